Source: an optimization exercise on an open RTL-to-GDS flow (aim: small area, a short achievable clock period and few clock cycles per item). Production flows keep margins and buffers that such runs may drop. Where RTL was checked, it was by simulation tests only, not by an equivalence proof against the original. Order is by start time. A run may have started before the one above it ended, and the first run may already hold edits. Some runs may be left out. An edit can pass the tests and still lose a function that they never use. Function not checked in runs 7 to 10: the RTL went through the layout flow alone.

### flow/design.v
`default_nettype none
package lcg_rr_pkg;
   localparam int WORD_W    = 32;
   localparam int RAW_W     = 15;
   localparam int RAW_LSB   = 16;
   localparam int REM_W     = RAW_W + 1;
   localparam int DIV_STEPS = RAW_W;
   localparam int CNT_W     = 4;
   localparam int UPC_W     = 3;
   localparam logic [WORD_W-1:0] LCG_MUL = 32'd214013;
   localparam logic [WORD_W-1:0] LCG_ADD = 32'd2531011;
   localparam logic OPC_DRAW   = 1'b0;
   localparam logic OPC_RESEED = 1'b1;
   localparam logic [UPC_W-1:0] UA_WAIT    = 3'd0;
   localparam logic [UPC_W-1:0] UA_ADVANCE = 3'd1;
   localparam logic [UPC_W-1:0] UA_LOAD    = 3'd2;
   localparam logic [UPC_W-1:0] UA_DIV     = 3'd3;
   localparam logic [UPC_W-1:0] UA_FINISH  = 3'd4;
   localparam logic [UPC_W-1:0] UA_ZERO    = 3'd5;
   localparam logic [UPC_W-1:0] UA_RESEED  = 3'd6;
   localparam logic [UPC_W-1:0] UA_SPARE   = 3'd7;
   typedef enum logic [2:0] {
      OP_WAIT,
      OP_ADVANCE,
      OP_LOAD,
      OP_DIV,
      OP_FINISH,
      OP_ZERO,
      OP_RESEED
   } dp_op_type;
   typedef enum logic [2:0] {
      BR_NEXT,
      BR_ALWAYS,
      BR_WAIT,
      BR_SPANZERO,
      BR_LOOP
   } br_type;
   typedef struct packed {
      dp_op_type        op;
      br_type           br;
      logic [UPC_W-1:0] target;
      logic             push;
   } uword_type;
   typedef struct packed {
      dp_op_type op;
      logic      fire;
      logic      push;
   } dp_ctrl_type;
   typedef struct packed {
      logic span_zero;
      logic count_zero;
   } dp_status_type;
   typedef struct packed {
      logic              opcode;
      logic [WORD_W-1:0] seed_value;
      logic [WORD_W-1:0] lower_limit;
      logic [WORD_W-1:0] upper_limit;
   } req_word_type;
   typedef struct packed {
      logic [WORD_W-1:0] value;
      logic [WORD_W-1:0] checksum;
      logic              span_error;
   } rsp_word_type;
endpackage
`default_nettype wire
`default_nettype none
import lcg_rr_pkg::*;
module lcg_rr_seq (
   input  wire logic          clock,
   input  wire logic          reset,
   input  wire logic          accept,
   input  wire logic          req_opcode,
   input  wire logic          out_busy,
   input  lcg_rr_pkg::dp_status_type status,
   output lcg_rr_pkg::dp_ctrl_type ctrl
);
   function automatic lcg_rr_pkg::uword_type ucode(input logic [UPC_W-1:0] addr);
      lcg_rr_pkg::uword_type w;
      w = {OP_WAIT, BR_ALWAYS, UA_WAIT, 1'b0};
      unique case (addr)
         UA_WAIT:    w = {OP_WAIT, BR_WAIT, UA_RESEED, 1'b0};
         UA_ADVANCE: w = {OP_ADVANCE, BR_NEXT, UA_WAIT, 1'b0};
         UA_LOAD:    w = {OP_LOAD, BR_SPANZERO, UA_ZERO, 1'b0};
         UA_DIV:     w = {OP_DIV, BR_LOOP, UA_DIV, 1'b0};
         UA_FINISH:  w = {OP_FINISH, BR_ALWAYS, UA_WAIT, 1'b1};
         UA_ZERO:    w = {OP_ZERO, BR_ALWAYS, UA_WAIT, 1'b1};
         UA_RESEED:  w = {OP_RESEED, BR_ALWAYS, UA_WAIT, 1'b1};
         default:    w = {OP_WAIT, BR_ALWAYS, UA_WAIT, 1'b0};
      endcase
      ucode = w;
   endfunction
   logic [UPC_W-1:0] upc_ff;
   logic [UPC_W-1:0] upc_in;
   lcg_rr_pkg::uword_type uword;
   logic             stall;
   assign uword = ucode(upc_ff);
   assign stall = uword.push && out_busy;
   assign ctrl = {uword.op, !stall, uword.push};
   always_comb begin
      upc_in = upc_ff;
      if (!stall) begin
         unique case (uword.br)
            BR_NEXT:     upc_in = upc_ff + 1'b1;
            BR_ALWAYS:   upc_in = uword.target;
            BR_WAIT: begin
               if (!accept) begin
                  upc_in = upc_ff;
               end else if (req_opcode == OPC_RESEED) begin
                  upc_in = uword.target;
               end else begin
                  upc_in = upc_ff + 1'b1;
               end
            end
            BR_SPANZERO: upc_in = status.span_zero ? uword.target : upc_ff + 1'b1;
            BR_LOOP:     upc_in = !status.count_zero ? uword.target : upc_ff + 1'b1;
            default:     upc_in = UA_WAIT;
         endcase
      end
   end
   always_ff @(posedge clock) begin
      if (reset) begin
         upc_ff <= UA_WAIT;
      end else begin
         upc_ff <= upc_in;
      end
   end
   ;
   ;
endmodule
`default_nettype wire
`default_nettype none
import lcg_rr_pkg::*;
module lcg_rr_datapath (
   input  wire logic          clock,
   input  wire logic          reset,
   input  lcg_rr_pkg::dp_ctrl_type ctrl,
   input  wire logic          accept,
   input  lcg_rr_pkg::req_word_type req,
   output lcg_rr_pkg::dp_status_type status,
   output lcg_rr_pkg::rsp_word_type result
);
   logic [WORD_W-1:0] gen_ff,   gen_in;
   logic [WORD_W-1:0] chk_ff,   chk_in;
   logic [WORD_W-1:0] seed_ff,  seed_in;
   logic [WORD_W-1:0] lower_ff, lower_in;
   logic [WORD_W-1:0] span_ff,  span_in;
   logic [RAW_W-1:0]  raw_ff,   raw_in;
   logic [REM_W-1:0]  rem_ff,   rem_in;
   logic [CNT_W-1:0]  cnt_ff,   cnt_in;
   logic [WORD_W-1:0] product;
   logic [REM_W-1:0]  trial;
   logic              trial_fits;
   logic [WORD_W-1:0] sum;
   assign product    = gen_ff * LCG_MUL;
   assign trial      = {rem_ff[REM_W-2:0], raw_ff[RAW_W-1]};
   assign trial_fits = {{(WORD_W-REM_W){1'b0}}, trial} >= span_ff;
   assign sum        = lower_ff + {{(WORD_W-REM_W){1'b0}}, rem_ff};
   assign status = {span_ff == '0, cnt_ff == '0};
   always_comb begin
      gen_in   = gen_ff;
      chk_in   = chk_ff;
      seed_in  = seed_ff;
      lower_in = lower_ff;
      span_in  = span_ff;
      raw_in   = raw_ff;
      rem_in   = rem_ff;
      cnt_in   = cnt_ff;
      result   = '0;
      unique case (ctrl.op)
         OP_WAIT: begin
            if (accept) begin
               seed_in  = req.seed_value;
               lower_in = req.lower_limit;
               span_in  = req.upper_limit - req.lower_limit;
            end
         end
         OP_ADVANCE: begin
            gen_in = product + LCG_ADD;
         end
         OP_LOAD: begin
            raw_in = gen_ff[RAW_LSB +: RAW_W];
            rem_in = '0;
            cnt_in = CNT_W'(DIV_STEPS - 1);
         end
         OP_DIV: begin
            raw_in = {raw_ff[RAW_W-2:0], 1'b0};
            rem_in = trial_fits ? trial - span_ff[REM_W-1:0] : trial;
            cnt_in = cnt_ff - 1'b1;
         end
         OP_FINISH: begin
            result = {sum, chk_ff ^ sum, 1'b0};
            if (ctrl.fire) begin
               chk_in = chk_ff ^ sum;
            end
         end
         OP_ZERO: begin
            result = {lower_ff, chk_ff, 1'b1};
         end
         OP_RESEED: begin
            if (ctrl.fire) begin
               gen_in = seed_ff;
               chk_in = '0;
            end
         end
         default: ;
      endcase
   end
   always_ff @(posedge clock) begin
      if (reset) begin
         gen_ff <= '0;
         chk_ff <= '0;
      end else begin
         gen_ff <= gen_in;
         chk_ff <= chk_in;
      end
   end
   always_ff @(posedge clock) begin
      seed_ff  <= seed_in;
      lower_ff <= lower_in;
      span_ff  <= span_in;
      raw_ff   <= raw_in;
      rem_ff   <= rem_in;
      cnt_ff   <= cnt_in;
   end
;
;
endmodule
`default_nettype wire
`default_nettype none
import lcg_rr_pkg::*;
module lcg_ranged_random_with_checksum (
   input  wire logic              clock,
   input  wire logic              reset,
   input  wire logic              req_valid,
   output      logic              req_ready,
   input  wire logic              req_opcode,
   input  wire logic [WORD_W-1:0] req_seed_value,
   input  wire logic [WORD_W-1:0] req_lower_limit,
   input  wire logic [WORD_W-1:0] req_upper_limit,
   output      logic              rsp_valid,
   input  wire logic              rsp_ready,
   output      logic [WORD_W-1:0] rsp_value,
   output      logic [WORD_W-1:0] rsp_checksum,
   output      logic              rsp_span_error
);
   lcg_rr_pkg::dp_ctrl_type ctrl;
   lcg_rr_pkg::dp_status_type status;
   lcg_rr_pkg::req_word_type req_word;
   lcg_rr_pkg::rsp_word_type result;
   logic          accept;
   logic          out_busy;
   logic          push_fire;
   logic          rsp_valid_ff, rsp_valid_in;
   lcg_rr_pkg::rsp_word_type rsp_word_ff,  rsp_word_in;
   assign req_ready = (ctrl.op == OP_WAIT);
   assign accept    = req_valid && req_ready;
   assign req_word = {req_opcode, req_seed_value, req_lower_limit, req_upper_limit};
   assign out_busy  = rsp_valid_ff && !rsp_ready;
   assign push_fire = ctrl.push && ctrl.fire;
   lcg_rr_seq u_seq (
      .clock      (clock),
      .reset      (reset),
      .accept     (accept),
      .req_opcode (req_opcode),
      .out_busy   (out_busy),
      .status     (status),
      .ctrl       (ctrl)
   );
   lcg_rr_datapath u_datapath (
      .clock  (clock),
      .reset  (reset),
      .ctrl   (ctrl),
      .accept (accept),
      .req    (req_word),
      .status (status),
      .result (result)
   );
   always_comb begin
      rsp_valid_in = push_fire || out_busy;
      rsp_word_in  = push_fire ? result : rsp_word_ff;
   end
   always_ff @(posedge clock) begin
      if (reset) begin
         rsp_valid_ff <= 1'b0;
      end else begin
         rsp_valid_ff <= rsp_valid_in;
      end
   end
   always_ff @(posedge clock) begin
      rsp_word_ff <= rsp_word_in;
   end
   assign rsp_valid      = rsp_valid_ff;
   assign rsp_value      = rsp_word_ff.value;
   assign rsp_checksum   = rsp_word_ff.checksum;
   assign rsp_span_error = rsp_word_ff.span_error;
endmodule
`default_nettype wire
### flow/run.sh
#!/bin/bash
# synth_recipe.tcl (not shown) runs the flow's synth.tcl, then flattens the netlist and writes it again
# the make line also repeats each setting of config.mk as NAME=value (left out here)
make -C /OpenROAD-flow-scripts/flow DESIGN_CONFIG=/design/flow/config.mk WORK_HOME=/design/flow/orfs CLKGATE_MAP_FILE= SYNTH_SCRIPT=/design/flow/synth_recipe.tcl finish
### flow/config.mk
export PLATFORM = sky130hd
export DESIGN_NAME = lcg_ranged_random_with_checksum
export DESIGN_NICKNAME = lcg_ranged_random_with_checksum
export VERILOG_FILES = /design/flow/design.v
export SDC_FILE = /design/flow/constraint.sdc
export NUM_CORES = 4
export LEC_CHECK = 0
export CAP_MARGIN = 20
export CORE_MARGIN = 2
export CORE_UTILIZATION = 40
export SLEW_MARGIN = 20
### flow/constraint.sdc
create_clock -name core_clock -period 7.5 [get_ports {clock}]
set_input_delay 1.5000 -clock core_clock [delete_from_list [all_inputs] [get_ports {clock}]]
set_output_delay 1.5000 -clock core_clock [all_outputs]
set_load 0.01 [all_outputs]
==> impl_metrics.ini, run 1 <==
[status]
status = timing/DRC/antenna clean

[setup_path]
cp-end-kind = register
crit_required_ns = 7.88
worstSetupStartpointType = register
cp_max_fo = 9
critical_path_arrival_ns = 6.96
crit_type = reg -> reg

[logic_synthesis]
synth_top_area_frac = 0.268
synth_adder_area_share = 0.280
ys_types = 76
avgSynthCellArea_um2 = 9.73
synth_most_common_cell = inv_1
syn-num-nets = 2729
ys_seq_area_frac = 0.329
netlist_top_cells_count = 391 x inv_1, 205 x ha_1, 195 x edfxtp_1
synthMuxAreaShare = 0.00550
syn_inst = 2246
synth_seq_cells = 262
synth_xor_area_frac = 0.0501
ys_top_cells_by_area = edfxtp_1 27%, fa_1 16%, ha_1 12%
async_flop_share = 0
ys.flop_type = edfxtp_1
yosysTopAreaCell = edfxtp_1
synth-simple-area-share = 0.108
yosysWarnings = 3
syn_area_mm2 = 0.0219
synth-compound-area-share = 0.149
synth_edf_count = 195
synth_comb_area_leader = adder cells

[final_layout]
fillers = 5005
antennaDiodeCount = 0
finalNetCount = 2885
syn2layout_area_growth_pct = 16.0
drive_above_1_share = 0.0408

[timing]
max_slew_margin = 0.330
rsz0062_at_grt = false
slew_violations = 0
finalSetupTns_ns = 0
finalCritPeriodShare = 0.877
finalSetupViolations = 0
max_freq_ghz = 0.152
hold_viol_final = 0
fin_crit_ns = 6.58
worstMarginPinSlew_ns = 1.00
skew_ns = 0.0316

[global_routing]
grt-ovfl-total = 0
grt-busiest-layer = met2
grtUsageTotal = 0.200
antenna_found_initial = 0
grt_pass1_vias = 16625
grt_pass1_wl_um = 89300
grtUsageMet3 = 0.0195
grt_max_degree = 69
grt.met2_usage = 0.340
grt.met1_usage = 0.270

[route]
drtAntennaViolNets = 0
vias = 16492
avgRoutedWirePerCell_um = 18.0
viasPerCell = 5.28
first_pass_iters = 5
totalWireLength_um = 56300
first_iter_violations = 927
route.detailed.drc = 0

[clocking]
clk_path_buf_depth = 3
htreeDepth = 2
cts-hold-fix-buffers = 0
worstSkewPairLatency_ns = 0.56
clk_pin_slew_worst_paths_ns = 0.06
postCtsSetupBuffers = 0
clock-root-buffer = clkbuf_16
cts_tree = built
post_cts_resized = 0
numCtsBuffers = 34
cts.sinks = 262

[floorplanning]
start_util = 0.405
placementRows = 85
die_h_um = 238
die_area_mm2 = 0.0565
die_w_um = 238
core_area_mm2 = 0.0539
io-pin-count = 168

[place]
port_buffers = 166
place_congestion = 0.881
dpl.hpwl_um = 43800

[worst_hold_path]
hp-class = reg -> reg

[run]
max_cap_violations = 0
[path summary, 6_finish.rpt]
check	startpoint	to	slack (ns)	cells after the start
setup / recovery	u_datapath.gen_ff[11]$_SDFFE_PP0P_	u_datapath.gen_ff[23]$_SDFFE_PP0P_	0.92	20
hold / removal	u_datapath.chk_ff[17]$_SDFFE_PP0P_	u_datapath.chk_ff[17]$_SDFFE_PP0P_	0.48	1
setup reg to reg	u_datapath.gen_ff[11]$_SDFFE_PP0P_	u_datapath.gen_ff[23]$_SDFFE_PP0P_	0.92	20
hold reg to reg	u_datapath.chk_ff[17]$_SDFFE_PP0P_	u_datapath.chk_ff[17]$_SDFFE_PP0P_	0.48	1
[layout by cell type (no fill, tap or decap), types with 8 or more instances in the layout]
| cell | n |
|---|---|
| inv_1 | 390 |
| ha_1 | 205 |
| edfxtp_1 | 195 |
| fa_1 | 177 |
| nand2_1 | 168 |
| clkdlybuf4s50_1 | 165 |
| nor2_1 | 164 |
| a21oi_1 | 139 |
| o21ai_0 | 96 |
| xnor2_1 | 83 |
| dfxtp_1 | 67 |
| a21o_1 | 44 |
| xor2_1 | 42 |
| nor3_1 | 39 |
| a211oi_1 | 39 |
| clkbuf_16 | 35 |
| nand3_1 | 32 |
| a31oi_1 | 22 |
| nand2b_1 | 17 |
| a22o_1 | 16 |
| nor2b_1 | 15 |
| o21a_1 | 15 |
| or3_1 | 14 |
| and3_1 | 14 |
| buf_4 | 14 |
| a22oi_1 | 13 |
| a311oi_1 | 12 |
| mux2i_1 | 12 |
| nand4_1 | 11 |
| clkbuf_1 | 11 |
| o211ai_1 | 10 |
| nor4_1 | 10 |
| a221oi_1 | 9 |
| and2_1 | 8 |
| o21ai_1 | 8 |
[logic make-up (layout without fill, tap and decap cells)]
family / Yosys count / in the layout
xor+xnor: 125 / 125
compound gates: 492 / 492
simple gates: 519 / 519
buf+inv: 453 / 635
fa+ha+maj: 383 / 383
mux: 12 / 12
flops: 262 / 262
[through the flow]
step | util | std cells | instance area (um2) | hold WS (ns) | worst slack, ns
after global placement | 0.450 | 3061 | 24300 | 0.460 | 1.10
after global routing | 0.470 | 3124 | 25400 | 0.512 | 0.625
after detailed placement | 0.450 | 3061 | 24300 | 0.472 | 1.03
final | 0.470 | 3124 | 25400 | 0.480 | 0.923
after CTS | 0.470 | 3123 | 25300 | 0.484 | 0.950
after floorplan | - | 2246 | 21900 | 0.451 | 1.78
[state kept, by name (all words and copies together), names as in the netlist]
signal               flops
rsp_word_ff             65
u_datapath.chk_ff       32
u_datapath.lower_ff     32
u_datapath.span_ff      32
u_datapath.gen_ff       31
u_datapath.seed_ff      31
u_datapath.rem_ff       16
u_datapath.raw_ff       15
u_datapath.cnt_ff        4
u_seq.upc_ff             3
rsp_valid_ff             1
[layout make-up]
class                           instances  area [um2]  area share
Tap cell                              696         871      0.0344
Sequential cell                       262        7200       0.284
Inverter                              392        1470      0.0581
Timing Repair Buffer                  181        1770      0.0697
Clock inverter                         15         130     0.00513
Clock buffer                           47         931      0.0367
Multi-Input combinational cell       1531       13000       0.512
[layer usage]
layer / wire (um) / part of all wire
met5: 0 / 0
met4: 1460 / 0.026
met3: 2190 / 0.039
met2: 27300 / 0.49
met1: 25300 / 0.45
[critical path: stages, from the launching register on]
cell and delay (ns):
dfxtp_1 0.68, fa_1 0.62, fa_1 0.51, ha_1 0.29, inv_1 0.05, fa_1 0.47
inv_1 0.06, fa_1 0.55, inv_1 0.06, fa_1 0.53, inv_1 0.04, ha_1 0.37
nand2_1 0.10, o21ai_0 0.16, a2111o_1 0.41, a311oi_1 0.56, nor2_1 0.17, a21o_1 0.21
a21oi_1 0.16, xor2_1 0.25, a221oi_1 0.14
Testbench counts, summed over its fixed seeds: cycles 56,936, items 3,200.
Power of run 1 is not shown: default switching activity piles up to over one toggle a cycle in this logic, so the estimate is an artifact.
==> inputs of run 2 (changes only) <==
==> flow/design.v (replaced) <==
`default_nettype none
package lcg_rr_pkg;
   localparam int WORD_W  = 32;
   localparam int RAW_W   = 15;
   localparam int RAW_LSB = 16;
   localparam int STEPS   = 2;
   localparam int DIV_W   = RAW_W + STEPS - 1;
   localparam int CNT_W   = 4;
   localparam logic [WORD_W-1:0] LCG_MUL = 32'd214013;
   localparam logic [WORD_W-1:0] LCG_ADD = 32'd2531011;
endpackage
`default_nettype wire
`default_nettype none
import lcg_rr_pkg::*;
module lcg_ranged_random_with_checksum (
   input  wire logic              clock,
   input  wire logic              reset,
   input  wire logic              req_valid,
   output      logic              req_ready,
   input  wire logic              req_opcode,
   input  wire logic [WORD_W-1:0] req_seed_value,
   input  wire logic [WORD_W-1:0] req_lower_limit,
   input  wire logic [WORD_W-1:0] req_upper_limit,
   output      logic              rsp_valid,
   input  wire logic              rsp_ready,
   output      logic [WORD_W-1:0] rsp_value,
   output      logic [WORD_W-1:0] rsp_checksum,
   output      logic              rsp_span_error
);
   logic              busy_ff;
   logic [WORD_W-1:0] gen_ff;
   logic [WORD_W-1:0] chk_ff;
   logic [WORD_W-1:0] lower_ff;
   logic [RAW_W-1:0]  rem_ff;
   logic [DIV_W-1:0]  div_ff;
   logic [CNT_W-1:0]  cnt_ff;
   logic              zero_ff;
   logic              done, take, accept, draw;
   logic [WORD_W-1:0] gen_next;
   logic [WORD_W-1:0] span;
   logic              span_zero, span_big;
   logic [RAW_W-1:0]  d;
   logic [CNT_W-1:0]  kbits;
   logic [CNT_W-1:0]  cyc;
   logic [DIV_W-1:0]  div_init;
   logic [RAW_W-1:0]  rem_step;
   logic [DIV_W-1:0]  dj;
   logic [WORD_W-1:0] value;
   assign done      = busy_ff && (cnt_ff == '0);
   assign take      = done && rsp_ready;
   assign req_ready = !busy_ff || take;
   assign accept    = req_valid && req_ready;
   assign draw      = !req_opcode;
   assign gen_next  = gen_ff * LCG_MUL + LCG_ADD;
   assign span      = req_upper_limit - req_lower_limit;
   assign span_zero = (span == '0);
   assign span_big  = (span[WORD_W-1:RAW_W] != '0);
   assign d         = span[RAW_W-1:0];
   always_comb begin
      kbits = '0;
      for (int i = 0; i < RAW_W; i++) begin
         if (d[i]) kbits = CNT_W'(i + 1);
      end
      cyc      = CNT_W'((RAW_W + 1 - int'(kbits) + STEPS - 1) / STEPS);
      div_init = DIV_W'({{(DIV_W-RAW_W){1'b0}}, d} << (int'(cyc) * STEPS - 1));
   end
   always_comb begin
      rem_step = rem_ff;
      for (int j = 0; j < STEPS; j++) begin
         dj = div_ff >> j;
         if ((dj[DIV_W-1:RAW_W] == '0) && (rem_step >= dj[RAW_W-1:0])) begin
            rem_step = rem_step - dj[RAW_W-1:0];
         end
      end
   end
   assign value          = lower_ff + {{(WORD_W-RAW_W){1'b0}}, rem_ff};
   assign rsp_valid      = done;
   assign rsp_value      = value;
   assign rsp_checksum   = chk_ff ^ (zero_ff ? '0 : value);
   assign rsp_span_error = zero_ff;
   always_ff @(posedge clock) begin
      if (reset) begin
         busy_ff <= 1'b0;
         gen_ff  <= '0;
         chk_ff  <= '0;
      end else begin
         if (accept) begin
            busy_ff <= 1'b1;
         end else if (take) begin
            busy_ff <= 1'b0;
         end
         if (accept) begin
            gen_ff <= draw ? gen_next : req_seed_value;
         end
         if (accept && !draw) begin
            chk_ff <= '0;
         end else if (take) begin
            chk_ff <= rsp_checksum;
         end
      end
   end
   always_ff @(posedge clock) begin
      if (accept) begin
         lower_ff <= draw ? req_lower_limit : '0;
         rem_ff   <= (draw && !span_zero) ? gen_next[RAW_LSB +: RAW_W] : '0;
         zero_ff  <= draw && span_zero;
         cnt_ff   <= (draw && !span_zero && !span_big) ? cyc : '0;
         div_ff   <= div_init;
      end else if (busy_ff && cnt_ff != '0) begin
         rem_ff   <= rem_step;
         div_ff   <= div_ff >> STEPS;
         cnt_ff   <= cnt_ff - 1'b1;
      end
   end
endmodule
`default_nettype wire
==> run 2 against run 1 <==
Still clean. Flip-flop and latch count is 130 lower. Wire length is 8.8% lower. Register-to-register slack worse by 0.29 ns. Critical path type unchanged. Largest cell class unchanged.
==> impl_metrics.ini, run 2 <==
[status]
status = timing/DRC/antenna clean

[logic_synthesis]
syn-num-nets = 2663
netlist_top_cells_count = 444 x inv_1, 215 x ha_1, 178 x fa_1
synth_most_common_cell = inv_1
ys_seq_area_frac = 0.176
synth_edf_count = 68
synth_top_area_frac = 0.189
ys.flop_type = edfxtp_1
yosysWarnings = 1
yosysTopAreaCell = fa_1
ys_top_cells_by_area = fa_1 19%, ha_1 14%, edfxtp_1 11%
synth_seq_cells = 132
avgSynthCellArea_um2 = 8.68
ys_types = 87
syn_area_mm2 = 0.0188
syn_inst = 2169
async_flop_share = 0

[final_layout]
antennaDiodeCount = 0
finalNetCount = 2802
layout_common_cells = 443 x inv_1, 215 x ha_1, 178 x fa_1
final_cells = 2928
syn2layout_area_growth_pct = 15.1
fillers = 4454
drive_above_1_share = 0.0487
layout_commonest_cell = inv_1
top_regs = chk_ff (32), lower_ff (32), gen_ff (31)

[setup_path]
crit_family = adder cells
path_depth = 22
critical_path.n_buffers_inverters = 4
crit_required_ns = 7.83
reg2reg_depth = 22
worstSetupStartpointType = register
crit_top_cell = fa_1
crit_type = reg -> reg
critical_path_arrival_ns = 7.20
cp_max_fo = 7
slowest_delay_ns = 0.54
crit_slowest_cell = fa_1
cp-end-kind = register
cp_cell_sequence = inv_1 -> fa_1 -> fa_1 -> fa_1 -> inv_1 -> fa_1 -> fa_1 -> inv_1 -> fa_1 -> inv_1 -> ha_1 -> a21o_1 -> a21o_1 -> a221oi_1 -> o31a_1 -> o21ai_0 -> a211oi_1 -> nor4_1 -> nor3_1 -> o21ai_0 -> o21ai_0 -> nor2_1

[global_routing]
grt_pass1_vias = 15294
grtUsageMet3 = 0.0285
grt.met1_usage = 0.300
grt_pass1_wl_um = 83000
antenna_found_initial = 1
grt-ovfl-total = 0
grt.met2_usage = 0.344
grt_max_degree = 91
grt-busiest-layer = met2
grtUsageTotal = 0.213

[floorplanning]
die_h_um = 221
core_area_mm2 = 0.0466
die_w_um = 221
io-pin-count = 168
start_util = 0.405
placementRows = 79
die_area_mm2 = 0.0488

[timing]
slew_violations = 0
max_slew_margin = 0.235
worstMarginPinSlew_ns = 1.14
finalCritPeriodShare = 0.915
finalSetupViolations = 0
hold_viol_final = 0
rsz0062_at_grt = false
fin_crit_ns = 6.86
skew_ns = 0.0145
max_freq_ghz = 0.146
finalSetupTns_ns = 0

[clocking]
postCtsSetupBuffers = 0
clock-root-buffer = clkbuf_16
clk_pin_slew_worst_paths_ns = 0.07
worstSkewPairLatency_ns = 0.47
post_cts_resized = 0
cts_tree = built
numCtsBuffers = 17
htreeDepth = 4
clk_path_buf_depth = 2
cts-hold-fix-buffers = 0
cts.sinks = 132

[route]
first_pass_iters = 5
avgRoutedWirePerCell_um = 17.5
viasPerCell = 5.26
route.detailed.drc = 0
first_iter_violations = 930
totalWireLength_um = 51300
drtAntennaViolNets = 0
vias = 15403

[place]
port_buffers = 166
dpl.hpwl_um = 42600
place_congestion = 0.900
place_inst = 2896

[worst_hold_path]
hp-class = reg -> reg
hold_depth = 2

[run]
max_cap_violations = 0
-- run 2: cell types whose count changed in the layout (fill, tap and decap cells not counted), moves of 14 or more --
cell,before,now
inv_1,390,443
mux2_2,0,15
a21oi_1,139,118
xor2_1,42,76
a31oi_1,22,8
nand2_1,168,104
edfxtp_1,195,68
a22o_1,16,0
clkbuf_16,35,17
-- run 2: per-stage QoR --
stage / hold slack, ns / setup WS, ns / util / instance area, um2
after global placement: 0.478 / 0.739 / 0.453 / 21100
after floorplan: 0.468 / 1.52 / - / 18800
final: 0.497 / 0.636 / 0.465 / 21700
after global routing: 0.510 / 0.242 / 0.465 / 21700
after CTS: 0.497 / 0.628 / 0.465 / 21700
after detailed placement: 0.488 / 0.673 / 0.453 / 21100
-- run 2: worst paths after layout --
path                            from                      end  slack (ns)
max           gen_ff[4]$_SDFFE_PP0P_  gen_ff[29]$_SDFFE_PP0P_        0.64
min          chk_ff[17]$_SDFFE_PP0P_  chk_ff[17]$_SDFFE_PP0P_        0.50
max reg2reg   gen_ff[4]$_SDFFE_PP0P_  gen_ff[29]$_SDFFE_PP0P_        0.64
min reg2reg  chk_ff[17]$_SDFFE_PP0P_  chk_ff[17]$_SDFFE_PP0P_        0.50
-- run 2: cell families after synthesis --
logic type,synth area share
AOI/OAI and AO/OA,0.161
DFF,0.176
and+or+nand+nor,0.119
xor gates and xnor gates,0.0795
adders and majority gates,0.333
muxes,0.0277
buffers and inverters,0.103
-- run 2: layer usage --
layer,part of all wire,up-vias
met1,0.47,7416
met5,0,-
met2,0.46,409
met4,0.020,0
li1,-,7521
met3,0.044,57
-- run 2: final cells by class --
type	instances	area, um2	area share
clock buffer	18	429	0.0198
timing repair buffer	180	1780	0.0823
tap	607	759	0.0351
inverter	446	1680	0.0773
sequential	132	3320	0.153
clock inverter	14	129	0.00595
multi-input combinational	1531	13600	0.626
-- run 2: worst min-delay path: stages, from the launching register on --
cell and delay, ns:
dfxtp_1 0.33, o211ai_1 0.08, nand2_1 0.05
Testbench counts for the RTL of run 2, summed over its fixed seeds: cycles 8,196, items 3,200.
Power of run 2 is left out for the same reason.
==> inputs of run 3 (changes only) <==
--- a/flow/design.v
+++ b/flow/design.v
@@ -3,2 +3,3 @@
    localparam int WORD_W  = 32;
+   localparam int GEN_W   = 31;
    localparam int RAW_W   = 15;
@@ -7,5 +8,5 @@
    localparam int DIV_W   = RAW_W + STEPS - 1;
-   localparam int CNT_W   = 4;
-   localparam logic [WORD_W-1:0] LCG_MUL = 32'd214013;
-   localparam logic [WORD_W-1:0] LCG_ADD = 32'd2531011;
+   localparam int NRM_N   = (STEPS == 1) ? 4 : (STEPS <= 3) ? 3 : 2;
+   localparam int CNT_W   = NRM_N + 1;
+   localparam logic [GEN_W-1:0] LCG_ADD = 31'd2531011;
 endpackage
@@ -29,4 +30,5 @@
 );
+   localparam int HI_W = WORD_W - RAW_W;
    logic              busy_ff;
-   logic [WORD_W-1:0] gen_ff;
+   logic [GEN_W-1:0]  gen_ff;
    logic [WORD_W-1:0] chk_ff;
@@ -38,10 +40,12 @@
    logic              done, take, accept, draw;
-   logic [WORD_W-1:0] gen_next;
-   logic [WORD_W-1:0] span;
-   logic              span_zero, span_big;
+   logic [GEN_W-1:0]  gen_next;
    logic [RAW_W-1:0]  d;
-   logic [CNT_W-1:0]  kbits;
-   logic [CNT_W-1:0]  cyc;
+   logic              borrow;
+   logic [HI_W-1:0]   up_hi, lo_hi, hi_x, lo_pre;
+   logic              eq_lo, eq_hi, inc_hi;
+   logic              span_zero, span_small;
    logic [DIV_W-1:0]  div_init;
+   logic [NRM_N-1:0]  nrm_m;
    logic [RAW_W-1:0]  rem_step;
+   logic [DIV_W:0]    diff;
    logic [DIV_W-1:0]  dj;
@@ -53,14 +57,27 @@
    assign draw      = !req_opcode;
-   assign gen_next  = gen_ff * LCG_MUL + LCG_ADD;
-   assign span      = req_upper_limit - req_lower_limit;
-   assign span_zero = (span == '0);
-   assign span_big  = (span[WORD_W-1:RAW_W] != '0);
-   assign d         = span[RAW_W-1:0];
+   assign gen_next  = gen_ff + (gen_ff << 10) + (gen_ff << 14) + (gen_ff << 18)
+                      - (gen_ff << 2) - (gen_ff << 16) + LCG_ADD;
+   assign {borrow, d} = {1'b0, req_upper_limit[RAW_W-1:0]} - {1'b0, req_lower_limit[RAW_W-1:0]};
+   assign up_hi = req_upper_limit[WORD_W-1:RAW_W];
+   assign lo_hi = req_lower_limit[WORD_W-1:RAW_W];
+   assign hi_x  = up_hi ^ lo_hi;
    always_comb begin
-      kbits = '0;
-      for (int i = 0; i < RAW_W; i++) begin
-         if (d[i]) kbits = CNT_W'(i + 1);
+      lo_pre[0] = 1'b1;
+      for (int i = 1; i < HI_W; i++) lo_pre[i] = lo_pre[i-1] & lo_hi[i-1];
+   end
+   assign eq_lo      = (req_upper_limit[RAW_W-1:0] == req_lower_limit[RAW_W-1:0]);
+   assign eq_hi      = (hi_x == '0);
+   assign inc_hi     = (hi_x == lo_pre);
+   assign span_zero  = eq_lo && eq_hi;
+   assign span_small = borrow ? inc_hi : (eq_hi && !eq_lo);
+   always_comb begin
+      div_init = DIV_W'(d) << (STEPS - 1);
+      for (int b = NRM_N - 1; b >= 0; b--) begin
+         if ((div_init & ({DIV_W{1'b1}} << (DIV_W - (STEPS << b)))) == '0) begin
+            div_init = div_init << (STEPS << b);
+            nrm_m[b] = 1'b1;
+         end else begin
+            nrm_m[b] = 1'b0;
+         end
       end
-      cyc      = CNT_W'((RAW_W + 1 - int'(kbits) + STEPS - 1) / STEPS);
-      div_init = DIV_W'({{(DIV_W-RAW_W){1'b0}}, d} << (int'(cyc) * STEPS - 1));
    end
@@ -69,9 +86,8 @@
       for (int j = 0; j < STEPS; j++) begin
-         dj = div_ff >> j;
-         if ((dj[DIV_W-1:RAW_W] == '0) && (rem_step >= dj[RAW_W-1:0])) begin
-            rem_step = rem_step - dj[RAW_W-1:0];
-         end
+         dj   = div_ff >> j;
+         diff = {{(DIV_W+1-RAW_W){1'b0}}, rem_step} - {1'b0, dj};
+         if (!diff[DIV_W]) rem_step = diff[RAW_W-1:0];
       end
    end
-   assign value          = lower_ff + {{(WORD_W-RAW_W){1'b0}}, rem_ff};
+   assign value          = lower_ff + {{HI_W{1'b0}}, rem_ff};
    assign rsp_valid      = done;
@@ -92,3 +108,3 @@
          if (accept) begin
-            gen_ff <= draw ? gen_next : req_seed_value;
+            gen_ff <= draw ? gen_next : req_seed_value[GEN_W-1:0];
          end
@@ -106,3 +122,3 @@
          zero_ff  <= draw && span_zero;
-         cnt_ff   <= (draw && !span_zero && !span_big) ? cyc : '0;
+         cnt_ff   <= (draw && span_small) ? CNT_W'(nrm_m) + 1'b1 : '0;
          div_ff   <= div_init;
==> run 3 against run 2 <==
Still clean on timing, DRC and antenna. Area after synthesis is 26% lower. Clock-buffer cell count is 1 lower. Hold slack better by 0.0021 ns. Register-to-register slack better by 0.89 ns.
==> impl_metrics.ini, run 3 <==
[status]
status = timing/DRC/antenna clean

[logic_synthesis]
ys_top_cells_by_area = edfxtp_1 15%, ha_1 13%, fa_1 9.6%
ys.flop_type = edfxtp_1
synth_top_area_frac = 0.146
synth_most_common_cell = inv_1
synth_edf_count = 68
netlist_top_cells_count = 175 x inv_1, 150 x ha_1, 144 x nor2_1
ys_seq_area_frac = 0.238
syn_area_mm2 = 0.0139
async_flop_share = 0
syn-num-nets = 1914
yosysTopAreaCell = edfxtp_1
synth_comb_area_leader = adder cells
ys_types = 82
synth-simple-area-share = 0.169
avgSynthCellArea_um2 = 8.73
synth_seq_cells = 132
syn_inst = 1596
synth_xor_area_frac = 0.112
synth_adder_area_share = 0.231
synth-compound-area-share = 0.166
synthMuxAreaShare = 0.0233
yosysWarnings = 1

[setup_path]
r2r_setup_slack_ns = 1.53
slowest_delay_ns = 0.58
crit_slowest_cell = nor2_1
cp_max_fo = 17
cp-end-kind = register
startpoint = rem_ff[0]$_DFFE_PP_
r2r_end = rem_ff[11]$_DFFE_PP_
crit_end = rem_ff[11]$_DFFE_PP_
crit_required_ns = 7.80
crit_top_cell = inv_1
reg2reg_from = rem_ff[0]$_DFFE_PP_
worstSetupStartpointType = register
crit_type = reg -> reg
cp_cell_sequence = inv_1 -> ha_1 -> inv_1 -> fa_1 -> a21oi_1 -> o21bai_1 -> nand2_1 -> a211oi_1 -> o21ai_0 -> a311oi_2 -> buf_4 -> mux2i_1 -> inv_1 -> ha_1 -> nor2b_1 -> o21a_1 -> o21ai_0 -> a21oi_1 -> nor3_1 -> o31ai_1 -> a31o_2 -> nor2_1 -> and2_1 -> a221o_1
reg2reg_depth = 24
critical_path_arrival_ns = 6.27

[place]
place_inst = 2182
place_congestion = 0.915
port_buffers = 166
post_dp_cell_area_mm2 = 0.0161
dpl.hpwl_um = 32100

[floorplanning]
core_area_mm2 = 0.0345
start_util = 0.405
die_area_mm2 = 0.0364
io-pin-count = 168
placementRows = 68
die_h_um = 191
die_w_um = 191

[timing]
max_slew_margin = 0.319
finalCritPeriodShare = 0.796
finalSetupViolations = 0
hold_viol_final = 0
rsz0062_at_grt = false
max_freq_ghz = 0.168
skew_ns = 0.0167
fin_crit_ns = 5.97
slew_violations = 0
worstMarginPinSlew_ns = 1.02
finalSetupTns_ns = 0

[clocking]
clk_pin_slew_worst_paths_ns = 0.07
numCtsBuffers = 17
htreeDepth = 4
cts_tree = built
cts.sinks = 132
clock-root-buffer = clkbuf_16
cts-hold-fix-buffers = 0
post_cts_resized = 0
worstSkewPairLatency_ns = 0.44
postCtsSetupBuffers = 0
clk_path_buf_depth = 2

[route]
vias = 11906
totalWireLength_um = 39900
viasPerCell = 5.38
first_iter_violations = 926
route.detailed.drc = 0
first_pass_iters = 5
avgRoutedWirePerCell_um = 18.0
drtAntennaViolNets = 0

[global_routing]
antenna_found_initial = 2
grt_max_degree = 63
grt_pass1_wl_um = 62300
grt_pass1_vias = 11367
grtUsageTotal = 0.221
grt-ovfl-total = 0

[final_layout]
top_regs = chk_ff (32), lower_ff (32), gen_ff (31)
syn2layout_area_growth_pct = 19.6
finalNetCount = 2064
drive_above_1_share = 0.0495
layout_commonest_cell = inv_1
stdcell_area_mm2 = 0.0167
final_cells = 2215
utilization = 0.484
layout_common_cells = 175 x inv_1, 165 x clkdlybuf4s50_1, 150 x ha_1

[run]
max_cap_violations = 0

[worst_hold_path]
hp-class = reg -> reg
## run 3: worst min-delay path by stage
stage,from,to,slack [ns],depth (start not counted)
final,chk_ff[28]$_SDFFE_PP0P_,chk_ff[28]$_SDFFE_PP0P_,0.50,2
after global routing,chk_ff[15]$_SDFFE_PP0P_,chk_ff[15]$_SDFFE_PP0P_,0.53,2
after CTS,chk_ff[15]$_SDFFE_PP0P_,chk_ff[15]$_SDFFE_PP0P_,0.50,2
after detailed placement,chk_ff[14]$_SDFFE_PP0P_,chk_ff[14]$_SDFFE_PP0P_,0.49,2
after global placement,chk_ff[26]$_SDFFE_PP0P_,chk_ff[26]$_SDFFE_PP0P_,0.48,2
after floorplan,chk_ff[26]$_SDFFE_PP0P_,chk_ff[26]$_SDFFE_PP0P_,0.47,2
## run 3: kinds of logic (layout without fill, tap and decap cells)
| kind of cell | count (synthesis) | after routing |
|---|---|---|
| AO/OA/AOI/OAI | 339 | 339 |
| XOR/XNOR | 178 | 178 |
| adder cells (fa/ha/maj) | 217 | 217 |
| buffers and inverters | 223 | 386 |
| flip-flops | 132 | 132 |
| multiplexers | 31 | 31 |
| other | 0 | 1 |
| AND/OR/NAND/NOR | 476 | 476 |
## run 3: layout make-up
cell class | instances | area [um2]
Antenna cell | 1 | 2.50
Clock buffer | 17 | 425
Clock inverter | 15 | 179
Fill cell | 3308 | 17800
Inverter | 177 | 667
Multi-Input combinational cell | 1241 | 9760
Sequential cell | 132 | 3320
Tap cell | 455 | 569
Timing Repair Buffer | 177 | 1740
## run 3: worst max-delay path: cells and delay by family, from the launching register on
kind	cells	cell delay [ns]
buf+inv	4	0.50
compound gates	11	2.53
mux	1	0.32
flops	1	0.40
fa+ha+maj	3	0.69
simple gates	5	1.38
## run 3: stage by stage
step,setup WS (ns),hold WS [ns]
final,1.53,0.500
after global routing,1.17,0.530
after CTS,1.53,0.503
after detailed placement,1.51,0.492
after global placement,1.57,0.477
after floorplan,2.24,0.470
## run 3: routing by layer
layer  part of all wire  wire length (um)  track usage
met2               0.46             18400        0.358
met1               0.48             19100        0.311
met3              0.044              1770       0.0285
met5            0.00023                 9            0
met4              0.017               659       0.0552
Testbench counts for the RTL of run 3, summed over its fixed seeds: cycles 8,196, items 3,200.
Power of run 3 is not shown: the default activity estimate is doubtful for this run.
==> inputs of run 4 (changes only) <==
--- a/flow/config.mk
+++ b/flow/config.mk
@@ -7,2 +7,3 @@
 export LEC_CHECK = 0
+export ABC_CLOCK_PERIOD_IN_PS = 4500
 export CAP_MARGIN = 20
@@ -10,2 +11,3 @@
 export CORE_UTILIZATION = 40
+export SETUP_SLACK_MARGIN = 2.5
 export SLEW_MARGIN = 20
==> run 4 against run 3 <==
Still clean. First-iteration DRC count is 9.0% lower. Area after synthesis stayed put. Wire length grew 8.4%. Critical endpoint is now rem_ff[7]$_DFFE_PP_. Highest routed layer is now met4.
==> impl_metrics.ini, run 4 <==
[status]
status = timing/DRC/antenna clean

[floorplanning]
placementRows = 68
die_area_mm2 = 0.0364
core_area_mm2 = 0.0345
die_h_um = 191
start_util = 0.405
die_w_um = 191
io-pin-count = 168

[clocking]
clk_pin_slew_worst_paths_ns = 0.07
htreeDepth = 4
numCtsBuffers = 17
clk_path_buf_depth = 2
cts_tree = built
clock-root-buffer = clkbuf_16
cts.sinks = 132
worstSkewPairLatency_ns = 0.44

[timing]
finalSetupTns_ns = 0
hold_viol_final = 0
finalSetupViolations = 0
max_freq_ghz = 0.199
worstMarginPinSlew_ns = 1.07
rsz0062_at_grt = true
skew_ns = 0.0127
slew_violations = 0
fin_crit_ns = 5.03
finalCritPeriodShare = 0.671
hold_ws_ns = 0.501
max_slew_margin = 0.287

[route]
route.detailed.drc = 0
first_iter_violations = 843
vias = 12605
first_pass_iters = 5
avgRoutedWirePerCell_um = 18.8
totalWireLength_um = 43300
drtAntennaViolNets = 0
viasPerCell = 5.47

[final_layout]
drive_above_1_share = 0.165
syn2layout_area_growth_pct = 29.7
layout_common_cells = 168 x inv_1, 138 x nor2_1, 136 x ha_1
layout_commonest_cell = inv_1
finalNetCount = 2152
utilization = 0.525
top_regs = chk_ff (32), lower_ff (32), gen_ff (31)
stdcell_area_mm2 = 0.0181

[logic_synthesis]
synth_edf_count = 68
yosysTopAreaCell = edfxtp_1
ys_types = 82
syn_inst = 1596
synth_adder_area_share = 0.231
synth_seq_cells = 132
avgSynthCellArea_um2 = 8.73
synth_most_common_cell = inv_1
yosysWarnings = 1
ys_seq_area_frac = 0.238
ys_top_cells_by_area = edfxtp_1 15%, ha_1 13%, fa_1 9.6%
synthMuxAreaShare = 0.0233
synth_xor_area_frac = 0.112
ys.flop_type = edfxtp_1
async_flop_share = 0
synth_top_area_frac = 0.146
synth-simple-area-share = 0.169
synth-compound-area-share = 0.166
netlist_top_cells_count = 175 x inv_1, 150 x ha_1, 144 x nor2_1
syn_area_mm2 = 0.0139
synth_comb_area_leader = adder cells
syn-num-nets = 1914

[place]
port_buffers = 166
place_congestion = 0.906
post_dp_cell_area_mm2 = 0.0161
dpl.hpwl_um = 32300

[setup_path]
crit_required_ns = 7.70
reg2reg_from = rem_ff[0]$_DFFE_PP_
critical_path_arrival_ns = 5.23
reg2reg_depth = 25
r2r_setup_slack_ns = 2.47
crit_end = rem_ff[7]$_DFFE_PP_
r2r_end = rem_ff[7]$_DFFE_PP_
worstSetupStartpointType = register
crit_type = reg -> reg
startpoint = rem_ff[0]$_DFFE_PP_
cp-end-kind = register
cp_max_fo = 7

[run]
max_cap_violations = 0

[global_routing]
grtUsageTotal = 0.236
grt_pass1_wl_um = 66400
antenna_found_initial = 2
grt_pass1_vias = 12150
grt_max_degree = 76
grt-ovfl-total = 0

[worst_hold_path]
hp-class = reg -> reg
-- run 4: worst min-delay path by stage --
stage / startpoint / cells past startpoint / to / slack, ns
3_5_place_dp: chk_ff[8]$_SDFFE_PP0P_ / 2 / chk_ff[8]$_SDFFE_PP0P_ / 0.49
4_1_cts: chk_ff[27]$_SDFFE_PP0P_ / 2 / chk_ff[27]$_SDFFE_PP0P_ / 0.50
5_1_grt: chk_ff[8]$_SDFFE_PP0P_ / 2 / chk_ff[8]$_SDFFE_PP0P_ / 0.52
2_1_floorplan: chk_ff[26]$_SDFFE_PP0P_ / 2 / chk_ff[26]$_SDFFE_PP0P_ / 0.47
6_report: chk_ff[27]$_SDFFE_PP0P_ / 2 / chk_ff[27]$_SDFFE_PP0P_ / 0.50
3_3_place_gp: chk_ff[27]$_SDFFE_PP0P_ / 2 / chk_ff[27]$_SDFFE_PP0P_ / 0.48
-- run 4: cell type report --
type                            count  area [um2]
Inverter                          177         673
Timing Repair Buffer              264        2410
Clock inverter                     11        95.1
Multi-Input combinational cell   1242       10500
Antenna cell                        1        2.50
Tap cell                          455         569
Sequential cell                   132        3350
Fill cell                        3183       16400
Clock buffer                       21         514
-- run 4: metal layers --
layer	global-route usage	wire [um]
met1	0.330	20100
met2	0.387	20600
met3	0.0230	1740
met4	0.0635	849
met5	0	0
-- run 4: cells by family after synthesis --
family	after synthesis
adder cells (fa/ha/maj)	217
AND/OR/NAND/NOR	476
AO/OA/AOI/OAI	339
buffers and inverters	223
multiplexers	31
XOR/XNOR	178
flip-flops	132
-- run 4: timing repair --
action | in CTS | in global routing
setup buffers | 37 | 50
gates cloned | 1 | 1
endpoints found under the setup margin | 80 | 72
endpoints found under the hold margin | 0 | 0
pin swaps | 33 | 71
resized for setup | 100 | 141
hold buffers | 0 | 0
-- run 4: critical path, cell delays in order (launching register included) --
cell and delay [ns]:
edfxtp_1 0.37, inv_1 0.06, ha_2 0.18, inv_2 0.06
fa_2 0.21, a21oi_2 0.06, o21bai_1 0.18, nand2_1 0.13
a211oi_2 0.34, o21ai_2 0.13, a311oi_4 0.38, buf_6 0.19
mux2i_4 0.24, inv_2 0.08, ha_4 0.26, nor2b_1 0.12
o21a_1 0.18, o21ai_2 0.11, a21oi_2 0.21, nor3_2 0.08
o31ai_2 0.30, a31o_2 0.32, buf_4 0.15, buf_6 0.09
nor2_4 0.04, a211o_1 0.31
-- run 4: metrics by stage --
stage | setup slack [ns] | instances
floorplan | 2.56 | 1596
global placement | 1.48 | 2181
detailed placement | 1.50 | 2181
CTS | 2.42 | 2251
global route | 2.23 | 2303
finish | 2.47 | 2303
Power of run 4 is not shown: the default activity estimate is doubtful for this run.
==> inputs of run 5 (changes only) <==
--- a/flow/config.mk
+++ b/flow/config.mk
@@ -7,3 +7,3 @@
 export LEC_CHECK = 0
-export ABC_CLOCK_PERIOD_IN_PS = 4500
+export ABC_CLOCK_PERIOD_IN_PS = 4000
 export CAP_MARGIN = 20
@@ -11,3 +11,3 @@
 export CORE_UTILIZATION = 40
-export SETUP_SLACK_MARGIN = 2.5
+export SETUP_SLACK_MARGIN = 3.0
 export SLEW_MARGIN = 20
==> run 5 against run 4 <==
Still clean on timing, DRC and antenna. Final cell count rose by 3.2%. Area after synthesis did not move. Clock skew about the same. Worst setup slack better by 0.11 ns. Fmax is 2.2% higher. Critical path depth decreased by 16.
==> impl_metrics.ini, run 5 <==
[place]
pre_cts_slack_ns = 1.41
place_congestion = 0.895
dpl.hpwl_um = 32500
port_buffers = 166

[setup_path]
crit_type = reg -> out
cp-end-kind = output port
worstSetupStartpointType = register
crit_required_ns = 6.00
critical_path_arrival_ns = 3.42
cp_max_fo = 16

[timing]
skew_ns = 0.0130
fin_ws_ns = 2.58
finalSetupTns_ns = 0
fin_crit_ns = 4.92
slew_violations = 0
finalCritPeriodShare = 0.656
worstMarginPinSlew_ns = 0.965
hold_viol_final = 0
max_slew_margin = 0.356
finalSetupViolations = 0
max_freq_ghz = 0.203
rsz0062_at_grt = true

[clocking]
cts_tree = built
numCtsBuffers = 17
clk_pin_slew_worst_paths_ns = 0.07
clock-root-buffer = clkbuf_16
htreeDepth = 4
cts.sinks = 132
clk_path_buf_depth = 2
worstSkewPairLatency_ns = 0.44

[status]
status = timing/DRC/antenna clean

[logic_synthesis]
synth_seq_cells = 132
ys_top_cells_by_area = edfxtp_1 15%, ha_1 13%, fa_1 9.6%
syn_inst = 1596
netlist_top_cells_count = 175 x inv_1, 150 x ha_1, 144 x nor2_1
avgSynthCellArea_um2 = 8.73
syn_area_mm2 = 0.0139
ys.flop_type = edfxtp_1
async_flop_share = 0
synth_most_common_cell = inv_1
ys_types = 82
synth_top_area_frac = 0.146
syn-num-nets = 1914
ys_seq_area_frac = 0.238
yosysTopAreaCell = edfxtp_1
synth_edf_count = 68
yosysWarnings = 1

[global_routing]
grt_pass1_wl_um = 69100
grt-ovfl-total = 0
grt_max_degree = 69
grt_pass1_vias = 12499
antenna_found_initial = 3
grtUsageTotal = 0.245

[route]
viasPerCell = 5.48
first_pass_iters = 5
first_iter_violations = 863
avgRoutedWirePerCell_um = 19.2
drtAntennaViolNets = 0
route.detailed.drc = 0
vias = 13016
totalWireLength_um = 45600

[floorplanning]
io-pin-count = 168
placementRows = 68
start_util = 0.405
die_h_um = 191
core_area_mm2 = 0.0345
die_w_um = 191
die_area_mm2 = 0.0364

[final_layout]
drive_above_1_share = 0.277
utilization = 0.569
syn2layout_area_growth_pct = 40.5
top_regs = chk_ff (32), lower_ff (32), gen_ff (31)
finalNetCount = 2223
layout_commonest_cell = inv_1
layout_common_cells = 155 x inv_1, 137 x buf_4, 136 x nor2_1
fillers = 3012

[run]
max_cap_violations = 0

[worst_hold_path]
hp-class = reg -> reg
==> run 5: cell counts after synthesis <==
Identical to the previous run, type by type.
==> run 5: kinds of logic (layout without fill, tap and decap cells) <==
group | Yosys count | in the layout | synth area share
xor gates and xnor gates | 178 | 178 | 0.112
muxes | 31 | 31 | 0.0233
adders and majority gates | 217 | 217 | 0.231
buffers and inverters | 223 | 545 | 0.0613
other | 0 | 4 | 0
and+or+nand+nor | 476 | 476 | 0.169
AOI/OAI and AO/OA | 339 | 339 | 0.166
DFF | 132 | 132 | 0.238
==> run 5: final cells by class <==
class                   count  area, um2  area share
diodes                      4       10.0    0.000511
clock buffers              17        425      0.0217
clock inverters            15        180     0.00920
inverters                 177        704      0.0360
multi-input cells        1241      11400       0.580
flip-flops and latches    132       3370       0.172
well taps                 455        569      0.0291
repair buffers            336       2960       0.151
==> run 5: final timing paths <==
| kind | cells past startpoint | from | slack (ns) | to |
|---|---|---|---|---|
| hold reg to reg | 2 | chk_ff[28]$_SDFFE_PP0P_ | 0.51 | chk_ff[28]$_SDFFE_PP0P_ |
| setup reg to reg | 20 | gen_ff[1]$_SDFFE_PP0P_ | 2.70 | rem_ff[14]$_DFFE_PP_ |
| setup / recovery | 9 | rem_ff[13]$_DFFE_PP_ | 2.58 | rsp_checksum[25] |
| hold / removal | 2 | chk_ff[28]$_SDFFE_PP0P_ | 0.51 | chk_ff[28]$_SDFFE_PP0P_ |
==> run 5: per-layer routing <==
| metal | routed length, um | GRT usage |
|---|---|---|
| met1 | 20600 | 0.338 |
| met2 | 21900 | 0.406 |
| met3 | 2100 | 0.0254 |
| met4 | 1040 | 0.0686 |
| met5 | 0 | 0 |
==> run 5: per-stage QoR <==
stage / area [um2] / instances / hold WS [ns]
finish: 19600 / 2377 / 0.506
global route: 19600 / 2376 / 0.518
CTS: 18300 / 2314 / 0.504
detailed placement: 16300 / 2182 / 0.492
global placement: 16300 / 2182 / 0.479
floorplan: 14200 / 1596 / 0.470
==> run 5: what timing repair did <==
item,4_1_cts,5_1_grt
gates resized for setup,319,212
setup buffers,100,57
gates cloned,0,1
pin swaps,104,111
endpoints found under the setup margin,98,95
hold buffers,0,0
==> run 5: worst max-delay path: stages, from the launching register on <==
cell      delay, ns
edfxtp_1       0.50
ha_1           0.43
nor3_1         0.09
nor2_2         0.75
nand4_1        0.39
xnor2_2        0.28
buf_4          0.16
nand2b_1       0.07
xnor2_1        0.16
buf_2          0.16
Power of run 5 is left out: the tool's default activity adds up to more than one toggle a clock period on the data nets, which glitch-free logic cannot reach.
==> inputs of run 6 (changes only) <==
--- a/flow/config.mk
+++ b/flow/config.mk
@@ -11,3 +11,3 @@
 export CORE_UTILIZATION = 40
-export SETUP_SLACK_MARGIN = 3.0
+export SETUP_SLACK_MARGIN = 3.5
 export SLEW_MARGIN = 20
==> run 6 against run 5 <==
Still clean on timing, DRC and antenna. Fmax is 1.0% higher. Wire length is 1.0% higher. Die area unchanged. Worst setup slack better by 0.051 ns. Sequential share of layout area shrank 0.49 points. Flip-flop and latch count did not move. Hold slack worse by 0.0065 ns. Register-to-register slack is essentially flat. Global-route usage rose by 0.58 points. Final cell count up 1.4%. Synthesized cell count unchanged.
==> impl_metrics.ini, run 6 <==
[timing]
finalSetupTns_ns = 0
max_freq_ghz = 0.205
hold_ws_ns = 0.499
worstMarginPinSlew_ns = 0.832
hold_viol_final = 0
finalCritPeriodShare = 0.649
max_slew_margin = 0.445
finalSetupViolations = 0
rsz0062_at_grt = true
skew_ns = 0.0163
slew_violations = 0
fin_crit_ns = 4.87

[route]
maxUsedRoutingLayer = met4
route.detailed.drc = 0
viasPerCell = 5.49
first_iter_violations = 840
wl_met2_um = 21900
avgRoutedWirePerCell_um = 19.1
totalWireLength_um = 46100
wl_met1_um = 21100
vias = 13241
first_pass_iters = 6
drtAntennaViolNets = 0
route.met3.wl_um = 2010

[final_layout]
layout_commonest_cell = buf_4
drive_above_1_share = 0.324
finalNetCount = 2259
syn2layout_area_growth_pct = 44.9
top_regs = chk_ff (32), lower_ff (32), gen_ff (31)
layout_common_cells = 162 x buf_4, 148 x inv_1, 129 x nor2_1

[clocking]
cts-hold-fix-buffers = 0
clk_path_buf_depth = 2
htreeDepth = 4
worstSkewPairLatency_ns = 0.45
cts_tree = built
clk_pin_slew_worst_paths_ns = 0.07
clock-root-buffer = clkbuf_16
numCtsBuffers = 17
cts.sinks = 132

[logic_synthesis]
syn_inst = 1596
synth_edf_count = 68
synth_comb_area_leader = adder cells
ys_types = 82
syn-num-nets = 1914
yosysTopAreaCell = edfxtp_1
synth-simple-area-share = 0.169
netlist_top_cells_count = 175 x inv_1, 150 x ha_1, 144 x nor2_1
ys.flop_type = edfxtp_1
ys_seq_area_frac = 0.238
yosysWarnings = 1
synth_most_common_cell = inv_1
ys_top_cells_by_area = edfxtp_1 15%, ha_1 13%, fa_1 9.6%
synth_top_area_frac = 0.146
synth_xor_area_frac = 0.112
synth_adder_area_share = 0.231
synth-compound-area-share = 0.166
avgSynthCellArea_um2 = 8.73
syn_area_mm2 = 0.0139
synthMuxAreaShare = 0.0233
async_flop_share = 0
synth_seq_cells = 132

[floorplanning]
start_util = 0.405
die_area_mm2 = 0.0364
core_area_mm2 = 0.0345
die_w_um = 191
die_h_um = 191
placementRows = 68
io-pin-count = 168

[setup_path]
critical_path_arrival_ns = 3.37
cp_cell_sequence = ha_4 -> o21a_1 -> nor2_1 -> o21ai_2 -> nand4_1 -> o211ai_1 -> buf_4 -> buf_6 -> nand4_1 -> xnor2_2 -> nand2b_1 -> xnor2_2 -> buf_2
reg2reg_from = rem_ff[0]$_DFFE_PP_
cp-end-kind = output port
crit_type = reg -> out
startpoint = rem_ff[7]$_DFFE_PP_
slowest_delay_ns = 0.46
crit_slowest_cell = edfxtp_1
worstSetupStartpointType = register
crit_required_ns = 6.00
cp_max_fo = 4

[global_routing]
grt_pass1_wl_um = 70900
grt_max_degree = 70
antenna_found_initial = 2
grtUsageTotal = 0.251
grt-ovfl-total = 0
grt_pass1_vias = 12975

[place]
port_buffers = 166
place_congestion = 0.908
dpl.hpwl_um = 32800

[run]
max_cap_violations = 0

[worst_hold_path]
holdCritStartpoint = chk_ff[14]$_SDFFE_PP0P_
hp-class = reg -> reg

[status]
status = timing/DRC/antenna clean
-- run 6: stage by stage --
stage               utilization  cells  setup WS [ns]  instance area [um2]
finish                    0.586   2411           2.63                20200
floorplan                     -   1596           2.83                14400
global route              0.586   2411           2.48                20200
detailed placement        0.478   2181           1.40                16500
global placement          0.478   2181           1.48                16500
CTS                       0.557   2356           2.61                19200
-- run 6: logic make-up (layout without fill, tap and decap cells) --
logic type | Yosys count | after routing
mux | 31 | 31
xor+xnor | 178 | 178
other cells | 0 | 2
buf+inv | 223 | 581
simple gates | 476 | 476
fa+ha+maj | 217 | 217
compound gates | 339 | 339
flops | 132 | 132
-- run 6: worst max-delay path: cells and delay by family, from the launching register on --
kind                     cells  cell delay (ns)
AND/OR/NAND/NOR              4             0.53
AO/OA/AOI/OAI                3             0.64
flip-flops                   1             0.46
buffers and inverters        3             0.45
XOR/XNOR                     2             0.49
adder cells (fa/ha/maj)      1             0.35
-- run 6: per-layer routing --
metal	GRT usage	up-vias
met1	0.343	6526
met3	0.0294	72
met2	0.415	366
met4	0.0727	0
met5	0	-
li1	-	6277
-- run 6: final cells by class --
class                           instances  area (um2)
Tap cell                              455         569
Sequential cell                       132        3380
Clock buffer                           22         498
Timing Repair Buffer                  372        3220
Multi-Input combinational cell       1241       11700
Antenna cell                            2        5.00
Clock inverter                         10        81.3
Fill cell                            2959       14300
Inverter                              177         711
-- run 6: what timing repair did --
action / CTS / global route
pin swaps: 139 / 94
gates cloned: 2 / 0
setup endpoints to repair: 197 / 107
setup buffers: 141 / 52
gates resized for setup: 519 / 134
-- run 6: path summary, 6_finish.rpt --
path | to | slack [ns] | cells past startpoint
worst min-delay path | chk_ff[14]$_SDFFE_PP0P_ | 0.50 | 2
worst min register to register | chk_ff[14]$_SDFFE_PP0P_ | 0.50 | 2
worst max-delay path | rsp_checksum[29] | 2.63 | 13
worst max register to register | rem_ff[2]$_DFFE_PP_ | 2.71 | 21
Power of run 6 is left out for the same reason.
==> inputs of run 7 (changes only) <==
--- a/flow/design.v
+++ b/flow/design.v
@@ -6,5 +6,6 @@
    localparam int RAW_LSB = 16;
-   localparam int STEPS   = 2;
-   localparam int DIV_W   = RAW_W + STEPS - 1;
-   localparam int NRM_N   = (STEPS == 1) ? 4 : (STEPS <= 3) ? 3 : 2;
+   localparam int R4      = 1;
+   localparam int QB      = 2 * R4;
+   localparam int DIV_W   = RAW_W + QB - 2;
+   localparam int NRM_N   = (QB == 2) ? 3 : 2;
    localparam int CNT_W   = NRM_N + 1;
@@ -49,4 +50,3 @@
    logic [RAW_W-1:0]  rem_step;
-   logic [DIV_W:0]    diff;
-   logic [DIV_W-1:0]  dj;
+   logic [DIV_W+2:0]  e1, e2, r1, r2, r3;
    logic [WORD_W-1:0] value;
@@ -73,6 +73,6 @@
    always_comb begin
-      div_init = DIV_W'(d) << (STEPS - 1);
+      div_init = DIV_W'(d) << (QB - 2);
       for (int b = NRM_N - 1; b >= 0; b--) begin
-         if ((div_init & ({DIV_W{1'b1}} << (DIV_W - (STEPS << b)))) == '0) begin
-            div_init = div_init << (STEPS << b);
+         if ((div_init & ({DIV_W{1'b1}} << (DIV_W - (QB << b)))) == '0) begin
+            div_init = div_init << (QB << b);
             nrm_m[b] = 1'b1;
@@ -85,6 +85,11 @@
       rem_step = rem_ff;
-      for (int j = 0; j < STEPS; j++) begin
-         dj   = div_ff >> j;
-         diff = {{(DIV_W+1-RAW_W){1'b0}}, rem_step} - {1'b0, dj};
-         if (!diff[DIV_W]) rem_step = diff[RAW_W-1:0];
+      for (int j = 0; j < R4; j++) begin
+         e1 = {3'b000, div_ff >> (2 * j)};
+         e2 = e1 << 1;
+         r1 = {{(DIV_W+3-RAW_W){1'b0}}, rem_step} - e1;
+         r2 = {{(DIV_W+3-RAW_W){1'b0}}, rem_step} - e2;
+         r3 = {{(DIV_W+3-RAW_W){1'b0}}, rem_step} - e2 - e1;
+         if (!r3[DIV_W+2])      rem_step = r3[RAW_W-1:0];
+         else if (!r2[DIV_W+2]) rem_step = r2[RAW_W-1:0];
+         else if (!r1[DIV_W+2]) rem_step = r1[RAW_W-1:0];
       end
@@ -126,3 +131,3 @@
          rem_ff   <= rem_step;
-         div_ff   <= div_ff >> STEPS;
+         div_ff   <= div_ff >> QB;
          cnt_ff   <= cnt_ff - 1'b1;
--- a/flow/config.mk
+++ b/flow/config.mk
@@ -7,3 +7,3 @@
 export LEC_CHECK = 0
-export ABC_CLOCK_PERIOD_IN_PS = 4000
+export ABC_AREA = 1
 export CAP_MARGIN = 20
@@ -11,3 +11,3 @@
 export CORE_UTILIZATION = 40
-export SETUP_SLACK_MARGIN = 3.5
+export SETUP_SLACK_MARGIN = 2.5
 export SLEW_MARGIN = 20
==> run 7 against run 6 <==
Sequential share of layout area up 1.8 points. Via count is 1.3% higher. Flip-flop and latch count down 1. Worst setup slack worse by 0.052 ns. Critical path depth increased by 3. Wire length fell by 6.8%. Cell area shrank 12%. Core utilization fell by 8.7 points. Largest cell class unchanged. First-iteration DRC count rose by 9.8%.
==> impl_metrics.ini, run 7 <==
[setup_path]
reg2reg_depth = 18
cp-end-kind = output port
crit_top_cell = nand2_1
cp_max_fo = 4
startpoint = rem_ff[2]$_DFFE_PP_
critical_path_arrival_ns = 3.42
worstSetupStartpointType = register
cp_cell_sequence = ha_4 -> nand3_1 -> nand3_1 -> a21oi_2 -> o21ai_2 -> nand2_1 -> nand2_2 -> nand2_4 -> nor2_2 -> nand2_1 -> xor2_1 -> inv_1 -> nand2_1 -> xor2_1 -> inv_1 -> clkdlybuf4s50_1
reg2reg_from = gen_ff[5]$_SDFFE_PP0P_
crit_type = reg -> out
slowest_delay_ns = 0.53
critical_path.n_buffers_inverters = 3
crit_required_ns = 6.00
r2r_end = rem_ff[11]$_DFFE_PP_
crit_end = rsp_checksum[31]
crit_family = simple AND/OR/NAND/NOR gates
r2r_setup_slack_ns = 2.76
path_depth = 16
crit_slowest_cell = clkdlybuf4s50_1

[worst_hold_path]
hold_depth = 2
hp-class = reg -> reg
holdCritStartpoint = chk_ff[0]$_SDFFE_PP0P_

[route]
first_pass_iters = 5
avgRoutedWirePerCell_um = 16.2
drtAntennaViolNets = 0
first_iter_violations = 922
totalWireLength_um = 43000
viasPerCell = 5.06
route.detailed.drc = 0
vias = 13418

[logic_synthesis]
netlist_top_cells_count = 459 x nand2_1, 361 x inv_1, 164 x ha_1
syn_area_mm2 = 0.0145
yosysTopAreaCell = ha_1
ys_types = 48
ys.flop_type = edfxtp_1
avgSynthCellArea_um2 = 7.28
synth_edf_count = 67
async_flop_share = 0
ys_top_cells_by_area = ha_1 14%, edfxtp_1 14%, nand2_1 12%
syn_inst = 1997
syn-num-nets = 2330
synth_top_area_frac = 0.141
synth_seq_cells = 131
yosysWarnings = 1
synth_most_common_cell = nand2_1
ys_seq_area_frac = 0.227

[timing]
skew_ns = 0.00817
max_freq_ghz = 0.203
rsz0062_at_grt = true
hold_viol_final = 0
max_slew_margin = 0.339
finalCritPeriodShare = 0.656
slew_violations = 0
worstMarginPinSlew_ns = 0.991
finalSetupTns_ns = 0
finalSetupViolations = 0
fin_crit_ns = 4.92

[place]
place_congestion = 0.898
dpl.hpwl_um = 34900
port_buffers = 166

[final_layout]
syn2layout_area_growth_pct = 22.4
utilization = 0.499
drive_above_1_share = 0.0772
layout_commonest_cell = nand2_1
finalNetCount = 2510
fillers = 3515
top_regs = chk_ff (32), lower_ff (32), gen_ff (31)
layout_common_cells = 454 x nand2_1, 356 x inv_1, 155 x ha_1

[clocking]
htreeDepth = 4
cts_tree = built
cts-hold-fix-buffers = 0
numCtsBuffers = 17
clk_pin_slew_worst_paths_ns = 0.06
cts.sinks = 131
clk_path_buf_depth = 2
clock-root-buffer = clkbuf_16
worstSkewPairLatency_ns = 0.45

[global_routing]
grtUsageTotal = 0.227
grt_pass1_vias = 12832
grt_max_degree = 58
grt_pass1_wl_um = 67500
grt-ovfl-total = 0
antenna_found_initial = 1

[floorplanning]
io-pin-count = 168
placementRows = 69
core_area_mm2 = 0.0357
die_area_mm2 = 0.0379
die_w_um = 195
die_h_um = 195
start_util = 0.408

[status]
status = timing/DRC/antenna clean

[run]
max_cap_violations = 0
run 7: cell families after synthesis:
| kind of cell | after synthesis | synth area share |
|---|---|---|
| compound gates | 340 | 0.131 |
| xor+xnor | 135 | 0.0813 |
| fa+ha+maj | 232 | 0.235 |
| buf+inv | 410 | 0.107 |
| flops | 131 | 0.227 |
| simple gates | 749 | 0.219 |
run 7: per-layer routing:
layer	wire [um]	global-route usage	part of all wire	vias to the layer above
li1	-	-	-	6785
met1	20700	0.319	0.48	6297
met2	19600	0.364	0.46	287
met3	1820	0.0309	0.042	49
met4	821	0.0652	0.019	0
met5	0	0	0	-
run 7: cell type report:
cell class                      count  area (um2)  share of cell area
Clock inverter                     12         106             0.00598
Timing Repair Buffer              204        1950               0.110
Sequential cell                   131        3300               0.185
Inverter                          367        1380              0.0776
Multi-Input combinational cell   1456        9980               0.561
Clock buffer                       20         489              0.0275
Antenna cell                        1        2.50            0.000141
Tap cell                          461         577              0.0324
run 7: through the flow:
step	setup slack, ns	area, um2	hold WS (ns)	instances
after floorplan	3.18	14500	0.453	1997
after global placement	1.95	16700	0.461	2588
after detailed placement	1.84	16700	0.471	2588
after CTS	2.46	17400	0.480	2630
after global routing	2.40	17800	0.499	2651
final	2.58	17800	0.478	2652
run 7: what timing repair did:
action / CTS / global route
endpoints found under the hold margin: 0 / 0
setup buffers: 10 / 21
gates resized for setup: 28 / 43
pin swaps: 10 / 15
endpoints found under the setup margin: 41 / 71
run 7: worst reg2reg max path: cells and delay by family (launching register included):
family,cells,cell delay [ns]
flip-flops,1,0.42
adder cells (fa/ha/maj),5,2.21
buffers and inverters,4,0.35
AND/OR/NAND/NOR,4,0.57
AO/OA/AOI/OAI,5,0.96
run 7: worst min path at each step:
stage | endpoint | slack (ns)
final | chk_ff[0]$_SDFFE_PP0P_ | 0.48
after global routing | chk_ff[2]$_SDFFE_PP0P_ | 0.50
after CTS | chk_ff[0]$_SDFFE_PP0P_ | 0.48
after detailed placement | chk_ff[0]$_SDFFE_PP0P_ | 0.47
after global placement | chk_ff[0]$_SDFFE_PP0P_ | 0.46
after floorplan | chk_ff[2]$_SDFFE_PP0P_ | 0.45
Power of run 7 is not shown: the default activity estimate is doubtful for this run.
==> inputs of run 8 (changes only) <==
--- a/flow/config.mk
+++ b/flow/config.mk
@@ -11,3 +11,3 @@
 export CORE_UTILIZATION = 40
-export SETUP_SLACK_MARGIN = 2.5
+export SETUP_SLACK_MARGIN = 3.2
 export SLEW_MARGIN = 20
==> run 8 against run 7 <==
First-iteration DRC count grew 6.5%. Global-route usage grew 0.94 points. Cell area grew 13%. Worst setup slack gained 0.39 ns. Area after synthesis is the same. Die area is the same. Clock-buffer cell count shrank 3. Flip-flop and latch count is the same. Fmax grew 8.7%. Via count grew 5.3%. Core utilization grew 6.6 points.
==> impl_metrics.ini, run 8 <==
[status]
status = timing/DRC/antenna clean

[clocking]
htreeDepth = 4
cts_tree = built
clk_pin_slew_worst_paths_ns = 0.06
cts.sinks = 131
clock-root-buffer = clkbuf_16
clk_path_buf_depth = 2
worstSkewPairLatency_ns = 0.44
numCtsBuffers = 17

[global_routing]
grtUsageTotal = 0.236
grt_pass1_vias = 13621
grt_pass1_wl_um = 70400
grt-ovfl-total = 0
antenna_found_initial = 2
grt_max_degree = 58

[route]
viasPerCell = 5.12
avgRoutedWirePerCell_um = 17.1
drtAntennaViolNets = 0
first_iter_violations = 982
route.detailed.drc = 0
first_pass_iters = 8
vias = 14130
totalWireLength_um = 47100

[final_layout]
syn2layout_area_growth_pct = 38.5
fillers = 3295
layout_common_cells = 424 x nand2_1, 330 x inv_1, 117 x buf_4
drive_above_1_share = 0.234
finalNetCount = 2619
layout_commonest_cell = nand2_1
top_regs = chk_ff (32), lower_ff (32), gen_ff (31)

[logic_synthesis]
yosysWarnings = 1
ys.flop_type = edfxtp_1
synth_edf_count = 67
yosysTopAreaCell = ha_1
ys_top_cells_by_area = ha_1 14%, edfxtp_1 14%, nand2_1 12%
avgSynthCellArea_um2 = 7.28
ys_types = 48
synth_seq_cells = 131
ys_seq_area_frac = 0.227
async_flop_share = 0
synth_top_area_frac = 0.141
syn-num-nets = 2330
syn_inst = 1997
syn_area_mm2 = 0.0145
netlist_top_cells_count = 459 x nand2_1, 361 x inv_1, 164 x ha_1
synth_most_common_cell = nand2_1

[place]
place_congestion = 0.934
port_buffers = 166
dpl.hpwl_um = 34900

[setup_path]
critical_path_arrival_ns = 3.03
slowest_delay_ns = 0.50
crit_required_ns = 6.00
cp_max_fo = 5
cp-end-kind = output port
crit_type = reg -> out
worstSetupStartpointType = register
crit_top_cell = nand2_1
cp_cell_sequence = ha_4 -> a21oi_1 -> o21ai_1 -> a21oi_1 -> o21ai_4 -> nand3_4 -> nand2_4 -> nand2_8 -> nor3_4 -> xor2_2 -> buf_4 -> nand2_1 -> nand2_1 -> nand2_1 -> buf_2
crit_slowest_cell = edfxtp_1

[timing]
rsz0062_at_grt = true
finalSetupTns_ns = 0
hold_viol_final = 0
skew_ns = 0.0112
slew_violations = 0
finalCritPeriodShare = 0.603
worstMarginPinSlew_ns = 0.752
finalSetupViolations = 0
max_slew_margin = 0.498
max_freq_ghz = 0.221
fin_crit_ns = 4.53

[floorplanning]
die_w_um = 195
io-pin-count = 168
core_area_mm2 = 0.0357
die_area_mm2 = 0.0379
start_util = 0.408
die_h_um = 195
placementRows = 69

[run]
max_cap_violations = 0

[worst_hold_path]
hp-class = reg -> reg
## run 8: timing repair
item / in CTS / in global routing
gates cloned: 0 / 2
setup buffers: 82 / 55
hold buffers: 0 / 0
endpoints found under the setup margin: 185 / 109
pin swaps: 69 / 117
resized for setup: 340 / 249
## run 8: kinds of logic (layout without fill, tap and decap cells)
group / after synthesis / after routing / synth area share
simple gates: 749 / 749 / 0.219
buf+inv: 410 / 712 / 0.107
flops: 131 / 131 / 0.227
other cells: 0 / 1 / 0
fa+ha+maj: 232 / 232 / 0.235
xor+xnor: 135 / 135 / 0.0813
compound gates: 340 / 340 / 0.131
## run 8: cell type report
class / instances / area [um2] / area share
antenna: 1 / 2.50 / 0.000124
clock inverter: 15 / 190 / 0.00945
tap: 461 / 577 / 0.0286
timing repair buffer: 313 / 2820 / 0.140
sequential: 131 / 3350 / 0.166
clock buffer: 17 / 425 / 0.0211
multi-input combinational: 1456 / 11400 / 0.565
inverter: 367 / 1400 / 0.0695
## run 8: final timing paths
| kind | cells after the start | start | end | slack (ns) |
|---|---|---|---|---|
| max | 15 | rem_ff[7]$_DFFE_PP_ | rsp_checksum[30] | 2.97 |
| min | 2 | chk_ff[0]$_SDFFE_PP0P_ | chk_ff[0]$_SDFFE_PP0P_ | 0.48 |
| min reg2reg | 2 | chk_ff[0]$_SDFFE_PP0P_ | chk_ff[0]$_SDFFE_PP0P_ | 0.48 |
| max reg2reg | 31 | rem_ff[1]$_DFFE_PP_ | rem_ff[13]$_DFFE_PP_ | 3.12 |
## run 8: layer usage
layer	track usage	wire [um]
met1	0.321	21400
met2	0.396	22700
met3	0.0314	2260
met4	0.0615	786
met5	0	0
## run 8: critical path, delay by kind of cell (launching register included)
family / cells / cell delay [ns]
flip-flops: 1 / 0.50
adder cells (fa/ha/maj): 1 / 0.28
XOR/XNOR: 1 / 0.15
AO/OA/AOI/OAI: 4 / 0.81
buffers and inverters: 2 / 0.27
AND/OR/NAND/NOR: 7 / 0.56
## run 8: per-stage QoR
| step | setup slack [ns] | hold WS, ns | instance area [um2] | instances | utilization |
|---|---|---|---|---|---|
| after global routing | 2.86 | 0.516 | 20100 | 2761 | 0.565 |
| after detailed placement | 2.21 | 0.468 | 16700 | 2588 | 0.467 |
| after global placement | 2.25 | 0.461 | 16700 | 2588 | 0.467 |
| after CTS | 2.91 | 0.477 | 18700 | 2702 | 0.524 |
| after floorplan | 3.20 | 0.453 | 14500 | 1997 | - |
| final | 2.97 | 0.478 | 20100 | 2761 | 0.565 |
Power of run 8 is left out: the tool's default activity adds up to more than one toggle a clock period on the data nets, which glitch-free logic cannot reach.
==> inputs of run 9 (changes only) <==
--- a/flow/design.v
+++ b/flow/design.v
@@ -6,6 +6,5 @@
    localparam int RAW_LSB = 16;
-   localparam int R4      = 1;
-   localparam int QB      = 2 * R4;
-   localparam int DIV_W   = RAW_W + QB - 2;
-   localparam int NRM_N   = (QB == 2) ? 3 : 2;
+   localparam int STEPS   = 2;
+   localparam int DIV_W   = RAW_W + STEPS - 1;
+   localparam int NRM_N   = (STEPS == 1) ? 4 : (STEPS <= 3) ? 3 : 2;
    localparam int CNT_W   = NRM_N + 1;
@@ -50,3 +49,7 @@
    logic [RAW_W-1:0]  rem_step;
-   logic [DIV_W+2:0]  e1, e2, r1, r2, r3;
+   logic [RAW_W-1:0]  diff;
+   logic              dborrow;
+   logic [DIV_W-1:0]  dj;
+   logic [RAW_W-1:0]  sum_lo;
+   logic              sum_c;
    logic [WORD_W-1:0] value;
@@ -73,6 +76,6 @@
    always_comb begin
-      div_init = DIV_W'(d) << (QB - 2);
+      div_init = DIV_W'(d) << (STEPS - 1);
       for (int b = NRM_N - 1; b >= 0; b--) begin
-         if ((div_init & ({DIV_W{1'b1}} << (DIV_W - (QB << b)))) == '0) begin
-            div_init = div_init << (QB << b);
+         if ((div_init & ({DIV_W{1'b1}} << (DIV_W - (STEPS << b)))) == '0) begin
+            div_init = div_init << (STEPS << b);
             nrm_m[b] = 1'b1;
@@ -85,14 +88,10 @@
       rem_step = rem_ff;
-      for (int j = 0; j < R4; j++) begin
-         e1 = {3'b000, div_ff >> (2 * j)};
-         e2 = e1 << 1;
-         r1 = {{(DIV_W+3-RAW_W){1'b0}}, rem_step} - e1;
-         r2 = {{(DIV_W+3-RAW_W){1'b0}}, rem_step} - e2;
-         r3 = {{(DIV_W+3-RAW_W){1'b0}}, rem_step} - e2 - e1;
-         if (!r3[DIV_W+2])      rem_step = r3[RAW_W-1:0];
-         else if (!r2[DIV_W+2]) rem_step = r2[RAW_W-1:0];
-         else if (!r1[DIV_W+2]) rem_step = r1[RAW_W-1:0];
+      for (int j = 0; j < STEPS; j++) begin
+         dj = div_ff >> j;
+         {dborrow, diff} = {1'b0, rem_step} - {1'b0, dj[RAW_W-1:0]};
+         if (!dborrow && ((dj >> RAW_W) == '0)) rem_step = diff;
       end
    end
-   assign value          = lower_ff + {{HI_W{1'b0}}, rem_ff};
+   assign {sum_c, sum_lo} = {1'b0, lower_ff[RAW_W-1:0]} + {1'b0, rem_ff};
+   assign value          = {lower_ff[WORD_W-1:RAW_W] + HI_W'(sum_c), sum_lo};
    assign rsp_valid      = done;
@@ -131,3 +130,3 @@
          rem_ff   <= rem_step;
-         div_ff   <= div_ff >> QB;
+         div_ff   <= div_ff >> STEPS;
          cnt_ff   <= cnt_ff - 1'b1;
==> flow/flow/run.sh (new file) <==
#!/bin/bash
# Standard layout, with the port buffers drawn from the smallest buffer cell.
set -euo pipefail
export BUFFER_PORTS_ARGS="-buffer_cell sky130_fd_sc_hd__buf_1"
bash standard.sh > standard_flow.log 2>&1
==> flow/standard.sh (new file) <==
#!/bin/bash
# synth_recipe.tcl (not shown) runs the flow's synth.tcl, then flattens the netlist and writes it again
# the make line also repeats each setting of config.mk as NAME=value (left out here)
make -C /OpenROAD-flow-scripts/flow DESIGN_CONFIG=/design/flow/config.mk WORK_HOME=/design/flow/orfs CLKGATE_MAP_FILE= SYNTH_SCRIPT=/design/flow/synth_recipe.tcl "${@:-finish}"
--- a/flow/config.mk
+++ b/flow/config.mk
@@ -11,3 +11,3 @@
 export CORE_UTILIZATION = 40
-export SETUP_SLACK_MARGIN = 3.2
+export SETUP_SLACK_MARGIN = 2.5
 export SLEW_MARGIN = 20
removed: flow/run.sh
==> run 9 against run 8 <==
Clock-buffer cell count up 3. Core utilization decreased by 7.8 points. Worst setup slack lost 1.7 ns. Register-to-register slack got worse by 0.40 ns. Flip-flop and latch count grew 1. Global-route usage down 1.6 points. Critical path type unchanged. Hold slack got worse by 0.0025 ns. Still clean on timing, DRC and antenna. Cell area shrank 17%. First-iteration DRC count shrank 17%. Synthesized cell count decreased by 6.2%. Wire length decreased by 12%.
==> impl_metrics.ini, run 9 <==
[status]
status = timing/DRC/antenna clean

[clocking]
numCtsBuffers = 17
htreeDepth = 4
worstSkewPairLatency_ns = 0.44
cts.sinks = 132
clk_pin_slew_worst_paths_ns = 0.07
cts-hold-fix-buffers = 0
cts_tree = built
clk_path_buf_depth = 2
clock-root-buffer = clkbuf_16

[logic_synthesis]
synth_adder_area_share = 0.232
ys_seq_area_frac = 0.238
ys.flop_type = edfxtp_1
synth-simple-area-share = 0.220
synth_top_area_frac = 0.146
synth_seq_cells = 132
yosysWarnings = 1
synth-compound-area-share = 0.122
synth_xor_area_frac = 0.0859
netlist_top_cells_count = 442 x nand2_1, 328 x inv_1, 152 x ha_1
synth_comb_area_leader = adder cells
yosysTopAreaCell = edfxtp_1
ys_types = 52
syn-num-nets = 2194
async_flop_share = 0
synth_edf_count = 68
syn_inst = 1874
synth_most_common_cell = nand2_1
synthMuxAreaShare = 0
ys_top_cells_by_area = edfxtp_1 15%, ha_1 14%, nand2_1 12%
avgSynthCellArea_um2 = 7.46
syn_area_mm2 = 0.0140

[worst_hold_path]
hp-class = reg -> reg

[route]
vias = 13113
viasPerCell = 5.09
avgRoutedWirePerCell_um = 16.1
drtAntennaViolNets = 0
first_pass_iters = 5
route.detailed.drc = 0
totalWireLength_um = 41400
first_iter_violations = 814

[setup_path]
crit_required_ns = 6.00
crit_family = simple AND/OR/NAND/NOR gates
cp-end-kind = output port
crit_slowest_cell = edfxtp_1
crit_top_cell = nand2_2
critical_path.n_buffers_inverters = 4
cp_max_fo = 2
slowest_delay_ns = 0.46
crit_type = reg -> out
worstSetupStartpointType = register
critical_path_arrival_ns = 4.68

[timing]
finalSetupTns_ns = 0
finalCritPeriodShare = 0.824
slew_violations = 0
finalSetupViolations = 0
hold_viol_final = 0
hold_ws_ns = 0.475
rsz0062_at_grt = true
fin_crit_ns = 6.18
worstMarginPinSlew_ns = 1.06
max_slew_margin = 0.292
skew_ns = 0.0140
max_freq_ghz = 0.162

[final_layout]
top_regs = chk_ff (32), lower_ff (32), gen_ff (31)
layout_common_cells = 431 x nand2_1, 324 x inv_1, 144 x ha_1
seq_area_mm2 = 0.00333
fillers = 3383
finalNetCount = 2427
multi_input_area_mm2 = 0.00964
layout_commonest_cell = nand2_1
syn2layout_area_growth_pct = 19.9
drive_above_1_share = 0.129
antennaDiodeCount = 0

[place]
port_buffers = 166
dpl.hpwl_um = 32000
place_congestion = 0.925

[floorplanning]
placementRows = 68
core_area_mm2 = 0.0345
io-pin-count = 168
die_h_um = 191
die_w_um = 191
die_area_mm2 = 0.0365
start_util = 0.406

[global_routing]
grt_pass1_wl_um = 62700
grt_pass1_vias = 12199
grt-ovfl-total = 0
grt_max_degree = 52
grtUsageTotal = 0.221
antenna_found_initial = 0

[run]
max_cap_violations = 0
-- run 9: metrics by stage --
stage | utilization | cell area, um2 | setup slack [ns] | instances
after global placement | 0.439 | 15100 | 1.90 | 2466
after detailed placement | 0.439 | 15100 | 1.86 | 2466
final | 0.486 | 16800 | 1.32 | 2575
after floorplan | - | 14000 | 2.53 | 1874
after CTS | 0.471 | 16200 | 1.73 | 2542
after global routing | 0.486 | 16800 | 1.10 | 2575
-- run 9: area by class of cell --
class | count | share of cell area
sequential | 132 | 0.199
timing repair buffer | 250 | 0.0804
clock buffer | 20 | 0.0285
clock inverter | 12 | 0.00635
inverter | 337 | 0.0762
timing repair inverter | 1 | 0.000448
tap | 455 | 0.0340
multi-input combinational | 1368 | 0.575
-- run 9: logic make-up (layout without fill, tap and decap cells) --
family / Yosys count / count (layout)
compound gates: 302 / 302
xor+xnor: 137 / 137
fa+ha+maj: 219 / 219
buf+inv: 374 / 620
flops: 132 / 132
simple gates: 710 / 710
-- run 9: tightest hold or removal path, delay by kind of cell, from the launching register on --
kind            cells  cell delay, ns
compound gates      1            0.06
buf+inv             1            0.07
flops               1            0.30
-- run 9: timing repair --
action | CTS | global route
setup buffers | 43 | 33
hold endpoints to repair | 0 | 0
pin swaps | 16 | 37
cloned | 1 | 0
endpoints found under the setup margin | 44 | 53
gates resized for setup | 50 | 77
-- run 9: per-layer routing --
metal	wire, um	global-route usage	vias up
li1	-	-	6500
met1	18800	0.301	6198
met2	19700	0.369	354
met3	2000	0.0235	61
met4	888	0.0653	0
met5	0	0	-
-- run 9: worst paths after layout --
check                                from                       to  slack [ns]  depth (start not counted)
hold / removal    chk_ff[19]$_SDFFE_PP0P_  chk_ff[19]$_SDFFE_PP0P_        0.48                          2
hold reg to reg   chk_ff[19]$_SDFFE_PP0P_  chk_ff[19]$_SDFFE_PP0P_        0.48                          2
setup reg to reg   gen_ff[1]$_SDFFE_PP0P_     rem_ff[14]$_DFFE_PP_        2.72                         21
setup / recovery      rem_ff[5]$_DFFE_PP_         rsp_checksum[30]        1.32                         26
Power of run 9 is not shown: the default activity estimate is doubtful for this run.
==> inputs of run 10 (changes only) <==
==> flow/run.sh (new file) <==
#!/bin/bash
# synth_recipe.tcl (not shown) runs the flow's synth.tcl, then flattens the netlist and writes it again
# the make line also repeats each setting of config.mk as NAME=value (left out here)
make -C /OpenROAD-flow-scripts/flow DESIGN_CONFIG=/design/flow/config.mk WORK_HOME=/design/flow/orfs CLKGATE_MAP_FILE= SYNTH_SCRIPT=/design/flow/synth_recipe.tcl finish
removed: flow/flow/run.sh
removed: flow/standard.sh
==> run 10 against run 9 <==
Still clean. Worst setup slack better by 0.29 ns. Global-route usage is 0.92 points higher. Synthesized cell count did not move. Clock skew down 0.0022 ns. Final cell count shrank 0.23%. Core utilization is 2.4 points higher. Largest cell class unchanged. Highest routed layer is now met5.
==> impl_metrics.ini, run 10 <==
[timing]
finalSetupViolations = 0
fin_crit_ns = 5.89
rsz0062_at_grt = true
skew_ns = 0.0118
hold_viol_final = 0
slew_violations = 0
finalCritPeriodShare = 0.785
worstMarginPinSlew_ns = 0.903
finalSetupTns_ns = 0
fin_ws_ns = 1.61
hold_ws_ns = 0.474
max_slew_margin = 0.396
max_freq_ghz = 0.170

[setup_path]
crit_required_ns = 6.00
worstSetupStartpointType = register
cp-end-kind = output port
critical_path_arrival_ns = 4.39
crit_type = reg -> out
crit_slowest_cell = edfxtp_1
crit_family = simple AND/OR/NAND/NOR gates
critical_path.n_buffers_inverters = 3
slowest_delay_ns = 0.44
cp_max_fo = 3

[logic_synthesis]
ys.flop_type = edfxtp_1
synth_comb_area_leader = adder cells
syn_inst = 1874
synthMuxAreaShare = 0
async_flop_share = 0
syn-num-nets = 2194
ys_seq_area_frac = 0.238
yosysWarnings = 1
ys_types = 52
avgSynthCellArea_um2 = 7.46
synth-compound-area-share = 0.122
ys_top_cells_by_area = edfxtp_1 15%, ha_1 14%, nand2_1 12%
synth_most_common_cell = nand2_1
synth_xor_area_frac = 0.0859
synth_seq_cells = 132
yosysTopAreaCell = edfxtp_1
synth_top_area_frac = 0.146
synth-simple-area-share = 0.220
netlist_top_cells_count = 442 x nand2_1, 328 x inv_1, 152 x ha_1
synth_adder_area_share = 0.232
syn_area_mm2 = 0.0140
synth_edf_count = 68

[global_routing]
antenna_found_initial = 2
grtUsageTotal = 0.230
grt_pass1_wl_um = 64900
grt_pass1_vias = 12313
grt-ovfl-total = 0
grt_max_degree = 68

[clocking]
cts_tree = built
clk_path_buf_depth = 2
clk_pin_slew_worst_paths_ns = 0.06
cts.sinks = 132
numCtsBuffers = 17
cts-hold-fix-buffers = 0
clock-root-buffer = clkbuf_16
htreeDepth = 4
worstSkewPairLatency_ns = 0.44

[route]
drtAntennaViolNets = 0
first_iter_violations = 698
first_pass_iters = 5
viasPerCell = 5.05
avgRoutedWirePerCell_um = 16.3
totalWireLength_um = 41900
vias = 12981
route.detailed.drc = 0

[final_layout]
top_regs = chk_ff (32), lower_ff (32), gen_ff (31)
stdcell_area_mm2 = 0.0176
layout_commonest_cell = nand2_1
drive_above_1_share = 0.126
syn2layout_area_growth_pct = 25.8
multi_input_area_mm2 = 0.00966
layout_common_cells = 433 x nand2_1, 323 x inv_1, 144 x ha_1
finalNetCount = 2420
fillers = 3297
seq_area_mm2 = 0.00333

[floorplanning]
die_area_mm2 = 0.0365
io-pin-count = 168
die_h_um = 191
die_w_um = 191
start_util = 0.406
core_area_mm2 = 0.0345
placementRows = 68

[status]
status = timing/DRC/antenna clean

[place]
port_buffers = 166
place_congestion = 0.934
post_dp_cell_area_mm2 = 0.0162
pre_cts_slack_ns = 1.42
dpl.hpwl_um = 33100

[run]
max_cap_violations = 0

[worst_hold_path]
hp-class = reg -> reg
run 10: cell types whose count changed in the layout (fill, tap and decap cells not counted), sizes merged:
cell / before / now
buf: 245 / 101
clkdlybuf4s50: 0 / 134
dlygate4sd2: 0 / 5
inv: 341 / 336
bufinv: 0 / 3
clkbuf: 25 / 22
clkinv: 7 / 8
clkinvlp: 2 / 3
diode: 0 / 1
dlymetal6s2s: 0 / 1
run 10: worst min-delay path: cells and delay by family (launching register included):
kind,cells,cell delay [ns]
AOI/OAI and AO/OA,1,0.05
DFF,1,0.32
and+or+nand+nor,1,0.06
run 10: cell families (layout without fill, tap and decap cells):
logic type,count (synthesis),in the layout
simple gates,710,710
buf+inv,374,613
compound gates,302,302
fa+ha+maj,219,219
xor+xnor,137,137
flops,132,132
other cells,0,1
run 10: what timing repair did:
action | 4_1_cts | 5_1_grt
cloned | 1 | 0
resized for setup | 123 | 85
setup buffers | 37 | 32
setup endpoints to repair | 49 | 58
pin swaps | 37 | 48
run 10: final cells by class:
type | instances | area share
Antenna cell | 1 | 0.000142
Clock buffer | 20 | 0.0254
Clock inverter | 12 | 0.00882
Inverter | 337 | 0.0724
Multi-Input combinational cell | 1368 | 0.550
Sequential cell | 132 | 0.189
Tap cell | 455 | 0.0324
Timing Repair Buffer | 243 | 0.122
Timing Repair inverter | 1 | 0.000427
run 10: per-layer routing:
layer,routed length (um),global-route usage
met2,19300,0.367
met3,2280,0.0373
met5,11,0
met4,982,0.0730
met1,19300,0.317
run 10: stage by stage:
stage | util | std cells
after floorplan | - | 1874
after global placement | 0.469 | 2466
after detailed placement | 0.469 | 2466
after CTS | 0.498 | 2536
after global routing | 0.510 | 2569
final | 0.510 | 2569
run 10: worst paths after layout:
kind	depth (start not counted)	endpoint	start	slack, ns
worst max-delay path	27	rsp_checksum[30]	rem_ff[5]$_DFFE_PP_	1.61
worst min-delay path	2	chk_ff[17]$_SDFFE_PP0P_	chk_ff[17]$_SDFFE_PP0P_	0.47
worst max register to register	21	rem_ff[14]$_DFFE_PP_	gen_ff[5]$_SDFFE_PP0P_	2.73
worst min register to register	2	chk_ff[17]$_SDFFE_PP0P_	chk_ff[17]$_SDFFE_PP0P_	0.47
Power of run 10 is not shown: the default activity estimate is doubtful for this run.
==> inputs of run 11 (changes only) <==
--- a/flow/design.v
+++ b/flow/design.v
@@ -54,2 +54,3 @@
    logic              sum_c;
+   logic [HI_W-1:0]   lower_hi1;
    logic [WORD_W-1:0] value;
@@ -95,3 +96,4 @@
    assign {sum_c, sum_lo} = {1'b0, lower_ff[RAW_W-1:0]} + {1'b0, rem_ff};
-   assign value          = {lower_ff[WORD_W-1:RAW_W] + HI_W'(sum_c), sum_lo};
+   assign lower_hi1      = lower_ff[WORD_W-1:RAW_W] + 1'b1;
+   assign value          = {sum_c ? lower_hi1 : lower_ff[WORD_W-1:RAW_W], sum_lo};
    assign rsp_valid      = done;
==> run 11 against run 10 <==
Wire length down 1.1%. Critical path type is now reg -> reg. Still clean. Non-clock buffer count down 44. Critical endpoint is now rem_ff[7]$_DFFE_PP_. Area after synthesis up 1.1%. Clock skew up 0.00051 ns.
==> impl_metrics.ini, run 11 <==
[setup_path]
crit_required_ns = 7.64
r2r_setup_slack_ns = 2.58
worstSetupStartpointType = register
crit_type = reg -> reg
cp-end-kind = register
critical_path_arrival_ns = 5.06
cp_max_fo = 12

[floorplanning]
die_area_mm2 = 0.0368
io-pin-count = 168
start_util = 0.408
core_area_mm2 = 0.0346
placementRows = 68
die_w_um = 192
die_h_um = 192

[clocking]
clock-root-buffer = clkbuf_16
worstSkewPairLatency_ns = 0.44
clk_pin_slew_worst_paths_ns = 0.07
cts.sinks = 132
cts-hold-fix-buffers = 0
clk_path_buf_depth = 2
htreeDepth = 4
cts_tree = built
numCtsBuffers = 17

[logic_synthesis]
synthMuxAreaShare = 0.000797
yosysWarnings = 1
async_flop_share = 0
ys_types = 46
ys.flop_type = edfxtp_1
syn_inst = 1931
synth_seq_cells = 132
yosysTopAreaCell = edfxtp_1
synth_top_area_frac = 0.145
synth_most_common_cell = nand2_1
synth-simple-area-share = 0.225
synth_adder_area_share = 0.229
ys_top_cells_by_area = edfxtp_1 14%, ha_1 13%, nand2_1 12%
synth_comb_area_leader = adder cells
netlist_top_cells_count = 469 x nand2_1, 335 x inv_1, 151 x ha_1
syn_area_mm2 = 0.0141
synth_edf_count = 68
ys_seq_area_frac = 0.235
avgSynthCellArea_um2 = 7.32
synth_xor_area_frac = 0.0843
synth-compound-area-share = 0.122
syn-num-nets = 2250

[final_layout]
finalNetCount = 2428
layout_common_cells = 466 x nand2_1, 331 x inv_1, 153 x clkdlybuf4s50_1
layout_commonest_cell = nand2_1
antennaDiodeCount = 0
seq_area_mm2 = 0.00334
drive_above_1_share = 0.0768
top_regs = chk_ff (32), lower_ff (32), gen_ff (31)
multi_input_area_mm2 = 0.00957
syn2layout_area_growth_pct = 22.9
fillers = 3393

[timing]
finalSetupViolations = 0
fin_crit_ns = 4.92
finalSetupTns_ns = 0
finalCritPeriodShare = 0.655
hold_viol_final = 0
skew_ns = 0.0123
slew_violations = 0
max_slew_margin = 0.325
worstMarginPinSlew_ns = 1.01
max_freq_ghz = 0.203
rsz0062_at_grt = true

[route]
first_iter_violations = 884
avgRoutedWirePerCell_um = 16.1
vias = 13054
totalWireLength_um = 41400
viasPerCell = 5.07
route.detailed.drc = 0
first_pass_iters = 5
drtAntennaViolNets = 0

[place]
dpl.hpwl_um = 32700
port_buffers = 166
place_congestion = 0.914

[run]
max_cap_violations = 0

[status]
status = timing/DRC/antenna clean

[global_routing]
grt_pass1_vias = 12188
grtUsageTotal = 0.227
grt_pass1_wl_um = 65000
antenna_found_initial = 0
grt_max_degree = 67
grt-ovfl-total = 0

[worst_hold_path]
hp-class = reg -> reg
[run 11: cell count changes in the layout (fill, tap and decap cells not counted), sizes merged, moves of 4 or more]
cell | before | now
a21oi | 117 | 107
buf | 101 | 33
clkdlybuf4s50 | 134 | 153
clkinv | 8 | 2
dlymetal6s2s | 1 | 10
inv | 336 | 347
nand2 | 458 | 481
nand3 | 79 | 83
nand4 | 10 | 17
nor2 | 114 | 135
o21bai | 13 | 25
[run 11: critical path, cell delays in order (launching register included)]
cell and delay, ns:
edfxtp_1 0.44, buf_4 0.17, ha_1 0.34, nand2_1 0.08
o21ai_0 0.15, nor2_1 0.10, o21ai_2 0.28, nand3_2 0.16
a21oi_4 0.30, clkinvlp_2 0.44, o21ai_0 0.37, ha_1 0.33
nand2_1 0.15, o21a_1 0.15, o221ai_1 0.16, a21oi_4 0.29
clkinvlp_4 0.24, o21ai_0 0.32, o22ai_1 0.13
[run 11: per-stage QoR]
stage                     cells  hold WS [ns]  utilization  area (um2)  setup slack [ns]
after CTS                  2566         0.480        0.494       17100              2.50
after global placement     2517         0.463        0.469       16200              2.04
after floorplan            1931         0.454            -       14100              3.17
final                      2577         0.478        0.501       17400              2.58
after detailed placement   2517         0.470        0.469       16200              1.96
after global routing       2577         0.499        0.501       17400              2.29
[run 11: cells by family after synthesis]
family,count (synthesis)
muxes,1
AOI/OAI and AO/OA,301
buffers and inverters,386
DFF,132
and+or+nand+nor,757
adders and majority gates,218
xor gates and xnor gates,136
[run 11: final cells by class]
type	count	share of cell area
Tap cell	455	0.0328
Timing Repair inverter	3	0.00115
Sequential cell	132	0.193
Multi-Input combinational cell	1413	0.552
Clock buffer	22	0.0298
Timing Repair Buffer	199	0.111
Clock inverter	10	0.00598
Inverter	343	0.0748
[run 11: final timing paths]
kind | from | to | depth (start not counted)
setup reg to reg | rem_ff[4]$_DFFE_PP_ | rem_ff[7]$_DFFE_PP_ | 18
hold / removal | chk_ff[1]$_SDFFE_PP0P_ | chk_ff[1]$_SDFFE_PP0P_ | 2
hold reg to reg | chk_ff[1]$_SDFFE_PP0P_ | chk_ff[1]$_SDFFE_PP0P_ | 2
setup / recovery | rem_ff[4]$_DFFE_PP_ | rem_ff[7]$_DFFE_PP_ | 18
[run 11: what timing repair did]
| item | in CTS | in global routing |
|---|---|---|
| cloned | 3 | 0 |
| endpoints found under the setup margin | 30 | 34 |
| pin swaps | 6 | 9 |
| gates resized for setup | 31 | 50 |
| hold endpoints to repair | 0 | 0 |
| setup buffers | 14 | 11 |
[run 11: per-layer routing]
metal / track usage / part of all wire
met5: 0 / 0
met4: 0.0444 / 0.012
met3: 0.0344 / 0.059
met2: 0.366 / 0.45
met1: 0.322 / 0.47
Testbench counts for the RTL of run 11, summed over its fixed seeds: cycles 8,196, items 3,200.
Power of run 11 is left out: the tool's default activity adds up to more than one toggle a clock period on the data nets, which glitch-free logic cannot reach.
==> inputs of run 12 (changes only) <==
==> flow/flow/run.sh (new file) <==
#!/bin/bash
# Standard layout, with the port buffers drawn from the smallest buffer cell.
set -euo pipefail
export BUFFER_PORTS_ARGS="-buffer_cell sky130_fd_sc_hd__buf_1"
bash standard.sh > standard_flow.log 2>&1
==> flow/standard.sh (new file) <==
#!/bin/bash
# synth_recipe.tcl (not shown) runs the flow's synth.tcl, then flattens the netlist and writes it again
# the make line also repeats each setting of config.mk as NAME=value (left out here)
make -C /OpenROAD-flow-scripts/flow DESIGN_CONFIG=/design/flow/config.mk WORK_HOME=/design/flow/orfs CLKGATE_MAP_FILE= SYNTH_SCRIPT=/design/flow/synth_recipe.tcl "${@:-finish}"
removed: flow/run.sh
==> run 12 against run 11 <==
Final cell count shrank 0.47%. Hold slack better by 0.0033 ns. Non-clock buffer count down 12. Critical path type unchanged. Critical path depth fell by 4. Cell area decreased by 7.0%. First-iteration DRC count is 13% lower. Die area unchanged. Still clean on timing, DRC and antenna. Register-to-register slack better by 0.03 ns.
==> impl_metrics.ini, run 12 <==
[setup_path]
crit_required_ns = 7.65
worstSetupStartpointType = register
crit_slowest_cell = dfxtp_1
crit_type = reg -> reg
r2r_setup_slack_ns = 2.62
slowest_delay_ns = 0.58
cp-end-kind = register
cp_cell_sequence = fa_1 -> fa_1 -> inv_1 -> fa_1 -> inv_1 -> fa_1 -> ha_1 -> nand2_1 -> nor4_2 -> nand4_1 -> nand3_1 -> a21oi_1 -> o21ai_2 -> o21ai_0
cp_max_fo = 6
crit_top_cell = fa_1
critical_path_arrival_ns = 5.04

[clocking]
cts-hold-fix-buffers = 0
numCtsBuffers = 17
htreeDepth = 4
clk_pin_slew_worst_paths_ns = 0.07
cts.sinks = 132
worstSkewPairLatency_ns = 0.43
clk_path_buf_depth = 2
cts_tree = built
clock-root-buffer = clkbuf_16

[logic_synthesis]
synth_edf_count = 68
syn_inst = 1931
yosysTopAreaCell = edfxtp_1
async_flop_share = 0
synth_comb_area_leader = adder cells
avgSynthCellArea_um2 = 7.32
ys.flop_type = edfxtp_1
synth-simple-area-share = 0.225
synth_xor_area_frac = 0.0843
ys_top_cells_by_area = edfxtp_1 14%, ha_1 13%, nand2_1 12%
ys_types = 46
synth_adder_area_share = 0.229
synth_seq_cells = 132
syn_area_mm2 = 0.0141
synth_top_area_frac = 0.145
ys_seq_area_frac = 0.235
syn-num-nets = 2250
yosysWarnings = 1
synth-compound-area-share = 0.122
synth_most_common_cell = nand2_1
netlist_top_cells_count = 469 x nand2_1, 335 x inv_1, 151 x ha_1
synthMuxAreaShare = 0.000797

[worst_hold_path]
hp-class = reg -> reg

[route]
first_pass_iters = 5
route.detailed.drc = 0
totalWireLength_um = 40500
first_iter_violations = 768
viasPerCell = 5.07
avgRoutedWirePerCell_um = 15.8
vias = 13007
drtAntennaViolNets = 0

[place]
dpl.hpwl_um = 32500
place_congestion = 0.893
port_buffers = 166

[timing]
rsz0062_at_grt = true
skew_ns = 0.0101
fin_crit_ns = 4.88
worstMarginPinSlew_ns = 1.01
max_slew_margin = 0.329
finalSetupTns_ns = 0
finalSetupViolations = 0
hold_viol_final = 0
max_freq_ghz = 0.205
slew_violations = 0
finalCritPeriodShare = 0.651

[final_layout]
layout_commonest_cell = nand2_1
top_regs = chk_ff (32), lower_ff (32), gen_ff (31)
layout_common_cells = 466 x nand2_1, 331 x inv_1, 165 x buf_1
drive_above_1_share = 0.0659
syn2layout_area_growth_pct = 14.2
finalNetCount = 2415

[global_routing]
antenna_found_initial = 0
grt_pass1_vias = 12001
grt-ovfl-total = 0
grt_max_degree = 67
grtUsageTotal = 0.220
grt_pass1_wl_um = 62600

[floorplanning]
io-pin-count = 168
core_area_mm2 = 0.0346
start_util = 0.408
placementRows = 68
die_w_um = 192
die_h_um = 192
die_area_mm2 = 0.0368

[status]
status = timing/DRC/antenna clean

[run]
max_cap_violations = 0
run 12: worst paths after layout:
kind / startpoint / endpoint / cells after the start
max: gen_ff[3]$_SDFFE_PP0P_ / rem_ff[14]$_DFFE_PP_ / 14
min: chk_ff[2]$_SDFFE_PP0P_ / chk_ff[2]$_SDFFE_PP0P_ / 2
max reg2reg: gen_ff[3]$_SDFFE_PP0P_ / rem_ff[14]$_DFFE_PP_ / 14
min reg2reg: chk_ff[2]$_SDFFE_PP0P_ / chk_ff[2]$_SDFFE_PP0P_ / 2
run 12: routing by layer:
| metal | GRT usage | routed length (um) | vias to the layer above |
|---|---|---|---|
| met3 | 0.0327 | 1910 | 43 |
| met2 | 0.345 | 18100 | 298 |
| met5 | 0 | 0 | - |
| met4 | 0.0707 | 900 | 0 |
| met1 | 0.311 | 19600 | 6132 |
| li1 | - | - | 6534 |
run 12: area by class of cell:
class	count	area (um2)
diodes	1	2.50
clock buffers	18	429
clock inverters	14	213
fillers	3557	18500
inverters	343	1300
multi-input cells	1413	9490
flip-flops and latches	132	3340
well taps	455	569
repair buffers	187	782
repair inverters	2	15.0
run 12: stage by stage:
| stage | util | instances | hold WS (ns) | setup slack (ns) | instance area (um2) |
|---|---|---|---|---|---|
| 2_1_floorplan | - | 1931 | 0.454 | 3.17 | 14100 |
| 3_5_place_dp | 0.439 | 2516 | 0.469 | 1.93 | 15200 |
| 4_1_cts | 0.459 | 2553 | 0.479 | 2.46 | 15900 |
| 3_3_place_gp | 0.439 | 2516 | 0.460 | 2.01 | 15200 |
| 6_report | 0.466 | 2565 | 0.481 | 2.62 | 16100 |
| 5_1_grt | 0.466 | 2564 | 0.496 | 2.42 | 16100 |
run 12: timing repair:
item,4_1_cts,5_1_grt
setup buffers,3,11
pin swaps,0,6
resized for setup,14,45
cloned,2,0
setup endpoints to repair,15,23
run 12: critical path: cells and delay by family, from the launching register on:
| family | cells | cell delay, ns |
|---|---|---|
| compound gates | 3 | 0.54 |
| fa+ha+maj | 5 | 2.34 |
| buf+inv | 2 | 0.11 |
| flops | 1 | 0.58 |
| simple gates | 4 | 1.01 |
run 12: logic make-up (layout without fill, tap and decap cells):
kind of cell	after synthesis	in the layout
AOI/OAI and AO/OA	301	301
xor gates and xnor gates	136	136
adders and majority gates	218	218
buffers and inverters	386	564
DFF	132	132
muxes	1	1
other	0	1
and+or+nand+nor	757	757
Power of run 12 is left out for the same reason.
==> inputs of run 13 (changes only) <==
--- a/flow/config.mk
+++ b/flow/config.mk
@@ -11,3 +11,3 @@
 export CORE_UTILIZATION = 40
-export SETUP_SLACK_MARGIN = 2.5
+export SETUP_SLACK_MARGIN = 2.0
 export SLEW_MARGIN = 20
==> run 13 against run 12 <==
Fmax is 10% lower. Final cell count fell by 0.51%. First-iteration DRC count grew 0.52%. Area after synthesis unchanged. Non-clock buffer count is 13 lower. Global-route usage decreased by 0.11 points. Clock-buffer cell count unchanged. Sequential share of layout area is 0.23 points higher. Critical path depth stayed put. Via count decreased by 0.81%. Wire length shrank 0.73%. Clock skew up 0.00082 ns.
==> impl_metrics.ini, run 13 <==
[logic_synthesis]
synth-compound-area-share = 0.122
synth_adder_area_share = 0.229
synth_seq_cells = 132
syn_area_mm2 = 0.0141
ys_top_cells_by_area = edfxtp_1 14%, ha_1 13%, nand2_1 12%
yosysWarnings = 1
synth_comb_area_leader = adder cells
synth_edf_count = 68
synth-simple-area-share = 0.225
syn_inst = 1931
avgSynthCellArea_um2 = 7.32
ys_seq_area_frac = 0.235
netlist_top_cells_count = 469 x nand2_1, 335 x inv_1, 151 x ha_1
synth_top_area_frac = 0.145
async_flop_share = 0
syn-num-nets = 2250
ys_types = 46
synthMuxAreaShare = 0.000797
ys.flop_type = edfxtp_1
synth_most_common_cell = nand2_1
yosysTopAreaCell = edfxtp_1
synth_xor_area_frac = 0.0843

[timing]
slew_violations = 0
hold_viol_final = 0
max_freq_ghz = 0.184
worstMarginPinSlew_ns = 0.997
max_slew_margin = 0.335
fin_crit_ns = 5.44
rsz0062_at_grt = true
finalSetupTns_ns = 0
finalSetupViolations = 0
skew_ns = 0.0109
finalCritPeriodShare = 0.726

[global_routing]
grt.met1_usage = 0.309
grt_max_degree = 67
grt-busiest-layer = met2
grt.met2_usage = 0.344
grtUsageMet3 = 0.0334
grt_pass1_vias = 11974
grt_pass1_wl_um = 62300
grtUsageTotal = 0.219
antenna_found_initial = 0
grt-ovfl-total = 0

[clocking]
clk_path_buf_depth = 2
numCtsBuffers = 17
cts_tree = built
clock-root-buffer = clkbuf_16
clk_pin_slew_worst_paths_ns = 0.07
htreeDepth = 4
worstSkewPairLatency_ns = 0.44
cts.sinks = 132
cts-hold-fix-buffers = 0

[setup_path]
crit_type = reg -> reg
worstSetupStartpointType = register
cp-end-kind = register
crit_top_cell = fa_1
critical_path.n_buffers_inverters = 2
cp_cell_sequence = inv_1 -> fa_1 -> inv_1 -> fa_1 -> fa_1 -> fa_1 -> ha_1 -> nand2_1 -> nor4_1 -> nand4_1 -> nand3_1 -> a21oi_1 -> o21ai_0 -> o21ai_0
critical_path_arrival_ns = 5.60
crit_required_ns = 7.66
reg2reg_depth = 14
cp_max_fo = 5
crit_family = adder cells
crit_slowest_cell = dfxtp_1
slowest_delay_ns = 0.61
r2r_setup_slack_ns = 2.06
reg2reg_from = gen_ff[8]$_SDFFE_PP0P_
r2r_end = rem_ff[14]$_DFFE_PP_

[route]
first_iter_violations = 772
avgRoutedWirePerCell_um = 15.8
totalWireLength_um = 40200
route.detailed.drc = 0
vias = 12902
first_pass_iters = 5
viasPerCell = 5.06
drtAntennaViolNets = 0

[place]
post_dp_cell_area_mm2 = 0.0152
port_buffers = 166
dpl.hpwl_um = 32500
place_congestion = 0.893

[run]
max_cap_violations = 0

[final_layout]
stdcell_area_mm2 = 0.0159
syn2layout_area_growth_pct = 12.4
finalNetCount = 2402
layout_commonest_cell = nand2_1
layout_common_cells = 468 x nand2_1, 333 x inv_1, 165 x buf_1
top_regs = chk_ff (32), lower_ff (32), gen_ff (31)
drive_above_1_share = 0.0434
utilization = 0.459

[floorplanning]
core_area_mm2 = 0.0346
die_h_um = 192
start_util = 0.408
die_area_mm2 = 0.0368
placementRows = 68
io-pin-count = 168
die_w_um = 192

[status]
status = timing/DRC/antenna clean

[worst_hold_path]
hp-class = reg -> reg
hold_depth = 2
holdCritStartpoint = chk_ff[2]$_SDFFE_PP0P_
worstHoldEndpoint = chk_ff[2]$_SDFFE_PP0P_
==> run 13: cell counts after synthesis <==
Identical to the previous run, type by type.
==> run 13: area by class of cell <==
cell class | count | area (um2)
repair buffers | 174 | 684
well taps | 455 | 569
inverters | 343 | 1290
clock buffers | 18 | 429
flip-flops and latches | 132 | 3320
clock inverters | 14 | 213
diodes | 1 | 2.50
fillers | 3586 | 18700
multi-input cells | 1413 | 9360
repair inverters | 2 | 12.5
==> run 13: worst max-delay path by stage <==
stage          cells after the start              endpoint  slack, ns              startpoint
2_1_floorplan                     17  rem_ff[12]$_DFFE_PP_       3.17  gen_ff[8]$_SDFFE_PP0P_
3_3_place_gp                      21  rem_ff[10]$_DFFE_PP_       2.01     div_ff[2]$_DFFE_PP_
3_5_place_dp                      21  rem_ff[10]$_DFFE_PP_       1.93     div_ff[2]$_DFFE_PP_
4_1_cts                           21  rem_ff[10]$_DFFE_PP_       2.03     div_ff[2]$_DFFE_PP_
5_1_grt                           29  rem_ff[14]$_DFFE_PP_       1.88     div_ff[2]$_DFFE_PP_
6_report                          14  rem_ff[14]$_DFFE_PP_       2.06  gen_ff[8]$_SDFFE_PP0P_
==> run 13: kinds of logic after synthesis <==
family / after synthesis
AO/OA/AOI/OAI: 301
XOR/XNOR: 136
buffers and inverters: 386
adder cells (fa/ha/maj): 218
multiplexers: 1
AND/OR/NAND/NOR: 757
flip-flops: 132
==> run 13: repair_timing <==
action,in CTS,in global routing
setup buffers,0,1
cloned,1,1
setup endpoints to repair,2,14
resized for setup,2,5
==> run 13: layer usage <==
| metal | share of wire | routed length (um) |
|---|---|---|
| met5 | 0 | 0 |
| met2 | 0.44 | 17700 |
| met4 | 0.024 | 950 |
| met1 | 0.48 | 19300 |
| met3 | 0.056 | 2250 |
==> run 13: through the flow <==
step | hold slack [ns] | cells | setup WS (ns)
4_1_cts | 0.479 | 2549 | 2.03
2_1_floorplan | 0.454 | 1931 | 3.17
3_5_place_dp | 0.469 | 2516 | 1.93
5_1_grt | 0.496 | 2551 | 1.88
3_3_place_gp | 0.460 | 2516 | 2.01
6_report | 0.482 | 2552 | 2.06
==> run 13: worst min-delay path, stage by stage, from the launching register on <==
cell,delay (ns)
dfxtp_1,0.32
nand2_1,0.06
a21oi_1,0.06
Power of run 13 is left out for the same reason.
==> inputs of run 14 (changes only) <==
--- a/flow/config.mk
+++ b/flow/config.mk
@@ -11,3 +11,3 @@
 export CORE_UTILIZATION = 40
-export SETUP_SLACK_MARGIN = 2.0
+export SETUP_SLACK_MARGIN = 3.0
 export SLEW_MARGIN = 20
==> run 14 against run 13 <==
Still clean on timing, DRC and antenna. Sequential share of layout area fell by 1.7 points. Die area stayed put. Clock skew is 0.00079 ns lower. Synthesized cell count unchanged. Flip-flop and latch count unchanged. Core utilization up 4.8 points. First-iteration DRC count rose by 3.0%. Non-clock buffer count up 74. Cell area is 10% higher. Critical endpoint is now rsp_checksum[29]. Largest cell class unchanged. Highest routed layer unchanged.
==> impl_metrics.ini, run 14 <==
[route]
route.met3.wl_um = 2670
vias = 13517
route.detailed.drc = 0
avgRoutedWirePerCell_um = 16.2
viasPerCell = 5.15
wl_met2_um = 19500
first_iter_violations = 795
first_pass_iters = 5
totalWireLength_um = 42700
wl_met1_um = 19500
maxUsedRoutingLayer = met4
drtAntennaViolNets = 0

[clocking]
worstSkewPairLatency_ns = 0.44
clk_pin_slew_worst_paths_ns = 0.07
numCtsBuffers = 17
htreeDepth = 4
clock-root-buffer = clkbuf_16
cts_tree = built
cts-hold-fix-buffers = 0
clk_path_buf_depth = 2
cts.sinks = 132

[timing]
max_freq_ghz = 0.214
hold_viol_final = 0
skew_ns = 0.0101
fin_ws_ns = 2.84
finalSetupTns_ns = 0
finalSetupViolations = 0
finalCritPeriodShare = 0.622
worstMarginPinSlew_ns = 1.01
slew_violations = 0
max_slew_margin = 0.324
fin_crit_ns = 4.66
rsz0062_at_grt = true

[setup_path]
crit_required_ns = 6.00
r2r_setup_slack_ns = 2.97
cp_max_fo = 5
critical_path_arrival_ns = 3.16
r2r_end = rem_ff[8]$_DFFE_PP_
cp-end-kind = output port
reg2reg_from = rem_ff[2]$_DFFE_PP_
reg2reg_depth = 20
worstSetupStartpointType = register
crit_type = reg -> out

[final_layout]
multi_input_area_mm2 = 0.0103
top_regs = chk_ff (32), lower_ff (32), gen_ff (31)
layout_commonest_cell = nand2_1
seq_area_mm2 = 0.00337
drive_above_1_share = 0.167
fillers = 3378
finalNetCount = 2477
layout_common_cells = 438 x nand2_1, 315 x inv_1, 147 x buf_1
syn2layout_area_growth_pct = 24.1

[logic_synthesis]
ys_types = 46
synth_edf_count = 68
avgSynthCellArea_um2 = 7.32
ys_top_cells_by_area = edfxtp_1 14%, ha_1 13%, nand2_1 12%
netlist_top_cells_count = 469 x nand2_1, 335 x inv_1, 151 x ha_1
syn-num-nets = 2250
ys_seq_area_frac = 0.235
syn_inst = 1931
yosysWarnings = 1
synth_top_area_frac = 0.145
async_flop_share = 0
yosysTopAreaCell = edfxtp_1
synth_seq_cells = 132
syn_area_mm2 = 0.0141
ys.flop_type = edfxtp_1
synth_most_common_cell = nand2_1

[place]
place_congestion = 0.893
dpl.hpwl_um = 32500
port_buffers = 166
pre_cts_slack_ns = 1.93

[worst_hold_path]
hp-class = reg -> reg
holdCritStartpoint = chk_ff[2]$_SDFFE_PP0P_
worstHoldEndpoint = chk_ff[2]$_SDFFE_PP0P_
hold_depth = 2

[status]
status = timing/DRC/antenna clean

[floorplanning]
placementRows = 68
die_h_um = 192
io-pin-count = 168
die_w_um = 192
start_util = 0.408
die_area_mm2 = 0.0368
core_area_mm2 = 0.0346

[global_routing]
grt_pass1_wl_um = 64200
antenna_found_initial = 1
grt_pass1_vias = 12365
grtUsageTotal = 0.226
grt_max_degree = 67
grt-ovfl-total = 0

[run]
max_cap_violations = 0
==> run 14: worst max path at each step <==
stage                                 to  cells after the start              startpoint  slack, ns
finish                  rsp_checksum[29]                     14     rem_ff[3]$_DFFE_PP_       2.84
global route            rsp_checksum[29]                     14     rem_ff[3]$_DFFE_PP_       2.75
CTS                     rsp_checksum[31]                     13     rem_ff[2]$_DFFE_PP_       2.94
detailed placement  rem_ff[10]$_DFFE_PP_                     21     div_ff[2]$_DFFE_PP_       1.93
global placement    rem_ff[10]$_DFFE_PP_                     21     div_ff[2]$_DFFE_PP_       2.01
floorplan           rem_ff[12]$_DFFE_PP_                     17  gen_ff[8]$_SDFFE_PP0P_       3.17
==> run 14: critical path, stage by stage, from the launching register on <==
cell and delay [ns]:
edfxtp_1 0.48, buf_6 0.17, ha_4 0.27, inv_4 0.03, nor3_2 0.13, nand2_1 0.07, o211ai_1 0.15, nand3_1 0.20
nand2_4 0.13, nand4_1 0.18, nor2_1 0.17, xor2_1 0.29, nor2_1 0.09, xor2_1 0.19, buf_2 0.17
==> run 14: final cells by class <==
| cell class | instances | area share |
|---|---|---|
| multi-input combinational | 1413 | 0.585 |
| sequential | 132 | 0.192 |
| timing repair buffer | 248 | 0.0771 |
| inverter | 343 | 0.0751 |
| tap | 455 | 0.0325 |
| clock buffer | 18 | 0.0245 |
| clock inverter | 14 | 0.0121 |
| timing repair inverter | 3 | 0.00128 |
| antenna | 1 | 0.000143 |
==> run 14: cell families (layout without fill, tap and decap cells) <==
group / Yosys count / count (layout) / synth area share
buf+inv: 386 / 626 / 0.104
simple gates: 757 / 757 / 0.225
mux: 1 / 1 / 0.000797
xor+xnor: 136 / 136 / 0.0843
compound gates: 301 / 301 / 0.122
fa+ha+maj: 218 / 218 / 0.229
other cells: 0 / 1 / 0
flops: 132 / 132 / 0.235
==> run 14: what timing repair did <==
item | CTS | global route
gates cloned | 2 | 1
endpoints found under the setup margin | 46 | 51
setup buffers | 29 | 46
gates resized for setup | 94 | 187
pin swaps | 31 | 66
==> run 14: metrics by stage <==
step	hold slack (ns)	cells	cell area (um2)	util
5_1_grt	0.496	2626	17500	0.506
4_1_cts	0.479	2579	16400	0.475
2_1_floorplan	0.454	1931	14100	-
6_report	0.480	2627	17500	0.506
3_5_place_dp	0.469	2516	15200	0.439
3_3_place_gp	0.460	2516	15200	0.439
==> run 14: layer usage <==
metal | GRT usage | vias up
li1 | - | 6657
met1 | 0.312 | 6399
met2 | 0.360 | 394
met3 | 0.0362 | 67
met4 | 0.0737 | 0
met5 | 0 | -
Power of run 14 is left out for the same reason.
==> inputs of run 15 (changes only) <==
--- a/flow/config.mk
+++ b/flow/config.mk
@@ -10,4 +10,5 @@
 export CORE_MARGIN = 2
-export CORE_UTILIZATION = 40
-export SETUP_SLACK_MARGIN = 3.0
+export CORE_UTILIZATION = 65
+export PLACE_DENSITY = 0.75
+export SETUP_SLACK_MARGIN = 2.5
 export SLEW_MARGIN = 20
==> run 15 against run 14 <==
Still clean on timing, DRC and antenna. Clock skew is essentially flat. Cell area is 10% lower. Critical path depth is 3 higher. Non-clock buffer count is 63 lower. Sequential share of layout area is 2.0 points higher. Register-to-register slack got worse by 0.29 ns. Core utilization increased by 24 points. Die area down 38%. Area after synthesis unchanged. Hold slack better by 0.0046 ns. Synthesized cell count stayed put. Worst setup slack lost 0.16 ns. Critical path type is now reg -> reg. Highest routed layer unchanged.
==> impl_metrics.ini, run 15 <==
[status]
status = timing/DRC/antenna clean

[timing]
max_slew_margin = 0.289
fin_crit_ns = 4.82
rsz0062_at_grt = true
worstMarginPinSlew_ns = 1.06
finalSetupViolations = 0
max_freq_ghz = 0.207
finalCritPeriodShare = 0.643
hold_ws_ns = 0.484
hold_viol_final = 0
finalSetupTns_ns = 0
slew_violations = 0
fin_ws_ns = 2.68
skew_ns = 0.00995

[global_routing]
grtUsageTotal = 0.347
grt-ovfl-total = 0
grt_pass1_wl_um = 61200
antenna_found_initial = 0
grt_max_degree = 67
grt_pass1_vias = 12340

[route]
first_pass_iters = 5
avgRoutedWirePerCell_um = 16.7
first_iter_violations = 1097
viasPerCell = 5.63
vias = 13407
totalWireLength_um = 39700
drtAntennaViolNets = 0
route.detailed.drc = 0

[clocking]
numCtsBuffers = 17
clock-root-buffer = clkbuf_16
clk_pin_slew_worst_paths_ns = 0.06
worstSkewPairLatency_ns = 0.43
cts.sinks = 132
htreeDepth = 4
cts_tree = built
clk_path_buf_depth = 2

[floorplanning]
io-pin-count = 168
die_area_mm2 = 0.0229
die_w_um = 151
core_area_mm2 = 0.0212
die_h_um = 151
placementRows = 53
start_util = 0.668

[setup_path]
r2r_setup_slack_ns = 2.68
reg2reg_depth = 17
cp-end-kind = register
worstSetupStartpointType = register
crit_type = reg -> reg
r2r_end = rem_ff[12]$_DFFE_PP_
reg2reg_from = gen_ff[10]$_SDFFE_PP0P_
critical_path_arrival_ns = 5.09
cp_max_fo = 5
crit_required_ns = 7.77

[logic_synthesis]
synth_top_area_frac = 0.145
synth_edf_count = 68
synth_most_common_cell = nand2_1
syn-num-nets = 2250
avgSynthCellArea_um2 = 7.32
syn_inst = 1931
yosysTopAreaCell = edfxtp_1
yosysWarnings = 1
ys_seq_area_frac = 0.235
synth_seq_cells = 132
netlist_top_cells_count = 469 x nand2_1, 335 x inv_1, 151 x ha_1
async_flop_share = 0
ys_types = 46
syn_area_mm2 = 0.0141
ys.flop_type = edfxtp_1
ys_top_cells_by_area = edfxtp_1 14%, ha_1 13%, nand2_1 12%

[worst_hold_path]
hold_depth = 2
worstHoldEndpoint = chk_ff[0]$_SDFFE_PP0P_
holdCritStartpoint = chk_ff[0]$_SDFFE_PP0P_
hp-class = reg -> reg

[place]
port_buffers = 166
pre_cts_slack_ns = 2.08
place_congestion = 0.964
dpl.hpwl_um = 31400

[final_layout]
top_regs = chk_ff (32), lower_ff (32), gen_ff (31)
layout_common_cells = 466 x nand2_1, 329 x inv_1, 166 x buf_1
syn2layout_area_growth_pct = 11.7
finalNetCount = 2413
fillers = 1719
utilization = 0.746
drive_above_1_share = 0.0622
layout_commonest_cell = nand2_1
antennaDiodeCount = 0

[run]
max_cap_violations = 0
[run 15: cell counts after synthesis]
No cell type changed its count.
[run 15: cells by family (layout without fill, tap and decap cells)]
group                    count (synthesis)  after routing  share of synthesized area
buffers and inverters                  386            561                      0.104
AND/OR/NAND/NOR                        757            757                      0.225
multiplexers                             1              1                   0.000797
flip-flops                             132            132                      0.235
adder cells (fa/ha/maj)                218            218                      0.229
XOR/XNOR                               136            136                     0.0843
AO/OA/AOI/OAI                          301            301                      0.122
[run 15: cell type report]
type / instances / area, um2 / area share
Clock inverter: 9 / 66.3 / 0.00420
Timing Repair inverter: 2 / 12.5 / 0.000793
Clock buffer: 22 / 498 / 0.0316
Timing Repair Buffer: 185 / 766 / 0.0485
Sequential cell: 132 / 3350 / 0.212
Multi-Input combinational cell: 1413 / 9440 / 0.598
Inverter: 343 / 1300 / 0.0825
Tap cell: 275 / 344 / 0.0218
[run 15: repair_timing]
action,CTS,global route
setup endpoints to repair,14,24
hold buffers,0,0
setup buffers,0,12
gates resized for setup,10,47
pin swaps,0,7
gates cloned,1,1
[run 15: routing by layer]
metal	track usage	up-vias	wire length, um
li1	-	6526	-
met1	0.473	6236	17200
met2	0.545	556	17400
met3	0.0756	89	3970
met4	0.123	0	1140
met5	0	-	0
[run 15: critical path: stages (launching register included)]
cell,delay [ns]
dfxtp_2,0.47
inv_1,0.17
fa_1,0.54
inv_1,0.05
fa_1,0.48
fa_1,0.48
fa_1,0.47
ha_1,0.38
a21oi_1,0.22
o21ai_0,0.14
a21oi_1,0.14
nand3_1,0.18
nand2_1,0.10
nand2_1,0.08
a21boi_1,0.18
xor2_1,0.17
nand2_1,0.19
o22ai_1,0.20
[run 15: how the worst max path moves through the flow]
stage | start | endpoint | slack [ns] | cells after the start
finish | gen_ff[10]$_SDFFE_PP0P_ | rem_ff[12]$_DFFE_PP_ | 2.68 | 17
global route | div_ff[2]$_DFFE_PP_ | rem_ff[14]$_DFFE_PP_ | 2.41 | 30
CTS | gen_ff[4]$_SDFFE_PP0P_ | rem_ff[12]$_DFFE_PP_ | 2.50 | 17
detailed placement | div_ff[2]$_DFFE_PP_ | rem_ff[14]$_DFFE_PP_ | 2.08 | 24
global placement | div_ff[2]$_DFFE_PP_ | rem_ff[14]$_DFFE_PP_ | 2.20 | 23
floorplan | gen_ff[8]$_SDFFE_PP0P_ | rem_ff[12]$_DFFE_PP_ | 3.17 | 17
[run 15: through the flow]
step / area [um2] / std cells
2_1_floorplan: 14100 / 1931
3_3_place_gp: 15000 / 2336
3_5_place_dp: 15000 / 2336
4_1_cts: 15600 / 2368
5_1_grt: 15800 / 2381
6_report: 15800 / 2381
Power of run 15 is left out for the same reason.
==> inputs of run 16 (changes only) <==
--- a/flow/design.v
+++ b/flow/design.v
@@ -31,11 +31,17 @@
    localparam int HI_W = WORD_W - RAW_W;
-   logic              busy_ff;
    logic [GEN_W-1:0]  gen_ff;
    logic [WORD_W-1:0] chk_ff;
-   logic [WORD_W-1:0] lower_ff;
-   logic [RAW_W-1:0]  rem_ff;
-   logic [DIV_W-1:0]  div_ff;
-   logic [CNT_W-1:0]  cnt_ff;
-   logic              zero_ff;
-   logic              done, take, accept, draw;
+   logic              p_busy_ff;
+   logic [WORD_W-1:0] p_lower_ff;
+   logic [RAW_W-1:0]  p_rem_ff;
+   logic [DIV_W-1:0]  p_div_ff;
+   logic [CNT_W-1:0]  p_cnt_ff;
+   logic              p_zero_ff, p_rs_ff;
+   logic              u_busy_ff;
+   logic [WORD_W-1:0] u_lower_ff;
+   logic [RAW_W-1:0]  u_rem_ff;
+   logic [DIV_W-1:0]  u_div_ff;
+   logic [CNT_W-1:0]  u_cnt_ff;
+   logic              u_zero_ff, u_rs_ff;
+   logic              done, take, move, accept, draw;
    logic [GEN_W-1:0]  gen_next;
@@ -48,6 +54,5 @@
    logic [NRM_N-1:0]  nrm_m;
-   logic [RAW_W-1:0]  rem_step;
-   logic [RAW_W-1:0]  diff;
-   logic              dborrow;
-   logic [DIV_W-1:0]  dj;
+   logic [RAW_W-1:0]  p_rem_nx, u_rem_nx;
+   logic [DIV_W-1:0]  p_div_nx, u_div_nx;
+   logic [CNT_W-1:0]  p_cnt_nx, u_cnt_nx;
    logic [RAW_W-1:0]  sum_lo;
@@ -56,5 +61,6 @@
    logic [WORD_W-1:0] value;
-   assign done      = busy_ff && (cnt_ff == '0);
+   assign done      = u_busy_ff && (u_cnt_ff == '0);
    assign take      = done && rsp_ready;
-   assign req_ready = !busy_ff || take;
+   assign move      = p_busy_ff && (!u_busy_ff || take);
+   assign req_ready = !p_busy_ff || !u_busy_ff || take;
    assign accept    = req_valid && req_ready;
@@ -87,27 +93,43 @@
    end
-   always_comb begin
-      rem_step = rem_ff;
+   function automatic logic [RAW_W-1:0] div_step(input logic [RAW_W-1:0] rem,
+                                                 input logic [DIV_W-1:0] div);
+      logic [DIV_W-1:0] dj;
+      logic [RAW_W-1:0] diff;
+      logic             dborrow;
+      div_step = rem;
       for (int j = 0; j < STEPS; j++) begin
-         dj = div_ff >> j;
-         {dborrow, diff} = {1'b0, rem_step} - {1'b0, dj[RAW_W-1:0]};
-         if (!dborrow && ((dj >> RAW_W) == '0)) rem_step = diff;
+         dj = div >> j;
+         {dborrow, diff} = {1'b0, div_step} - {1'b0, dj[RAW_W-1:0]};
+         if (!dborrow && ((dj >> RAW_W) == '0)) div_step = diff;
       end
-   end
-   assign {sum_c, sum_lo} = {1'b0, lower_ff[RAW_W-1:0]} + {1'b0, rem_ff};
-   assign lower_hi1      = lower_ff[WORD_W-1:RAW_W] + 1'b1;
-   assign value          = {sum_c ? lower_hi1 : lower_ff[WORD_W-1:RAW_W], sum_lo};
+   endfunction
+   assign p_rem_nx = div_step(p_rem_ff, p_div_ff);
+   assign p_div_nx = (p_cnt_ff <= 1) ? '0 : p_div_ff >> STEPS;
+   assign p_cnt_nx = (p_cnt_ff == '0) ? '0 : p_cnt_ff - 1'b1;
+   assign u_rem_nx = div_step(u_rem_ff, u_div_ff);
+   assign u_div_nx = (u_cnt_ff <= 1) ? '0 : u_div_ff >> STEPS;
+   assign u_cnt_nx = (u_cnt_ff == '0) ? '0 : u_cnt_ff - 1'b1;
+   assign {sum_c, sum_lo} = {1'b0, u_lower_ff[RAW_W-1:0]} + {1'b0, u_rem_ff};
+   assign lower_hi1      = u_lower_ff[WORD_W-1:RAW_W] + 1'b1;
+   assign value          = {sum_c ? lower_hi1 : u_lower_ff[WORD_W-1:RAW_W], sum_lo};
    assign rsp_valid      = done;
    assign rsp_value      = value;
-   assign rsp_checksum   = chk_ff ^ (zero_ff ? '0 : value);
-   assign rsp_span_error = zero_ff;
+   assign rsp_checksum   = (u_rs_ff ? '0 : chk_ff) ^ (u_zero_ff ? '0 : value);
+   assign rsp_span_error = u_zero_ff;
    always_ff @(posedge clock) begin
       if (reset) begin
-         busy_ff <= 1'b0;
-         gen_ff  <= '0;
-         chk_ff  <= '0;
+         p_busy_ff <= 1'b0;
+         u_busy_ff <= 1'b0;
+         gen_ff    <= '0;
+         chk_ff    <= '0;
       end else begin
          if (accept) begin
-            busy_ff <= 1'b1;
+            p_busy_ff <= 1'b1;
+         end else if (move) begin
+            p_busy_ff <= 1'b0;
+         end
+         if (move) begin
+            u_busy_ff <= 1'b1;
          end else if (take) begin
-            busy_ff <= 1'b0;
+            u_busy_ff <= 1'b0;
          end
@@ -116,5 +138,3 @@
          end
-         if (accept && !draw) begin
-            chk_ff <= '0;
-         end else if (take) begin
+         if (take) begin
             chk_ff <= rsp_checksum;
@@ -125,11 +145,26 @@
       if (accept) begin
-         lower_ff <= draw ? req_lower_limit : '0;
-         rem_ff   <= (draw && !span_zero) ? gen_next[RAW_LSB +: RAW_W] : '0;
-         zero_ff  <= draw && span_zero;
-         cnt_ff   <= (draw && span_small) ? CNT_W'(nrm_m) + 1'b1 : '0;
-         div_ff   <= div_init;
-      end else if (busy_ff && cnt_ff != '0) begin
-         rem_ff   <= rem_step;
-         div_ff   <= div_ff >> STEPS;
-         cnt_ff   <= cnt_ff - 1'b1;
+         p_lower_ff <= draw ? req_lower_limit : '0;
+         p_zero_ff  <= draw && span_zero;
+         p_rs_ff    <= !draw;
+         p_rem_ff   <= (draw && !span_zero) ? gen_next[RAW_LSB +: RAW_W] : '0;
+         p_cnt_ff   <= (draw && span_small) ? CNT_W'(nrm_m) + 1'b1 : '0;
+         p_div_ff   <= (draw && span_small) ? div_init : '0;
+      end else begin
+         p_rem_ff   <= p_rem_nx;
+         p_cnt_ff   <= p_cnt_nx;
+         p_div_ff   <= p_div_nx;
+      end
+   end
+   always_ff @(posedge clock) begin
+      if (move) begin
+         u_lower_ff <= p_lower_ff;
+         u_zero_ff  <= p_zero_ff;
+         u_rs_ff    <= p_rs_ff;
+         u_rem_ff   <= p_rem_nx;
+         u_cnt_ff   <= p_cnt_nx;
+         u_div_ff   <= p_div_nx;
+      end else begin
+         u_rem_ff   <= u_rem_nx;
+         u_cnt_ff   <= u_cnt_nx;
+         u_div_ff   <= u_div_nx;
       end
--- a/flow/config.mk
+++ b/flow/config.mk
@@ -10,4 +10,3 @@
 export CORE_MARGIN = 2
-export CORE_UTILIZATION = 65
-export PLACE_DENSITY = 0.75
+export CORE_UTILIZATION = 40
 export SETUP_SLACK_MARGIN = 2.5
==> run 16 against run 15 <==
Synthesized cell count rose by 30%. Area after synthesis up 28%. Sequential share of layout area rose by 2.1 points. Die area rose by 100%. Worst setup slack better by 0.081 ns. Wire length up 33%. Cell area grew 29%. Clock-buffer cell count grew 9. Critical path depth did not move. Fmax rose by 1.7%. Final cell count grew 38%. Largest cell class unchanged.
==> impl_metrics.ini, run 16 <==
[status]
status = timing/DRC/antenna clean

[logic_synthesis]
netlist_top_cells_count = 561 x nand2_1, 426 x inv_1, 200 x nor2_1
ys_top_cells_by_area = dfxtp_1 15%, ha_1 12%, nand2_1 12%
yosysWarnings = 1
synth_most_common_cell = nand2_1
syn_inst = 2514
yosysTopAreaCell = dfxtp_1
syn_area_mm2 = 0.0180
synth_edf_count = 68
ys_seq_area_frac = 0.261
syn-num-nets = 2860
ys_types = 56
ys.flop_type = dfxtp_1
synth_top_area_frac = 0.148
avgSynthCellArea_um2 = 7.18
synth_seq_cells = 201
async_flop_share = 0

[final_layout]
finalNetCount = 3012
syn2layout_area_growth_pct = 12.4
layout_commonest_cell = nand2_1
drive_above_1_share = 0.0603
fillers = 4539
layout_common_cells = 559 x nand2_1, 421 x inv_1, 200 x nor2_1
antennaDiodeCount = 0
top_regs = chk_ff (32), p_lower_ff (32), u_lower_ff (32)

[place]
port_buffers = 166
dpl.hpwl_um = 43000
place_congestion = 0.930

[floorplanning]
core_area_mm2 = 0.0444
die_area_mm2 = 0.0468
placementRows = 77
die_w_um = 216
die_h_um = 216
start_util = 0.406
io-pin-count = 168

[clocking]
numCtsBuffers = 26
clock-root-buffer = clkbuf_16
worstSkewPairLatency_ns = 0.55
htreeDepth = 1
clk_pin_slew_worst_paths_ns = 0.06
cts.sinks = 201
cts_tree = built
clk_path_buf_depth = 3

[setup_path]
crit_end = rsp_checksum[14]
crit_required_ns = 6.00
reg2reg_depth = 15
reg2reg_from = gen_ff[4]$_SDFFE_PP0P_
cp-end-kind = output port
worstSetupStartpointType = register
cp_max_fo = 3
r2r_setup_slack_ns = 2.77
startpoint = u_lower_ff[0]$_DFFE_PP_
crit_type = reg -> out
r2r_end = p_rem_ff[14]$_DFF_P_
critical_path_arrival_ns = 3.24

[worst_hold_path]
hold_depth = 0
hp-class = reg -> reg

[route]
drtAntennaViolNets = 0
totalWireLength_um = 52700
avgRoutedWirePerCell_um = 16.1
vias = 16563
route.detailed.drc = 0
first_iter_violations = 1099
first_pass_iters = 5
viasPerCell = 5.05

[run]
max_cap_violations = 0

[timing]
slew_violations = 0
finalSetupViolations = 0
max_slew_margin = 0.469
worstMarginPinSlew_ns = 0.797
finalCritPeriodShare = 0.632
max_freq_ghz = 0.211
finalSetupTns_ns = 0
rsz0062_at_grt = false
skew_ns = 0.0213
fin_crit_ns = 4.74
hold_viol_final = 0

[global_routing]
grt-ovfl-total = 0
grt_max_degree = 67
grt_pass1_wl_um = 84600
grtUsageTotal = 0.224
grt_pass1_vias = 16395
antenna_found_initial = 2
-- run 16: kinds of logic (layout without fill, tap and decap cells) --
| logic type | after synthesis | in the layout | synth area share |
|---|---|---|---|
| compound gates | 399 | 399 | 0.123 |
| fa+ha+maj | 245 | 245 | 0.199 |
| flops | 201 | 201 | 0.261 |
| xor+xnor | 135 | 135 | 0.0655 |
| simple gates | 1034 | 1035 | 0.246 |
| buf+inv | 500 | 670 | 0.106 |
-- run 16: worst min path at each step --
stage / slack [ns] / startpoint / endpoint
2_1_floorplan: 0.40 / p_lower_ff[0]$_SDFFCE_PP0P_ / u_lower_ff[0]$_DFFE_PP_
3_3_place_gp: 0.40 / p_lower_ff[15]$_SDFFCE_PP0P_ / u_lower_ff[15]$_DFFE_PP_
3_5_place_dp: 0.40 / p_lower_ff[24]$_SDFFCE_PP0P_ / u_lower_ff[24]$_DFFE_PP_
4_1_cts: 0.42 / p_lower_ff[29]$_SDFFCE_PP0P_ / u_lower_ff[29]$_DFFE_PP_
5_1_grt: 0.43 / p_lower_ff[31]$_SDFFCE_PP0P_ / u_lower_ff[31]$_DFFE_PP_
6_report: 0.42 / p_lower_ff[24]$_SDFFCE_PP0P_ / u_lower_ff[24]$_DFFE_PP_
-- run 16: repair_timing --
action | 4_1_cts | 5_1_grt
pin swaps | 2 | 4
cloned | 0 | 2
resized for setup | 7 | 40
setup endpoints to repair | 20 | 40
hold buffers | 0 | 0
setup buffers | 4 | 2
-- run 16: final cells by class --
| type | instances | area, um2 | share of cell area |
|---|---|---|---|
| clock buffer | 31 | 679 | 0.0335 |
| clock inverter | 16 | 176 | 0.00869 |
| inverter | 438 | 1650 | 0.0814 |
| multi-input combinational | 1814 | 11500 | 0.569 |
| sequential | 201 | 4720 | 0.233 |
| tap | 592 | 741 | 0.0365 |
| timing repair buffer | 184 | 766 | 0.0377 |
| timing repair inverter | 1 | 7.51 | 0.000370 |
-- run 16: per-stage QoR --
stage | instance area [um2] | hold WS [ns] | std cells | utilization | setup slack [ns]
after CTS | 20100 | 0.419 | 3273 | 0.454 | 2.51
after detailed placement | 19200 | 0.405 | 3222 | 0.433 | 1.98
after global placement | 19200 | 0.404 | 3222 | 0.433 | 2.01
after global routing | 20300 | 0.433 | 3277 | 0.457 | 2.49
final | 20300 | 0.419 | 3277 | 0.457 | 2.76
after floorplan | 18000 | 0.400 | 2514 | - | 3.34
-- run 16: layer usage --
metal  GRT usage  vias to the layer above  routed length [um]  part of all wire
met4      0.0648                        0                1500             0.028
li1            -                     8426                   -                 -
met2       0.369                      418               23700              0.45
met3      0.0288                       90                2810             0.053
met1       0.308                     7629               24700              0.47
met5           0                        -                   0                 0
-- run 16: critical path: stages, from the launching register on --
cell and delay [ns]:
edfxtp_1 0.41, ha_2 0.23, fa_2 0.35, nand2_1 0.07, nand2_1 0.05, nand2_1 0.05
nand2_1 0.09, a21oi_2 0.21, o21ai_2 0.09, a21boi_2 0.19, o21ai_1 0.11, a21oi_1 0.18
xor2_1 0.17, buf_4 0.15, nand2_1 0.06, nand2_2 0.09, nand2_1 0.06, clkbuf_2 0.13
Testbench counts for the RTL of run 16, summed over its fixed seeds: cycles 5,774, items 3,200.
Power of run 16 is left out for the same reason.
==> inputs of run 17 (changes only) <==
--- a/flow/config.mk
+++ b/flow/config.mk
@@ -10,3 +10,4 @@
 export CORE_MARGIN = 2
-export CORE_UTILIZATION = 40
+export CORE_UTILIZATION = 60
+export PLACE_DENSITY = 0.7
 export SETUP_SLACK_MARGIN = 2.5
==> run 17 against run 16 <==
Still clean on timing, DRC and antenna. Synthesized cell count unchanged. Die area down 33%. Clock-buffer cell count down 5. Hold slack worse by 0.0045 ns. Critical endpoint unchanged. Highest routed layer unchanged.
==> impl_metrics.ini, run 17 <==
[place]
port_buffers = 166
dpl.hpwl_um = 40300
place_congestion = 0.962

[floorplanning]
core_area_mm2 = 0.0296
placementRows = 63
die_area_mm2 = 0.0315
die_h_um = 177
io-pin-count = 168
start_util = 0.609
die_w_um = 177

[logic_synthesis]
yosysTopAreaCell = dfxtp_1
ys_top_cells_by_area = dfxtp_1 15%, ha_1 12%, nand2_1 12%
synth_most_common_cell = nand2_1
avgSynthCellArea_um2 = 7.18
ys.flop_type = dfxtp_1
ys_seq_area_frac = 0.261
netlist_top_cells_count = 561 x nand2_1, 426 x inv_1, 200 x nor2_1
synth_top_area_frac = 0.148
synth_seq_cells = 201
ys_types = 56
yosysWarnings = 1
syn_inst = 2514
synth_edf_count = 68
async_flop_share = 0
syn-num-nets = 2860
syn_area_mm2 = 0.0180

[setup_path]
crit_top_cell = nand2_1
crit_slowest_cell = fa_1
crit_type = reg -> out
slowest_delay_ns = 0.41
reg2reg_from = gen_ff[4]$_SDFFE_PP0P_
cp_cell_sequence = ha_1 -> fa_1 -> nand2_1 -> nand2_1 -> nand2_1 -> nand2_1 -> a21oi_2 -> o21ai_1 -> a21boi_2 -> o21ai_1 -> a21oi_2 -> xor2_2 -> nand3_1 -> nand2_1 -> buf_1
critical_path_arrival_ns = 3.25
crit_required_ns = 6.00
worstSetupStartpointType = register
reg2reg_depth = 14
cp_max_fo = 3
cp-end-kind = output port
r2r_setup_slack_ns = 2.80
r2r_end = gen_ff[22]$_SDFFE_PP0P_
crit_family = compound AO/OA/AOI/OAI gates
critical_path.n_buffers_inverters = 1

[timing]
max_slew_margin = 0.280
rsz0062_at_grt = false
fin_crit_ns = 4.75
finalCritPeriodShare = 0.633
max_freq_ghz = 0.211
hold_viol_final = 0
skew_ns = 0.0260
slew_violations = 0
worstMarginPinSlew_ns = 1.06
finalSetupTns_ns = 0
finalSetupViolations = 0

[clocking]
htreeDepth = 1
cts.sinks = 201
clk_pin_slew_worst_paths_ns = 0.06
clk_path_buf_depth = 3
numCtsBuffers = 23
cts_tree = built
worstSkewPairLatency_ns = 0.52
clock-root-buffer = clkbuf_16

[route]
first_iter_violations = 1261
route.detailed.drc = 0
viasPerCell = 5.49
totalWireLength_um = 50000
first_pass_iters = 5
drtAntennaViolNets = 0
avgRoutedWirePerCell_um = 16.3
vias = 16840

[worst_hold_path]
hp-class = reg -> reg
holdCritStartpoint = p_lower_ff[24]$_SDFFCE_PP0P_
worstHoldEndpoint = u_lower_ff[24]$_DFFE_PP_
hold_depth = 0

[global_routing]
grtUsageTotal = 0.320
grt_pass1_vias = 15971
grt_pass1_wl_um = 80700
grt-ovfl-total = 0
grt_max_degree = 67
antenna_found_initial = 0

[final_layout]
layout_common_cells = 561 x nand2_1, 424 x inv_1, 200 x nor2_1
finalNetCount = 3006
syn2layout_area_growth_pct = 10.3
fillers = 2602
drive_above_1_share = 0.0531
layout_commonest_cell = nand2_1
antennaDiodeCount = 0
top_regs = chk_ff (32), p_lower_ff (32), u_lower_ff (32)

[status]
status = timing/DRC/antenna clean

[run]
max_cap_violations = 0
-- run 17: what timing repair did --
item,4_1_cts,5_1_grt
hold buffers,0,0
setup endpoints to repair,21,41
pin swaps,1,3
cloned,1,1
setup buffers,0,5
gates resized for setup,6,28
-- run 17: metal layers --
| layer | GRT usage | vias to the layer above | share of wire |
|---|---|---|---|
| li1 | - | 8404 | - |
| met2 | 0.531 | 566 | 0.46 |
| met1 | 0.443 | 7776 | 0.45 |
| met4 | 0.0905 | 0 | 0.029 |
| met3 | 0.0328 | 94 | 0.068 |
| met5 | 0 | - | 0 |
-- run 17: per-stage QoR --
step	setup slack (ns)	instance area, um2	utilization	hold WS, ns	instances
2_1_floorplan	3.34	18000	-	0.400	2514
4_1_cts	2.51	19700	0.666	0.417	3059
3_5_place_dp	2.03	19000	0.640	0.405	3017
3_3_place_gp	2.16	19000	0.640	0.401	3017
6_report	2.75	19900	0.671	0.414	3066
5_1_grt	2.49	19900	0.671	0.423	3066
-- run 17: worst max-delay path by stage --
stage                                 start                      end  slack, ns  depth (start not counted)
floorplan            gen_ff[6]$_SDFFE_PP0P_  gen_ff[28]$_SDFFE_PP0P_       3.34                         19
global placement        u_div_ff[2]$_DFF_P_     u_rem_ff[14]$_DFF_P_       2.16                         27
detailed placement      u_div_ff[2]$_DFF_P_     u_rem_ff[12]$_DFF_P_       2.03                         29
CTS                 u_lower_ff[0]$_DFFE_PP_         rsp_checksum[14]       2.51                         15
global route        u_lower_ff[0]$_DFFE_PP_         rsp_checksum[14]       2.49                         15
finish              u_lower_ff[0]$_DFFE_PP_         rsp_checksum[14]       2.75                         15
-- run 17: cell type report --
cell class | count | area [um2] | share of cell area
multi-input combinational | 1815 | 11500 | 0.579
sequential | 201 | 4720 | 0.237
inverter | 438 | 1650 | 0.0827
timing repair buffer | 181 | 771 | 0.0387
clock buffer | 26 | 587 | 0.0295
tap | 390 | 488 | 0.0245
clock inverter | 15 | 170 | 0.00855
-- run 17: cell families (layout without fill, tap and decap cells) --
| kind of cell | count (synthesis) | in the layout | share of synthesized area |
|---|---|---|---|
| simple gates | 1034 | 1036 | 0.246 |
| buf+inv | 500 | 660 | 0.106 |
| compound gates | 399 | 399 | 0.123 |
| fa+ha+maj | 245 | 245 | 0.199 |
| flops | 201 | 201 | 0.261 |
| xor+xnor | 135 | 135 | 0.0655 |
Power of run 17 is left out for the same reason.
==> inputs of run 18 (changes only) <==
--- a/flow/config.mk
+++ b/flow/config.mk
@@ -11,2 +11,4 @@
 export CORE_UTILIZATION = 60
+export CTS_BUF_LIST = sky130_fd_sc_hd__clkbuf_4 sky130_fd_sc_hd__clkbuf_8
+export CTS_CLUSTER_SIZE = 25
 export PLACE_DENSITY = 0.7
==> run 18 against run 17 <==
Die area unchanged. Worst setup slack worse by 0.012 ns. Critical path type unchanged. Critical endpoint unchanged. Synthesized cell count did not move. Core utilization shrank 0.19 points. Clock-buffer cell count is 18 higher. Fmax is 0.25% lower. Via count grew 0.40%. Critical path depth unchanged. Flip-flop and latch count is the same. First-iteration DRC count is 1.8% higher. Hold slack about the same. Still clean. Clock skew is 0.0071 ns lower.
==> impl_metrics.ini, run 18 <==
[status]
status = timing/DRC/antenna clean

[floorplanning]
core_area_mm2 = 0.0296
die_w_um = 177
die_h_um = 177
io-pin-count = 168
die_area_mm2 = 0.0315
placementRows = 63
start_util = 0.609

[logic_synthesis]
avgSynthCellArea_um2 = 7.18
syn_inst = 2514
synth_most_common_cell = nand2_1
syn_area_mm2 = 0.0180
ys_types = 56
synth_edf_count = 68
synth_top_area_frac = 0.148
ys_seq_area_frac = 0.261
syn-num-nets = 2860
yosysTopAreaCell = dfxtp_1
ys.flop_type = dfxtp_1
netlist_top_cells_count = 561 x nand2_1, 426 x inv_1, 200 x nor2_1
yosysWarnings = 1
async_flop_share = 0
synth_seq_cells = 201
ys_top_cells_by_area = dfxtp_1 15%, ha_1 12%, nand2_1 12%

[final_layout]
antennaDiodeCount = 0
layout_common_cells = 561 x nand2_1, 424 x inv_1, 200 x nor2_1
finalNetCount = 3019
syn2layout_area_growth_pct = 9.97
utilization = 0.670
drive_above_1_share = 0.0611
top_regs = chk_ff (32), p_lower_ff (32), u_lower_ff (32)
layout_commonest_cell = nand2_1
final_cells = 3090

[global_routing]
grt_max_degree = 67
grtUsageTotal = 0.320
grt_pass1_wl_um = 80500
antenna_found_initial = 0
grt_pass1_vias = 15955
grt-ovfl-total = 0

[timing]
finalSetupViolations = 0
finalCritPeriodShare = 0.634
finalSetupTns_ns = 0
hold_viol_final = 0
rsz0062_at_grt = false
slew_violations = 0
fin_crit_ns = 4.76
fin_ws_ns = 2.74
max_freq_ghz = 0.210
max_slew_margin = 0.258
skew_ns = 0.0188
worstMarginPinSlew_ns = 1.10

[clocking]
htreeDepth = 2
clk_path_buf_depth = 3
clock-root-buffer = clkbuf_8
cts-hold-fix-buffers = 0
cts_tree = built
cts.sinks = 201
clk_pin_slew_worst_paths_ns = 0.06
worstSkewPairLatency_ns = 0.53
numCtsBuffers = 36

[run]
max_cap_violations = 0

[route]
route.detailed.drc = 0
totalWireLength_um = 50200
avgRoutedWirePerCell_um = 16.3
drtAntennaViolNets = 0
first_iter_violations = 1284
viasPerCell = 5.47
first_pass_iters = 5
vias = 16907

[setup_path]
crit_required_ns = 6.00
cp_max_fo = 3
worstSetupStartpointType = register
cp-end-kind = output port
crit_type = reg -> out
critical_path_arrival_ns = 3.26

[worst_hold_path]
hp-class = reg -> reg

[place]
place_congestion = 0.962
dpl.hpwl_um = 40300
port_buffers = 166
pre_cts_slack_ns = 2.03
place_inst = 3017
[run 18: final cells by class]
class / instances / area (um2)
inverter: 438 / 1650
clock buffer: 44 / 562
sequential: 201 / 4720
timing repair buffer: 180 / 763
multi-input combinational: 1816 / 11500
clock inverter: 21 / 133
tap: 390 / 488
fill: 2651 / 9790
[run 18: metal layers]
layer  global-route usage  vias to the layer above  part of all wire
met4               0.0905                        0             0.026
met3               0.0353                       83             0.071
met2                0.529                      638              0.46
met5                    0                        -                 0
li1                     -                     8436                 -
met1                0.443                     7750              0.44
[run 18: timing repair]
action	4_1_cts	5_1_grt
cloned	1	2
gates resized for setup	7	28
pin swaps	1	3
setup buffers	0	4
endpoints found under the setup margin	21	38
[run 18: logic make-up after synthesis]
| kind of cell | Yosys count | synth area share |
|---|---|---|
| AO/OA/AOI/OAI | 399 | 0.123 |
| buffers and inverters | 500 | 0.106 |
| AND/OR/NAND/NOR | 1034 | 0.246 |
| XOR/XNOR | 135 | 0.0655 |
| adder cells (fa/ha/maj) | 245 | 0.199 |
| flip-flops | 201 | 0.261 |
[run 18: through the flow]
stage	hold slack, ns	instance area [um2]
finish	0.414	19800
global route	0.416	19800
CTS	0.413	19700
detailed placement	0.405	19000
global placement	0.401	19000
floorplan	0.400	18000
[run 18: worst paths after layout]
check	startpoint	to	slack, ns	cells after the start
min reg2reg	p_lower_ff[24]$_SDFFCE_PP0P_	u_lower_ff[24]$_DFFE_PP_	0.41	0
max	u_lower_ff[0]$_DFFE_PP_	rsp_checksum[14]	2.74	15
min	p_lower_ff[24]$_SDFFCE_PP0P_	u_lower_ff[24]$_DFFE_PP_	0.41	0
max reg2reg	gen_ff[4]$_SDFFE_PP0P_	gen_ff[22]$_SDFFE_PP0P_	2.76	14
[run 18: worst max-delay path: stages (launching register included)]
cell and delay [ns]:
edfxtp_1 0.36, ha_1 0.23, fa_1 0.41, nand2_1 0.07
nand2_1 0.04, nand2_1 0.05, nand2_1 0.08, a21oi_2 0.18
o21ai_1 0.13, a21boi_2 0.19, o21ai_1 0.12, a21oi_2 0.19
xor2_2 0.29, nand3_2 0.12, nand2_1 0.10, buf_1 0.15
Power of run 18 is left out for the same reason.
==> inputs of run 19 (changes only) <==
--- a/flow/config.mk
+++ b/flow/config.mk
@@ -11,6 +11,4 @@
 export CORE_UTILIZATION = 60
-export CTS_BUF_LIST = sky130_fd_sc_hd__clkbuf_4 sky130_fd_sc_hd__clkbuf_8
-export CTS_CLUSTER_SIZE = 25
 export PLACE_DENSITY = 0.7
-export SETUP_SLACK_MARGIN = 2.5
+export SETUP_SLACK_MARGIN = 2.7
 export SLEW_MARGIN = 20
==> run 19 against run 18 <==
Via count is 0.11% higher. Area after synthesis did not move. Non-clock buffer count is 9 higher. Worst setup slack better by 0.18 ns. Critical path type unchanged. Fmax increased by 3.9%. Critical path depth down 4.
==> impl_metrics.ini, run 19 <==
[clocking]
cts-hold-fix-buffers = 0
clk_path_buf_depth = 3
numCtsBuffers = 23
cts.sinks = 201
cts_tree = built
worstSkewPairLatency_ns = 0.51
clock-root-buffer = clkbuf_16
htreeDepth = 1
clk_pin_slew_worst_paths_ns = 0.07

[floorplanning]
start_util = 0.609
placementRows = 63
die_w_um = 177
core_area_mm2 = 0.0296
io-pin-count = 168
die_area_mm2 = 0.0315
die_h_um = 177

[logic_synthesis]
syn_area_mm2 = 0.0180
synthMuxAreaShare = 0
async_flop_share = 0
syn_inst = 2514
synth_xor_area_frac = 0.0655
synth_seq_cells = 201
synth-compound-area-share = 0.123
synth_most_common_cell = nand2_1
synth_edf_count = 68
yosysWarnings = 1
avgSynthCellArea_um2 = 7.18
ys_types = 56
synth_comb_area_leader = simple AND/OR/NAND/NOR gates
ys.flop_type = dfxtp_1
synth_adder_area_share = 0.199
syn-num-nets = 2860
ys_seq_area_frac = 0.261
yosysTopAreaCell = dfxtp_1
netlist_top_cells_count = 561 x nand2_1, 426 x inv_1, 200 x nor2_1
ys_top_cells_by_area = dfxtp_1 15%, ha_1 12%, nand2_1 12%
synth-simple-area-share = 0.246
synth_top_area_frac = 0.148

[timing]
skew_ns = 0.0202
finalSetupTns_ns = 0
fin_ws_ns = 2.92
max_freq_ghz = 0.218
rsz0062_at_grt = true
hold_viol_final = 0
max_slew_margin = 0.282
finalCritPeriodShare = 0.611
finalSetupViolations = 0
fin_crit_ns = 4.58
worstMarginPinSlew_ns = 1.06
slew_violations = 0

[place]
dpl.hpwl_um = 40300
place_congestion = 0.962
port_buffers = 166
pre_cts_slack_ns = 2.03

[global_routing]
antenna_found_initial = 0
grt_max_degree = 67
grt-ovfl-total = 0
grt_pass1_vias = 16016
grt_pass1_wl_um = 81100
grtUsageTotal = 0.321

[route]
drtAntennaViolNets = 0
route.detailed.drc = 0
viasPerCell = 5.50
totalWireLength_um = 50800
first_pass_iters = 6
avgRoutedWirePerCell_um = 16.5
first_iter_violations = 1246
vias = 16926

[final_layout]
layout_common_cells = 558 x nand2_1, 420 x inv_1, 200 x nor2_1
layout_commonest_cell = nand2_1
utilization = 0.681
finalNetCount = 3016
fillers = 2567
drive_above_1_share = 0.0700
top_regs = chk_ff (32), p_lower_ff (32), u_lower_ff (32)
antennaDiodeCount = 0
syn2layout_area_growth_pct = 11.8

[setup_path]
slowest_delay_ns = 0.43
reg2reg_from = gen_ff[11]$_SDFFE_PP0P_
cp-end-kind = output port
r2r_end = gen_ff[22]$_SDFFE_PP0P_
r2r_setup_slack_ns = 2.93
critical_path_arrival_ns = 3.08
crit_type = reg -> out
worstSetupStartpointType = register
reg2reg_depth = 14
cp_max_fo = 8
crit_required_ns = 6.00
cp_cell_sequence = ha_1 -> a21oi_1 -> o31ai_1 -> a21oi_2 -> nand2_4 -> buf_4 -> nand2_1 -> xor2_1 -> nor2_1 -> xor2_1 -> buf_1
crit_slowest_cell = edfxtp_1
crit_top_cell = xor2_1

[worst_hold_path]
hold_depth = 0
hp-class = reg -> reg
holdCritStartpoint = p_lower_ff[24]$_SDFFCE_PP0P_
worstHoldEndpoint = u_lower_ff[24]$_DFFE_PP_

[run]
max_cap_violations = 0

[status]
status = timing/DRC/antenna clean
-- run 19: cell types whose count changed in the layout (fill, tap and decap cells not counted), moves of 5 or more --
cell / change
clkbuf_8: -37
clkbuf_4: -7
dfxtp_1: -5
buf_4: +9
clkinv_1: -6
clkbuf_16: +23
-- run 19: what timing repair did --
action | 4_1_cts | 5_1_grt
resized for setup | 16 | 67
hold endpoints to repair | 0 | 0
setup endpoints to repair | 36 | 61
setup buffers | 3 | 10
pin swaps | 3 | 9
gates cloned | 1 | 3
-- run 19: how the worst max path moves through the flow --
stage	start	endpoint	slack [ns]	cells after the start
finish	u_lower_ff[12]$_DFFE_PP_	rsp_checksum[17]	2.92	11
global route	gen_ff[11]$_SDFFE_PP0P_	gen_ff[28]$_SDFFE_PP0P_	2.66	18
CTS	gen_ff[8]$_SDFFE_PP0P_	gen_ff[28]$_SDFFE_PP0P_	2.71	17
detailed placement	u_div_ff[2]$_DFF_P_	u_rem_ff[12]$_DFF_P_	2.03	29
global placement	u_div_ff[2]$_DFF_P_	u_rem_ff[14]$_DFF_P_	2.16	27
floorplan	gen_ff[6]$_SDFFE_PP0P_	gen_ff[28]$_SDFFE_PP0P_	3.34	19
-- run 19: cell type report --
type,instances,area (um2),area share
multi-input cells,1817,11700,0.580
flip-flops and latches,201,4730,0.235
inverters,438,1660,0.0821
repair buffers,189,832,0.0412
clock buffers,26,587,0.0291
well taps,390,488,0.0242
clock inverters,15,170,0.00844
-- run 19: per-stage QoR --
stage,hold WS [ns],cell area (um2),std cells
after CTS,0.417,19800,3062
after floorplan,0.400,18000,2514
after global routing,0.423,20200,3076
after global placement,0.401,19000,3017
final,0.415,20200,3076
after detailed placement,0.405,19000,3017
-- run 19: critical path, delay by kind of cell (launching register included) --
family | cells | cell delay, ns
adder cells (fa/ha/maj) | 1 | 0.40
AO/OA/AOI/OAI | 3 | 0.65
AND/OR/NAND/NOR | 3 | 0.30
buffers and inverters | 2 | 0.35
XOR/XNOR | 2 | 0.44
flip-flops | 1 | 0.43
-- run 19: kinds of logic (layout without fill, tap and decap cells) --
| family | count (synthesis) | in the layout |
|---|---|---|
| flops | 201 | 201 |
| fa+ha+maj | 245 | 245 |
| simple gates | 1034 | 1038 |
| compound gates | 399 | 399 |
| buf+inv | 500 | 668 |
| xor+xnor | 135 | 135 |
-- run 19: per-layer routing --
| layer | GRT usage | vias to the layer above | share of wire |
|---|---|---|---|
| met5 | 0 | - | 0 |
| met4 | 0.0895 | 0 | 0.029 |
| met3 | 0.0321 | 96 | 0.068 |
| met2 | 0.536 | 628 | 0.46 |
| met1 | 0.444 | 7778 | 0.44 |
| li1 | - | 8424 | - |
Power of run 19 is left out for the same reason.
==> inputs of run 20 (changes only) <==
--- a/flow/design.v
+++ b/flow/design.v
@@ -97,8 +97,8 @@
       logic [RAW_W-1:0] diff;
-      logic             dborrow;
+      logic             fits;
       div_step = rem;
       for (int j = 0; j < STEPS; j++) begin
-         dj = div >> j;
-         {dborrow, diff} = {1'b0, div_step} - {1'b0, dj[RAW_W-1:0]};
-         if (!dborrow && ((dj >> RAW_W) == '0)) div_step = diff;
+         dj = ~(~div >> j);
+         {fits, diff} = {1'b0, div_step} + {1'b0, dj[RAW_W-1:0]} + 1'b1;
+         if (fits && (&(dj | ({DIV_W{1'b1}} >> (DIV_W - RAW_W))))) div_step = diff;
       end
@@ -106,6 +106,6 @@
    assign p_rem_nx = div_step(p_rem_ff, p_div_ff);
-   assign p_div_nx = (p_cnt_ff <= 1) ? '0 : p_div_ff >> STEPS;
+   assign p_div_nx = (p_cnt_ff <= 1) ? '1 : ~(~p_div_ff >> STEPS);
    assign p_cnt_nx = (p_cnt_ff == '0) ? '0 : p_cnt_ff - 1'b1;
    assign u_rem_nx = div_step(u_rem_ff, u_div_ff);
-   assign u_div_nx = (u_cnt_ff <= 1) ? '0 : u_div_ff >> STEPS;
+   assign u_div_nx = (u_cnt_ff <= 1) ? '1 : ~(~u_div_ff >> STEPS);
    assign u_cnt_nx = (u_cnt_ff == '0) ? '0 : u_cnt_ff - 1'b1;
@@ -150,3 +150,3 @@
          p_cnt_ff   <= (draw && span_small) ? CNT_W'(nrm_m) + 1'b1 : '0;
-         p_div_ff   <= (draw && span_small) ? div_init : '0;
+         p_div_ff   <= (draw && span_small) ? ~div_init : '1;
       end else begin
==> run 20 against run 19 <==
Fmax fell by 2.8%. Final cell count fell by 2.4%. Cell area fell by 0.96%. Wire length fell by 3.4%. Area after synthesis fell by 1.2%. First-iteration DRC count fell by 6.0%. Hold slack got worse by 0.0024 ns. Worst setup slack got worse by 0.13 ns. Register-to-register slack barely moved. Die area fell by 1.1%. Clock-buffer cell count did not move. Global-route usage fell by 0.82 points. Critical path type unchanged. Highest routed layer unchanged.
==> impl_metrics.ini, run 20 <==
[status]
status = timing/DRC/antenna clean

[run]
max_cap_violations = 0

[clocking]
clk_path_buf_depth = 3
cts.sinks = 201
clock-root-buffer = clkbuf_16
htreeDepth = 1
numCtsBuffers = 24
clk_pin_slew_worst_paths_ns = 0.06
worstSkewPairLatency_ns = 0.52
cts_tree = built
cts-hold-fix-buffers = 0

[setup_path]
crit_required_ns = 6.00
cp_max_fo = 2
cp-end-kind = output port
reg2reg_depth = 19
crit_slowest_cell = fa_1
crit_type = reg -> out
worstSetupStartpointType = register
critical_path.n_buffers_inverters = 3
r2r_setup_slack_ns = 2.92
reg2reg_from = gen_ff[15]$_SDFFE_PP0P_
crit_top_cell = nand2_1
slowest_delay_ns = 0.40
crit_family = adder cells
r2r_end = gen_ff[23]$_SDFFE_PP0P_
critical_path_arrival_ns = 3.21
cp_cell_sequence = ha_1 -> fa_1 -> nand2_1 -> nand2_1 -> nand2_1 -> nand2_1 -> a21oi_2 -> o21ai_1 -> a21boi_2 -> buf_4 -> buf_4 -> xnor2_1 -> nand2_1 -> xor2_2 -> buf_1

[timing]
fin_crit_ns = 4.71
hold_viol_final = 0
skew_ns = 0.0176
max_slew_margin = 0.419
finalSetupViolations = 0
rsz0062_at_grt = true
worstMarginPinSlew_ns = 0.872
slew_violations = 0
max_freq_ghz = 0.212
finalCritPeriodShare = 0.628
finalSetupTns_ns = 0

[logic_synthesis]
synth_edf_count = 68
synth_most_common_cell = nand2_1
ys_top_cells_by_area = dfxtp_1 15%, ha_1 12%, edfxtp_1 11%
ys.flop_type = dfxtp_1
yosysTopAreaCell = dfxtp_1
yosysWarnings = 1
async_flop_share = 0
synth_top_area_frac = 0.149
syn_inst = 2437
syn_area_mm2 = 0.0178
avgSynthCellArea_um2 = 7.32
ys_seq_area_frac = 0.264
synth_seq_cells = 201
syn-num-nets = 2783
netlist_top_cells_count = 527 x nand2_1, 362 x inv_1, 234 x nor2_1
ys_types = 54

[final_layout]
finalNetCount = 2938
drive_above_1_share = 0.0797
syn2layout_area_growth_pct = 12.0
layout_commonest_cell = nand2_1
top_regs = chk_ff (32), p_lower_ff (32), u_lower_ff (32)
stdcell_area_mm2 = 0.0200
utilization = 0.678
layout_common_cells = 521 x nand2_1, 358 x inv_1, 232 x nor2_1

[route]
first_iter_violations = 1171
route.detailed.drc = 0
totalWireLength_um = 49000
viasPerCell = 5.44
avgRoutedWirePerCell_um = 16.3
drtAntennaViolNets = 0
vias = 16326
first_pass_iters = 5

[global_routing]
antenna_found_initial = 3
grt_pass1_wl_um = 77800
grt-ovfl-total = 0
grt_max_degree = 72
grtUsageTotal = 0.313
grt_pass1_vias = 15708

[floorplanning]
die_w_um = 176
die_area_mm2 = 0.0311
core_area_mm2 = 0.0295
placementRows = 63
start_util = 0.605
io-pin-count = 168
die_h_um = 176

[place]
dpl.hpwl_um = 38700
place_congestion = 1.00
post_dp_cell_area_mm2 = 0.0187
port_buffers = 166

[worst_hold_path]
hp-class = reg -> reg
holdCritStartpoint = p_lower_ff[18]$_SDFFCE_PP0P_
hold_depth = 0
worstHoldEndpoint = u_lower_ff[18]$_DFFE_PP_
==> run 20: changes by cell type after synthesis, moves of 11 or more <==
| cell | change |
|---|---|
| o21ai_0 | +22 |
| nand4_1 | -31 |
| nand2_1 | -34 |
| inv_1 | -64 |
| nand3_1 | -43 |
| xnor2_1 | +11 |
| nor2_1 | +34 |
==> run 20: layout make-up <==
class / instances / area, um2
clock buffers: 26 / 629
flip-flops and latches: 201 / 4730
clock inverters: 18 / 155
well taps: 390 / 488
fillers: 2632 / 9500
diodes: 3 / 7.51
multi-input cells: 1800 / 11700
inverters: 375 / 1420
repair buffers: 190 / 821
==> run 20: worst max-delay path by stage <==
stage / start / endpoint / slack, ns / cells past startpoint
final: u_lower_ff[0]$_DFFE_PP_ / rsp_checksum[10] / 2.79 / 15
after global routing: u_div_ff[2]$_DFF_P_ / u_rem_ff[14]$_DFF_P_ / 2.63 / 28
after floorplan: gen_ff[6]$_SDFFE_PP0P_ / gen_ff[28]$_SDFFE_PP0P_ / 3.35 / 20
after detailed placement: p_div_ff[2]$_DFF_P_ / u_rem_ff[14]$_DFF_P_ / 2.17 / 28
after CTS: u_lower_ff[2]$_DFFE_PP_ / rsp_checksum[13] / 2.71 / 14
after global placement: p_div_ff[2]$_DFF_P_ / u_rem_ff[13]$_DFF_P_ / 2.28 / 28
==> run 20: timing repair <==
| action | in CTS | in global routing |
|---|---|---|
| pin swaps | 2 | 12 |
| cloned | 0 | 2 |
| setup endpoints to repair | 44 | 40 |
| resized for setup | 24 | 66 |
| setup buffers | 5 | 9 |
==> run 20: cells by family after synthesis <==
family,Yosys count,share of synthesized area
DFF,201,0.264
adders and majority gates,245,0.201
and+or+nand+nor,982,0.235
AOI/OAI and AO/OA,415,0.129
xor gates and xnor gates,156,0.0766
buffers and inverters,438,0.0952
==> run 20: metrics by stage <==
| stage | hold WS (ns) | instances | setup WS [ns] |
|---|---|---|---|
| final | 0.413 | 3003 | 2.79 |
| after detailed placement | 0.405 | 2939 | 2.17 |
| after global placement | 0.401 | 2939 | 2.28 |
| after floorplan | 0.400 | 2437 | 3.35 |
| after global routing | 0.425 | 3002 | 2.63 |
| after CTS | 0.414 | 2988 | 2.71 |
==> run 20: layer usage <==
| metal | global-route usage | vias to the layer above | routed length [um] |
|---|---|---|---|
| li1 | - | 8181 | - |
| met1 | 0.421 | 7520 | 22000 |
| met2 | 0.509 | 522 | 21800 |
| met3 | 0.0502 | 103 | 3370 |
| met4 | 0.116 | 0 | 1840 |
| met5 | 0 | - | 0 |
Testbench counts for the RTL of run 20, summed over its fixed seeds: cycles 5,774, items 3,200.
Power of run 20 is left out for the same reason.
==> inputs of run 21 (changes only) <==
--- a/flow/config.mk
+++ b/flow/config.mk
@@ -11,2 +11,5 @@
 export CORE_UTILIZATION = 60
+export CTS_BUF_LIST = sky130_fd_sc_hd__clkbuf_8 sky130_fd_sc_hd__clkbuf_16
+export CTS_CLUSTER_DIAMETER = 80
+export CTS_CLUSTER_SIZE = 20
 export PLACE_DENSITY = 0.7
==> run 21 against run 20 <==
Critical path type unchanged. Via count decreased by 0.20%. First-iteration DRC count rose by 14%. Cell area is 1.4% lower. Area after synthesis did not move. Worst setup slack gained 0.015 ns. Largest cell class unchanged. Sequential share of layout area up 0.34 points.
==> impl_metrics.ini, run 21 <==
[timing]
hold_viol_final = 0
worstMarginPinSlew_ns = 0.872
finalSetupTns_ns = 0
finalCritPeriodShare = 0.627
fin_crit_ns = 4.70
hold_ws_ns = 0.413
rsz0062_at_grt = true
max_freq_ghz = 0.213
max_slew_margin = 0.419
slew_violations = 0
finalSetupViolations = 0
fin_ws_ns = 2.80
skew_ns = 0.0197

[setup_path]
crit_required_ns = 6.00
reg2reg_from = gen_ff[15]$_SDFFE_PP0P_
crit_type = reg -> out
cp_cell_sequence = ha_1 -> fa_1 -> nand2_1 -> nand2_1 -> nand2_1 -> nand2_1 -> a21oi_2 -> o21ai_1 -> a21boi_2 -> buf_4 -> buf_4 -> xnor2_1 -> nand2_1 -> xor2_2 -> clkbuf_2
critical_path_arrival_ns = 3.20
r2r_end = gen_ff[25]$_SDFFE_PP0P_
path_depth = 15
reg2reg_depth = 19
critical_path.n_buffers_inverters = 3
r2r_setup_slack_ns = 2.86
crit_slowest_cell = fa_1
crit_top_cell = nand2_1
cp-end-kind = output port
crit_family = adder cells
worstSetupStartpointType = register
cp_max_fo = 2
slowest_delay_ns = 0.40

[logic_synthesis]
avgSynthCellArea_um2 = 7.32
synth_top_area_frac = 0.149
yosysTopAreaCell = dfxtp_1
netlist_top_cells_count = 527 x nand2_1, 362 x inv_1, 234 x nor2_1
syn-num-nets = 2783
synth_most_common_cell = nand2_1
ys_top_cells_by_area = dfxtp_1 15%, ha_1 12%, edfxtp_1 11%
async_flop_share = 0
synth_seq_cells = 201
ys.flop_type = dfxtp_1
yosysWarnings = 1
ys_types = 54
ys_seq_area_frac = 0.264
syn_area_mm2 = 0.0178
synth_edf_count = 68
syn_inst = 2437

[global_routing]
grt_pass1_vias = 15590
grt_max_degree = 72
grtUsageTotal = 0.313
grt-ovfl-total = 0
antenna_found_initial = 3
grt_pass1_wl_um = 77800

[worst_hold_path]
worstHoldEndpoint = u_lower_ff[18]$_DFFE_PP_
holdCritStartpoint = p_lower_ff[18]$_SDFFCE_PP0P_
hp-class = reg -> reg
hold_depth = 0

[final_layout]
finalNetCount = 2932
seq_area_mm2 = 0.00473
utilization = 0.668
fillers = 2667
layout_common_cells = 522 x nand2_1, 362 x inv_1, 232 x nor2_1
multi_input_area_mm2 = 0.0117
syn2layout_area_growth_pct = 10.4
drive_above_1_share = 0.0747
layout_commonest_cell = nand2_1
top_regs = chk_ff (32), p_lower_ff (32), u_lower_ff (32)

[clocking]
clk_path_buf_depth = 3
cts-hold-fix-buffers = 0
clock-root-buffer = clkbuf_16
numCtsBuffers = 16
worstSkewPairLatency_ns = 0.51
htreeDepth = 1
cts_tree = built
clk_pin_slew_worst_paths_ns = 0.08
cts.sinks = 201

[floorplanning]
io-pin-count = 168
placementRows = 63
start_util = 0.605
core_area_mm2 = 0.0295
die_w_um = 176
die_h_um = 176
die_area_mm2 = 0.0311

[route]
drtAntennaViolNets = 0
totalWireLength_um = 49000
vias = 16294
route.detailed.drc = 0
first_iter_violations = 1335
first_pass_iters = 5
avgRoutedWirePerCell_um = 16.4
viasPerCell = 5.45

[run]
max_cap_violations = 0

[place]
port_buffers = 166
pre_cts_slack_ns = 2.17
dpl.hpwl_um = 38700
place_congestion = 1.00

[status]
status = timing/DRC/antenna clean
run 21: cell families after synthesis:
kind of cell	count (synthesis)	share of synthesized area
compound gates	415	0.129
flops	201	0.264
simple gates	982	0.235
xor+xnor	156	0.0766
buf+inv	438	0.0952
fa+ha+maj	245	0.201
run 21: layer usage:
metal  part of all wire  up-vias  wire length (um)  track usage
li1                   -     8161                 -            -
met1               0.44     7455             21600        0.423
met2               0.45      592             21800        0.509
met3              0.076       86              3720       0.0504
met4              0.037        0              1810        0.113
met5                  0        -                 0            0
run 21: how the worst max path moves through the flow:
stage	start	to	slack [ns]
after detailed placement	p_div_ff[2]$_DFF_P_	u_rem_ff[14]$_DFF_P_	2.17
after CTS	u_lower_ff[2]$_DFFE_PP_	rsp_checksum[13]	2.72
after floorplan	gen_ff[6]$_SDFFE_PP0P_	gen_ff[28]$_SDFFE_PP0P_	3.35
after global routing	gen_ff[0]$_SDFFE_PP0P_	gen_ff[28]$_SDFFE_PP0P_	2.64
after global placement	p_div_ff[2]$_DFF_P_	u_rem_ff[13]$_DFF_P_	2.28
final	u_lower_ff[0]$_DFFE_PP_	rsp_checksum[10]	2.80
run 21: repair_timing:
action / 4_1_cts / 5_1_grt
gates cloned: 0 / 2
setup endpoints to repair: 43 / 38
setup buffers: 5 / 11
pin swaps: 2 / 13
gates resized for setup: 25 / 63
run 21: cell type report:
type | instances | area share
antenna | 3 | 0.000381
clock buffer | 17 | 0.0216
clock inverter | 11 | 0.00432
inverter | 375 | 0.0720
multi-input combinational | 1800 | 0.594
sequential | 201 | 0.240
tap | 390 | 0.0248
timing repair buffer | 192 | 0.0426
run 21: stage by stage:
step                cell area, um2  instances
floorplan                    17800       2437
global placement             18700       2939
detailed placement           18700       2939
CTS                          19400       2972
global route                 19700       2988
finish                       19700       2989
Power of run 21 is left out for the same reason.
==> inputs of run 22 (changes only) <==
--- a/flow/config.mk
+++ b/flow/config.mk
@@ -15,3 +15,3 @@
 export PLACE_DENSITY = 0.7
-export SETUP_SLACK_MARGIN = 2.7
+export SETUP_SLACK_MARGIN = 2.9
 export SLEW_MARGIN = 20
==> run 22 against run 21 <==
Still clean on timing, DRC and antenna. Cell area up 2.7%. Area after synthesis unchanged. Core utilization up 1.8 points. Fmax up 4.1%. Sequential share of layout area down 0.51 points. Flip-flop and latch count unchanged. Final cell count up 0.90%. Global-route usage up 0.35 points. Clock skew down 0.0019 ns. Via count up 1.4%. Synthesized cell count unchanged. Die area unchanged. Largest cell class unchanged.
==> impl_metrics.ini, run 22 <==
[global_routing]
grt_pass1_wl_um = 78500
grt-ovfl-total = 0
grtUsageTotal = 0.317
antenna_found_initial = 3
grt_max_degree = 72
grt_pass1_vias = 15703

[logic_synthesis]
syn_inst = 2437
yosysTopAreaCell = dfxtp_1
async_flop_share = 0
synth_most_common_cell = nand2_1
yosysWarnings = 1
synth_top_area_frac = 0.149
ys_types = 54
syn_area_mm2 = 0.0178
ys.flop_type = dfxtp_1
syn-num-nets = 2783
avgSynthCellArea_um2 = 7.32
ys_top_cells_by_area = dfxtp_1 15%, ha_1 12%, edfxtp_1 11%
synth_edf_count = 68
netlist_top_cells_count = 527 x nand2_1, 362 x inv_1, 234 x nor2_1
ys_seq_area_frac = 0.264
synth_seq_cells = 201

[timing]
finalCritPeriodShare = 0.602
fin_crit_ns = 4.51
max_slew_margin = 0.423
hold_viol_final = 0
worstMarginPinSlew_ns = 0.865
max_freq_ghz = 0.222
skew_ns = 0.0178
rsz0062_at_grt = true
finalSetupViolations = 0
slew_violations = 0
finalSetupTns_ns = 0

[setup_path]
cp_max_fo = 2
startpoint = u_lower_ff[1]$_DFFE_PP_
crit_required_ns = 6.00
cp-end-kind = output port
r2r_end = gen_ff[29]$_SDFFE_PP0P_
r2r_setup_slack_ns = 3.01
worstSetupStartpointType = register
reg2reg_depth = 16
crit_end = rsp_checksum[10]
crit_type = reg -> out
reg2reg_from = gen_ff[4]$_SDFFE_PP0P_
critical_path_arrival_ns = 3.01

[route]
viasPerCell = 5.48
avgRoutedWirePerCell_um = 16.6
totalWireLength_um = 50000
vias = 16520
first_iter_violations = 1336
route.detailed.drc = 0
drtAntennaViolNets = 0
first_pass_iters = 8

[final_layout]
multi_input_area_mm2 = 0.0120
layout_commonest_cell = nand2_1
layout_common_cells = 513 x nand2_1, 358 x inv_1, 231 x nor2_1
fillers = 2589
syn2layout_area_growth_pct = 13.4
drive_above_1_share = 0.106
seq_area_mm2 = 0.00475
finalNetCount = 2959
top_regs = chk_ff (32), p_lower_ff (32), u_lower_ff (32)

[floorplanning]
io-pin-count = 168
die_h_um = 176
die_area_mm2 = 0.0311
start_util = 0.605
core_area_mm2 = 0.0295
placementRows = 63
die_w_um = 176

[run]
max_cap_violations = 0

[clocking]
clock-root-buffer = clkbuf_16
numCtsBuffers = 16
worstSkewPairLatency_ns = 0.50
cts_tree = built
cts.sinks = 201
htreeDepth = 1
clk_pin_slew_worst_paths_ns = 0.08
clk_path_buf_depth = 3

[place]
dpl.hpwl_um = 38700
place_congestion = 1.00
port_buffers = 166

[status]
status = timing/DRC/antenna clean

[worst_hold_path]
hp-class = reg -> reg
[run 22: what timing repair did]
| item | 4_1_cts | 5_1_grt |
|---|---|---|
| setup buffers | 12 | 30 |
| hold buffers | 0 | 0 |
| gates resized for setup | 61 | 103 |
| pin swaps | 10 | 37 |
| endpoints found under the setup margin | 64 | 51 |
| gates cloned | 1 | 2 |
[run 22: cells by family after synthesis]
logic type,count (synthesis),synth area share
DFF,201,0.264
buffers and inverters,438,0.0952
AOI/OAI and AO/OA,415,0.129
adders and majority gates,245,0.201
and+or+nand+nor,982,0.235
xor gates and xnor gates,156,0.0766
[run 22: worst max-delay path, cell delays in order (launching register included)]
cell and delay (ns):
edfxtp_1 0.40, buf_4 0.15, fa_2 0.39, nand2_1 0.07, nand2_1 0.05, nand2_1 0.06, nand2_1 0.08, a21oi_2 0.18
o21ai_2 0.10, a21boi_2 0.18, buf_4 0.13, buf_4 0.10, xnor2_2 0.13, nand2_1 0.13, xor2_2 0.20, buf_2 0.16
[run 22: worst min path at each step]
stage / startpoint / to / slack (ns) / depth (start not counted)
after floorplan: p_lower_ff[0]$_SDFFCE_PP0P_ / u_lower_ff[0]$_DFFE_PP_ / 0.40 / 0
after global placement: p_lower_ff[30]$_SDFFCE_PP0P_ / u_lower_ff[30]$_DFFE_PP_ / 0.40 / 0
after detailed placement: p_lower_ff[14]$_SDFFCE_PP0P_ / u_lower_ff[14]$_DFFE_PP_ / 0.40 / 0
after CTS: p_lower_ff[18]$_SDFFCE_PP0P_ / u_lower_ff[18]$_DFFE_PP_ / 0.41 / 0
after global routing: p_lower_ff[19]$_SDFFCE_PP0P_ / u_lower_ff[19]$_DFFE_PP_ / 0.42 / 0
final: p_lower_ff[18]$_SDFFCE_PP0P_ / u_lower_ff[18]$_DFFE_PP_ / 0.41 / 0
[run 22: area by class of cell]
| type | count | share of cell area |
|---|---|---|
| multi-input combinational | 1801 | 0.592 |
| antenna | 3 | 0.000371 |
| tap | 390 | 0.0241 |
| clock inverter | 11 | 0.00421 |
| clock buffer | 17 | 0.0210 |
| sequential | 201 | 0.235 |
| inverter | 375 | 0.0704 |
| timing repair buffer | 218 | 0.0524 |
[run 22: metal layers]
layer / GRT usage / share of wire / vias up
li1: - / - / 8214
met2: 0.517 / 0.45 / 611
met3: 0.0480 / 0.077 / 102
met4: 0.115 / 0.037 / 0
met1: 0.427 / 0.43 / 7593
met5: 0 / 0 / -
[run 22: through the flow]
stage                util  cell area, um2  setup WS, ns  std cells  hold WS, ns
floorplan               -           17800          3.35       2437        0.400
global placement    0.636           18700          2.28       2939        0.401
detailed placement  0.636           18700          2.17       2939        0.405
CTS                 0.663           19500          2.90       2980        0.415
global route        0.686           20200          2.83       3015        0.425
finish              0.686           20200          2.99       3016        0.413
Power of run 22 is left out for the same reason.
==> inputs of run 23 (changes only) <==
--- a/flow/config.mk
+++ b/flow/config.mk
@@ -8,3 +8,3 @@
 export ABC_AREA = 1
-export CAP_MARGIN = 20
+export CAP_MARGIN = 0
 export CORE_MARGIN = 2
@@ -15,3 +15,3 @@
 export PLACE_DENSITY = 0.7
-export SETUP_SLACK_MARGIN = 2.9
-export SLEW_MARGIN = 20
+export SETUP_SLACK_MARGIN = 2.8
+export SLEW_MARGIN = 0
==> run 23 against run 22 <==
Core utilization fell by 1.2 points. Hold slack improved by 0.0031 ns. Critical path type unchanged. Flip-flop and latch count did not move. Clock skew barely moved. Worst setup slack got worse by 0.065 ns. Sequential share of layout area rose by 0.34 points. Via count fell by 1.3%. Die area did not move. First-iteration DRC count rose by 1.7%. Fmax fell by 1.4%. Global-route usage fell by 0.26 points. Non-clock buffer count fell by 20.
==> impl_metrics.ini, run 23 <==
[final_layout]
finalNetCount = 2938
layout_common_cells = 517 x nand2_1, 360 x inv_1, 232 x nor2_1
fillers = 2627
utilization = 0.674
syn2layout_area_growth_pct = 11.4
drive_above_1_share = 0.0869
layout_commonest_cell = nand2_1
final_cells = 2995
top_regs = chk_ff (32), p_lower_ff (32), u_lower_ff (32)

[floorplanning]
placementRows = 63
start_util = 0.605
die_area_mm2 = 0.0311
io-pin-count = 168
die_w_um = 176
die_h_um = 176
core_area_mm2 = 0.0295

[setup_path]
critical_path_arrival_ns = 3.08
cp_max_fo = 2
crit_type = reg -> out
cp-end-kind = output port
worstSetupStartpointType = register
crit_required_ns = 6.00

[logic_synthesis]
syn-num-nets = 2783
synth_top_area_frac = 0.149
avgSynthCellArea_um2 = 7.32
ys_seq_area_frac = 0.264
syn_inst = 2437
ys_top_cells_by_area = dfxtp_1 15%, ha_1 12%, edfxtp_1 11%
yosysWarnings = 1
ys.flop_type = dfxtp_1
yosysTopAreaCell = dfxtp_1
async_flop_share = 0
synth_most_common_cell = nand2_1
netlist_top_cells_count = 527 x nand2_1, 362 x inv_1, 234 x nor2_1
synth_edf_count = 68
syn_area_mm2 = 0.0178
ys_types = 54
synth_seq_cells = 201

[timing]
max_freq_ghz = 0.219
finalSetupViolations = 0
finalSetupTns_ns = 0
hold_viol_final = 0
worstMarginPinSlew_ns = 1.04
finalCritPeriodShare = 0.610
rsz0062_at_grt = true
skew_ns = 0.0180
slew_violations = 0
max_slew_margin = 0.306
fin_crit_ns = 4.58

[status]
status = timing/DRC/antenna clean

[route]
drtAntennaViolNets = 0
first_pass_iters = 6
first_iter_violations = 1359
route.detailed.drc = 0
avgRoutedWirePerCell_um = 16.4
totalWireLength_um = 49100
vias = 16308
viasPerCell = 5.45

[worst_hold_path]
hp-class = reg -> reg

[global_routing]
grt-ovfl-total = 0
grt_max_degree = 72
antenna_found_initial = 3
grt_pass1_wl_um = 78000
grtUsageTotal = 0.314
grt_pass1_vias = 15640

[place]
port_buffers = 166
dpl.hpwl_um = 38700
place_congestion = 1.00
place_inst = 2939

[clocking]
cts.sinks = 201
cts_tree = built
cts-hold-fix-buffers = 0
clk_path_buf_depth = 3
worstSkewPairLatency_ns = 0.50
numCtsBuffers = 16
clock-root-buffer = clkbuf_16
clk_pin_slew_worst_paths_ns = 0.08
htreeDepth = 1

[run]
max_cap_violations = 0
run 23: cell counts after synthesis:
No cell type changed its count.
run 23: final timing paths:
kind / start / endpoint / slack (ns) / cells past startpoint
setup / recovery: u_lower_ff[0]$_DFFE_PP_ / rsp_checksum[10] / 2.92 / 15
hold / removal: p_lower_ff[18]$_SDFFCE_PP0P_ / u_lower_ff[18]$_DFFE_PP_ / 0.42 / 0
setup reg to reg: gen_ff[2]$_SDFFE_PP0P_ / gen_ff[29]$_SDFFE_PP0P_ / 2.98 / 15
hold reg to reg: p_lower_ff[18]$_SDFFCE_PP0P_ / u_lower_ff[18]$_DFFE_PP_ / 0.42 / 0
run 23: critical path, stage by stage, from the launching register on:
cell and delay [ns]:
edfxtp_1 0.38, ha_1 0.24, fa_2 0.36, nand2_1 0.07, nand2_1 0.05, nand2_1 0.06, nand2_1 0.09, a21oi_2 0.20
o21ai_2 0.09, a21boi_2 0.18, buf_4 0.13, buf_4 0.10, xnor2_2 0.12, nand2_1 0.13, xor2_2 0.21, clkbuf_2 0.16
run 23: layer usage:
layer  share of wire  up-vias  global-route usage
met1            0.44     7499               0.424
met4           0.037        0               0.116
met5               0        -                   0
met3           0.075       90              0.0495
met2            0.44      548               0.509
li1                -     8171                   -
run 23: area by class of cell:
cell class / instances / area [um2] / share of cell area
sequential: 201 / 4740 / 0.238
antenna: 3 / 7.51 / 0.000378
inverter: 375 / 1420 / 0.0715
clock buffer: 17 / 425 / 0.0214
clock inverter: 11 / 85.1 / 0.00428
tap: 390 / 488 / 0.0246
multi-input combinational: 1800 / 11800 / 0.596
timing repair buffer: 198 / 871 / 0.0438
run 23: cells by family (layout without fill, tap and decap cells):
group | count (synthesis) | count (layout) | share of synthesized area
adder cells (fa/ha/maj) | 245 | 245 | 0.201
flip-flops | 201 | 201 | 0.264
other | 0 | 3 | 0
XOR/XNOR | 156 | 156 | 0.0766
buffers and inverters | 438 | 601 | 0.0952
AO/OA/AOI/OAI | 415 | 415 | 0.129
AND/OR/NAND/NOR | 982 | 984 | 0.235
run 23: repair_timing:
item | CTS | global route
setup buffers | 6 | 17
pin swaps | 3 | 20
hold endpoints to repair | 0 | 0
gates cloned | 0 | 2
endpoints found under the setup margin | 51 | 45
gates resized for setup | 43 | 77
run 23: per-stage QoR:
step | setup WS, ns | cell area, um2 | hold WS (ns)
after floorplan | 3.35 | 17800 | 0.400
after global placement | 2.28 | 18700 | 0.401
after detailed placement | 2.17 | 18700 | 0.405
after CTS | 2.80 | 19400 | 0.415
after global routing | 2.77 | 19900 | 0.424
final | 2.92 | 19900 | 0.416
Power of run 23 is left out for the same reason.
==> inputs of run 24 (changes only) <==
--- a/flow/config.mk
+++ b/flow/config.mk
@@ -8,3 +8,3 @@
 export ABC_AREA = 1
-export CAP_MARGIN = 0
+export CAP_MARGIN = 20
 export CORE_MARGIN = 2
@@ -14,4 +14,5 @@
 export CTS_CLUSTER_SIZE = 20
+export GPL_ROUTABILITY_DRIVEN = 0
 export PLACE_DENSITY = 0.7
 export SETUP_SLACK_MARGIN = 2.8
-export SLEW_MARGIN = 0
+export SLEW_MARGIN = 20
==> run 24 against run 23 <==
Cell area grew 0.57%. Still clean. Non-clock buffer count rose by 12. Hold slack improved by 0.0026 ns. Die area unchanged. Clock skew about the same. Area after synthesis unchanged. Highest routed layer unchanged. Worst setup slack improved by 0.060 ns. Largest cell class unchanged. First-iteration DRC count down 8.5%.
==> impl_metrics.ini, run 24 <==
[status]
status = timing/DRC/antenna clean

[global_routing]
grtUsageTotal = 0.306
grt-ovfl-total = 0
grt_pass1_wl_um = 76700
grt_max_degree = 72
antenna_found_initial = 3
grt_pass1_vias = 15411

[clocking]
worstSkewPairLatency_ns = 0.51
htreeDepth = 1
numCtsBuffers = 16
cts_tree = built
clk_path_buf_depth = 3
clk_pin_slew_worst_paths_ns = 0.08
clock-root-buffer = clkbuf_16
cts.sinks = 201

[timing]
slew_violations = 0
finalSetupViolations = 0
worstMarginPinSlew_ns = 1.05
finalCritPeriodShare = 0.602
max_slew_margin = 0.299
skew_ns = 0.0182
rsz0062_at_grt = true
hold_viol_final = 0
max_freq_ghz = 0.221
finalSetupTns_ns = 0
fin_crit_ns = 4.52

[final_layout]
top_regs = chk_ff (32), p_lower_ff (32), u_lower_ff (32)
layout_common_cells = 520 x nand2_1, 358 x inv_1, 232 x nor2_1
drive_above_1_share = 0.0884
syn2layout_area_growth_pct = 12.0
finalNetCount = 2949
layout_commonest_cell = nand2_1

[run]
max_cap_violations = 0

[floorplanning]
io-pin-count = 168
die_w_um = 176
placementRows = 63
die_area_mm2 = 0.0311
start_util = 0.605
die_h_um = 176
core_area_mm2 = 0.0295

[route]
vias = 16397
first_pass_iters = 5
viasPerCell = 5.45
avgRoutedWirePerCell_um = 16.0
drtAntennaViolNets = 0
first_iter_violations = 1244
route.detailed.drc = 0
totalWireLength_um = 48200

[logic_synthesis]
yosysWarnings = 1
synth_seq_cells = 201
avgSynthCellArea_um2 = 7.32
ys_top_cells_by_area = dfxtp_1 15%, ha_1 12%, edfxtp_1 11%
syn_area_mm2 = 0.0178
async_flop_share = 0
yosysTopAreaCell = dfxtp_1
syn-num-nets = 2783
syn_inst = 2437
ys_seq_area_frac = 0.264
ys_types = 54
synth_most_common_cell = nand2_1
ys.flop_type = dfxtp_1
synth_top_area_frac = 0.149
synth_edf_count = 68
netlist_top_cells_count = 527 x nand2_1, 362 x inv_1, 234 x nor2_1

[place]
port_buffers = 166
dpl.hpwl_um = 37900

[setup_path]
critical_path.n_buffers_inverters = 3
crit_slowest_cell = fa_1
slowest_delay_ns = 0.55
cp_max_fo = 6
reg2reg_from = gen_ff[3]$_SDFFE_PP0P_
startpoint = gen_ff[3]$_SDFFE_PP0P_
cp_cell_sequence = fa_1 -> fa_1 -> inv_1 -> fa_1 -> inv_1 -> fa_1 -> ha_1 -> a21oi_1 -> o21ai_0 -> a21oi_1 -> o21ai_0 -> a21oi_1 -> xor2_1 -> buf_4 -> nand2_1 -> nand2_1
crit_type = reg -> reg
crit_top_cell = fa_1
cp-end-kind = register
r2r_setup_slack_ns = 2.98
worstSetupStartpointType = register
crit_required_ns = 7.94
critical_path_arrival_ns = 4.96
crit_family = adder cells

[worst_hold_path]
holdCritStartpoint = p_lower_ff[21]$_SDFFCE_PP0P_
hp-class = reg -> reg
run 24: worst paths after layout:
path	end	cells past startpoint
setup / recovery	p_rem_ff[13]$_DFF_P_	16
hold / removal	u_lower_ff[21]$_DFFE_PP_	0
setup reg to reg	p_rem_ff[13]$_DFF_P_	16
hold reg to reg	u_lower_ff[21]$_DFFE_PP_	0
run 24: cell families (layout without fill, tap and decap cells):
logic type | count (synthesis) | after routing | share of synthesized area
simple gates | 982 | 983 | 0.235
buf+inv | 438 | 613 | 0.0952
compound gates | 415 | 415 | 0.129
fa+ha+maj | 245 | 245 | 0.201
flops | 201 | 201 | 0.264
xor+xnor | 156 | 156 | 0.0766
other cells | 0 | 3 | 0
run 24: worst reg2reg max path, delay by kind of cell (launching register included):
family / cells / cell delay (ns)
fa+ha+maj: 5 / 2.27
compound gates: 5 / 0.99
flops: 1 / 0.46
xor+xnor: 1 / 0.28
buf+inv: 3 / 0.27
simple gates: 2 / 0.20
run 24: what timing repair did:
action,4_1_cts,5_1_grt
cloned,1,0
setup endpoints to repair,47,48
gates resized for setup,45,80
hold buffers,0,0
pin swaps,4,20
setup buffers,8,26
run 24: metal layers:
| layer | up-vias | share of wire | global-route usage |
|---|---|---|---|
| met2 | 561 | 0.46 | 0.512 |
| met1 | 7530 | 0.44 | 0.424 |
| met3 | 100 | 0.063 | 0.0321 |
| met4 | 0 | 0.032 | 0.0826 |
| li1 | 8206 | - | - |
| met5 | - | 0 | 0 |
run 24: final cells by class:
| type | instances | area (um2) |
|---|---|---|
| Sequential cell | 201 | 4740 |
| Fill cell | 2601 | 9500 |
| Tap cell | 390 | 488 |
| Clock buffer | 17 | 425 |
| Antenna cell | 3 | 7.51 |
| Inverter | 375 | 1420 |
| Multi-Input combinational cell | 1799 | 11800 |
| Clock inverter | 11 | 101 |
| Timing Repair Buffer | 210 | 988 |
run 24: stage by stage:
| stage | hold WS (ns) | cells | instance area (um2) | utilization | setup slack [ns] |
|---|---|---|---|---|---|
| 2_1_floorplan | 0.400 | 2437 | 17800 | - | 3.35 |
| 3_3_place_gp | 0.401 | 2940 | 18700 | 0.636 | 2.34 |
| 3_5_place_dp | 0.405 | 2940 | 18700 | 0.636 | 2.23 |
| 4_1_cts | 0.415 | 2977 | 19500 | 0.661 | 2.81 |
| 5_1_grt | 0.426 | 3006 | 20000 | 0.678 | 2.74 |
| 6_report | 0.418 | 3006 | 20000 | 0.678 | 2.98 |
Power of run 24 is left out for the same reason.
==> inputs of run 25 (changes only) <==
--- a/flow/design.v
+++ b/flow/design.v
@@ -44,3 +44,3 @@
    logic [CNT_W-1:0]  u_cnt_ff;
-   logic              u_zero_ff, u_rs_ff;
+   logic              u_zero_ff;
    logic              done, take, move, accept, draw;
@@ -116,3 +116,3 @@
    assign rsp_value      = value;
-   assign rsp_checksum   = (u_rs_ff ? '0 : chk_ff) ^ (u_zero_ff ? '0 : value);
+   assign rsp_checksum   = chk_ff ^ (u_zero_ff ? '0 : value);
    assign rsp_span_error = u_zero_ff;
@@ -138,3 +138,5 @@
          end
-         if (take) begin
+         if (move && p_rs_ff) begin
+            chk_ff <= '0;
+         end else if (take) begin
             chk_ff <= rsp_checksum;
@@ -161,3 +163,2 @@
          u_zero_ff  <= p_zero_ff;
-         u_rs_ff    <= p_rs_ff;
          u_rem_ff   <= p_rem_nx;
--- a/flow/config.mk
+++ b/flow/config.mk
@@ -8,3 +8,3 @@
 export ABC_AREA = 1
-export CAP_MARGIN = 20
+export CAP_MARGIN = 0
 export CORE_MARGIN = 2
@@ -14,5 +14,4 @@
 export CTS_CLUSTER_SIZE = 20
-export GPL_ROUTABILITY_DRIVEN = 0
 export PLACE_DENSITY = 0.7
-export SETUP_SLACK_MARGIN = 2.8
-export SLEW_MARGIN = 20
+export SETUP_SLACK_MARGIN = 2.95
+export SLEW_MARGIN = 0
==> run 25 against run 24 <==
Global-route usage decreased by 0.18 points. Sequential share of layout area is 0.25 points lower. Clock-buffer cell count increased by 1. Non-clock buffer count increased by 14. Highest routed layer unchanged.
==> impl_metrics.ini, run 25 <==
[status]
status = timing/DRC/antenna clean

[final_layout]
finalNetCount = 2898
layout_common_cells = 527 x nand2_1, 349 x inv_1, 179 x nor2_1
drive_above_1_share = 0.111
stdcell_area_mm2 = 0.0201
top_regs = chk_ff (32), p_lower_ff (32), u_lower_ff (32)
syn2layout_area_growth_pct = 14.9
final_cells = 2950
layout_commonest_cell = nand2_1

[route]
totalWireLength_um = 47500
vias = 16018
first_iter_violations = 1041
route.detailed.drc = 0
drtAntennaViolNets = 0
avgRoutedWirePerCell_um = 16.1
first_pass_iters = 5
viasPerCell = 5.43

[logic_synthesis]
synth-compound-area-share = 0.130
synth_seq_cells = 200
syn-num-nets = 2709
syn_area_mm2 = 0.0175
synth_xor_area_frac = 0.0771
synth_adder_area_share = 0.205
yosysWarnings = 1
synth_most_common_cell = nand2_1
synthMuxAreaShare = 0
synth_comb_area_leader = simple AND/OR/NAND/NOR gates
async_flop_share = 0
netlist_top_cells_count = 540 x nand2_1, 357 x inv_1, 182 x nor2_1
ys.flop_type = dfxtp_1
synth_top_area_frac = 0.152
syn_inst = 2363
ys_seq_area_frac = 0.267
synth_edf_count = 67
ys_types = 56
ys_top_cells_by_area = dfxtp_1 15%, ha_1 13%, nand2_1 12%
yosysTopAreaCell = dfxtp_1
avgSynthCellArea_um2 = 7.40
synth-simple-area-share = 0.226

[timing]
finalSetupViolations = 0
fin_crit_ns = 4.46
slew_violations = 0
max_slew_margin = 0.430
max_freq_ghz = 0.224
worstMarginPinSlew_ns = 0.854
hold_viol_final = 0
finalSetupTns_ns = 0
rsz0062_at_grt = true
finalCritPeriodShare = 0.594
skew_ns = 0.0209

[setup_path]
slowest_delay_ns = 0.44
crit_type = reg -> out
crit_top_cell = nand2_1
crit_slowest_cell = edfxtp_1
cp_max_fo = 3
worstSetupStartpointType = register
crit_family = compound AO/OA/AOI/OAI gates
critical_path.n_buffers_inverters = 2
cp_cell_sequence = ha_1 -> nand3_1 -> nand3_2 -> a21oi_4 -> o21ai_4 -> a21boi_2 -> o21ai_2 -> nand2_1 -> nand2_1 -> xor2_2 -> nand2_1 -> xor2_1 -> inv_1 -> buf_1
crit_required_ns = 6.00
cp-end-kind = output port
critical_path_arrival_ns = 2.96

[global_routing]
grt_pass1_wl_um = 74300
grtUsageTotal = 0.305
antenna_found_initial = 1
grt_max_degree = 67
grt_pass1_vias = 15146
grt-ovfl-total = 0

[place]
port_buffers = 166
place_inst = 2866
post_dp_cell_area_mm2 = 0.0184
dpl.hpwl_um = 36500
place_congestion = 0.928

[floorplanning]
core_area_mm2 = 0.0287
io-pin-count = 168
die_w_um = 175
die_h_um = 175
placementRows = 62
start_util = 0.609
die_area_mm2 = 0.0305

[worst_hold_path]
hp-class = reg -> reg

[clocking]
clock-root-buffer = clkbuf_16
worstSkewPairLatency_ns = 0.46
cts.sinks = 200
clk_pin_slew_worst_paths_ns = 0.08
cts_tree = built
htreeDepth = 4
numCtsBuffers = 17
cts-hold-fix-buffers = 0
clk_path_buf_depth = 2

[run]
max_cap_violations = 0
-- run 25: layer usage --
metal  share of wire  vias to the layer above  global-route usage
li1                -                     8026                   -
met1            0.42                     7484               0.382
met2            0.50                      429               0.548
met3           0.052                       79              0.0350
met4           0.027                        0              0.0958
met5               0                        -                   0
-- run 25: cell families (layout without fill, tap and decap cells) --
logic type               count (synthesis)  after routing
other                                    0              1
buffers and inverters                  427            626
XOR/XNOR                               154            154
AO/OA/AOI/OAI                          417            417
flip-flops                             200            200
adder cells (fa/ha/maj)                245            245
AND/OR/NAND/NOR                        920            923
-- run 25: cell type report --
class,instances,area [um2]
clock buffer,18,439
multi-input combinational,1739,11800
fill,2479,8620
sequential,200,4720
clock inverter,14,180
inverter,370,1400
timing repair buffer,224,1090
tap,384,480
antenna,1,2.50
-- run 25: worst paths after layout --
kind         depth (start not counted)                          from                       end  slack (ns)
min reg2reg                          0  p_lower_ff[21]$_SDFFCE_PP0P_  u_lower_ff[21]$_DFFE_PP_        0.41
min                                  0  p_lower_ff[21]$_SDFFCE_PP0P_  u_lower_ff[21]$_DFFE_PP_        0.41
max                                 14       u_lower_ff[1]$_DFFE_PP_          rsp_checksum[13]        3.04
max reg2reg                         32       u_lower_ff[0]$_DFFE_PP_   chk_ff[14]$_SDFFE_PP0P_        3.05
-- run 25: per-stage QoR --
step	setup slack [ns]	hold slack (ns)	util
2_1_floorplan	3.35	0.400	-
6_report	3.04	0.414	0.700
5_1_grt	2.82	0.428	0.700
4_1_cts	2.92	0.421	0.678
3_5_place_dp	2.38	0.405	0.641
3_3_place_gp	2.52	0.401	0.641
-- run 25: repair_timing --
action	in CTS	in global routing
endpoints found under the setup margin	72	66
pin swaps	8	34
cloned	2	1
gates resized for setup	74	104
setup buffers	25	23
Testbench counts for the RTL of run 25, summed over its fixed seeds: cycles 5,774, items 3,200.
Power of run 25 is left out for the same reason.
==> inputs of run 26 (changes only) <==
--- a/flow/config.mk
+++ b/flow/config.mk
@@ -15,3 +15,3 @@
 export PLACE_DENSITY = 0.7
-export SETUP_SLACK_MARGIN = 2.95
+export SETUP_SLACK_MARGIN = 2.8
 export SLEW_MARGIN = 0
==> run 26 against run 25 <==
Register-to-register slack got worse by 0.04 ns. Area after synthesis unchanged. Critical path type unchanged. Wire length decreased by 2.5%. Still clean on timing, DRC and antenna. Synthesized cell count unchanged.
==> impl_metrics.ini, run 26 <==
[status]
status = timing/DRC/antenna clean

[logic_synthesis]
yosysWarnings = 1
yosysTopAreaCell = dfxtp_1
synthMuxAreaShare = 0
synth-simple-area-share = 0.226
synth-compound-area-share = 0.130
syn_area_mm2 = 0.0175
ys_seq_area_frac = 0.267
syn-num-nets = 2709
ys_top_cells_by_area = dfxtp_1 15%, ha_1 13%, nand2_1 12%
synth_top_area_frac = 0.152
ys.flop_type = dfxtp_1
async_flop_share = 0
synth_seq_cells = 200
avgSynthCellArea_um2 = 7.40
synth_comb_area_leader = simple AND/OR/NAND/NOR gates
synth_adder_area_share = 0.205
synth_xor_area_frac = 0.0771
synth_edf_count = 67
synth_most_common_cell = nand2_1
ys_types = 56
syn_inst = 2363
netlist_top_cells_count = 540 x nand2_1, 357 x inv_1, 182 x nor2_1

[final_layout]
layout_common_cells = 533 x nand2_1, 352 x inv_1, 179 x nor2_1
utilization = 0.682
fillers = 2555
top_regs = chk_ff (32), p_lower_ff (32), u_lower_ff (32)
layout_commonest_cell = nand2_1
drive_above_1_share = 0.0823
finalNetCount = 2861
syn2layout_area_growth_pct = 12.0

[route]
drtAntennaViolNets = 0
first_iter_violations = 1084
vias = 15783
route.detailed.drc = 0
avgRoutedWirePerCell_um = 15.9
totalWireLength_um = 46300
viasPerCell = 5.42
first_pass_iters = 5

[setup_path]
crit_type = reg -> out
worstSetupStartpointType = register
r2r_setup_slack_ns = 3.01
cp-end-kind = output port
critical_path_arrival_ns = 3.03
cp_max_fo = 6
crit_required_ns = 6.00

[global_routing]
grtUsageTotal = 0.301
grt_pass1_vias = 15017
grt-ovfl-total = 0
grt_pass1_wl_um = 73300
antenna_found_initial = 1
grt_max_degree = 67

[timing]
finalSetupTns_ns = 0
fin_crit_ns = 4.53
rsz0062_at_grt = true
finalCritPeriodShare = 0.604
finalSetupViolations = 0
hold_viol_final = 0
slew_violations = 0
worstMarginPinSlew_ns = 0.849
max_slew_margin = 0.433
skew_ns = 0.0219
max_freq_ghz = 0.221

[floorplanning]
core_area_mm2 = 0.0287
placementRows = 62
start_util = 0.609
die_area_mm2 = 0.0305
die_h_um = 175
io-pin-count = 168
die_w_um = 175

[clocking]
worstSkewPairLatency_ns = 0.46
clk_path_buf_depth = 2
clk_pin_slew_worst_paths_ns = 0.08
numCtsBuffers = 17
cts_tree = built
cts-hold-fix-buffers = 0
cts.sinks = 200
clock-root-buffer = clkbuf_16
htreeDepth = 4

[run]
max_cap_violations = 0

[place]
port_buffers = 166
dpl.hpwl_um = 36500
place_congestion = 0.928

[worst_hold_path]
hp-class = reg -> reg
[run 26: final timing paths]
| kind | from | end | depth (start not counted) |
|---|---|---|---|
| worst max register to register | gen_ff[1]$_SDFFE_PP0P_ | gen_ff[28]$_SDFFE_PP0P_ | 19 |
| worst min register to register | p_lower_ff[21]$_SDFFCE_PP0P_ | u_lower_ff[21]$_DFFE_PP_ | 0 |
| worst min-delay path | p_lower_ff[21]$_SDFFCE_PP0P_ | u_lower_ff[21]$_DFFE_PP_ | 0 |
| worst max-delay path | u_lower_ff[1]$_DFFE_PP_ | rsp_checksum[26] | 14 |
[run 26: routing by layer]
metal / GRT usage / share of wire / vias up
li1: - / - / 7952
met5: 0 / 0 / -
met3: 0.0337 / 0.046 / 86
met2: 0.541 / 0.50 / 388
met1: 0.375 / 0.43 / 7357
met4: 0.0993 / 0.030 / 0
[run 26: critical path, stage by stage (launching register included)]
cell	delay (ns)
edfxtp_1	0.44
ha_1	0.31
nand3_1	0.08
nand3_1	0.13
a21oi_2	0.09
o21ai_2	0.20
nand2_1	0.12
nand2_4	0.14
nand4_1	0.16
nor2_2	0.16
xnor2_1	0.17
inv_1	0.12
nand2_1	0.09
xor2_1	0.19
clkbuf_2	0.17
[run 26: kinds of logic (layout without fill, tap and decap cells)]
logic type	count (synthesis)	count (layout)
AND/OR/NAND/NOR	920	922
buffers and inverters	427	590
AO/OA/AOI/OAI	417	417
adder cells (fa/ha/maj)	245	245
flip-flops	200	200
XOR/XNOR	154	154
other	0	1
[run 26: cell type report]
cell class | instances | area, um2 | share of cell area
Tap cell | 384 | 480 | 0.0245
Timing Repair Buffer | 188 | 796 | 0.0406
Inverter | 370 | 1410 | 0.0718
Antenna cell | 1 | 2.50 | 0.000128
Clock inverter | 14 | 180 | 0.00920
Multi-Input combinational cell | 1738 | 11600 | 0.591
Clock buffer | 18 | 439 | 0.0224
Sequential cell | 200 | 4700 | 0.240
[run 26: what timing repair did]
action	CTS	global route
cloned	1	1
setup buffers	4	8
endpoints found under the setup margin	63	52
pin swaps	3	13
gates resized for setup	38	86
[run 26: per-stage QoR]
step                area [um2]  std cells  setup WS [ns]  hold slack [ns]
floorplan                17500       2363           3.35            0.400
global placement         18400       2866           2.52            0.401
CTS                      19200       2903           2.78            0.421
finish                   19600       2913           2.97            0.415
global route             19600       2912           2.71            0.428
detailed placement       18400       2866           2.38            0.405
Power of run 26 is left out for the same reason.
==> inputs of run 27 (changes only) <==
--- a/flow/config.mk
+++ b/flow/config.mk
@@ -10,3 +10,3 @@
 export CORE_MARGIN = 2
-export CORE_UTILIZATION = 60
+export CORE_UTILIZATION = 50
 export CTS_BUF_LIST = sky130_fd_sc_hd__clkbuf_8 sky130_fd_sc_hd__clkbuf_16
@@ -14,3 +14,3 @@
 export CTS_CLUSTER_SIZE = 20
-export PLACE_DENSITY = 0.7
+export PLACE_DENSITY = 0.6
 export SETUP_SLACK_MARGIN = 2.8
==> run 27 against run 26 <==
Clock skew is 0.0071 ns lower. Fmax hardly changed. Wire length is 4.8% higher. Still clean on timing, DRC and antenna. Largest cell class unchanged. Non-clock buffer count is 21 higher. Critical endpoint is now rsp_checksum[30]. Highest routed layer is now met5. Final cell count is 3.3% higher. Die area is 20% higher.
==> impl_metrics.ini, run 27 <==
[clocking]
cts-hold-fix-buffers = 0
htreeDepth = 4
clk_path_buf_depth = 2
clk_pin_slew_worst_paths_ns = 0.08
clock-root-buffer = clkbuf_16
cts.sinks = 200
numCtsBuffers = 17
worstSkewPairLatency_ns = 0.45
cts_tree = built

[global_routing]
grt_pass1_wl_um = 76800
antenna_found_initial = 3
grt_max_degree = 67
grtUsageTotal = 0.269
grt_pass1_vias = 15020
grt-ovfl-total = 0

[final_layout]
layout_common_cells = 529 x nand2_1, 349 x inv_1, 179 x nor2_1
finalNetCount = 2885
syn2layout_area_growth_pct = 13.9
layout_commonest_cell = nand2_1
top_regs = chk_ff (32), p_lower_ff (32), u_lower_ff (32)
drive_above_1_share = 0.0956

[logic_synthesis]
synth_seq_cells = 200
ys.flop_type = dfxtp_1
yosysTopAreaCell = dfxtp_1
synth_top_area_frac = 0.152
syn-num-nets = 2709
ys_types = 56
avgSynthCellArea_um2 = 7.40
yosysWarnings = 1
syn_area_mm2 = 0.0175
synth_most_common_cell = nand2_1
ys_seq_area_frac = 0.267
synth_edf_count = 67
ys_top_cells_by_area = dfxtp_1 15%, ha_1 13%, nand2_1 12%
syn_inst = 2363
netlist_top_cells_count = 540 x nand2_1, 357 x inv_1, 182 x nor2_1
async_flop_share = 0

[timing]
finalCritPeriodShare = 0.604
worstMarginPinSlew_ns = 1.04
slew_violations = 0
finalSetupTns_ns = 0
max_freq_ghz = 0.221
finalSetupViolations = 0
hold_viol_final = 0
rsz0062_at_grt = false
fin_crit_ns = 4.53
max_slew_margin = 0.302
skew_ns = 0.0149

[route]
viasPerCell = 5.25
route.detailed.drc = 0
drtAntennaViolNets = 0
totalWireLength_um = 48600
first_pass_iters = 5
vias = 15790
first_iter_violations = 1074
avgRoutedWirePerCell_um = 16.1

[floorplanning]
die_w_um = 191
start_util = 0.507
die_area_mm2 = 0.0365
io-pin-count = 168
core_area_mm2 = 0.0345
placementRows = 68
die_h_um = 191

[setup_path]
cp_max_fo = 7
worstSetupStartpointType = register
critical_path_arrival_ns = 3.03
crit_type = reg -> out
crit_required_ns = 6.00
cp-end-kind = output port

[place]
place_congestion = 0.911
dpl.hpwl_um = 37600
port_buffers = 166

[run]
max_cap_violations = 0

[worst_hold_path]
hp-class = reg -> reg

[status]
status = timing/DRC/antenna clean
==> run 27: cell counts after synthesis <==
No cell type changed its count.
==> run 27: worst max-delay path, stage by stage, from the launching register on <==
cell and delay [ns]:
edfxtp_1 0.37, ha_1 0.39, nand2_1 0.13, nor4_2 0.31, nand2_2 0.11, nand2_4 0.15
nand4_1 0.23, nor2_2 0.20, nand2_1 0.10, xor2_2 0.17, inv_1 0.08, nand3_1 0.07
nand2_1 0.10, clkbuf_2 0.15
==> run 27: final timing paths <==
kind,cells past startpoint,endpoint,slack [ns],start
worst max-delay path,13,rsp_checksum[30],2.97,u_lower_ff[10]$_DFFE_PP_
worst min-delay path,0,u_lower_ff[31]$_DFFE_PP_,0.42,p_lower_ff[31]$_SDFFCE_PP0P_
worst max register to register,15,gen_ff[30]$_SDFFE_PP0P_,2.97,gen_ff[8]$_SDFFE_PP0P_
worst min register to register,0,u_lower_ff[31]$_DFFE_PP_,0.42,p_lower_ff[31]$_SDFFCE_PP0P_
==> run 27: layout make-up <==
| type | count | area [um2] |
|---|---|---|
| flip-flops and latches | 200 | 4710 |
| fillers | 3362 | 14600 |
| diodes | 1 | 2.50 |
| clock buffers | 17 | 425 |
| inverters | 370 | 1410 |
| repair inverters | 1 | 7.51 |
| clock inverters | 15 | 180 |
| well taps | 455 | 569 |
| multi-input cells | 1740 | 11600 |
| repair buffers | 209 | 957 |
==> run 27: logic make-up after synthesis <==
| kind of cell | synth area share |
|---|---|
| simple gates | 0.226 |
| buf+inv | 0.0946 |
| compound gates | 0.130 |
| fa+ha+maj | 0.205 |
| flops | 0.267 |
| xor+xnor | 0.0771 |
==> run 27: repair_timing <==
action / CTS / global route
gates cloned: 3 / 3
pin swaps: 4 / 21
setup buffers: 7 / 27
gates resized for setup: 46 / 108
setup endpoints to repair: 67 / 54
==> run 27: layer usage <==
metal / vias up / GRT usage / share of wire / routed length [um]
met5: - / 0 / 0.00058 / 28
met3: 78 / 0.0297 / 0.038 / 1850
li1: 8010 / - / - / -
met4: 4 / 0.0799 / 0.027 / 1300
met2: 324 / 0.465 / 0.48 / 23400
met1: 7374 / 0.354 / 0.45 / 22000
==> run 27: through the flow <==
step	std cells	util	instance area, um2	hold slack (ns)	setup slack (ns)
5_1_grt	3007	0.578	19900	0.425	2.74
4_1_cts	2977	0.560	19300	0.419	2.80
6_report	3008	0.578	19900	0.416	2.97
3_3_place_gp	2935	0.536	18500	0.401	2.35
3_5_place_dp	2935	0.536	18500	0.405	2.25
2_1_floorplan	2363	-	17500	0.400	3.35
Power of run 27 is left out for the same reason.
==> inputs of run 28 (changes only) <==
--- a/flow/config.mk
+++ b/flow/config.mk
@@ -10,3 +10,3 @@
 export CORE_MARGIN = 2
-export CORE_UTILIZATION = 50
+export CORE_UTILIZATION = 70
 export CTS_BUF_LIST = sky130_fd_sc_hd__clkbuf_8 sky130_fd_sc_hd__clkbuf_16
@@ -14,3 +14,3 @@
 export CTS_CLUSTER_SIZE = 20
-export PLACE_DENSITY = 0.6
+export PLACE_DENSITY = 0.8
 export SETUP_SLACK_MARGIN = 2.8
==> run 28 against run 27 <==
Synthesized cell count unchanged. Flip-flop and latch count unchanged. Core utilization is 22 points higher. Clock-buffer cell count stayed put. Non-clock buffer count is 16 lower. Sequential share of layout area rose by 0.42 points. Die area fell by 28%. First-iteration DRC count grew 27%. Area after synthesis unchanged. Final cell count fell by 5.0%. Clock skew grew 0.0073 ns. Fmax decreased by 2.6%. Critical path type unchanged. Critical endpoint is now rsp_checksum[26].
==> impl_metrics.ini, run 28 <==
[timing]
finalCritPeriodShare = 0.620
finalSetupViolations = 0
max_slew_margin = 0.384
max_freq_ghz = 0.215
worstMarginPinSlew_ns = 0.923
finalSetupTns_ns = 0
fin_crit_ns = 4.65
rsz0062_at_grt = true
slew_violations = 0
skew_ns = 0.0222
hold_viol_final = 0

[route]
drtAntennaViolNets = 0
totalWireLength_um = 48300
avgRoutedWirePerCell_um = 16.9
viasPerCell = 5.76
first_iter_violations = 1360
first_pass_iters = 6
vias = 16471
route.detailed.drc = 0

[place]
dpl.hpwl_um = 36100
place_congestion = 0.964
port_buffers = 166

[final_layout]
layout_commonest_cell = nand2_1
syn2layout_area_growth_pct = 11.7
top_regs = chk_ff (32), p_lower_ff (32), u_lower_ff (32)
fillers = 1685
drive_above_1_share = 0.0845
finalNetCount = 2867
antennaDiodeCount = 0
layout_common_cells = 533 x nand2_1, 354 x inv_1, 179 x nor2_1

[logic_synthesis]
yosysTopAreaCell = dfxtp_1
synth_most_common_cell = nand2_1
synth_seq_cells = 200
ys_seq_area_frac = 0.267
yosysWarnings = 1
netlist_top_cells_count = 540 x nand2_1, 357 x inv_1, 182 x nor2_1
synth_top_area_frac = 0.152
async_flop_share = 0
ys_types = 56
synth_edf_count = 67
ys_top_cells_by_area = dfxtp_1 15%, ha_1 13%, nand2_1 12%
syn-num-nets = 2709
syn_inst = 2363
avgSynthCellArea_um2 = 7.40
ys.flop_type = dfxtp_1
syn_area_mm2 = 0.0175

[floorplanning]
io-pin-count = 168
die_area_mm2 = 0.0263
core_area_mm2 = 0.0244
start_util = 0.717
die_h_um = 162
placementRows = 57
die_w_um = 162

[global_routing]
grt-ovfl-total = 0
grtUsageTotal = 0.357
grt_pass1_vias = 15620
grt_pass1_wl_um = 74300
antenna_found_initial = 0
grt_max_degree = 66

[clocking]
numCtsBuffers = 17
worstSkewPairLatency_ns = 0.46
cts.sinks = 200
clk_pin_slew_worst_paths_ns = 0.08
clock-root-buffer = clkbuf_16
clk_path_buf_depth = 2
htreeDepth = 4
cts_tree = built
cts-hold-fix-buffers = 0

[setup_path]
crit_required_ns = 6.00
critical_path_arrival_ns = 3.15
cp_cell_sequence = ha_4 -> nand3_1 -> nand3_1 -> a21oi_2 -> o21ai_2 -> nand2_1 -> nand2_4 -> nand4_1 -> nor2_2 -> xnor2_1 -> inv_1 -> nand2_1 -> xor2_2 -> clkbuf_2
critical_path.n_buffers_inverters = 2
cp_max_fo = 6
crit_family = simple AND/OR/NAND/NOR gates
crit_slowest_cell = edfxtp_1
cp-end-kind = output port
worstSetupStartpointType = register
crit_type = reg -> out
slowest_delay_ns = 0.43

[worst_hold_path]
hp-class = reg -> reg

[status]
status = timing/DRC/antenna clean

[run]
max_cap_violations = 0
[run 28: final timing paths]
kind,startpoint,to,slack [ns],depth (start not counted)
setup / recovery,u_lower_ff[2]$_DFFE_PP_,rsp_checksum[26],2.85,14
hold / removal,p_lower_ff[20]$_SDFFCE_PP0P_,u_lower_ff[20]$_DFFE_PP_,0.42,0
setup reg to reg,u_div_ff[2]$_DFF_P_,u_rem_ff[14]$_DFF_P_,2.93,28
hold reg to reg,p_lower_ff[20]$_SDFFCE_PP0P_,u_lower_ff[20]$_DFFE_PP_,0.42,0
[run 28: cells by family after synthesis]
family | Yosys count | synth area share
buf+inv | 427 | 0.0946
xor+xnor | 154 | 0.0771
simple gates | 920 | 0.226
compound gates | 417 | 0.130
flops | 200 | 0.267
fa+ha+maj | 245 | 0.205
[run 28: through the flow]
stage | worst slack [ns] | hold slack, ns | cell area, um2 | cells | utilization
after global placement | 2.54 | 0.401 | 18300 | 2806 | 0.752
final | 2.85 | 0.424 | 19500 | 2858 | 0.800
after global routing | 2.64 | 0.428 | 19500 | 2858 | 0.800
after floorplan | 3.35 | 0.400 | 17500 | 2363 | -
after detailed placement | 2.39 | 0.405 | 18300 | 2806 | 0.752
after CTS | 2.73 | 0.424 | 19100 | 2844 | 0.784
[run 28: repair_timing]
action,in CTS,in global routing
pin swaps,4,14
setup endpoints to repair,65,51
setup buffers,5,12
resized for setup,40,84
cloned,1,2
[run 28: worst reg2reg max path, delay by kind of cell (launching register included)]
kind | cells | cell delay (ns)
AOI/OAI and AO/OA | 9 | 1.75
xor gates and xnor gates | 1 | 0.17
buffers and inverters | 2 | 0.33
DFF | 1 | 0.38
adders and majority gates | 2 | 0.66
and+or+nand+nor | 14 | 1.19
[run 28: final cells by class]
cell class / instances / area (um2) / share of cell area
multi-input cells: 1739 / 11600 / 0.592
repair buffers: 193 / 831 / 0.0426
well taps: 324 / 405 / 0.0208
clock inverters: 15 / 195 / 0.0100
clock buffers: 17 / 425 / 0.0218
inverters: 370 / 1400 / 0.0718
flip-flops and latches: 200 / 4700 / 0.241
[run 28: routing by layer]
metal,up-vias,global-route usage,part of all wire
met5,-,0,0
met4,0,0.166,0.049
met3,188,0.0485,0.073
met2,713,0.630,0.49
met1,7622,0.432,0.39
li1,7948,-,-
Power of run 28 is left out for the same reason.
==> inputs of run 29 (changes only) <==
--- a/flow/config.mk
+++ b/flow/config.mk
@@ -7,6 +7,6 @@
 export LEC_CHECK = 0
-export ABC_AREA = 1
+export ABC_AREA = 0
 export CAP_MARGIN = 0
 export CORE_MARGIN = 2
-export CORE_UTILIZATION = 70
+export CORE_UTILIZATION = 60
 export CTS_BUF_LIST = sky130_fd_sc_hd__clkbuf_8 sky130_fd_sc_hd__clkbuf_16
@@ -14,3 +14,3 @@
 export CTS_CLUSTER_SIZE = 20
-export PLACE_DENSITY = 0.8
+export PLACE_DENSITY = 0.7
 export SETUP_SLACK_MARGIN = 2.8
==> run 29 against run 28 <==
Area after synthesis is 1.7% higher. Global-route usage down 4.1 points. Core utilization is 7.2 points lower. Hold slack got worse by 0.0056 ns. Synthesized cell count down 14%. Sequential share of layout area down 2.0 points. Die area increased by 18%. Clock-buffer cell count stayed put. Clock skew down 0.0012 ns.
==> impl_metrics.ini, run 29 <==
[final_layout]
finalNetCount = 2612
antennaDiodeCount = 0
syn2layout_area_growth_pct = 20.4
top_regs = chk_ff (32), p_lower_ff (32), u_lower_ff (32)
seq_area_mm2 = 0.00473
drive_above_1_share = 0.179
fillers = 2234
layout_commonest_cell = inv_1
layout_common_cells = 189 x inv_1, 158 x nor2_1, 158 x ha_1
multi_input_area_mm2 = 0.0132

[timing]
max_freq_ghz = 0.204
skew_ns = 0.0210
finalCritPeriodShare = 0.653
finalSetupViolations = 0
fin_crit_ns = 4.90
hold_viol_final = 0
worstMarginPinSlew_ns = 1.19
rsz0062_at_grt = true
finalSetupTns_ns = 0
slew_violations = 0
max_slew_margin = 0.208

[route]
drtAntennaViolNets = 0
avgRoutedWirePerCell_um = 19.2
first_pass_iters = 5
route.detailed.drc = 0
totalWireLength_um = 51100
viasPerCell = 5.97
vias = 15923
first_iter_violations = 1080

[setup_path]
crit_type = reg -> out
reg2reg_from = p_div_ff[1]$_DFF_P_
r2r_setup_slack_ns = 2.63
cp_max_fo = 4
cp-end-kind = output port
critical_path_arrival_ns = 3.40
r2r_end = u_rem_ff[5]$_DFF_P_
reg2reg_depth = 23
worstSetupStartpointType = register
crit_required_ns = 6.00

[global_routing]
grt_max_degree = 87
antenna_found_initial = 1
grt-ovfl-total = 0
grt_pass1_vias = 15163
grt_pass1_wl_um = 77700
grtUsageTotal = 0.316

[logic_synthesis]
yosysWarnings = 1
syn_inst = 2034
synth_seq_cells = 200
synth_top_area_frac = 0.150
synth_most_common_cell = inv_1
netlist_top_cells_count = 199 x inv_1, 176 x ha_1, 168 x nor2_1
ys_types = 99
ys.flop_type = dfxtp_1
syn_area_mm2 = 0.0178
yosysTopAreaCell = dfxtp_1
ys_seq_area_frac = 0.263
syn-num-nets = 2380
async_flop_share = 0
ys_top_cells_by_area = dfxtp_1 15%, ha_1 12%, edfxtp_1 11%
synth_edf_count = 67
avgSynthCellArea_um2 = 8.74

[clocking]
numCtsBuffers = 17
htreeDepth = 4
cts.sinks = 200
clk_path_buf_depth = 2
clk_pin_slew_worst_paths_ns = 0.09
cts_tree = built
worstSkewPairLatency_ns = 0.46
clock-root-buffer = clkbuf_16
cts-hold-fix-buffers = 0

[worst_hold_path]
worstHoldEndpoint = u_lower_ff[9]$_DFFE_PP_
hold_depth = 0
holdCritStartpoint = p_lower_ff[9]$_SDFFCE_PP0P_
hp-class = reg -> reg

[floorplanning]
die_area_mm2 = 0.0310
core_area_mm2 = 0.0294
die_w_um = 176
io-pin-count = 168
start_util = 0.605
placementRows = 63
die_h_um = 176

[place]
dpl.hpwl_um = 36500
place_congestion = 0.944
port_buffers = 166

[run]
max_cap_violations = 0

[status]
status = timing/DRC/antenna clean
-- run 29: what timing repair did --
action	in CTS	in global routing
setup endpoints to repair	81	82
setup buffers	53	51
gates resized for setup	129	184
gates cloned	1	1
pin swaps	48	78
-- run 29: metal layers --
metal	up-vias	track usage	part of all wire
met5	-	0	0
met4	0	0.117	0.035
met3	127	0.0405	0.057
met2	534	0.541	0.49
met1	7616	0.410	0.42
li1	7646	-	-
-- run 29: worst max-delay path by stage --
stage / from / to / cells past startpoint
floorplan: gen_ff[0]$_SDFFE_PP0P_ / gen_ff[30]$_SDFFE_PP0P_ / 17
global placement: p_div_ff[2]$_DFF_P_ / u_rem_ff[5]$_DFF_P_ / 18
detailed placement: p_div_ff[2]$_DFF_P_ / u_rem_ff[5]$_DFF_P_ / 18
CTS: u_lower_ff[1]$_DFFE_PP_ / rsp_checksum[28] / 12
global route: p_div_ff[1]$_DFF_P_ / u_rem_ff[5]$_DFF_P_ / 25
finish: u_lower_ff[1]$_DFFE_PP_ / rsp_checksum[28] / 12
-- run 29: kinds of logic (layout without fill, tap and decap cells) --
family	after synthesis	after routing	share of synthesized area
multiplexers	67	67	0.0397
adder cells (fa/ha/maj)	245	245	0.202
buffers and inverters	267	511	0.0586
XOR/XNOR	172	172	0.0852
AO/OA/AOI/OAI	497	498	0.184
AND/OR/NAND/NOR	586	586	0.168
flip-flops	200	200	0.263
-- run 29: area by class of cell --
cell class,instances,share of cell area
clock buffer,17,0.0199
inverter,201,0.0360
timing repair buffer,278,0.0769
tap,390,0.0228
multi-input combinational,1568,0.616
clock inverter,15,0.00719
sequential,200,0.221
-- run 29: stage by stage --
stage,cells,hold slack (ns),instance area [um2],util,setup slack (ns)
finish,2669,0.418,21400,0.728,2.60
global route,2669,0.417,21400,0.728,2.48
CTS,2617,0.415,20200,0.687,2.63
detailed placement,2531,0.405,18700,0.635,1.77
global placement,2531,0.401,18700,0.635,1.89
floorplan,2034,0.400,17800,-,2.81
-- run 29: critical path, cell delays in order, from the launching register on --
cell and delay [ns]:
edfxtp_1 0.40, ha_1 0.29, a21o_1 0.15, a21oi_4 0.07
o21a_4 0.23, nor4b_4 0.29, o2111ai_4 0.21, and3_4 0.25
or4_4 0.45, xor2_4 0.18, nor2_2 0.12, xor2_1 0.16
buf_2 0.15
Power of run 29 is left out for the same reason.
==> inputs of run 30 (changes only) <==
--- a/flow/flow/run.sh
+++ b/flow/flow/run.sh
@@ -4,2 +4,3 @@
 export BUFFER_PORTS_ARGS="-buffer_cell sky130_fd_sc_hd__buf_1"
+export RECOVER_POWER=50
 bash standard.sh > standard_flow.log 2>&1
--- a/flow/config.mk
+++ b/flow/config.mk
@@ -7,3 +7,3 @@
 export LEC_CHECK = 0
-export ABC_AREA = 0
+export ABC_AREA = 1
 export CAP_MARGIN = 0
==> run 30 against run 29 <==
Now fails the layout checks on max-capacitance violations, max-slew violations. Critical path depth did not move. Sequential share of layout area rose by 2.0 points. Register-to-register slack worse by 0.10 ns. Fmax decreased by 8.8%. Die area is 1.6% lower. Wire length down 9.4%. Clock skew grew 0.0016 ns. Critical path type is now in -> reg.
==> impl_metrics.ini, run 30 <==
[status]
status = complete, but fails checks
violations = max-capacitance violations, max-slew violations

[timing]
fin_crit_ns = 5.38
slew_violations = 142
worstMarginPinSlew_ns = 2.95
rsz0062_at_grt = true
skew_ns = 0.0225
finalCritPeriodShare = 0.717
finalSetupTns_ns = 0
finalSetupViolations = 0
max_slew_margin = -0.968
max_freq_ghz = 0.186
hold_viol_final = 0

[floorplanning]
die_area_mm2 = 0.0305
placementRows = 62
start_util = 0.609
core_area_mm2 = 0.0287
io-pin-count = 168
die_h_um = 175
die_w_um = 175

[final_layout]
multi_input_area_mm2 = 0.0116
finalNetCount = 2861
utilization = 0.682
top_regs = chk_ff (32), p_lower_ff (32), u_lower_ff (32)
stdcell_area_mm2 = 0.0196
layout_commonest_cell = nand2_1
seq_area_mm2 = 0.00470
fillers = 2562
syn2layout_area_growth_pct = 11.9
drive_above_1_share = 0.0791
layout_common_cells = 533 x nand2_1, 354 x inv_1, 179 x nor2_1
final_cells = 2913

[logic_synthesis]
synth_top_area_frac = 0.152
ys_types = 56
syn_area_mm2 = 0.0175
ys.flop_type = dfxtp_1
ys_top_cells_by_area = dfxtp_1 15%, ha_1 13%, nand2_1 12%
synth_edf_count = 67
synth_most_common_cell = nand2_1
avgSynthCellArea_um2 = 7.40
synth_seq_cells = 200
async_flop_share = 0
syn-num-nets = 2709
yosysWarnings = 1
syn_inst = 2363
netlist_top_cells_count = 540 x nand2_1, 357 x inv_1, 182 x nor2_1
yosysTopAreaCell = dfxtp_1
ys_seq_area_frac = 0.267

[clocking]
clock-root-buffer = clkbuf_16
worstSkewPairLatency_ns = 0.46
clk_pin_slew_worst_paths_ns = 0.08
cts-hold-fix-buffers = 0
htreeDepth = 4
cts_tree = built
numCtsBuffers = 17
cts.sinks = 200
clk_path_buf_depth = 2

[global_routing]
grtUsageTotal = 0.301
grt_pass1_wl_um = 73300
grt-ovfl-total = 0
grt_pass1_vias = 15017
grt_max_degree = 67
antenna_found_initial = 1

[route]
totalWireLength_um = 46300
viasPerCell = 5.42
avgRoutedWirePerCell_um = 15.9
drtAntennaViolNets = 0
first_pass_iters = 5
first_iter_violations = 1003
vias = 15795
route.detailed.drc = 0

[place]
dpl.hpwl_um = 36500
port_buffers = 166
post_dp_cell_area_mm2 = 0.0184
place_congestion = 0.928
place_inst = 2866

[setup_path]
worstSetupStartpointType = primary input
crit_slowest_cell = inv_1
crit_type = in -> reg
critical_path_arrival_ns = 5.64
cp_max_fo = 50
crit_required_ns = 7.76
cp_cell_sequence = buf_1 -> nand2_1 -> buf_6 -> inv_1 -> nor2_1 -> clkinv_1 -> nand2_1 -> clkbuf_1 -> inv_1 -> buf_4 -> nand3_1 -> o21ai_0
cp-end-kind = register
crit_family = buffers and inverters
slowest_delay_ns = 1.11
critical_path.n_buffers_inverters = 7

[worst_hold_path]
hp-class = reg -> reg

[run]
max_cap_violations = 3
## run 30: cell type report
cell class / count / share of cell area
multi-input combinational: 1738 / 0.591
antenna: 1 / 0.000128
clock buffer: 18 / 0.0224
inverter: 370 / 0.0718
clock inverter: 14 / 0.00921
timing repair buffer: 188 / 0.0401
sequential: 200 / 0.240
tap: 384 / 0.0246
## run 30: timing repair
item                       4_1_cts  5_1_grt
gates resized for setup         38       86
setup buffers                    4        8
cloned                           1        1
setup endpoints to repair       63       52
pin swaps                        3       13
## run 30: cells by family (layout without fill, tap and decap cells)
logic type      Yosys count  after routing  synth area share
compound gates          417            417             0.130
flops                   200            200             0.267
simple gates            920            922             0.226
other cells               0              1                 0
xor+xnor                154            154            0.0771
fa+ha+maj               245            245             0.205
buf+inv                 427            590            0.0946
## run 30: final timing paths
check | from | end | slack (ns) | cells past startpoint
worst max-delay path | rsp_ready | u_rem_ff[3]$_DFF_P_ | 2.12 | 12
worst min-delay path | p_lower_ff[21]$_SDFFCE_PP0P_ | u_lower_ff[21]$_DFFE_PP_ | 0.42 | 0
worst max register to register | u_cnt_ff[2]$_DFF_P_ | u_rem_ff[3]$_DFF_P_ | 2.53 | 14
worst min register to register | p_lower_ff[21]$_SDFFCE_PP0P_ | u_lower_ff[21]$_DFFE_PP_ | 0.42 | 0
## run 30: per-stage QoR
step                      setup WS [ns]  hold slack [ns]
after floorplan                    3.35            0.400
after global placement             2.52            0.401
after detailed placement           2.38            0.405
after CTS                          2.78            0.421
after global routing               1.55            0.428
final                              2.12            0.416
## run 30: worst register-to-register path, stage by stage, from the launching register on
cell and delay, ns:
dfxtp_1 0.35, nor2_1 0.09, nand2_1 0.07, nor3_1 0.55, nand2_1 0.14, buf_6 0.26
inv_1 0.48, nor2_1 0.10, clkinv_1 0.09, nand2_1 0.05, clkbuf_1 0.52, inv_1 1.34
buf_4 0.47, nand3_1 0.23, o21ai_0 0.13
## run 30: per-layer routing
layer / part of all wire / up-vias / wire length, um / global-route usage
li1: - / 7957 / - / -
met1: 0.43 / 7362 / 19700 / 0.375
met2: 0.50 / 389 / 23100 / 0.541
met3: 0.046 / 87 / 2150 / 0.0337
met4: 0.030 / 0 / 1390 / 0.0993
met5: 0 / - / 0 / 0
Power of run 30 is left out for the same reason.
==> inputs of run 31 (changes only) <==
--- a/flow/flow/run.sh
+++ b/flow/flow/run.sh
@@ -4,3 +4,3 @@
 export BUFFER_PORTS_ARGS="-buffer_cell sky130_fd_sc_hd__buf_1"
-export RECOVER_POWER=50
+export RECOVER_POWER=100
 bash standard.sh > standard_flow.log 2>&1
==> run 31 against run 30 <==
Still fails the layout checks on max-capacitance violations, max-slew violations. Die area did not move. Area after synthesis stayed put. Hold slack is essentially flat. Register-to-register slack worse by 0.06 ns. Final cell count hardly changed. Critical endpoint unchanged. First-iteration DRC count is 3.8% lower. Critical path type unchanged. Via count barely moved.
==> impl_metrics.ini, run 31 <==
[final_layout]
layout_common_cells = 534 x nand2_1, 355 x inv_1, 180 x nor2_1
top_regs = chk_ff (32), p_lower_ff (32), u_lower_ff (32)
finalNetCount = 2861
syn2layout_area_growth_pct = 11.2
stdcell_area_mm2 = 0.0194
layout_commonest_cell = nand2_1
final_cells = 2914
drive_above_1_share = 0.0692

[setup_path]
worstSetupStartpointType = primary input
startpoint = rsp_ready
cp_max_fo = 50
crit_required_ns = 7.76
reg2reg_from = u_cnt_ff[2]$_DFF_P_
crit_end = u_rem_ff[3]$_DFF_P_
cp-end-kind = register
reg2reg_depth = 14
r2r_end = u_rem_ff[3]$_DFF_P_
r2r_setup_slack_ns = 2.47
critical_path_arrival_ns = 5.68
crit_type = in -> reg

[logic_synthesis]
ys_seq_area_frac = 0.267
syn_inst = 2363
yosysWarnings = 1
ys_types = 56
synth_most_common_cell = nand2_1
syn-num-nets = 2709
yosysTopAreaCell = dfxtp_1
syn_area_mm2 = 0.0175
ys.flop_type = dfxtp_1
async_flop_share = 0
ys_top_cells_by_area = dfxtp_1 15%, ha_1 13%, nand2_1 12%
synth_edf_count = 67
netlist_top_cells_count = 540 x nand2_1, 357 x inv_1, 182 x nor2_1
avgSynthCellArea_um2 = 7.40
synth_seq_cells = 200
synth_top_area_frac = 0.152

[timing]
finalCritPeriodShare = 0.722
slew_violations = 142
fin_ws_ns = 2.08
finalSetupViolations = 0
worstMarginPinSlew_ns = 2.94
hold_viol_final = 0
fin_crit_ns = 5.42
skew_ns = 0.0195
max_freq_ghz = 0.185
rsz0062_at_grt = true
finalSetupTns_ns = 0
max_slew_margin = -0.962

[route]
route.met3.wl_um = 2070
maxUsedRoutingLayer = met4
drtAntennaViolNets = 0
vias = 15806
totalWireLength_um = 46300
wl_met2_um = 23000
wl_met1_um = 19800
viasPerCell = 5.42
first_iter_violations = 965
first_pass_iters = 7
avgRoutedWirePerCell_um = 15.9
route.detailed.drc = 0

[global_routing]
grt_pass1_wl_um = 73300
grt_max_degree = 67
grt-ovfl-total = 0
antenna_found_initial = 1
grt_pass1_vias = 15017
grtUsageTotal = 0.301

[place]
post_dp_cell_area_mm2 = 0.0184
port_buffers = 166
dpl.hpwl_um = 36500
pre_cts_slack_ns = 2.38
place_congestion = 0.928
place_inst = 2866

[floorplanning]
die_h_um = 175
placementRows = 62
core_area_mm2 = 0.0287
start_util = 0.609
die_w_um = 175
die_area_mm2 = 0.0305
io-pin-count = 168

[clocking]
cts.sinks = 200
numCtsBuffers = 17
clk_path_buf_depth = 2
clk_pin_slew_worst_paths_ns = 0.08
worstSkewPairLatency_ns = 0.45
cts-hold-fix-buffers = 0
clock-root-buffer = clkbuf_16
htreeDepth = 4
cts_tree = built

[run]
max_cap_violations = 3

[status]
violations = max-capacitance violations, max-slew violations
status = complete, but fails checks

[worst_hold_path]
hp-class = reg -> reg
## run 31: cell count changes in the layout (fill, tap and decap cells not counted), sizes merged
cell / delta
buf: -3
clkbuf: +3
clkinvlp: +1
diode: +1
inv: -1
## run 31: worst max-delay path: stages
cell	delay, ns
buf_1	0.07
nand2_1	0.07
buf_6	0.30
inv_1	0.36
nor2_1	0.20
clkinv_1	0.11
nand2_1	0.07
clkbuf_1	0.97
inv_1	1.12
buf_4	0.54
nand3_1	0.19
o21ai_0	0.12
## run 31: routing by layer
| metal | global-route usage | vias up |
|---|---|---|
| met1 | 0.375 | 7372 |
| met3 | 0.0337 | 97 |
| met2 | 0.541 | 392 |
| met4 | 0.0993 | 0 |
| li1 | - | 7945 |
| met5 | 0 | - |
## run 31: worst min-delay path by stage
stage | startpoint | end | slack, ns | depth (start not counted)
floorplan | p_lower_ff[0]$_SDFFCE_PP0P_ | u_lower_ff[0]$_DFFE_PP_ | 0.40 | 0
global placement | p_lower_ff[0]$_SDFFCE_PP0P_ | u_lower_ff[0]$_DFFE_PP_ | 0.40 | 0
detailed placement | p_lower_ff[17]$_SDFFCE_PP0P_ | u_lower_ff[17]$_DFFE_PP_ | 0.40 | 0
CTS | p_lower_ff[21]$_SDFFCE_PP0P_ | u_lower_ff[21]$_DFFE_PP_ | 0.42 | 0
global route | p_lower_ff[18]$_SDFFCE_PP0P_ | u_lower_ff[18]$_DFFE_PP_ | 0.43 | 0
finish | p_lower_ff[22]$_SDFFCE_PP0P_ | u_lower_ff[22]$_DFFE_PP_ | 0.42 | 0
## run 31: repair_timing
action | in CTS | in global routing
endpoints found under the setup margin | 63 | 52
setup buffers | 4 | 8
gates resized for setup | 38 | 86
cloned | 1 | 1
pin swaps | 3 | 13
endpoints found under the hold margin | 0 | 0
## run 31: area by class of cell
type                       count  area [um2]
antenna                        2        5.00
clock buffer                  18         439
clock inverter                14         180
fill                        2586        9260
inverter                     370        1400
multi-input combinational   1738       11500
sequential                   200        4700
tap                          384         480
timing repair buffer         188         776
## run 31: stage by stage
stage	utilization	hold slack, ns
after floorplan	-	0.400
after global placement	0.641	0.401
after CTS	0.668	0.421
final	0.678	0.415
after detailed placement	0.641	0.405
after global routing	0.677	0.428
## run 31: logic make-up after synthesis
group	Yosys count	synth area share
XOR/XNOR	154	0.0771
AND/OR/NAND/NOR	920	0.226
AO/OA/AOI/OAI	417	0.130
buffers and inverters	427	0.0946
flip-flops	200	0.267
adder cells (fa/ha/maj)	245	0.205
Power of run 31 is left out for the same reason.

-- re-timing with driven ports --
How much do the figures lean on ideal ports? The routed layouts below were timed once more, with nothing changed but the port constraints. Step 1 (the two cells are an assumption about what drives the block):
set clk [get_ports {clock}]
set_driving_cell -lib_cell sky130_fd_sc_hd__clkbuf_16 $clk
set_driving_cell -lib_cell sky130_fd_sc_hd__buf_2 [delete_from_list [all_inputs] $clk]
Step 2 also shifts input and output timing later by t, the mid clock arrival at the registers, as if the neighbouring blocks saw the same clock. Three values: no drivers, after step 1, after step 2; two values: the first two.
run	t, ns	slack for setup (ns)	worst hold slack (ns)	worst setup path after step 2	pins driven straight from the clock port
run 1	0.589	0.923 / 0.923 / 0.923	0.480 / 0.480 / 0.480	register to register	1
run 2	0.508	0.636 / 0.636 / 0.636	0.497 / 0.497 / 0.497	register to register	1
run 3	0.484	1.530 / 1.497 / 1.429	0.500 / 0.500 / 0.500	input to register	1
run 4	0.488	2.470 / 2.447 / 2.159	0.501 / 0.501 / 0.501	input to register	1
run 5	0.485	2.580 / 2.529 / 2.573	0.506 / 0.506 / 0.506	input to register	1
run 6	0.488	2.631 / 2.580 / 2.633	0.499 / 0.499 / 0.499	input to register	1
run 7	0.500	2.579 / 2.526 / 2.391	0.478 / 0.478 / 0.478	input to register	1
run 8	0.491	2.974 / 2.921 / 2.805	0.478 / 0.478 / 0.478	input to register	1
run 9	0.481	1.322 / 1.271 / 1.752	0.475 / 0.475 / 0.475	register to output	1
run 10	0.486	1.614 / 1.564 / 2.051	0.474 / 0.474 / 0.474	register to output	1
run 11	0.483	2.584 / 2.584 / 2.439	0.478 / 0.478 / 0.478	input to register	1
run 12	0.481	2.617 / 2.617 / 2.617	0.481 / 0.481 / 0.481	register to register	1
run 13	0.482	2.055 / 2.055 / 2.055	0.482 / 0.482 / 0.482	register to register	1
run 14	0.487	2.836 / 2.785 / 2.813	0.480 / 0.480 / 0.480	input to register	1
run 15	0.480	2.676 / 2.676 / 2.676	0.484 / 0.484 / 0.484	register to register	1
run 16	0.585	2.756 / 2.709 / 2.767	0.419 / 0.419 / 0.419	register to register	1
run 17	0.555	2.753 / 2.705 / 2.800	0.414 / 0.414 / 0.414	register to register	1
run 18	0.567	2.741 / 2.698 / 2.757	0.414 / 0.414 / 0.414	register to register	1
run 19	0.552	2.920 / 2.872 / 2.823	0.415 / 0.415 / 0.415	input to register	1
run 20	0.565	2.786 / 2.734 / 2.764	0.413 / 0.413 / 0.413	input to register	1
run 21	0.554	2.801 / 2.745 / 2.763	0.413 / 0.413 / 0.413	input to register	1
run 22	0.544	2.988 / 2.939 / 2.750	0.413 / 0.413 / 0.413	input to register	1
run 23	0.551	2.924 / 2.867 / 2.774	0.416 / 0.416 / 0.416	input to register	1
run 24	0.550	2.984 / 2.943 / 2.761	0.418 / 0.418 / 0.418	input to register	1
run 25	0.496	3.044 / 2.993 / 2.986	0.414 / 0.414 / 0.414	input to register	1
run 26	0.495	2.971 / 2.922 / 3.011	0.415 / 0.415 / 0.415	register to register	1
run 27	0.497	2.970 / 2.920 / 2.964	0.416 / 0.416 / 0.416	input to register	1
run 28	0.498	2.850 / 2.800 / 2.864	0.424 / 0.424 / 0.424	input to register	1
run 29	0.501	2.599 / 2.548 / 2.532	0.418 / 0.418 / 0.418	input to register	1
run 30	0.496	2.124 / 2.154 / 1.658	0.416 / 0.416 / 0.416	input to register	1
run 31	0.492	2.083 / 2.113 / 1.620	0.415 / 0.415 / 0.415	input to register	1
The setup slack of run 30, which loses most, moves by +0.030 ns with the drivers and by -0.466 ns with both steps.
